What follows belongs to an exercise in optimizing a design on an open flow for small area, a short achievable clock period and few clock cycles per item; a production flow would make more cautious choices.
In this exercise RTL edits were held to simulation tests only and were not proved equivalent to the original.
The runs stand in the order in which they began. Some may have run side by side, so a run need not build on the results above it, and the first need not be the original design.
Not every run is shown, and edits may drop behaviour that the tests do not exercise.

$ cat run.sh
#!/bin/bash
# synth_recipe.tcl (not shown) runs the flow's synth.tcl, then flattens the netlist and writes it again
# the make line also repeats each setting of config.mk as NAME=value (left out here)
make -C /OpenROAD-flow-scripts/flow DESIGN_CONFIG=/design/flow/config.mk WORK_HOME=/design/flow/orfs CLKGATE_MAP_FILE= SYNTH_SCRIPT=/design/flow/synth_recipe.tcl finish
$ cat config.mk
export PLATFORM = sky130hd
export DESIGN_NAME = position_velocity_kalman_filter
export DESIGN_NICKNAME = position_velocity_kalman_filter
export VERILOG_FILES = /design/flow/design.v
export SDC_FILE = /design/flow/constraint.sdc
export NUM_CORES = 4
export LEC_CHECK = 0
export CAP_MARGIN = 20
export CORE_MARGIN = 2
export CORE_UTILIZATION = 40
export PLACE_DENSITY = 0.6
export SLEW_MARGIN = 20
$ cat constraint.sdc
create_clock -name core_clock -period 12.0 [get_ports {clk}]
set_input_delay 2.4000 -clock core_clock [delete_from_list [all_inputs] [get_ports {clk}]]
set_output_delay 2.4000 -clock core_clock [all_outputs]
set_load 0.01 [all_outputs]
$ cat design.v
module position_velocity_kalman_filter (
	input  logic                   clk,
	input  logic                   arst_n,
	input  logic                   cfg_we,
	input  logic [1:0]             cfg_index,
	input  logic [30:0]            cfg_data,
	input  logic                   in_valid,
	output logic                   in_stall,
	input  logic signed [31:0]     measurement,
	output logic                   out_valid,
	input  logic                   out_stall,
	output logic signed [31:0]     position_est,
	output logic signed [31:0]     velocity_est
);
	localparam int FRAC_BITS = 16;
	localparam int WORD_W    = 32;
	localparam int REG_W     = 31;
	localparam int QUOT_W    = WORD_W + FRAC_BITS;
	typedef logic signed [WORD_W-1:0]   word_t;
	typedef logic signed [2*WORD_W-1:0] prod_t;
	typedef logic        [REG_W-1:0]    cfg_word_t;
	typedef logic        [1:0]          cfg_index_t;
	localparam cfg_index_t REG_STEP_TIME      = 2'd0;
	localparam cfg_index_t REG_POSITION_NOISE = 2'd1;
	localparam cfg_index_t REG_VELOCITY_NOISE = 2'd2;
	localparam cfg_index_t REG_MEASURE_NOISE  = 2'd3;
	localparam cfg_word_t RST_STEP_TIME      = 31'd65536;
	localparam cfg_word_t RST_POSITION_NOISE = 31'd655;
	localparam cfg_word_t RST_VELOCITY_NOISE = 31'd655;
	localparam cfg_word_t RST_MEASURE_NOISE  = 31'd65536;
	localparam word_t WORD_MAX = {1'b0, {(WORD_W-1){1'b1}}};
	localparam word_t WORD_MIN = {1'b1, {(WORD_W-1){1'b0}}};
	localparam word_t ONE      = word_t'(1) <<< FRAC_BITS;
	function automatic word_t sat_add(word_t a, word_t b);
		logic signed [WORD_W:0] sum;
		sum = {a[WORD_W-1], a} + {b[WORD_W-1], b};
		if (sum[WORD_W] != sum[WORD_W-1]) begin
			sat_add = sum[WORD_W] ? WORD_MIN : WORD_MAX;
		end else begin
			sat_add = sum[WORD_W-1:0];
		end
	endfunction
	function automatic word_t sat_sub(word_t a, word_t b);
		logic signed [WORD_W:0] dif;
		dif = {a[WORD_W-1], a} - {b[WORD_W-1], b};
		if (dif[WORD_W] != dif[WORD_W-1]) begin
			sat_sub = dif[WORD_W] ? WORD_MIN : WORD_MAX;
		end else begin
			sat_sub = dif[WORD_W-1:0];
		end
	endfunction
	function automatic word_t sat_mul(prod_t p);
		logic [2*WORD_W-1-FRAC_BITS-(WORD_W-1):0] top;
		top = p[2*WORD_W-1:WORD_W-1+FRAC_BITS];
		if (top != '0 && top != '1) begin
			sat_mul = p[2*WORD_W-1] ? WORD_MIN : WORD_MAX;
		end else begin
			sat_mul = p[WORD_W-1+FRAC_BITS:FRAC_BITS];
		end
	endfunction
	function automatic word_t abs_word(word_t a);
		abs_word = a[WORD_W-1] ? word_t'(-a) : a;
	endfunction
	function automatic word_t sat_quot(logic [QUOT_W-1:0] q, logic neg);
		if (neg) begin
			if (q[QUOT_W-1:WORD_W] != '0 || (q[WORD_W-1] && q[WORD_W-2:0] != '0)) begin
				sat_quot = WORD_MIN;
			end else begin
				sat_quot = word_t'(-q[WORD_W-1:0]);
			end
		end else if (q[QUOT_W-1:WORD_W-1] != '0) begin
			sat_quot = WORD_MAX;
		end else begin
			sat_quot = q[WORD_W-1:0];
		end
	endfunction
	localparam int DIV_STEPS = QUOT_W;
	localparam int CNT_W     = $clog2(DIV_STEPS);
	typedef enum logic [2:0] {
		S_IDLE,
		S_MUL,
		S_ACC,
		S_DIV,
		S_OUT
	} state_t;
	typedef enum logic [3:0] {
		OP_T00,
		OP_T01,
		OP_A00,
		OP_A10,
		OP_XP,
		OP_POS,
		OP_VEL,
		OP_P00,
		OP_P01,
		OP_P10,
		OP_P11
	} op_t;
	state_t    state_q;
	op_t       op_q;
	cfg_word_t dt_q, qp_q, qv_q, r_q;
	word_t     pos_q, vel_q, p00_q, p01_q, p10_q, p11_q;
	word_t     pos_est_q, vel_est_q;
	logic      out_valid_q;
	word_t     meas_q, a00_q, a01_q, a10_q, a11_q, xp_q, s_q, k0_q, k1_q, y_q, c_q;
	prod_t     prod_q;
	logic [QUOT_W-1:0] num_q;
	word_t             rem_q;
	word_t             ms_q;
	logic              neg_q;
	logic              ksel_q;
	logic [CNT_W-1:0]  div_cnt_q;
	word_t dt, qp, qv, r;
	word_t opa, opb, mres, s_next, kq;
	logic [WORD_W:0]   trial;
	logic              take;
	word_t             rem_next;
	logic [QUOT_W-1:0] num_next;
	logic              div_last;
	assign dt = word_t'({1'b0, dt_q});
	assign qp = word_t'({1'b0, qp_q});
	assign qv = word_t'({1'b0, qv_q});
	assign r  = word_t'({1'b0, r_q});
	assign in_stall     = (state_q != S_IDLE);
	assign out_valid    = out_valid_q;
	assign position_est = pos_est_q;
	assign velocity_est = vel_est_q;
	always_comb begin
		unique case (op_q)
			OP_T00:  begin opa = dt;    opb = p10_q; end
			OP_T01:  begin opa = dt;    opb = p11_q; end
			OP_A00:  begin opa = a01_q; opb = dt;    end
			OP_A10:  begin opa = p11_q; opb = dt;    end
			OP_XP:   begin opa = dt;    opb = vel_q; end
			OP_POS:  begin opa = k0_q;  opb = y_q;   end
			OP_VEL:  begin opa = k1_q;  opb = y_q;   end
			OP_P00:  begin opa = c_q;   opb = a00_q; end
			OP_P01:  begin opa = c_q;   opb = a01_q; end
			OP_P10:  begin opa = k1_q;  opb = a00_q; end
			OP_P11:  begin opa = k1_q;  opb = a01_q; end
			default: begin opa = '0;    opb = '0;    end
		endcase
	end
	assign mres   = sat_mul(prod_q);
	assign s_next = sat_add(a00_q, r);
	assign trial    = {rem_q, num_q[QUOT_W-1]};
	assign take     = (trial >= {1'b0, ms_q});
	assign rem_next = take ? word_t'(trial - {1'b0, ms_q}) : word_t'(trial[WORD_W-1:0]);
	assign num_next = {num_q[QUOT_W-2:0], take};
	assign div_last = (div_cnt_q == CNT_W'(DIV_STEPS - 1));
	assign kq       = (s_q == '0) ? '0 : sat_quot(num_next, neg_q);
	always_ff @(posedge clk or negedge arst_n) begin
		if (!arst_n) begin
			state_q     <= S_IDLE;
			op_q        <= OP_T00;
			dt_q        <= RST_STEP_TIME;
			qp_q        <= RST_POSITION_NOISE;
			qv_q        <= RST_VELOCITY_NOISE;
			r_q         <= RST_MEASURE_NOISE;
			pos_q       <= '0;
			vel_q       <= '0;
			p00_q       <= ONE;
			p01_q       <= '0;
			p10_q       <= '0;
			p11_q       <= ONE;
			pos_est_q   <= '0;
			vel_est_q   <= '0;
			out_valid_q <= 1'b0;
			ksel_q      <= 1'b0;
			div_cnt_q   <= '0;
		end else begin
			if (cfg_we) begin
				unique case (cfg_index)
					REG_STEP_TIME:      dt_q <= cfg_data;
					REG_POSITION_NOISE: qp_q <= cfg_data;
					REG_VELOCITY_NOISE: qv_q <= cfg_data;
					REG_MEASURE_NOISE:  r_q  <= cfg_data;
				endcase
			end
			if (out_valid_q && !out_stall && state_q != S_OUT) begin
				out_valid_q <= 1'b0;
			end
			unique case (state_q)
				S_IDLE: begin
					if (in_valid) begin
						op_q    <= OP_T00;
						state_q <= S_MUL;
					end
				end
				S_MUL: begin
					state_q <= S_ACC;
				end
				S_ACC: begin
					unique case (op_q)
						OP_POS:  pos_q <= sat_add(xp_q, mres);
						OP_VEL:  vel_q <= sat_add(vel_q, mres);
						OP_P00:  p00_q <= mres;
						OP_P01:  p01_q <= mres;
						OP_P10:  p10_q <= sat_sub(a10_q, mres);
						OP_P11:  p11_q <= sat_sub(a11_q, mres);
						default: ;
					endcase
					if (op_q == OP_XP) begin
						ksel_q    <= 1'b0;
						div_cnt_q <= '0;
						state_q   <= S_DIV;
					end else if (op_q == OP_P11) begin
						state_q <= S_OUT;
					end else begin
						op_q    <= op_t'(op_q + 4'd1);
						state_q <= S_MUL;
					end
				end
				S_DIV: begin
					div_cnt_q <= div_last ? '0 : div_cnt_q + CNT_W'(1);
					if (div_last) begin
						if (ksel_q) begin
							op_q    <= OP_POS;
							state_q <= S_MUL;
						end
						ksel_q <= 1'b1;
					end
				end
				S_OUT: begin
					if (!out_valid_q || !out_stall) begin
						pos_est_q   <= pos_q;
						vel_est_q   <= vel_q;
						out_valid_q <= 1'b1;
						state_q     <= S_IDLE;
					end
				end
				default: state_q <= S_IDLE;
			endcase
		end
	end
	always_ff @(posedge clk) begin
		if (state_q == S_IDLE && in_valid) begin
			meas_q <= measurement;
		end
		if (state_q == S_MUL) begin
			prod_q <= prod_t'(opa) * prod_t'(opb);
		end
		if (state_q == S_ACC) begin
			unique case (op_q)
				OP_T00: a00_q <= sat_add(p00_q, mres);
				OP_T01: a01_q <= sat_add(p01_q, mres);
				OP_A00: a00_q <= sat_add(sat_add(a00_q, mres), qp);
				OP_A10: begin
					a10_q <= sat_add(p10_q, mres);
					a11_q <= sat_add(p11_q, qv);
				end
				OP_XP: begin
					xp_q  <= sat_add(pos_q, mres);
					s_q   <= s_next;
					rem_q <= '0;
					ms_q  <= abs_word(s_next);
					neg_q <= a00_q[WORD_W-1] ^ s_next[WORD_W-1];
					num_q <= {abs_word(a00_q), {FRAC_BITS{1'b0}}};
				end
				OP_POS:  c_q <= sat_sub(ONE, k0_q);
				default: ;
			endcase
		end
		if (state_q == S_DIV) begin
			y_q <= sat_sub(meas_q, xp_q);
			if (div_last) begin
				if (ksel_q) begin
					k1_q <= kq;
				end else begin
					k0_q  <= kq;
					rem_q <= '0;
					neg_q <= a10_q[WORD_W-1] ^ s_q[WORD_W-1];
					num_q <= {abs_word(a10_q), {FRAC_BITS{1'b0}}};
				end
			end else begin
				rem_q <= rem_next;
				num_q <= num_next;
			end
		end
	end
endmodule
==> out/results.txt, run 1 <==
For the count of clock tree sinks, the log shows 907. The worst-case reg-to-reg path depth was 32; the final number of hold-violating endpoints was 0. In this run the most critical hold path is launched from num_q[0].

The clock passes through at most 3 buffers. In this run the mean area of a mapped cell was 9.340 sq um. Synthesis inferred 907 register bits. The worst setup path is launched from a flop.

Of the synthesized area, sequential elements account for 25.48%. The net count of the mapped netlist came out at 12083. Once the clock tree was built, the setup fixing pass inserted 0 buffers. After clock tree synthesis, the flow added hold-fix buffers numbering 0. The share of synthesized registers carrying an async set or reset is 43.55%, and the post-route fraction of the period consumed by the critical path is 93.66%. The most used flip-flop cell after synthesis is edfxtp_1.

The tools report the via count of the first global-routing pass as 78806. The cell with the most instances on the worst path is fa_1. Leaving out fill and tap cells, the most frequent cell in the layout is inv_1.

In this run the remaining antenna-violating nets after routing total 0. At the end of the flow, the number of nets in the layout was 12176. The final layout contains routed wiring with a total length of 372900 um. The worst relative slew slack was 17.16%; the clock latency at the later pin of the worst-skew pair was 810 ps. The largest individual stage delay along the critical path comes from the cell a222oi_1. 136 I/O pins were placed. In the routed design, unresolved DRC markers number 0.

The initial core utilization is 40.30%, and the last weighted congestion value of the routability-driven placer is 1.027. The flow ran to the end and the layout has no timing, DRC or antenna violations. In the post-route analysis, the smallest setup slack over all paths is 760.5 ps. Data arrives at the worst endpoint at 11760 ps. For the final routed database, the setup TNS stands at 0 ps. The register clock-pin slew on the reported worst setup and hold paths is 60 ps.

The category of the critical setup timing path was reg2reg. The post-detailed-placement half-perimeter wirelength came out at 298400 um. The yosys synthesis warning count is 1. Row generation in the floorplan step produced 179 rows.

The tools report the number of antenna violations at the first check in global routing as 24. Setup violations remaining at the end of the flow were counted as 0. Relative to the synthesized area, the layout overhead comes to 10.40%.

In the layout the commonest cells are inv_1, fa_1, nand2_1, nor2_1, ha_1. The cell type group with the largest total delay on the critical path was adder cells. Hold is met by 462.3 ps.

The cell depth of the worst hold path came out at 2. Nature of the critical path endpoint: a flop. In this run the critical register-to-register path is captured at prod_q[63].

The final route contains 79324 vias. The total area inside the core boundary comes to 0.2383 sq mm. The number of buffer cells added on primary ports was 135. The startpoint identified for the worst register-to-register timing path is op_q[0].

The worst setup slack after placement was 942.4 ps. The share of final-layout standard cells stronger than drive strength 1 was 7.775%; the total congestion overflow was 0. Across all register-to-register paths, the minimum setup slack is 760 ps. The data required time of the critical path was 12520 ps.

Setup repair after global routing left no endpoint under its margin. The synthesized design contains 431 enable-type register cells. Entering global routing, the biggest net connects 130 pins. The number of DRC violations after detailed-routing iteration 0 was 8974. In the global route stage, overall resource usage came out at 30.37%. Synthesis produced a netlist whose cell count is 10281. The number of different library cells used by synthesis comes to 112. The classification of the worst-slack hold path was reg2reg.

In this run, post-CTS repair resized a total of 0 instances. The number of iterations in the first detailed-routing pass is 14, and the worst clock skew on the final layout is 70.03 ps. In the final layout, the registers with the most flip-flops are num_q (48), prod_q (48). The tools report the fmax as 88.97 MHz. Clock tree synthesis inserted a total of 109 buffers. The die outline area is 0.2440 sq mm.

For hold timing, the worst endpoint is num_q[0]. The routed wire length per instance was 27.32 um; the number of slew-limit violations in the final report was 0. For the finished layout, the period the worst path requires is 11240 ps. The H-tree generated during clock tree synthesis spans 3 levels.

The transition time at the pin with the least slew margin is 1243 ps, and the critical path's largest stage delay is 1050 ps. The count of max-cap constraint violations came out at 0. TritonCTS built the clock tree. Of all nets on the critical path, the largest fanout is 19.

The cell at the root of the clock tree is clkbuf_16. Dividing the detail-routed via count by the number of cells gives 5.811. The critical path contains buffers and inverters numbering 6 combined. The chip height is 494.0 um, and the floorplan die width is 494.0 um. The utilization after layout came out at 44.49%. Summing every instance area after synthesis gives 0.09603 sq mm.

The first global-routing pass estimated 542500 um of wire.
## tightest hold or removal path: stages, from the launching register on
cell and delay (ps):
dfxtp_1 320, nand2_1 60, nand2_1 40
## through the flow
| step | instances | area [sq um] |
|---|---|---|
| 6_report | 13650 | 106000 |
| 5_1_grt | 13639 | 106000 |
| 4_1_cts | 13634 | 105900 |
| 3_5_place_dp | 13428 | 102100 |
| 3_3_place_gp | 13428 | 102100 |
| 2_1_floorplan | 10281 | 96030 |
## logic make-up (layout without fill, tap and decap cells)
logic type	Yosys count	in the layout	share of synthesized area, %
buffers and inverters	1771	1959	6.980
AOI/OAI and AO/OA	2274	2274	15.14
xor gates and xnor gates	530	530	4.842
other	0	14	0
and+or+nand+nor	2747	2747	12.84
muxes	202	202	2.356
adders and majority gates	1850	1850	32.36
DFF	907	907	25.48
## area by class of cell
type / count / area (sq um)
clock buffers: 153 / 3148
well taps: 3167 / 3963
clock inverters: 53 / 694.4
multi-input cells: 7603 / 65090
fillers: 22994 / 132300
flip-flops and latches: 907 / 24470
repair buffers: 430 / 3645
diodes: 14 / 35.03
inverters: 1323 / 4969
## Yosys cell counts (all sizes together), types with 163 or more instances
cell type  number  area share [%]
a21oi         616             3.2
dfrtp         379             9.9
fa           1095              23
nor2          809             3.2
xnor2         304             2.8
mux2          192             2.3
o21ai         607             3.2
a21o          268             2.1
nand2        1090             4.3
inv          1321             5.2
nand3         163            0.85
clkbuf        377             1.5
ha            637             8.3
edfxtp        431              13
xor2          226             2.1
## how the worst max path moves through the flow
| stage | from | endpoint | slack (ps) | cells past startpoint |
|---|---|---|---|---|
| final | op_q[0] | prod_q[63] | 760 | 32 |
| after global routing | op_q[1] | prod_q[63] | 220 | 33 |
| after CTS | op_q[1] | prod_q[63] | 880 | 33 |
| after detailed placement | op_q[1] | prod_q[63] | 940 | 33 |
| after global placement | op_q[0] | prod_q[63] | 1010 | 32 |
| after floorplan | op_q[0] | prod_q[63] | 2000 | 37 |
## layer usage
metal,vias up,wire [um],GRT usage (%)
met5,-,44,0
met3,749,33180,6.046
met4,6,25590,17.14
met2,3567,161100,45.78
met1,40075,153000,40.78
li1,34927,-,-
Testbench counts, summed over its fixed seeds: cycles 122,888, items 1,024.
Power of run 1 is left out: the tool's default activity adds up to more than one toggle a clock period on the data nets, which glitch-free logic cannot reach.
==> run 2: changes to the inputs <==
==> design.v (replaced) <==
module position_velocity_kalman_filter (
	input  logic                   clk,
	input  logic                   arst_n,
	input  logic                   cfg_we,
	input  logic [1:0]             cfg_index,
	input  logic [30:0]            cfg_data,
	input  logic                   in_valid,
	output logic                   in_stall,
	input  logic signed [31:0]     measurement,
	output logic                   out_valid,
	input  logic                   out_stall,
	output logic signed [31:0]     position_est,
	output logic signed [31:0]     velocity_est
);
	typedef logic signed [31:0] word_t;
	localparam word_t WORD_MAX = 32'sh7fffffff;
	localparam word_t WORD_MIN = 32'sh80000000;
	localparam word_t ONE      = 32'sh00010000;
	function automatic word_t sat_addsub(word_t a, word_t b, logic sub);
		logic [32:0] sum;
		sum = sub ? ({a[31], a} - {b[31], b}) : ({a[31], a} + {b[31], b});
		if (sum[32] != sum[31]) begin
			sat_addsub = sum[32] ? WORD_MIN : WORD_MAX;
		end else begin
			sat_addsub = sum[31:0];
		end
	endfunction
	localparam logic [3:0] OP_NONE = 4'd0;
	localparam logic [3:0] OP_A    = 4'd1;    
	localparam logic [3:0] OP_D    = 4'd2;    
	localparam logic [3:0] OP_B    = 4'd3;    
	localparam logic [3:0] OP_E    = 4'd4;    
	localparam logic [3:0] OP_C    = 4'd5;    
	localparam logic [3:0] OP_G    = 4'd6;    
	localparam logic [3:0] OP_F    = 4'd7;    
	localparam logic [3:0] OP_POS  = 4'd8;    
	localparam logic [3:0] OP_VEL  = 4'd9;    
	localparam logic [3:0] OP_XP   = 4'd10;   
	localparam logic [3:0] OP_LO   = 4'd11;   
	localparam logic [3:0] D_IDLE  = 4'd0;
	localparam logic [3:0] D_FCHK  = 4'd1;
	localparam logic [3:0] D_RUN   = 4'd2;
	localparam logic [3:0] D_SLOW1 = 4'd3;
	localparam logic [3:0] D_SLOW2 = 4'd4;
	localparam logic [3:0] D_SLOW3 = 4'd5;
	localparam logic [3:0] D_SLOW4 = 4'd6;
	localparam logic [3:0] D_FIX0  = 4'd7;
	localparam logic [3:0] D_FIX1  = 4'd8;
	localparam logic [3:0] D_DONE  = 4'd9;
	logic [30:0] dt_q, qp_q, qv_q, r_q;
	word_t       pos_q, vel_q, p00_q, p01_q, p10_q, p11_q;
	word_t       y_q, z_q, c_q;
	logic [31:0] k0_q, k1_q, d_q, rem0_q, rem1_q;
	logic [49:0] cs_s_q, cs_c_q;
	logic [33:0] lo_q;
	logic [3:0]  tag_q;
	logic        tag_p2_q;
	logic [3:0]  slot_q;
	logic        run_q, upd_q, prd_q, zav_q, outv_q;
	logic [1:0]  ps_q;
	logic [3:0]  dst_q;
	logic [3:0]  dcnt_q;
	logic        slow_q, neg0_q, neg1_q, sat0_q, sat1_q, szero_q, sneg_q;
	assign in_stall     = zav_q;
	assign out_valid    = outv_q;
	assign position_est = pos_q;
	assign velocity_est = vel_q;
	word_t dt, qp, qv, r;
	assign dt = word_t'({1'b0, dt_q});
	assign qp = word_t'({1'b0, qp_q});
	assign qv = word_t'({1'b0, qv_q});
	assign r  = word_t'({1'b0, r_q});
	logic        lt0, lt1, fast_ok, div_fin;
	logic [3:0] op;         
	logic       hold;       
	logic       prd_now;
	always_comb begin
		prd_now = (slot_q == 4'd4) ? zav_q : prd_q;
		op   = OP_NONE;
		hold = 1'b0;
		unique case (slot_q)
			4'd0:  op = upd_q ? OP_A : OP_NONE;
			4'd1:  op = upd_q ? OP_D : OP_NONE;
			4'd2:  op = upd_q ? OP_B : OP_NONE;
			4'd3:  op = upd_q ? OP_E : OP_NONE;
			4'd4:  op = prd_now ? OP_C : OP_NONE;
			4'd5:  op = prd_now ? OP_G : OP_NONE;
			4'd6:  op = prd_now ? OP_F : OP_NONE;
			4'd7:  begin
				op   = upd_q ? OP_POS : OP_NONE;
				hold = upd_q && outv_q;
			end
			4'd8:  op = upd_q ? OP_VEL : OP_NONE;
			4'd10: begin
				op   = prd_now ? OP_XP : OP_NONE;
				hold = prd_now && outv_q;
			end
			4'd13: hold = prd_now && !div_fin;
			default: op = OP_NONE;
		endcase
		if (!run_q) begin
			op   = OP_NONE;
			hold = 1'b1;
		end
	end
	word_t wop, nop;
	always_comb begin
		unique case (op)
			OP_A, OP_B, OP_F: wop = p01_q;
			OP_D, OP_E:       wop = p00_q;
			OP_C:             wop = p11_q;
			OP_G:             wop = p10_q;
			OP_POS, OP_VEL:   wop = y_q;
			default:          wop = vel_q;
		endcase
		unique case (op)
			OP_A, OP_D, OP_VEL: nop = k1_q;
			OP_B, OP_E:         nop = c_q;
			OP_POS:             nop = k0_q;
			default:            nop = dt;
		endcase
	end
	logic        fits;
	logic [17:0] nsel;
	logic        issue_full, issue_p1, issue_p2, advance;
	assign fits = (nop[31:17] == {15{nop[17]}});
	always_comb begin
		issue_full = 1'b0;
		issue_p1   = 1'b0;
		issue_p2   = 1'b0;
		nsel       = nop[17:0];
		if (op != OP_NONE && !hold) begin
			if (ps_q == 2'd2) begin
				issue_p2 = 1'b1;
				nsel     = {nop[31], nop[31], nop[31:17], 1'b0};
			end else if (ps_q == 2'd0) begin
				if (fits) begin
					issue_full = 1'b1;
				end else begin
					issue_p1 = 1'b1;
					nsel     = {1'b0, nop[16:0]};
				end
			end
		end
	end
	assign advance = run_q && !hold && (op == OP_NONE || issue_full || issue_p2);
	logic [49:0] cs_s, cs_c;
	pvkf_mul_csa u_mul (
		.w(wop),
		.n(nsel),
		.x(lo_q),
		.s(cs_s),
		.c(cs_c)
	);
	logic [49:0] prod, pv;
	word_t       m;
	assign prod = cs_s_q + cs_c_q;
	assign pv   = tag_p2_q ? prod : {{16{prod[49]}}, prod[49:16]};
	assign m    = (pv[49:31] == {19{pv[31]}}) ? pv[31:0] : (pv[49] ? WORD_MIN : WORD_MAX);
	word_t acc_x, acc;
	logic  acc_sub;
	always_comb begin
		acc_sub = (tag_q == OP_A || tag_q == OP_D);
		unique case (tag_q)
			OP_A:           acc_x = p11_q;
			OP_D:           acc_x = p10_q;
			OP_C:           acc_x = p01_q;
			OP_G, OP_F:     acc_x = p00_q;
			OP_POS:         acc_x = pos_q;
			OP_VEL:         acc_x = vel_q;
			OP_XP:          acc_x = pos_q;
			default:        acc_x = '0;
		endcase
	end
	assign acc = sat_addsub(acc_x, m, acc_sub);
	word_t ad_a, ad_b, ad_out, s_val;
	logic  ad_sub;
	always_comb begin
		ad_a   = p10_q;
		ad_b   = m;
		ad_sub = 1'b0;
		if (tag_q != OP_C) begin
			unique case (slot_q)
				4'd0: begin ad_a = ONE;   ad_b = word_t'(k0_q); ad_sub = 1'b1; end
				4'd6: begin ad_a = p11_q; ad_b = qv;            end
				default: begin ad_a = z_q; ad_b = pos_q; ad_sub = 1'b1; end
			endcase
		end
	end
	assign ad_out = sat_addsub(ad_a, ad_b, ad_sub);
	word_t a00_val;
	assign a00_val = sat_addsub(p00_q, qp, 1'b0);
	assign s_val   = sat_addsub(a00_val, r, 1'b0);
	word_t ng_in, ng_out, ng_abs;
	always_comb begin
		unique case (dst_q)
			D_SLOW1: ng_in = d_q;
			D_SLOW2: ng_in = p00_q;
			D_SLOW3: ng_in = p10_q;
			D_FIX0:  ng_in = k0_q;
			D_FIX1:  ng_in = k1_q;
			default: ng_in = c_q;
		endcase
	end
	assign ng_out = -ng_in;
	assign ng_abs = ng_in[31] ? ng_out : ng_in;
	function automatic word_t fixq(word_t q, word_t nq, logic neg, logic sat, logic sz);
		if (sz) begin
			fixq = '0;
		end else if (sat) begin
			fixq = neg ? WORD_MIN : WORD_MAX;
		end else if (neg) begin
			fixq = (q[31] && q[30:0] != '0) ? WORD_MIN : nq;
		end else begin
			fixq = q[31] ? WORD_MAX : q;
		end
	endfunction
	function automatic logic [64:0] div2(logic [31:0] rem, logic [31:0] q, logic [31:0] d);
		logic [33:0] t;
		logic [31:0] r1, q1;
		logic        tk;
		r1 = rem;
		q1 = q;
		for (int i = 0; i < 2; i++) begin
			t  = {1'b0, r1, q1[31]} - {2'b0, d};
			tk = !t[33];
			r1 = tk ? t[31:0] : {r1[30:0], q1[31]};
			q1 = {q1[30:0], tk};
		end
		div2 = {1'b0, r1, q1};
	endfunction
	logic [64:0] dv0, dv1;
	assign dv0     = div2(rem0_q, k0_q, d_q);
	assign dv1     = div2(rem1_q, k1_q, d_q);
	assign lt0     = (rem0_q < d_q);
	assign lt1     = (rem1_q < d_q);
	assign fast_ok = !rem0_q[31] && !d_q[31] && lt0 && lt1;
	assign div_fin = (dst_q == D_DONE) ||
		(dst_q == D_RUN && dcnt_q == 4'd0 && !slow_q && !neg1_q);
	always_ff @(posedge clk or negedge arst_n) begin
		if (!arst_n) begin
			dt_q    <= 31'd65536;
			qp_q    <= 31'd655;
			qv_q    <= 31'd655;
			r_q     <= 31'd65536;
			pos_q   <= '0;
			vel_q   <= '0;
			p00_q   <= ONE;
			p01_q   <= '0;
			p10_q   <= '0;
			p11_q   <= ONE;
			tag_q   <= OP_NONE;
			tag_p2_q <= 1'b0;
			slot_q  <= 4'd4;
			run_q   <= 1'b0;
			upd_q   <= 1'b0;
			prd_q   <= 1'b0;
			zav_q   <= 1'b0;
			outv_q  <= 1'b0;
			ps_q    <= 2'd0;
			dst_q   <= D_IDLE;
		end else begin
			if (cfg_we) begin
				unique case (cfg_index)
					2'd0: dt_q <= cfg_data;
					2'd1: qp_q <= cfg_data;
					2'd2: qv_q <= cfg_data;
					2'd3: r_q  <= cfg_data;
				endcase
			end
			if (in_valid && !zav_q) begin
				zav_q <= 1'b1;
			end
			if (outv_q && !out_stall) begin
				outv_q <= 1'b0;
			end
			tag_q    <= issue_p1 ? OP_LO : ((issue_full || issue_p2) ? op : OP_NONE);
			tag_p2_q <= issue_p2;
			if (issue_p1) begin
				ps_q <= 2'd1;
			end else if (ps_q == 2'd1) begin
				ps_q <= 2'd2;
			end else if (issue_p2) begin
				ps_q <= 2'd0;
			end
			unique case (tag_q)
				OP_A:   p11_q <= acc;
				OP_D:   p10_q <= acc;
				OP_B:   p01_q <= acc;
				OP_E:   p00_q <= acc;
				OP_C:   p01_q <= acc;
				OP_G:   p00_q <= acc;
				OP_F:   p00_q <= acc;
				OP_POS: pos_q <= acc;
				OP_XP:  pos_q <= acc;
				OP_VEL: vel_q <= acc;
				default: ;
			endcase
			if (!run_q) begin
				if (zav_q) begin
					run_q  <= 1'b1;
					slot_q <= 4'd4;
					upd_q  <= 1'b0;
				end
			end else if (advance) begin
				unique case (slot_q)
					4'd4: begin
						prd_q  <= zav_q;
						slot_q <= 4'd5;
					end
					4'd6: begin
						if (prd_q) p11_q <= ad_out;
						slot_q <= 4'd7;
					end
					4'd7: begin
						if (prd_q) p10_q <= c_q;
						slot_q <= 4'd8;
					end
					4'd8: begin
						if (prd_q) begin
							p00_q <= a00_val;
							dst_q <= D_FCHK;
						end
						slot_q <= 4'd9;
					end
					4'd9: begin
						if (upd_q) outv_q <= 1'b1;
						slot_q <= 4'd10;
					end
					4'd12: begin
						if (prd_q) zav_q <= 1'b0;
						slot_q <= 4'd13;
					end
					4'd13: begin
						if (prd_q) begin
							slot_q <= 4'd0;
							upd_q  <= 1'b1;
						end else begin
							slot_q <= 4'd4;
							upd_q  <= 1'b0;
							run_q  <= 1'b0;
						end
					end
					default: slot_q <= slot_q + 4'd1;
				endcase
			end
			unique case (dst_q)
				D_FCHK: dst_q <= fast_ok ? D_RUN : D_SLOW1;
				D_RUN: begin
					if (dcnt_q == 4'd0) begin
						dst_q <= slow_q ? D_FIX0 : (neg1_q ? D_FIX1 :
							((slot_q == 4'd13 && advance) ? D_IDLE : D_DONE));
					end
				end
				D_SLOW1: dst_q <= D_SLOW2;
				D_SLOW2: dst_q <= D_SLOW3;
				D_SLOW3: dst_q <= D_SLOW4;
				D_SLOW4: dst_q <= D_RUN;
				D_FIX0:  dst_q <= D_FIX1;
				D_FIX1:  dst_q <= D_DONE;
				D_DONE:  dst_q <= (slot_q == 4'd13 && advance) ? D_IDLE : D_DONE;
				default: ;
			endcase
		end
	end
	always_ff @(posedge clk) begin
		if (in_valid && !zav_q) begin
			z_q <= measurement;
		end
		cs_s_q <= cs_s;
		cs_c_q <= cs_c;
		lo_q   <= (tag_q == OP_LO) ? prod[49:16] : '0;
		if (tag_q == OP_C) begin
			c_q <= ad_out;
		end
		if (run_q && advance) begin
			unique case (slot_q)
				4'd0: if (upd_q) c_q <= ad_out;
				4'd7: if (prd_q) begin
					rem1_q <= ng_abs;
					neg1_q <= c_q[31];
				end
				4'd8: if (prd_q) begin
					rem0_q <= a00_val;
					d_q    <= s_val;
					k0_q   <= '0;
					k1_q   <= '0;
				end
				4'd12: if (prd_q) y_q <= ad_out;
				default: ;
			endcase
		end
		unique case (dst_q)
			D_FCHK: begin
				slow_q  <= 1'b0;
				sat0_q  <= 1'b0;
				sat1_q  <= 1'b0;
				szero_q <= 1'b0;
				neg0_q  <= 1'b0;
				dcnt_q  <= 4'd6;
				if (fast_ok) begin
					{rem0_q, k0_q} <= dv0[63:0];
					{rem1_q, k1_q} <= dv1[63:0];
				end
			end
			D_RUN: begin
				dcnt_q <= dcnt_q - 4'd1;
				{rem0_q, k0_q} <= dv0[63:0];
				{rem1_q, k1_q} <= dv1[63:0];
			end
			D_SLOW1: begin
				slow_q  <= 1'b1;
				sneg_q  <= d_q[31];
				szero_q <= (d_q == '0);
				d_q     <= ng_abs;
			end
			D_SLOW2: begin
				rem0_q <= {16'b0, ng_abs[31:16]};
				k0_q   <= {ng_abs[15:0], 16'b0};
				neg0_q <= p00_q[31] ^ sneg_q;
			end
			D_SLOW3: begin
				rem1_q <= {16'b0, ng_abs[31:16]};
				k1_q   <= {ng_abs[15:0], 16'b0};
				neg1_q <= p10_q[31] ^ sneg_q;
			end
			D_SLOW4: begin
				sat0_q <= !lt0;
				sat1_q <= !lt1;
				dcnt_q <= 4'd15;
			end
			D_FIX0: k0_q <= fixq(k0_q, ng_out, neg0_q, sat0_q, szero_q);
			D_FIX1: k1_q <= fixq(k1_q, ng_out, neg1_q, sat1_q, szero_q);
			default: ;
		endcase
	end
endmodule
module pvkf_mul_csa (
	input  logic [31:0] w,
	input  logic [17:0] n,
	input  logic [33:0] x,
	output logic [49:0] s,
	output logic [49:0] c
);
  wire one0 = n[0] ^ 1'b0;
  wire two0 = (n[1] & ~n[0] & ~1'b0) | (~n[1] & n[0] & 1'b0);
  wire neg0 = n[1];
  wire pp0_0 = ((w[0] & one0) | (1'b0 & two0)) ^ neg0;
  wire pp0_1 = ((w[1] & one0) | (w[0] & two0)) ^ neg0;
  wire pp0_2 = ((w[2] & one0) | (w[1] & two0)) ^ neg0;
  wire pp0_3 = ((w[3] & one0) | (w[2] & two0)) ^ neg0;
  wire pp0_4 = ((w[4] & one0) | (w[3] & two0)) ^ neg0;
  wire pp0_5 = ((w[5] & one0) | (w[4] & two0)) ^ neg0;
  wire pp0_6 = ((w[6] & one0) | (w[5] & two0)) ^ neg0;
  wire pp0_7 = ((w[7] & one0) | (w[6] & two0)) ^ neg0;
  wire pp0_8 = ((w[8] & one0) | (w[7] & two0)) ^ neg0;
  wire pp0_9 = ((w[9] & one0) | (w[8] & two0)) ^ neg0;
  wire pp0_10 = ((w[10] & one0) | (w[9] & two0)) ^ neg0;
  wire pp0_11 = ((w[11] & one0) | (w[10] & two0)) ^ neg0;
  wire pp0_12 = ((w[12] & one0) | (w[11] & two0)) ^ neg0;
  wire pp0_13 = ((w[13] & one0) | (w[12] & two0)) ^ neg0;
  wire pp0_14 = ((w[14] & one0) | (w[13] & two0)) ^ neg0;
  wire pp0_15 = ((w[15] & one0) | (w[14] & two0)) ^ neg0;
  wire pp0_16 = ((w[16] & one0) | (w[15] & two0)) ^ neg0;
  wire pp0_17 = ((w[17] & one0) | (w[16] & two0)) ^ neg0;
  wire pp0_18 = ((w[18] & one0) | (w[17] & two0)) ^ neg0;
  wire pp0_19 = ((w[19] & one0) | (w[18] & two0)) ^ neg0;
  wire pp0_20 = ((w[20] & one0) | (w[19] & two0)) ^ neg0;
  wire pp0_21 = ((w[21] & one0) | (w[20] & two0)) ^ neg0;
  wire pp0_22 = ((w[22] & one0) | (w[21] & two0)) ^ neg0;
  wire pp0_23 = ((w[23] & one0) | (w[22] & two0)) ^ neg0;
  wire pp0_24 = ((w[24] & one0) | (w[23] & two0)) ^ neg0;
  wire pp0_25 = ((w[25] & one0) | (w[24] & two0)) ^ neg0;
  wire pp0_26 = ((w[26] & one0) | (w[25] & two0)) ^ neg0;
  wire pp0_27 = ((w[27] & one0) | (w[26] & two0)) ^ neg0;
  wire pp0_28 = ((w[28] & one0) | (w[27] & two0)) ^ neg0;
  wire pp0_29 = ((w[29] & one0) | (w[28] & two0)) ^ neg0;
  wire pp0_30 = ((w[30] & one0) | (w[29] & two0)) ^ neg0;
  wire pp0_31 = ((w[31] & one0) | (w[30] & two0)) ^ neg0;
  wire pp0_32 = ~(((w[31] & one0) | (w[31] & two0)) ^ neg0);
  wire one1 = n[2] ^ n[1];
  wire two1 = (n[3] & ~n[2] & ~n[1]) | (~n[3] & n[2] & n[1]);
  wire neg1 = n[3];
  wire pp1_0 = ((w[0] & one1) | (1'b0 & two1)) ^ neg1;
  wire pp1_1 = ((w[1] & one1) | (w[0] & two1)) ^ neg1;
  wire pp1_2 = ((w[2] & one1) | (w[1] & two1)) ^ neg1;
  wire pp1_3 = ((w[3] & one1) | (w[2] & two1)) ^ neg1;
  wire pp1_4 = ((w[4] & one1) | (w[3] & two1)) ^ neg1;
  wire pp1_5 = ((w[5] & one1) | (w[4] & two1)) ^ neg1;
  wire pp1_6 = ((w[6] & one1) | (w[5] & two1)) ^ neg1;
  wire pp1_7 = ((w[7] & one1) | (w[6] & two1)) ^ neg1;
  wire pp1_8 = ((w[8] & one1) | (w[7] & two1)) ^ neg1;
  wire pp1_9 = ((w[9] & one1) | (w[8] & two1)) ^ neg1;
  wire pp1_10 = ((w[10] & one1) | (w[9] & two1)) ^ neg1;
  wire pp1_11 = ((w[11] & one1) | (w[10] & two1)) ^ neg1;
  wire pp1_12 = ((w[12] & one1) | (w[11] & two1)) ^ neg1;
  wire pp1_13 = ((w[13] & one1) | (w[12] & two1)) ^ neg1;
  wire pp1_14 = ((w[14] & one1) | (w[13] & two1)) ^ neg1;
  wire pp1_15 = ((w[15] & one1) | (w[14] & two1)) ^ neg1;
  wire pp1_16 = ((w[16] & one1) | (w[15] & two1)) ^ neg1;
  wire pp1_17 = ((w[17] & one1) | (w[16] & two1)) ^ neg1;
  wire pp1_18 = ((w[18] & one1) | (w[17] & two1)) ^ neg1;
  wire pp1_19 = ((w[19] & one1) | (w[18] & two1)) ^ neg1;
  wire pp1_20 = ((w[20] & one1) | (w[19] & two1)) ^ neg1;
  wire pp1_21 = ((w[21] & one1) | (w[20] & two1)) ^ neg1;
  wire pp1_22 = ((w[22] & one1) | (w[21] & two1)) ^ neg1;
  wire pp1_23 = ((w[23] & one1) | (w[22] & two1)) ^ neg1;
  wire pp1_24 = ((w[24] & one1) | (w[23] & two1)) ^ neg1;
  wire pp1_25 = ((w[25] & one1) | (w[24] & two1)) ^ neg1;
  wire pp1_26 = ((w[26] & one1) | (w[25] & two1)) ^ neg1;
  wire pp1_27 = ((w[27] & one1) | (w[26] & two1)) ^ neg1;
  wire pp1_28 = ((w[28] & one1) | (w[27] & two1)) ^ neg1;
  wire pp1_29 = ((w[29] & one1) | (w[28] & two1)) ^ neg1;
  wire pp1_30 = ((w[30] & one1) | (w[29] & two1)) ^ neg1;
  wire pp1_31 = ((w[31] & one1) | (w[30] & two1)) ^ neg1;
  wire pp1_32 = ~(((w[31] & one1) | (w[31] & two1)) ^ neg1);
  wire one2 = n[4] ^ n[3];
  wire two2 = (n[5] & ~n[4] & ~n[3]) | (~n[5] & n[4] & n[3]);
  wire neg2 = n[5];
  wire pp2_0 = ((w[0] & one2) | (1'b0 & two2)) ^ neg2;
  wire pp2_1 = ((w[1] & one2) | (w[0] & two2)) ^ neg2;
  wire pp2_2 = ((w[2] & one2) | (w[1] & two2)) ^ neg2;
  wire pp2_3 = ((w[3] & one2) | (w[2] & two2)) ^ neg2;
  wire pp2_4 = ((w[4] & one2) | (w[3] & two2)) ^ neg2;
  wire pp2_5 = ((w[5] & one2) | (w[4] & two2)) ^ neg2;
  wire pp2_6 = ((w[6] & one2) | (w[5] & two2)) ^ neg2;
  wire pp2_7 = ((w[7] & one2) | (w[6] & two2)) ^ neg2;
  wire pp2_8 = ((w[8] & one2) | (w[7] & two2)) ^ neg2;
  wire pp2_9 = ((w[9] & one2) | (w[8] & two2)) ^ neg2;
  wire pp2_10 = ((w[10] & one2) | (w[9] & two2)) ^ neg2;
  wire pp2_11 = ((w[11] & one2) | (w[10] & two2)) ^ neg2;
  wire pp2_12 = ((w[12] & one2) | (w[11] & two2)) ^ neg2;
  wire pp2_13 = ((w[13] & one2) | (w[12] & two2)) ^ neg2;
  wire pp2_14 = ((w[14] & one2) | (w[13] & two2)) ^ neg2;
  wire pp2_15 = ((w[15] & one2) | (w[14] & two2)) ^ neg2;
  wire pp2_16 = ((w[16] & one2) | (w[15] & two2)) ^ neg2;
  wire pp2_17 = ((w[17] & one2) | (w[16] & two2)) ^ neg2;
  wire pp2_18 = ((w[18] & one2) | (w[17] & two2)) ^ neg2;
  wire pp2_19 = ((w[19] & one2) | (w[18] & two2)) ^ neg2;
  wire pp2_20 = ((w[20] & one2) | (w[19] & two2)) ^ neg2;
  wire pp2_21 = ((w[21] & one2) | (w[20] & two2)) ^ neg2;
  wire pp2_22 = ((w[22] & one2) | (w[21] & two2)) ^ neg2;
  wire pp2_23 = ((w[23] & one2) | (w[22] & two2)) ^ neg2;
  wire pp2_24 = ((w[24] & one2) | (w[23] & two2)) ^ neg2;
  wire pp2_25 = ((w[25] & one2) | (w[24] & two2)) ^ neg2;
  wire pp2_26 = ((w[26] & one2) | (w[25] & two2)) ^ neg2;
  wire pp2_27 = ((w[27] & one2) | (w[26] & two2)) ^ neg2;
  wire pp2_28 = ((w[28] & one2) | (w[27] & two2)) ^ neg2;
  wire pp2_29 = ((w[29] & one2) | (w[28] & two2)) ^ neg2;
  wire pp2_30 = ((w[30] & one2) | (w[29] & two2)) ^ neg2;
  wire pp2_31 = ((w[31] & one2) | (w[30] & two2)) ^ neg2;
  wire pp2_32 = ~(((w[31] & one2) | (w[31] & two2)) ^ neg2);
  wire one3 = n[6] ^ n[5];
  wire two3 = (n[7] & ~n[6] & ~n[5]) | (~n[7] & n[6] & n[5]);
  wire neg3 = n[7];
  wire pp3_0 = ((w[0] & one3) | (1'b0 & two3)) ^ neg3;
  wire pp3_1 = ((w[1] & one3) | (w[0] & two3)) ^ neg3;
  wire pp3_2 = ((w[2] & one3) | (w[1] & two3)) ^ neg3;
  wire pp3_3 = ((w[3] & one3) | (w[2] & two3)) ^ neg3;
  wire pp3_4 = ((w[4] & one3) | (w[3] & two3)) ^ neg3;
  wire pp3_5 = ((w[5] & one3) | (w[4] & two3)) ^ neg3;
  wire pp3_6 = ((w[6] & one3) | (w[5] & two3)) ^ neg3;
  wire pp3_7 = ((w[7] & one3) | (w[6] & two3)) ^ neg3;
  wire pp3_8 = ((w[8] & one3) | (w[7] & two3)) ^ neg3;
  wire pp3_9 = ((w[9] & one3) | (w[8] & two3)) ^ neg3;
  wire pp3_10 = ((w[10] & one3) | (w[9] & two3)) ^ neg3;
  wire pp3_11 = ((w[11] & one3) | (w[10] & two3)) ^ neg3;
  wire pp3_12 = ((w[12] & one3) | (w[11] & two3)) ^ neg3;
  wire pp3_13 = ((w[13] & one3) | (w[12] & two3)) ^ neg3;
  wire pp3_14 = ((w[14] & one3) | (w[13] & two3)) ^ neg3;
  wire pp3_15 = ((w[15] & one3) | (w[14] & two3)) ^ neg3;
  wire pp3_16 = ((w[16] & one3) | (w[15] & two3)) ^ neg3;
  wire pp3_17 = ((w[17] & one3) | (w[16] & two3)) ^ neg3;
  wire pp3_18 = ((w[18] & one3) | (w[17] & two3)) ^ neg3;
  wire pp3_19 = ((w[19] & one3) | (w[18] & two3)) ^ neg3;
  wire pp3_20 = ((w[20] & one3) | (w[19] & two3)) ^ neg3;
  wire pp3_21 = ((w[21] & one3) | (w[20] & two3)) ^ neg3;
  wire pp3_22 = ((w[22] & one3) | (w[21] & two3)) ^ neg3;
  wire pp3_23 = ((w[23] & one3) | (w[22] & two3)) ^ neg3;
  wire pp3_24 = ((w[24] & one3) | (w[23] & two3)) ^ neg3;
  wire pp3_25 = ((w[25] & one3) | (w[24] & two3)) ^ neg3;
  wire pp3_26 = ((w[26] & one3) | (w[25] & two3)) ^ neg3;
  wire pp3_27 = ((w[27] & one3) | (w[26] & two3)) ^ neg3;
  wire pp3_28 = ((w[28] & one3) | (w[27] & two3)) ^ neg3;
  wire pp3_29 = ((w[29] & one3) | (w[28] & two3)) ^ neg3;
  wire pp3_30 = ((w[30] & one3) | (w[29] & two3)) ^ neg3;
  wire pp3_31 = ((w[31] & one3) | (w[30] & two3)) ^ neg3;
  wire pp3_32 = ~(((w[31] & one3) | (w[31] & two3)) ^ neg3);
  wire one4 = n[8] ^ n[7];
  wire two4 = (n[9] & ~n[8] & ~n[7]) | (~n[9] & n[8] & n[7]);
  wire neg4 = n[9];
  wire pp4_0 = ((w[0] & one4) | (1'b0 & two4)) ^ neg4;
  wire pp4_1 = ((w[1] & one4) | (w[0] & two4)) ^ neg4;
  wire pp4_2 = ((w[2] & one4) | (w[1] & two4)) ^ neg4;
  wire pp4_3 = ((w[3] & one4) | (w[2] & two4)) ^ neg4;
  wire pp4_4 = ((w[4] & one4) | (w[3] & two4)) ^ neg4;
  wire pp4_5 = ((w[5] & one4) | (w[4] & two4)) ^ neg4;
  wire pp4_6 = ((w[6] & one4) | (w[5] & two4)) ^ neg4;
  wire pp4_7 = ((w[7] & one4) | (w[6] & two4)) ^ neg4;
  wire pp4_8 = ((w[8] & one4) | (w[7] & two4)) ^ neg4;
  wire pp4_9 = ((w[9] & one4) | (w[8] & two4)) ^ neg4;
  wire pp4_10 = ((w[10] & one4) | (w[9] & two4)) ^ neg4;
  wire pp4_11 = ((w[11] & one4) | (w[10] & two4)) ^ neg4;
  wire pp4_12 = ((w[12] & one4) | (w[11] & two4)) ^ neg4;
  wire pp4_13 = ((w[13] & one4) | (w[12] & two4)) ^ neg4;
  wire pp4_14 = ((w[14] & one4) | (w[13] & two4)) ^ neg4;
  wire pp4_15 = ((w[15] & one4) | (w[14] & two4)) ^ neg4;
  wire pp4_16 = ((w[16] & one4) | (w[15] & two4)) ^ neg4;
  wire pp4_17 = ((w[17] & one4) | (w[16] & two4)) ^ neg4;
  wire pp4_18 = ((w[18] & one4) | (w[17] & two4)) ^ neg4;
  wire pp4_19 = ((w[19] & one4) | (w[18] & two4)) ^ neg4;
  wire pp4_20 = ((w[20] & one4) | (w[19] & two4)) ^ neg4;
  wire pp4_21 = ((w[21] & one4) | (w[20] & two4)) ^ neg4;
  wire pp4_22 = ((w[22] & one4) | (w[21] & two4)) ^ neg4;
  wire pp4_23 = ((w[23] & one4) | (w[22] & two4)) ^ neg4;
  wire pp4_24 = ((w[24] & one4) | (w[23] & two4)) ^ neg4;
  wire pp4_25 = ((w[25] & one4) | (w[24] & two4)) ^ neg4;
  wire pp4_26 = ((w[26] & one4) | (w[25] & two4)) ^ neg4;
  wire pp4_27 = ((w[27] & one4) | (w[26] & two4)) ^ neg4;
  wire pp4_28 = ((w[28] & one4) | (w[27] & two4)) ^ neg4;
  wire pp4_29 = ((w[29] & one4) | (w[28] & two4)) ^ neg4;
  wire pp4_30 = ((w[30] & one4) | (w[29] & two4)) ^ neg4;
  wire pp4_31 = ((w[31] & one4) | (w[30] & two4)) ^ neg4;
  wire pp4_32 = ~(((w[31] & one4) | (w[31] & two4)) ^ neg4);
  wire one5 = n[10] ^ n[9];
  wire two5 = (n[11] & ~n[10] & ~n[9]) | (~n[11] & n[10] & n[9]);
  wire neg5 = n[11];
  wire pp5_0 = ((w[0] & one5) | (1'b0 & two5)) ^ neg5;
  wire pp5_1 = ((w[1] & one5) | (w[0] & two5)) ^ neg5;
  wire pp5_2 = ((w[2] & one5) | (w[1] & two5)) ^ neg5;
  wire pp5_3 = ((w[3] & one5) | (w[2] & two5)) ^ neg5;
  wire pp5_4 = ((w[4] & one5) | (w[3] & two5)) ^ neg5;
  wire pp5_5 = ((w[5] & one5) | (w[4] & two5)) ^ neg5;
  wire pp5_6 = ((w[6] & one5) | (w[5] & two5)) ^ neg5;
  wire pp5_7 = ((w[7] & one5) | (w[6] & two5)) ^ neg5;
  wire pp5_8 = ((w[8] & one5) | (w[7] & two5)) ^ neg5;
  wire pp5_9 = ((w[9] & one5) | (w[8] & two5)) ^ neg5;
  wire pp5_10 = ((w[10] & one5) | (w[9] & two5)) ^ neg5;
  wire pp5_11 = ((w[11] & one5) | (w[10] & two5)) ^ neg5;
  wire pp5_12 = ((w[12] & one5) | (w[11] & two5)) ^ neg5;
  wire pp5_13 = ((w[13] & one5) | (w[12] & two5)) ^ neg5;
  wire pp5_14 = ((w[14] & one5) | (w[13] & two5)) ^ neg5;
  wire pp5_15 = ((w[15] & one5) | (w[14] & two5)) ^ neg5;
  wire pp5_16 = ((w[16] & one5) | (w[15] & two5)) ^ neg5;
  wire pp5_17 = ((w[17] & one5) | (w[16] & two5)) ^ neg5;
  wire pp5_18 = ((w[18] & one5) | (w[17] & two5)) ^ neg5;
  wire pp5_19 = ((w[19] & one5) | (w[18] & two5)) ^ neg5;
  wire pp5_20 = ((w[20] & one5) | (w[19] & two5)) ^ neg5;
  wire pp5_21 = ((w[21] & one5) | (w[20] & two5)) ^ neg5;
  wire pp5_22 = ((w[22] & one5) | (w[21] & two5)) ^ neg5;
  wire pp5_23 = ((w[23] & one5) | (w[22] & two5)) ^ neg5;
  wire pp5_24 = ((w[24] & one5) | (w[23] & two5)) ^ neg5;
  wire pp5_25 = ((w[25] & one5) | (w[24] & two5)) ^ neg5;
  wire pp5_26 = ((w[26] & one5) | (w[25] & two5)) ^ neg5;
  wire pp5_27 = ((w[27] & one5) | (w[26] & two5)) ^ neg5;
  wire pp5_28 = ((w[28] & one5) | (w[27] & two5)) ^ neg5;
  wire pp5_29 = ((w[29] & one5) | (w[28] & two5)) ^ neg5;
  wire pp5_30 = ((w[30] & one5) | (w[29] & two5)) ^ neg5;
  wire pp5_31 = ((w[31] & one5) | (w[30] & two5)) ^ neg5;
  wire pp5_32 = ~(((w[31] & one5) | (w[31] & two5)) ^ neg5);
  wire one6 = n[12] ^ n[11];
  wire two6 = (n[13] & ~n[12] & ~n[11]) | (~n[13] & n[12] & n[11]);
  wire neg6 = n[13];
  wire pp6_0 = ((w[0] & one6) | (1'b0 & two6)) ^ neg6;
  wire pp6_1 = ((w[1] & one6) | (w[0] & two6)) ^ neg6;
  wire pp6_2 = ((w[2] & one6) | (w[1] & two6)) ^ neg6;
  wire pp6_3 = ((w[3] & one6) | (w[2] & two6)) ^ neg6;
  wire pp6_4 = ((w[4] & one6) | (w[3] & two6)) ^ neg6;
  wire pp6_5 = ((w[5] & one6) | (w[4] & two6)) ^ neg6;
  wire pp6_6 = ((w[6] & one6) | (w[5] & two6)) ^ neg6;
  wire pp6_7 = ((w[7] & one6) | (w[6] & two6)) ^ neg6;
  wire pp6_8 = ((w[8] & one6) | (w[7] & two6)) ^ neg6;
  wire pp6_9 = ((w[9] & one6) | (w[8] & two6)) ^ neg6;
  wire pp6_10 = ((w[10] & one6) | (w[9] & two6)) ^ neg6;
  wire pp6_11 = ((w[11] & one6) | (w[10] & two6)) ^ neg6;
  wire pp6_12 = ((w[12] & one6) | (w[11] & two6)) ^ neg6;
  wire pp6_13 = ((w[13] & one6) | (w[12] & two6)) ^ neg6;
  wire pp6_14 = ((w[14] & one6) | (w[13] & two6)) ^ neg6;
  wire pp6_15 = ((w[15] & one6) | (w[14] & two6)) ^ neg6;
  wire pp6_16 = ((w[16] & one6) | (w[15] & two6)) ^ neg6;
  wire pp6_17 = ((w[17] & one6) | (w[16] & two6)) ^ neg6;
  wire pp6_18 = ((w[18] & one6) | (w[17] & two6)) ^ neg6;
  wire pp6_19 = ((w[19] & one6) | (w[18] & two6)) ^ neg6;
  wire pp6_20 = ((w[20] & one6) | (w[19] & two6)) ^ neg6;
  wire pp6_21 = ((w[21] & one6) | (w[20] & two6)) ^ neg6;
  wire pp6_22 = ((w[22] & one6) | (w[21] & two6)) ^ neg6;
  wire pp6_23 = ((w[23] & one6) | (w[22] & two6)) ^ neg6;
  wire pp6_24 = ((w[24] & one6) | (w[23] & two6)) ^ neg6;
  wire pp6_25 = ((w[25] & one6) | (w[24] & two6)) ^ neg6;
  wire pp6_26 = ((w[26] & one6) | (w[25] & two6)) ^ neg6;
  wire pp6_27 = ((w[27] & one6) | (w[26] & two6)) ^ neg6;
  wire pp6_28 = ((w[28] & one6) | (w[27] & two6)) ^ neg6;
  wire pp6_29 = ((w[29] & one6) | (w[28] & two6)) ^ neg6;
  wire pp6_30 = ((w[30] & one6) | (w[29] & two6)) ^ neg6;
  wire pp6_31 = ((w[31] & one6) | (w[30] & two6)) ^ neg6;
  wire pp6_32 = ~(((w[31] & one6) | (w[31] & two6)) ^ neg6);
  wire one7 = n[14] ^ n[13];
  wire two7 = (n[15] & ~n[14] & ~n[13]) | (~n[15] & n[14] & n[13]);
  wire neg7 = n[15];
  wire pp7_0 = ((w[0] & one7) | (1'b0 & two7)) ^ neg7;
  wire pp7_1 = ((w[1] & one7) | (w[0] & two7)) ^ neg7;
  wire pp7_2 = ((w[2] & one7) | (w[1] & two7)) ^ neg7;
  wire pp7_3 = ((w[3] & one7) | (w[2] & two7)) ^ neg7;
  wire pp7_4 = ((w[4] & one7) | (w[3] & two7)) ^ neg7;
  wire pp7_5 = ((w[5] & one7) | (w[4] & two7)) ^ neg7;
  wire pp7_6 = ((w[6] & one7) | (w[5] & two7)) ^ neg7;
  wire pp7_7 = ((w[7] & one7) | (w[6] & two7)) ^ neg7;
  wire pp7_8 = ((w[8] & one7) | (w[7] & two7)) ^ neg7;
  wire pp7_9 = ((w[9] & one7) | (w[8] & two7)) ^ neg7;
  wire pp7_10 = ((w[10] & one7) | (w[9] & two7)) ^ neg7;
  wire pp7_11 = ((w[11] & one7) | (w[10] & two7)) ^ neg7;
  wire pp7_12 = ((w[12] & one7) | (w[11] & two7)) ^ neg7;
  wire pp7_13 = ((w[13] & one7) | (w[12] & two7)) ^ neg7;
  wire pp7_14 = ((w[14] & one7) | (w[13] & two7)) ^ neg7;
  wire pp7_15 = ((w[15] & one7) | (w[14] & two7)) ^ neg7;
  wire pp7_16 = ((w[16] & one7) | (w[15] & two7)) ^ neg7;
  wire pp7_17 = ((w[17] & one7) | (w[16] & two7)) ^ neg7;
  wire pp7_18 = ((w[18] & one7) | (w[17] & two7)) ^ neg7;
  wire pp7_19 = ((w[19] & one7) | (w[18] & two7)) ^ neg7;
  wire pp7_20 = ((w[20] & one7) | (w[19] & two7)) ^ neg7;
  wire pp7_21 = ((w[21] & one7) | (w[20] & two7)) ^ neg7;
  wire pp7_22 = ((w[22] & one7) | (w[21] & two7)) ^ neg7;
  wire pp7_23 = ((w[23] & one7) | (w[22] & two7)) ^ neg7;
  wire pp7_24 = ((w[24] & one7) | (w[23] & two7)) ^ neg7;
  wire pp7_25 = ((w[25] & one7) | (w[24] & two7)) ^ neg7;
  wire pp7_26 = ((w[26] & one7) | (w[25] & two7)) ^ neg7;
  wire pp7_27 = ((w[27] & one7) | (w[26] & two7)) ^ neg7;
  wire pp7_28 = ((w[28] & one7) | (w[27] & two7)) ^ neg7;
  wire pp7_29 = ((w[29] & one7) | (w[28] & two7)) ^ neg7;
  wire pp7_30 = ((w[30] & one7) | (w[29] & two7)) ^ neg7;
  wire pp7_31 = ((w[31] & one7) | (w[30] & two7)) ^ neg7;
  wire pp7_32 = ~(((w[31] & one7) | (w[31] & two7)) ^ neg7);
  wire one8 = n[16] ^ n[15];
  wire two8 = (n[17] & ~n[16] & ~n[15]) | (~n[17] & n[16] & n[15]);
  wire neg8 = n[17];
  wire pp8_0 = ((w[0] & one8) | (1'b0 & two8)) ^ neg8;
  wire pp8_1 = ((w[1] & one8) | (w[0] & two8)) ^ neg8;
  wire pp8_2 = ((w[2] & one8) | (w[1] & two8)) ^ neg8;
  wire pp8_3 = ((w[3] & one8) | (w[2] & two8)) ^ neg8;
  wire pp8_4 = ((w[4] & one8) | (w[3] & two8)) ^ neg8;
  wire pp8_5 = ((w[5] & one8) | (w[4] & two8)) ^ neg8;
  wire pp8_6 = ((w[6] & one8) | (w[5] & two8)) ^ neg8;
  wire pp8_7 = ((w[7] & one8) | (w[6] & two8)) ^ neg8;
  wire pp8_8 = ((w[8] & one8) | (w[7] & two8)) ^ neg8;
  wire pp8_9 = ((w[9] & one8) | (w[8] & two8)) ^ neg8;
  wire pp8_10 = ((w[10] & one8) | (w[9] & two8)) ^ neg8;
  wire pp8_11 = ((w[11] & one8) | (w[10] & two8)) ^ neg8;
  wire pp8_12 = ((w[12] & one8) | (w[11] & two8)) ^ neg8;
  wire pp8_13 = ((w[13] & one8) | (w[12] & two8)) ^ neg8;
  wire pp8_14 = ((w[14] & one8) | (w[13] & two8)) ^ neg8;
  wire pp8_15 = ((w[15] & one8) | (w[14] & two8)) ^ neg8;
  wire pp8_16 = ((w[16] & one8) | (w[15] & two8)) ^ neg8;
  wire pp8_17 = ((w[17] & one8) | (w[16] & two8)) ^ neg8;
  wire pp8_18 = ((w[18] & one8) | (w[17] & two8)) ^ neg8;
  wire pp8_19 = ((w[19] & one8) | (w[18] & two8)) ^ neg8;
  wire pp8_20 = ((w[20] & one8) | (w[19] & two8)) ^ neg8;
  wire pp8_21 = ((w[21] & one8) | (w[20] & two8)) ^ neg8;
  wire pp8_22 = ((w[22] & one8) | (w[21] & two8)) ^ neg8;
  wire pp8_23 = ((w[23] & one8) | (w[22] & two8)) ^ neg8;
  wire pp8_24 = ((w[24] & one8) | (w[23] & two8)) ^ neg8;
  wire pp8_25 = ((w[25] & one8) | (w[24] & two8)) ^ neg8;
  wire pp8_26 = ((w[26] & one8) | (w[25] & two8)) ^ neg8;
  wire pp8_27 = ((w[27] & one8) | (w[26] & two8)) ^ neg8;
  wire pp8_28 = ((w[28] & one8) | (w[27] & two8)) ^ neg8;
  wire pp8_29 = ((w[29] & one8) | (w[28] & two8)) ^ neg8;
  wire pp8_30 = ((w[30] & one8) | (w[29] & two8)) ^ neg8;
  wire pp8_31 = ((w[31] & one8) | (w[30] & two8)) ^ neg8;
  wire pp8_32 = ~(((w[31] & one8) | (w[31] & two8)) ^ neg8);
  wire xs = ~x[33];
  wire t1 = pp0_14 ^ pp1_12;
  wire t2 = pp0_14 & pp1_12;
  wire t3 = pp0_15 ^ pp1_13;
  wire t4 = pp0_15 & pp1_13;
  wire t5 = pp0_16 ^ pp1_14 ^ pp2_12;
  wire t6 = (pp0_16 & pp1_14) | (pp0_16 & pp2_12) | (pp1_14 & pp2_12);
  wire t7 = pp3_10 ^ pp4_8;
  wire t8 = pp3_10 & pp4_8;
  wire t9 = pp0_17 ^ pp1_15 ^ pp2_13;
  wire t10 = (pp0_17 & pp1_15) | (pp0_17 & pp2_13) | (pp1_15 & pp2_13);
  wire t11 = pp3_11 ^ pp4_9;
  wire t12 = pp3_11 & pp4_9;
  wire t13 = pp0_18 ^ pp1_16 ^ pp2_14;
  wire t14 = (pp0_18 & pp1_16) | (pp0_18 & pp2_14) | (pp1_16 & pp2_14);
  wire t15 = pp3_12 ^ pp4_10;
  wire t16 = pp3_12 & pp4_10;
  wire t17 = pp0_19 ^ pp1_17 ^ pp2_15;
  wire t18 = (pp0_19 & pp1_17) | (pp0_19 & pp2_15) | (pp1_17 & pp2_15);
  wire t19 = pp3_13 ^ pp4_11;
  wire t20 = pp3_13 & pp4_11;
  wire t21 = pp0_20 ^ pp1_18 ^ pp2_16;
  wire t22 = (pp0_20 & pp1_18) | (pp0_20 & pp2_16) | (pp1_18 & pp2_16);
  wire t23 = pp3_14 ^ pp4_12;
  wire t24 = pp3_14 & pp4_12;
  wire t25 = pp0_21 ^ pp1_19 ^ pp2_17;
  wire t26 = (pp0_21 & pp1_19) | (pp0_21 & pp2_17) | (pp1_19 & pp2_17);
  wire t27 = pp3_15 ^ pp4_13;
  wire t28 = pp3_15 & pp4_13;
  wire t29 = pp0_22 ^ pp1_20 ^ pp2_18;
  wire t30 = (pp0_22 & pp1_20) | (pp0_22 & pp2_18) | (pp1_20 & pp2_18);
  wire t31 = pp3_16 ^ pp4_14;
  wire t32 = pp3_16 & pp4_14;
  wire t33 = pp0_23 ^ pp1_21 ^ pp2_19;
  wire t34 = (pp0_23 & pp1_21) | (pp0_23 & pp2_19) | (pp1_21 & pp2_19);
  wire t35 = pp3_17 ^ pp4_15;
  wire t36 = pp3_17 & pp4_15;
  wire t37 = pp0_24 ^ pp1_22 ^ pp2_20;
  wire t38 = (pp0_24 & pp1_22) | (pp0_24 & pp2_20) | (pp1_22 & pp2_20);
  wire t39 = pp3_18 ^ pp4_16;
  wire t40 = pp3_18 & pp4_16;
  wire t41 = pp0_25 ^ pp1_23 ^ pp2_21;
  wire t42 = (pp0_25 & pp1_23) | (pp0_25 & pp2_21) | (pp1_23 & pp2_21);
  wire t43 = pp3_19 ^ pp4_17;
  wire t44 = pp3_19 & pp4_17;
  wire t45 = pp0_26 ^ pp1_24 ^ pp2_22;
  wire t46 = (pp0_26 & pp1_24) | (pp0_26 & pp2_22) | (pp1_24 & pp2_22);
  wire t47 = pp3_20 ^ pp4_18;
  wire t48 = pp3_20 & pp4_18;
  wire t49 = pp0_27 ^ pp1_25 ^ pp2_23;
  wire t50 = (pp0_27 & pp1_25) | (pp0_27 & pp2_23) | (pp1_25 & pp2_23);
  wire t51 = pp3_21 ^ pp4_19;
  wire t52 = pp3_21 & pp4_19;
  wire t53 = pp0_28 ^ pp1_26 ^ pp2_24;
  wire t54 = (pp0_28 & pp1_26) | (pp0_28 & pp2_24) | (pp1_26 & pp2_24);
  wire t55 = pp3_22 ^ pp4_20;
  wire t56 = pp3_22 & pp4_20;
  wire t57 = pp0_29 ^ pp1_27 ^ pp2_25;
  wire t58 = (pp0_29 & pp1_27) | (pp0_29 & pp2_25) | (pp1_27 & pp2_25);
  wire t59 = pp3_23 ^ pp4_21;
  wire t60 = pp3_23 & pp4_21;
  wire t61 = pp0_30 ^ pp1_28 ^ pp2_26;
  wire t62 = (pp0_30 & pp1_28) | (pp0_30 & pp2_26) | (pp1_28 & pp2_26);
  wire t63 = pp3_24 ^ pp4_22;
  wire t64 = pp3_24 & pp4_22;
  wire t65 = pp0_31 ^ pp1_29 ^ pp2_27;
  wire t66 = (pp0_31 & pp1_29) | (pp0_31 & pp2_27) | (pp1_29 & pp2_27);
  wire t67 = pp3_25 ^ pp4_23;
  wire t68 = pp3_25 & pp4_23;
  wire t69 = pp0_32 ^ pp1_30 ^ pp2_28;
  wire t70 = (pp0_32 & pp1_30) | (pp0_32 & pp2_28) | (pp1_30 & pp2_28);
  wire t71 = pp3_26 ^ pp4_24 ^ pp5_22;
  wire t72 = (pp3_26 & pp4_24) | (pp3_26 & pp5_22) | (pp4_24 & pp5_22);
  wire t73 = pp1_31 ^ pp2_29 ^ pp3_27;
  wire t74 = (pp1_31 & pp2_29) | (pp1_31 & pp3_27) | (pp2_29 & pp3_27);
  wire t75 = pp0_8 ^ pp1_6;
  wire t76 = pp0_8 & pp1_6;
  wire t77 = pp0_9 ^ pp1_7;
  wire t78 = pp0_9 & pp1_7;
  wire t79 = pp0_10 ^ pp1_8 ^ pp2_6;
  wire t80 = (pp0_10 & pp1_8) | (pp0_10 & pp2_6) | (pp1_8 & pp2_6);
  wire t81 = pp3_4 ^ pp4_2;
  wire t82 = pp3_4 & pp4_2;
  wire t83 = pp0_11 ^ pp1_9 ^ pp2_7;
  wire t84 = (pp0_11 & pp1_9) | (pp0_11 & pp2_7) | (pp1_9 & pp2_7);
  wire t85 = pp3_5 ^ pp4_3;
  wire t86 = pp3_5 & pp4_3;
  wire t87 = pp0_12 ^ pp1_10 ^ pp2_8;
  wire t88 = (pp0_12 & pp1_10) | (pp0_12 & pp2_8) | (pp1_10 & pp2_8);
  wire t89 = pp3_6 ^ pp4_4 ^ pp5_2;
  wire t90 = (pp3_6 & pp4_4) | (pp3_6 & pp5_2) | (pp4_4 & pp5_2);
  wire t91 = pp6_0 ^ neg6;
  wire t92 = pp6_0 & neg6;
  wire t93 = pp0_13 ^ pp1_11 ^ pp2_9;
  wire t94 = (pp0_13 & pp1_11) | (pp0_13 & pp2_9) | (pp1_11 & pp2_9);
  wire t95 = pp3_7 ^ pp4_5 ^ pp5_3;
  wire t96 = (pp3_7 & pp4_5) | (pp3_7 & pp5_3) | (pp4_5 & pp5_3);
  wire t97 = pp6_1 ^ x[13];
  wire t98 = pp6_1 & x[13];
  wire t99 = t1 ^ pp2_10 ^ pp3_8;
  wire t100 = (t1 & pp2_10) | (t1 & pp3_8) | (pp2_10 & pp3_8);
  wire t101 = pp4_6 ^ pp5_4 ^ pp6_2;
  wire t102 = (pp4_6 & pp5_4) | (pp4_6 & pp6_2) | (pp5_4 & pp6_2);
  wire t103 = pp7_0 ^ neg7 ^ x[14];
  wire t104 = (pp7_0 & neg7) | (pp7_0 & x[14]) | (neg7 & x[14]);
  wire t105 = t3 ^ pp2_11 ^ pp3_9;
  wire t106 = (t3 & pp2_11) | (t3 & pp3_9) | (pp2_11 & pp3_9);
  wire t107 = pp4_7 ^ pp5_5 ^ pp6_3;
  wire t108 = (pp4_7 & pp5_5) | (pp4_7 & pp6_3) | (pp5_5 & pp6_3);
  wire t109 = pp7_1 ^ x[15] ^ t2;
  wire t110 = (pp7_1 & x[15]) | (pp7_1 & t2) | (x[15] & t2);
  wire t111 = t5 ^ t7 ^ pp5_6;
  wire t112 = (t5 & t7) | (t5 & pp5_6) | (t7 & pp5_6);
  wire t113 = pp6_4 ^ pp7_2 ^ pp8_0;
  wire t114 = (pp6_4 & pp7_2) | (pp6_4 & pp8_0) | (pp7_2 & pp8_0);
  wire t115 = neg8 ^ x[16] ^ t4;
  wire t116 = (neg8 & x[16]) | (neg8 & t4) | (x[16] & t4);
  wire t117 = t9 ^ t11 ^ pp5_7;
  wire t118 = (t9 & t11) | (t9 & pp5_7) | (t11 & pp5_7);
  wire t119 = pp6_5 ^ pp7_3 ^ pp8_1;
  wire t120 = (pp6_5 & pp7_3) | (pp6_5 & pp8_1) | (pp7_3 & pp8_1);
  wire t121 = x[17] ^ t6 ^ t8;
  wire t122 = (x[17] & t6) | (x[17] & t8) | (t6 & t8);
  wire t123 = t13 ^ t15 ^ pp5_8;
  wire t124 = (t13 & t15) | (t13 & pp5_8) | (t15 & pp5_8);
  wire t125 = pp6_6 ^ pp7_4 ^ pp8_2;
  wire t126 = (pp6_6 & pp7_4) | (pp6_6 & pp8_2) | (pp7_4 & pp8_2);
  wire t127 = x[18] ^ t10 ^ t12;
  wire t128 = (x[18] & t10) | (x[18] & t12) | (t10 & t12);
  wire t129 = t17 ^ t19 ^ pp5_9;
  wire t130 = (t17 & t19) | (t17 & pp5_9) | (t19 & pp5_9);
  wire t131 = pp6_7 ^ pp7_5 ^ pp8_3;
  wire t132 = (pp6_7 & pp7_5) | (pp6_7 & pp8_3) | (pp7_5 & pp8_3);
  wire t133 = x[19] ^ t14 ^ t16;
  wire t134 = (x[19] & t14) | (x[19] & t16) | (t14 & t16);
  wire t135 = t21 ^ t23 ^ pp5_10;
  wire t136 = (t21 & t23) | (t21 & pp5_10) | (t23 & pp5_10);
  wire t137 = pp6_8 ^ pp7_6 ^ pp8_4;
  wire t138 = (pp6_8 & pp7_6) | (pp6_8 & pp8_4) | (pp7_6 & pp8_4);
  wire t139 = x[20] ^ t18 ^ t20;
  wire t140 = (x[20] & t18) | (x[20] & t20) | (t18 & t20);
  wire t141 = t25 ^ t27 ^ pp5_11;
  wire t142 = (t25 & t27) | (t25 & pp5_11) | (t27 & pp5_11);
  wire t143 = pp6_9 ^ pp7_7 ^ pp8_5;
  wire t144 = (pp6_9 & pp7_7) | (pp6_9 & pp8_5) | (pp7_7 & pp8_5);
  wire t145 = x[21] ^ t22 ^ t24;
  wire t146 = (x[21] & t22) | (x[21] & t24) | (t22 & t24);
  wire t147 = t29 ^ t31 ^ pp5_12;
  wire t148 = (t29 & t31) | (t29 & pp5_12) | (t31 & pp5_12);
  wire t149 = pp6_10 ^ pp7_8 ^ pp8_6;
  wire t150 = (pp6_10 & pp7_8) | (pp6_10 & pp8_6) | (pp7_8 & pp8_6);
  wire t151 = x[22] ^ t26 ^ t28;
  wire t152 = (x[22] & t26) | (x[22] & t28) | (t26 & t28);
  wire t153 = t33 ^ t35 ^ pp5_13;
  wire t154 = (t33 & t35) | (t33 & pp5_13) | (t35 & pp5_13);
  wire t155 = pp6_11 ^ pp7_9 ^ pp8_7;
  wire t156 = (pp6_11 & pp7_9) | (pp6_11 & pp8_7) | (pp7_9 & pp8_7);
  wire t157 = x[23] ^ t30 ^ t32;
  wire t158 = (x[23] & t30) | (x[23] & t32) | (t30 & t32);
  wire t159 = t37 ^ t39 ^ pp5_14;
  wire t160 = (t37 & t39) | (t37 & pp5_14) | (t39 & pp5_14);
  wire t161 = pp6_12 ^ pp7_10 ^ pp8_8;
  wire t162 = (pp6_12 & pp7_10) | (pp6_12 & pp8_8) | (pp7_10 & pp8_8);
  wire t163 = x[24] ^ t34 ^ t36;
  wire t164 = (x[24] & t34) | (x[24] & t36) | (t34 & t36);
  wire t165 = t41 ^ t43 ^ pp5_15;
  wire t166 = (t41 & t43) | (t41 & pp5_15) | (t43 & pp5_15);
  wire t167 = pp6_13 ^ pp7_11 ^ pp8_9;
  wire t168 = (pp6_13 & pp7_11) | (pp6_13 & pp8_9) | (pp7_11 & pp8_9);
  wire t169 = x[25] ^ t38 ^ t40;
  wire t170 = (x[25] & t38) | (x[25] & t40) | (t38 & t40);
  wire t171 = t45 ^ t47 ^ pp5_16;
  wire t172 = (t45 & t47) | (t45 & pp5_16) | (t47 & pp5_16);
  wire t173 = pp6_14 ^ pp7_12 ^ pp8_10;
  wire t174 = (pp6_14 & pp7_12) | (pp6_14 & pp8_10) | (pp7_12 & pp8_10);
  wire t175 = x[26] ^ t42 ^ t44;
  wire t176 = (x[26] & t42) | (x[26] & t44) | (t42 & t44);
  wire t177 = t49 ^ t51 ^ pp5_17;
  wire t178 = (t49 & t51) | (t49 & pp5_17) | (t51 & pp5_17);
  wire t179 = pp6_15 ^ pp7_13 ^ pp8_11;
  wire t180 = (pp6_15 & pp7_13) | (pp6_15 & pp8_11) | (pp7_13 & pp8_11);
  wire t181 = x[27] ^ t46 ^ t48;
  wire t182 = (x[27] & t46) | (x[27] & t48) | (t46 & t48);
  wire t183 = t53 ^ t55 ^ pp5_18;
  wire t184 = (t53 & t55) | (t53 & pp5_18) | (t55 & pp5_18);
  wire t185 = pp6_16 ^ pp7_14 ^ pp8_12;
  wire t186 = (pp6_16 & pp7_14) | (pp6_16 & pp8_12) | (pp7_14 & pp8_12);
  wire t187 = x[28] ^ t50 ^ t52;
  wire t188 = (x[28] & t50) | (x[28] & t52) | (t50 & t52);
  wire t189 = t57 ^ t59 ^ pp5_19;
  wire t190 = (t57 & t59) | (t57 & pp5_19) | (t59 & pp5_19);
  wire t191 = pp6_17 ^ pp7_15 ^ pp8_13;
  wire t192 = (pp6_17 & pp7_15) | (pp6_17 & pp8_13) | (pp7_15 & pp8_13);
  wire t193 = x[29] ^ t54 ^ t56;
  wire t194 = (x[29] & t54) | (x[29] & t56) | (t54 & t56);
  wire t195 = t61 ^ t63 ^ pp5_20;
  wire t196 = (t61 & t63) | (t61 & pp5_20) | (t63 & pp5_20);
  wire t197 = pp6_18 ^ pp7_16 ^ pp8_14;
  wire t198 = (pp6_18 & pp7_16) | (pp6_18 & pp8_14) | (pp7_16 & pp8_14);
  wire t199 = x[30] ^ t58 ^ t60;
  wire t200 = (x[30] & t58) | (x[30] & t60) | (t58 & t60);
  wire t201 = t65 ^ t67 ^ pp5_21;
  wire t202 = (t65 & t67) | (t65 & pp5_21) | (t67 & pp5_21);
  wire t203 = pp6_19 ^ pp7_17 ^ pp8_15;
  wire t204 = (pp6_19 & pp7_17) | (pp6_19 & pp8_15) | (pp7_17 & pp8_15);
  wire t205 = x[31] ^ t62 ^ t64;
  wire t206 = (x[31] & t62) | (x[31] & t64) | (t62 & t64);
  wire t207 = t69 ^ t71 ^ pp6_20;
  wire t208 = (t69 & t71) | (t69 & pp6_20) | (t71 & pp6_20);
  wire t209 = pp7_18 ^ pp8_16 ^ x[32];
  wire t210 = (pp7_18 & pp8_16) | (pp7_18 & x[32]) | (pp8_16 & x[32]);
  wire t211 = 1'b1 ^ t66 ^ t68;
  wire t212 = (1'b1 & t66) | (1'b1 & t68) | (t66 & t68);
  wire t213 = t73 ^ pp4_25 ^ pp5_23;
  wire t214 = (t73 & pp4_25) | (t73 & pp5_23) | (pp4_25 & pp5_23);
  wire t215 = pp6_21 ^ pp7_19 ^ pp8_17;
  wire t216 = (pp6_21 & pp7_19) | (pp6_21 & pp8_17) | (pp7_19 & pp8_17);
  wire t217 = xs ^ t70 ^ t72;
  wire t218 = (xs & t70) | (xs & t72) | (t70 & t72);
  wire t219 = pp1_32 ^ pp2_30 ^ pp3_28;
  wire t220 = (pp1_32 & pp2_30) | (pp1_32 & pp3_28) | (pp2_30 & pp3_28);
  wire t221 = pp4_26 ^ pp5_24 ^ pp6_22;
  wire t222 = (pp4_26 & pp5_24) | (pp4_26 & pp6_22) | (pp5_24 & pp6_22);
  wire t223 = pp7_20 ^ pp8_18 ^ t74;
  wire t224 = (pp7_20 & pp8_18) | (pp7_20 & t74) | (pp8_18 & t74);
  wire t225 = pp2_31 ^ pp3_29 ^ pp4_27;
  wire t226 = (pp2_31 & pp3_29) | (pp2_31 & pp4_27) | (pp3_29 & pp4_27);
  wire t227 = pp5_25 ^ pp6_23 ^ pp7_21;
  wire t228 = (pp5_25 & pp6_23) | (pp5_25 & pp7_21) | (pp6_23 & pp7_21);
  wire t229 = pp8_19 ^ 1'b1;
  wire t230 = pp8_19 & 1'b1;
  wire t231 = pp2_32 ^ pp3_30 ^ pp4_28;
  wire t232 = (pp2_32 & pp3_30) | (pp2_32 & pp4_28) | (pp3_30 & pp4_28);
  wire t233 = pp5_26 ^ pp6_24 ^ pp7_22;
  wire t234 = (pp5_26 & pp6_24) | (pp5_26 & pp7_22) | (pp6_24 & pp7_22);
  wire t235 = pp3_31 ^ pp4_29 ^ pp5_27;
  wire t236 = (pp3_31 & pp4_29) | (pp3_31 & pp5_27) | (pp4_29 & pp5_27);
  wire t237 = pp6_25 ^ pp7_23;
  wire t238 = pp6_25 & pp7_23;
  wire t239 = pp3_32 ^ pp4_30 ^ pp5_28;
  wire t240 = (pp3_32 & pp4_30) | (pp3_32 & pp5_28) | (pp4_30 & pp5_28);
  wire t241 = pp4_31 ^ pp5_29;
  wire t242 = pp4_31 & pp5_29;
  wire t243 = pp0_4 ^ pp1_2;
  wire t244 = pp0_4 & pp1_2;
  wire t245 = pp0_5 ^ pp1_3;
  wire t246 = pp0_5 & pp1_3;
  wire t247 = pp0_6 ^ pp1_4 ^ pp2_2;
  wire t248 = (pp0_6 & pp1_4) | (pp0_6 & pp2_2) | (pp1_4 & pp2_2);
  wire t249 = pp3_0 ^ neg3;
  wire t250 = pp3_0 & neg3;
  wire t251 = pp0_7 ^ pp1_5 ^ pp2_3;
  wire t252 = (pp0_7 & pp1_5) | (pp0_7 & pp2_3) | (pp1_5 & pp2_3);
  wire t253 = pp3_1 ^ x[7];
  wire t254 = pp3_1 & x[7];
  wire t255 = t75 ^ pp2_4 ^ pp3_2;
  wire t256 = (t75 & pp2_4) | (t75 & pp3_2) | (pp2_4 & pp3_2);
  wire t257 = pp4_0 ^ neg4 ^ x[8];
  wire t258 = (pp4_0 & neg4) | (pp4_0 & x[8]) | (neg4 & x[8]);
  wire t259 = t77 ^ pp2_5 ^ pp3_3;
  wire t260 = (t77 & pp2_5) | (t77 & pp3_3) | (pp2_5 & pp3_3);
  wire t261 = pp4_1 ^ x[9] ^ t76;
  wire t262 = (pp4_1 & x[9]) | (pp4_1 & t76) | (x[9] & t76);
  wire t263 = t79 ^ t81 ^ pp5_0;
  wire t264 = (t79 & t81) | (t79 & pp5_0) | (t81 & pp5_0);
  wire t265 = neg5 ^ x[10] ^ t78;
  wire t266 = (neg5 & x[10]) | (neg5 & t78) | (x[10] & t78);
  wire t267 = t83 ^ t85 ^ pp5_1;
  wire t268 = (t83 & t85) | (t83 & pp5_1) | (t85 & pp5_1);
  wire t269 = x[11] ^ t80 ^ t82;
  wire t270 = (x[11] & t80) | (x[11] & t82) | (t80 & t82);
  wire t271 = t87 ^ t89 ^ t91;
  wire t272 = (t87 & t89) | (t87 & t91) | (t89 & t91);
  wire t273 = x[12] ^ t84 ^ t86;
  wire t274 = (x[12] & t84) | (x[12] & t86) | (t84 & t86);
  wire t275 = t93 ^ t95 ^ t97;
  wire t276 = (t93 & t95) | (t93 & t97) | (t95 & t97);
  wire t277 = t88 ^ t90 ^ t92;
  wire t278 = (t88 & t90) | (t88 & t92) | (t90 & t92);
  wire t279 = t99 ^ t101 ^ t103;
  wire t280 = (t99 & t101) | (t99 & t103) | (t101 & t103);
  wire t281 = t94 ^ t96 ^ t98;
  wire t282 = (t94 & t96) | (t94 & t98) | (t96 & t98);
  wire t283 = t105 ^ t107 ^ t109;
  wire t284 = (t105 & t107) | (t105 & t109) | (t107 & t109);
  wire t285 = t100 ^ t102 ^ t104;
  wire t286 = (t100 & t102) | (t100 & t104) | (t102 & t104);
  wire t287 = t111 ^ t113 ^ t115;
  wire t288 = (t111 & t113) | (t111 & t115) | (t113 & t115);
  wire t289 = t106 ^ t108 ^ t110;
  wire t290 = (t106 & t108) | (t106 & t110) | (t108 & t110);
  wire t291 = t117 ^ t119 ^ t121;
  wire t292 = (t117 & t119) | (t117 & t121) | (t119 & t121);
  wire t293 = t112 ^ t114 ^ t116;
  wire t294 = (t112 & t114) | (t112 & t116) | (t114 & t116);
  wire t295 = t123 ^ t125 ^ t127;
  wire t296 = (t123 & t125) | (t123 & t127) | (t125 & t127);
  wire t297 = t118 ^ t120 ^ t122;
  wire t298 = (t118 & t120) | (t118 & t122) | (t120 & t122);
  wire t299 = t129 ^ t131 ^ t133;
  wire t300 = (t129 & t131) | (t129 & t133) | (t131 & t133);
  wire t301 = t124 ^ t126 ^ t128;
  wire t302 = (t124 & t126) | (t124 & t128) | (t126 & t128);
  wire t303 = t135 ^ t137 ^ t139;
  wire t304 = (t135 & t137) | (t135 & t139) | (t137 & t139);
  wire t305 = t130 ^ t132 ^ t134;
  wire t306 = (t130 & t132) | (t130 & t134) | (t132 & t134);
  wire t307 = t141 ^ t143 ^ t145;
  wire t308 = (t141 & t143) | (t141 & t145) | (t143 & t145);
  wire t309 = t136 ^ t138 ^ t140;
  wire t310 = (t136 & t138) | (t136 & t140) | (t138 & t140);
  wire t311 = t147 ^ t149 ^ t151;
  wire t312 = (t147 & t149) | (t147 & t151) | (t149 & t151);
  wire t313 = t142 ^ t144 ^ t146;
  wire t314 = (t142 & t144) | (t142 & t146) | (t144 & t146);
  wire t315 = t153 ^ t155 ^ t157;
  wire t316 = (t153 & t155) | (t153 & t157) | (t155 & t157);
  wire t317 = t148 ^ t150 ^ t152;
  wire t318 = (t148 & t150) | (t148 & t152) | (t150 & t152);
  wire t319 = t159 ^ t161 ^ t163;
  wire t320 = (t159 & t161) | (t159 & t163) | (t161 & t163);
  wire t321 = t154 ^ t156 ^ t158;
  wire t322 = (t154 & t156) | (t154 & t158) | (t156 & t158);
  wire t323 = t165 ^ t167 ^ t169;
  wire t324 = (t165 & t167) | (t165 & t169) | (t167 & t169);
  wire t325 = t160 ^ t162 ^ t164;
  wire t326 = (t160 & t162) | (t160 & t164) | (t162 & t164);
  wire t327 = t171 ^ t173 ^ t175;
  wire t328 = (t171 & t173) | (t171 & t175) | (t173 & t175);
  wire t329 = t166 ^ t168 ^ t170;
  wire t330 = (t166 & t168) | (t166 & t170) | (t168 & t170);
  wire t331 = t177 ^ t179 ^ t181;
  wire t332 = (t177 & t179) | (t177 & t181) | (t179 & t181);
  wire t333 = t172 ^ t174 ^ t176;
  wire t334 = (t172 & t174) | (t172 & t176) | (t174 & t176);
  wire t335 = t183 ^ t185 ^ t187;
  wire t336 = (t183 & t185) | (t183 & t187) | (t185 & t187);
  wire t337 = t178 ^ t180 ^ t182;
  wire t338 = (t178 & t180) | (t178 & t182) | (t180 & t182);
  wire t339 = t189 ^ t191 ^ t193;
  wire t340 = (t189 & t191) | (t189 & t193) | (t191 & t193);
  wire t341 = t184 ^ t186 ^ t188;
  wire t342 = (t184 & t186) | (t184 & t188) | (t186 & t188);
  wire t343 = t195 ^ t197 ^ t199;
  wire t344 = (t195 & t197) | (t195 & t199) | (t197 & t199);
  wire t345 = t190 ^ t192 ^ t194;
  wire t346 = (t190 & t192) | (t190 & t194) | (t192 & t194);
  wire t347 = t201 ^ t203 ^ t205;
  wire t348 = (t201 & t203) | (t201 & t205) | (t203 & t205);
  wire t349 = t196 ^ t198 ^ t200;
  wire t350 = (t196 & t198) | (t196 & t200) | (t198 & t200);
  wire t351 = t207 ^ t209 ^ t211;
  wire t352 = (t207 & t209) | (t207 & t211) | (t209 & t211);
  wire t353 = t202 ^ t204 ^ t206;
  wire t354 = (t202 & t204) | (t202 & t206) | (t204 & t206);
  wire t355 = t213 ^ t215 ^ t217;
  wire t356 = (t213 & t215) | (t213 & t217) | (t215 & t217);
  wire t357 = t208 ^ t210 ^ t212;
  wire t358 = (t208 & t210) | (t208 & t212) | (t210 & t212);
  wire t359 = t219 ^ t221 ^ t223;
  wire t360 = (t219 & t221) | (t219 & t223) | (t221 & t223);
  wire t361 = t214 ^ t216 ^ t218;
  wire t362 = (t214 & t216) | (t214 & t218) | (t216 & t218);
  wire t363 = t225 ^ t227 ^ t229;
  wire t364 = (t225 & t227) | (t225 & t229) | (t227 & t229);
  wire t365 = t220 ^ t222 ^ t224;
  wire t366 = (t220 & t222) | (t220 & t224) | (t222 & t224);
  wire t367 = t231 ^ t233 ^ pp8_20;
  wire t368 = (t231 & t233) | (t231 & pp8_20) | (t233 & pp8_20);
  wire t369 = t226 ^ t228 ^ t230;
  wire t370 = (t226 & t228) | (t226 & t230) | (t228 & t230);
  wire t371 = t235 ^ t237 ^ pp8_21;
  wire t372 = (t235 & t237) | (t235 & pp8_21) | (t237 & pp8_21);
  wire t373 = 1'b1 ^ t232 ^ t234;
  wire t374 = (1'b1 & t232) | (1'b1 & t234) | (t232 & t234);
  wire t375 = t239 ^ pp6_26 ^ pp7_24;
  wire t376 = (t239 & pp6_26) | (t239 & pp7_24) | (pp6_26 & pp7_24);
  wire t377 = pp8_22 ^ t236 ^ t238;
  wire t378 = (pp8_22 & t236) | (pp8_22 & t238) | (t236 & t238);
  wire t379 = t241 ^ pp6_27 ^ pp7_25;
  wire t380 = (t241 & pp6_27) | (t241 & pp7_25) | (pp6_27 & pp7_25);
  wire t381 = pp8_23 ^ 1'b1 ^ t240;
  wire t382 = (pp8_23 & 1'b1) | (pp8_23 & t240) | (1'b1 & t240);
  wire t383 = pp4_32 ^ pp5_30 ^ pp6_28;
  wire t384 = (pp4_32 & pp5_30) | (pp4_32 & pp6_28) | (pp5_30 & pp6_28);
  wire t385 = pp7_26 ^ pp8_24 ^ t242;
  wire t386 = (pp7_26 & pp8_24) | (pp7_26 & t242) | (pp8_24 & t242);
  wire t387 = pp5_31 ^ pp6_29 ^ pp7_27;
  wire t388 = (pp5_31 & pp6_29) | (pp5_31 & pp7_27) | (pp6_29 & pp7_27);
  wire t389 = pp8_25 ^ 1'b1;
  wire t390 = pp8_25 & 1'b1;
  wire t391 = pp5_32 ^ pp6_30 ^ pp7_28;
  wire t392 = (pp5_32 & pp6_30) | (pp5_32 & pp7_28) | (pp6_30 & pp7_28);
  wire t393 = pp6_31 ^ pp7_29;
  wire t394 = pp6_31 & pp7_29;
  wire t395 = pp0_2 ^ pp1_0;
  wire t396 = pp0_2 & pp1_0;
  wire t397 = pp0_3 ^ pp1_1;
  wire t398 = pp0_3 & pp1_1;
  wire t399 = t243 ^ pp2_0 ^ neg2;
  wire t400 = (t243 & pp2_0) | (t243 & neg2) | (pp2_0 & neg2);
  wire t401 = t245 ^ pp2_1 ^ x[5];
  wire t402 = (t245 & pp2_1) | (t245 & x[5]) | (pp2_1 & x[5]);
  wire t403 = t247 ^ t249 ^ x[6];
  wire t404 = (t247 & t249) | (t247 & x[6]) | (t249 & x[6]);
  wire t405 = t251 ^ t253 ^ t248;
  wire t406 = (t251 & t253) | (t251 & t248) | (t253 & t248);
  wire t407 = t255 ^ t257 ^ t252;
  wire t408 = (t255 & t257) | (t255 & t252) | (t257 & t252);
  wire t409 = t259 ^ t261 ^ t256;
  wire t410 = (t259 & t261) | (t259 & t256) | (t261 & t256);
  wire t411 = t263 ^ t265 ^ t260;
  wire t412 = (t263 & t265) | (t263 & t260) | (t265 & t260);
  wire t413 = t267 ^ t269 ^ t264;
  wire t414 = (t267 & t269) | (t267 & t264) | (t269 & t264);
  wire t415 = t271 ^ t273 ^ t268;
  wire t416 = (t271 & t273) | (t271 & t268) | (t273 & t268);
  wire t417 = t275 ^ t277 ^ t272;
  wire t418 = (t275 & t277) | (t275 & t272) | (t277 & t272);
  wire t419 = t279 ^ t281 ^ t276;
  wire t420 = (t279 & t281) | (t279 & t276) | (t281 & t276);
  wire t421 = t283 ^ t285 ^ t280;
  wire t422 = (t283 & t285) | (t283 & t280) | (t285 & t280);
  wire t423 = t287 ^ t289 ^ t284;
  wire t424 = (t287 & t289) | (t287 & t284) | (t289 & t284);
  wire t425 = t291 ^ t293 ^ t288;
  wire t426 = (t291 & t293) | (t291 & t288) | (t293 & t288);
  wire t427 = t295 ^ t297 ^ t292;
  wire t428 = (t295 & t297) | (t295 & t292) | (t297 & t292);
  wire t429 = t299 ^ t301 ^ t296;
  wire t430 = (t299 & t301) | (t299 & t296) | (t301 & t296);
  wire t431 = t303 ^ t305 ^ t300;
  wire t432 = (t303 & t305) | (t303 & t300) | (t305 & t300);
  wire t433 = t307 ^ t309 ^ t304;
  wire t434 = (t307 & t309) | (t307 & t304) | (t309 & t304);
  wire t435 = t311 ^ t313 ^ t308;
  wire t436 = (t311 & t313) | (t311 & t308) | (t313 & t308);
  wire t437 = t315 ^ t317 ^ t312;
  wire t438 = (t315 & t317) | (t315 & t312) | (t317 & t312);
  wire t439 = t319 ^ t321 ^ t316;
  wire t440 = (t319 & t321) | (t319 & t316) | (t321 & t316);
  wire t441 = t323 ^ t325 ^ t320;
  wire t442 = (t323 & t325) | (t323 & t320) | (t325 & t320);
  wire t443 = t327 ^ t329 ^ t324;
  wire t444 = (t327 & t329) | (t327 & t324) | (t329 & t324);
  wire t445 = t331 ^ t333 ^ t328;
  wire t446 = (t331 & t333) | (t331 & t328) | (t333 & t328);
  wire t447 = t335 ^ t337 ^ t332;
  wire t448 = (t335 & t337) | (t335 & t332) | (t337 & t332);
  wire t449 = t339 ^ t341 ^ t336;
  wire t450 = (t339 & t341) | (t339 & t336) | (t341 & t336);
  wire t451 = t343 ^ t345 ^ t340;
  wire t452 = (t343 & t345) | (t343 & t340) | (t345 & t340);
  wire t453 = t347 ^ t349 ^ t344;
  wire t454 = (t347 & t349) | (t347 & t344) | (t349 & t344);
  wire t455 = t351 ^ t353 ^ t348;
  wire t456 = (t351 & t353) | (t351 & t348) | (t353 & t348);
  wire t457 = t355 ^ t357 ^ t352;
  wire t458 = (t355 & t357) | (t355 & t352) | (t357 & t352);
  wire t459 = t359 ^ t361 ^ t356;
  wire t460 = (t359 & t361) | (t359 & t356) | (t361 & t356);
  wire t461 = t363 ^ t365 ^ t360;
  wire t462 = (t363 & t365) | (t363 & t360) | (t365 & t360);
  wire t463 = t367 ^ t369 ^ t364;
  wire t464 = (t367 & t369) | (t367 & t364) | (t369 & t364);
  wire t465 = t371 ^ t373 ^ t368;
  wire t466 = (t371 & t373) | (t371 & t368) | (t373 & t368);
  wire t467 = t375 ^ t377 ^ t372;
  wire t468 = (t375 & t377) | (t375 & t372) | (t377 & t372);
  wire t469 = t379 ^ t381 ^ t376;
  wire t470 = (t379 & t381) | (t379 & t376) | (t381 & t376);
  wire t471 = t383 ^ t385 ^ t380;
  wire t472 = (t383 & t385) | (t383 & t380) | (t385 & t380);
  wire t473 = t387 ^ t389 ^ t384;
  wire t474 = (t387 & t389) | (t387 & t384) | (t389 & t384);
  wire t475 = t391 ^ pp8_26 ^ t388;
  wire t476 = (t391 & pp8_26) | (t391 & t388) | (pp8_26 & t388);
  wire t477 = t393 ^ pp8_27 ^ 1'b1;
  wire t478 = (t393 & pp8_27) | (t393 & 1'b1) | (pp8_27 & 1'b1);
  wire t479 = pp6_32 ^ pp7_30 ^ pp8_28;
  wire t480 = (pp6_32 & pp7_30) | (pp6_32 & pp8_28) | (pp7_30 & pp8_28);
  wire t481 = pp7_31 ^ pp8_29;
  wire t482 = pp7_31 & pp8_29;
  wire t483 = pp0_0 ^ neg0;
  wire t484 = pp0_0 & neg0;
  wire t485 = pp0_1 ^ x[1];
  wire t486 = pp0_1 & x[1];
  wire t487 = t395 ^ neg1 ^ x[2];
  wire t488 = (t395 & neg1) | (t395 & x[2]) | (neg1 & x[2]);
  wire t489 = t397 ^ x[3] ^ t396;
  wire t490 = (t397 & x[3]) | (t397 & t396) | (x[3] & t396);
  wire t491 = t399 ^ x[4] ^ t398;
  wire t492 = (t399 & x[4]) | (t399 & t398) | (x[4] & t398);
  wire t493 = t401 ^ t244 ^ t400;
  wire t494 = (t401 & t244) | (t401 & t400) | (t244 & t400);
  wire t495 = t403 ^ t246 ^ t402;
  wire t496 = (t403 & t246) | (t403 & t402) | (t246 & t402);
  wire t497 = t405 ^ t250 ^ t404;
  wire t498 = (t405 & t250) | (t405 & t404) | (t250 & t404);
  wire t499 = t407 ^ t254 ^ t406;
  wire t500 = (t407 & t254) | (t407 & t406) | (t254 & t406);
  wire t501 = t409 ^ t258 ^ t408;
  wire t502 = (t409 & t258) | (t409 & t408) | (t258 & t408);
  wire t503 = t411 ^ t262 ^ t410;
  wire t504 = (t411 & t262) | (t411 & t410) | (t262 & t410);
  wire t505 = t413 ^ t266 ^ t412;
  wire t506 = (t413 & t266) | (t413 & t412) | (t266 & t412);
  wire t507 = t415 ^ t270 ^ t414;
  wire t508 = (t415 & t270) | (t415 & t414) | (t270 & t414);
  wire t509 = t417 ^ t274 ^ t416;
  wire t510 = (t417 & t274) | (t417 & t416) | (t274 & t416);
  wire t511 = t419 ^ t278 ^ t418;
  wire t512 = (t419 & t278) | (t419 & t418) | (t278 & t418);
  wire t513 = t421 ^ t282 ^ t420;
  wire t514 = (t421 & t282) | (t421 & t420) | (t282 & t420);
  wire t515 = t423 ^ t286 ^ t422;
  wire t516 = (t423 & t286) | (t423 & t422) | (t286 & t422);
  wire t517 = t425 ^ t290 ^ t424;
  wire t518 = (t425 & t290) | (t425 & t424) | (t290 & t424);
  wire t519 = t427 ^ t294 ^ t426;
  wire t520 = (t427 & t294) | (t427 & t426) | (t294 & t426);
  wire t521 = t429 ^ t298 ^ t428;
  wire t522 = (t429 & t298) | (t429 & t428) | (t298 & t428);
  wire t523 = t431 ^ t302 ^ t430;
  wire t524 = (t431 & t302) | (t431 & t430) | (t302 & t430);
  wire t525 = t433 ^ t306 ^ t432;
  wire t526 = (t433 & t306) | (t433 & t432) | (t306 & t432);
  wire t527 = t435 ^ t310 ^ t434;
  wire t528 = (t435 & t310) | (t435 & t434) | (t310 & t434);
  wire t529 = t437 ^ t314 ^ t436;
  wire t530 = (t437 & t314) | (t437 & t436) | (t314 & t436);
  wire t531 = t439 ^ t318 ^ t438;
  wire t532 = (t439 & t318) | (t439 & t438) | (t318 & t438);
  wire t533 = t441 ^ t322 ^ t440;
  wire t534 = (t441 & t322) | (t441 & t440) | (t322 & t440);
  wire t535 = t443 ^ t326 ^ t442;
  wire t536 = (t443 & t326) | (t443 & t442) | (t326 & t442);
  wire t537 = t445 ^ t330 ^ t444;
  wire t538 = (t445 & t330) | (t445 & t444) | (t330 & t444);
  wire t539 = t447 ^ t334 ^ t446;
  wire t540 = (t447 & t334) | (t447 & t446) | (t334 & t446);
  wire t541 = t449 ^ t338 ^ t448;
  wire t542 = (t449 & t338) | (t449 & t448) | (t338 & t448);
  wire t543 = t451 ^ t342 ^ t450;
  wire t544 = (t451 & t342) | (t451 & t450) | (t342 & t450);
  wire t545 = t453 ^ t346 ^ t452;
  wire t546 = (t453 & t346) | (t453 & t452) | (t346 & t452);
  wire t547 = t455 ^ t350 ^ t454;
  wire t548 = (t455 & t350) | (t455 & t454) | (t350 & t454);
  wire t549 = t457 ^ t354 ^ t456;
  wire t550 = (t457 & t354) | (t457 & t456) | (t354 & t456);
  wire t551 = t459 ^ t358 ^ t458;
  wire t552 = (t459 & t358) | (t459 & t458) | (t358 & t458);
  wire t553 = t461 ^ t362 ^ t460;
  wire t554 = (t461 & t362) | (t461 & t460) | (t362 & t460);
  wire t555 = t463 ^ t366 ^ t462;
  wire t556 = (t463 & t366) | (t463 & t462) | (t366 & t462);
  wire t557 = t465 ^ t370 ^ t464;
  wire t558 = (t465 & t370) | (t465 & t464) | (t370 & t464);
  wire t559 = t467 ^ t374 ^ t466;
  wire t560 = (t467 & t374) | (t467 & t466) | (t374 & t466);
  wire t561 = t469 ^ t378 ^ t468;
  wire t562 = (t469 & t378) | (t469 & t468) | (t378 & t468);
  wire t563 = t471 ^ t382 ^ t470;
  wire t564 = (t471 & t382) | (t471 & t470) | (t382 & t470);
  wire t565 = t473 ^ t386 ^ t472;
  wire t566 = (t473 & t386) | (t473 & t472) | (t386 & t472);
  wire t567 = t475 ^ t390 ^ t474;
  wire t568 = (t475 & t390) | (t475 & t474) | (t390 & t474);
  wire t569 = t477 ^ t392 ^ t476;
  wire t570 = (t477 & t392) | (t477 & t476) | (t392 & t476);
  wire t571 = t479 ^ t394 ^ t478;
  wire t572 = (t479 & t394) | (t479 & t478) | (t394 & t478);
  wire t573 = t481 ^ 1'b1 ^ t480;
  wire t574 = (t481 & 1'b1) | (t481 & t480) | (1'b1 & t480);
  wire t575 = pp7_32 ^ pp8_30 ^ t482;
  wire t576 = (pp7_32 & pp8_30) | (pp7_32 & t482) | (pp8_30 & t482);
  wire t577 = pp8_31 ^ 1'b1;
  wire t578 = pp8_31 & 1'b1;
  assign s = {1'b1, pp8_32, t577, t575, t573, t571, t569, t567, t565, t563, t561, t559, t557, t555, t553, t551, t549, t547, t545, t543, t541, t539, t537, t535, t533, t531, t529, t527, t525, t523, t521, t519, t517, t515, t513, t511, t509, t507, t505, t503, t501, t499, t497, t495, t493, t491, t489, t487, t485, t483};
  assign c = {1'b0, t578, t576, t574, t572, t570, t568, t566, t564, t562, t560, t558, t556, t554, t552, t550, t548, t546, t544, t542, t540, t538, t536, t534, t532, t530, t528, t526, t524, t522, t520, t518, t516, t514, t512, t510, t508, t506, t504, t502, t500, t498, t496, t494, t492, t490, t488, t486, t484, x[0]};
endmodule
--- a/config.mk
+++ b/config.mk
@@ -5,8 +5,10 @@
 export SDC_FILE = /design/flow/constraint.sdc
 export NUM_CORES = 4
 export LEC_CHECK = 0
+export ABC_AREA = 1
 export CAP_MARGIN = 20
 export CORE_MARGIN = 2
 export CORE_UTILIZATION = 40
 export PLACE_DENSITY = 0.6
+export SETUP_SLACK_MARGIN = 5
 export SLEW_MARGIN = 20
==> out/results.txt, run 2 <==
The flow ran to the end and the layout has no timing, DRC or antenna violations. Summed over all layers, the global routing overflow is 0. The predominant post-synthesis flop cell is dfrtp_1. Post-detailed-placement cell area: 0.07523 sq mm. The synthesis-to-layout area growth is 25.92%. The logs give 0 ps for the final setup TNS and 11437 for the post-layout net count.

Final worst hold slack: 328.4 ps. The floorplan die width is 425.8 um. By area the synthesized netlist is led by nand2_1, dfrtp_1, inv_1, ha_1, edfxtp_1. The tools report the number of DRC violations after detailed-routing iteration 0 as 11335. The tools report the yosys synthesis warning count as 1. Of the available clock period, the critical path in the final layout requires 59.88%. Once the floorplan was initialized, standard cells occupied 40.32% of the core. Row generation in the floorplan step produced 154 rows. The logs give 810 ps for the clock latency at the later pin of the worst-skew pair and 302300 um for the post-detailed-placement half-perimeter wirelength. Sequential area share after synthesis: 25.45%. The first detailed-routing pass took 10 iterations.

Counting flops with a built-in enable in the synthesized netlist gives 169. The post-synthesis instance area was 0.07116 sq mm. The run gives 75452 as the via count of the first global-routing pass. The last weighted congestion value of the routability-driven placer is 1.065, and the fmax is 139.2 MHz. Data on the critical path is required at its endpoint by 12520 ps. Setup repair after global routing could not meet its margin everywhere. Dividing the detail-routed wire length by the instance count gives 31.90 um. The run gives 72.13 ps as the worst clock skew on the final layout. The number of distinct library cells after synthesis was 66. The deepest clock path buffer count was 3. The largest registers in the layout are cs_c_q (49), cs_s_q (49), lo_q (34).

By count the netlist is led by nand2_1, inv_1, o21ai_0. The number of remaining DRC errors was 0; the number of hold buffers added after cts was 0. The finished cells cover 0.08960 sq mm. At the pin with the least slew margin, the transition time is 1238 ps. The most common cell after layout, fill and taps aside is nand2_1. Summed over all layers, the routed wires come to 419300 um. The largest total area in the synthesized netlist belongs to nand2_1. The chip height came out at 425.8 um.

In this run the mean area of a mapped cell was 6.936 sq um. The slowest stage of the critical path belongs to the cell dfrtp_2. The first global-routing pass estimated 564900 um of wire. The die covers 0.1813 sq mm. In this run, synthesis produced a sequential element count of 735. Synthesis handed over a netlist of 10259 instances. Summing over every cut layer, the via total after detailed routing is 81567. Setup violations remaining at the end of the flow were counted as 0. Of the post-synthesis cell area, the part taken by muxes is 0.1125%. In this run the worst path has a maximum fanout of 18.

STA classifies the critical path endpoint as a flop. OpenSTA, run right after detailed placement, puts the worst setup slack at 1984 ps. TritonCTS built the clock tree.

The tools report the number of slew-limit violations in the final report as 0. The library cells used most frequently in the layout, excluding fill and tap cells, are nand2_1, inv_1, o21ai_0, nor2_1, buf_4. During placement, the flow inserted port buffers numbering 135. By area, the combinational part of the netlist is dominated by simple AND/OR/NAND/NOR gates. The smallest clock period supported by the final layout is computed as 7185 ps. The H-tree was split into 3 levels. Summing the areas of all compound-gate instances in the mapped netlist gives 19.98% of the synthesized area.

The cell at the root of the clock tree was clkbuf_16. 136 I/O pins were placed. Of the total synthesized cell area, the portion taken by AND, OR, NAND and NOR gates is 22.34%. Entering global routing, the biggest net connects 130 pins. The worst pin sits at a relative slew slack of 17.26%. Dividing the detail-routed via count by the number of cells gives 6.206. The tools report the type of origin of the critical path as a flop. In this run the biggest area consumer among cell types represents 13.94% of the synthesized area. The run gives 43 as the number of antenna violations at the first check in global routing.

Worst setup slack after layout: 4815 ps. After clock tree synthesis, the clock-pin slew on the worst setup and hold paths is 70 ps. Counting every sink on the clock net gives 735. When the netlist entered floorplanning its net count stood at 10999. The layout has 17462 filler cells.

The arrival time of the worst setup path is 7700 ps. Most common cell in the synthesized netlist: nand2_1. After synthesis, the share of flip-flops with an asynchronous set or reset is 45.71%. The tightest min-delay check is of the reg2reg type. Summing the areas of all fa, ha and maj instances in the mapped netlist gives 14.43% of the synthesized area.

The largest single stage delay on the critical path is 510 ps. The logs give 43.78% for the all-layer global routing usage and 0 for the final number of hold-violating endpoints. The detail route stage leaves a number of antenna-violating nets equal to 0. The tool flagged a number of max-cap violations equal to 0.

The core region is 0.1765 sq mm. TritonCTS created 94 clock buffers. Cells with a size suffix above 1 make up 18.17% of the layout.

The category of the critical setup timing path was reg2reg. The xor and xnor fraction of the mapped netlist area was 6.843%.
[run 2: cell types whose count changed after synthesis, moves of 211 or more]
cell | previous run | this run
nand2_1 | 1089 | 2643
fa_1 | 1095 | 251
o22ai_1 | 41 | 357
edfxtp_1 | 431 | 169
a21o_1 | 268 | 12
ha_1 | 637 | 419
nand3_1 | 163 | 374
[run 2: worst paths after layout]
| check | startpoint | end | slack [ps] | cells after the start |
|---|---|---|---|---|
| worst max-delay path | p00_q[0] | d_q[21] | 4810 | 48 |
| worst min-delay path | lo_q[0] | cs_c_q[0] | 330 | 0 |
| worst max register to register | p00_q[0] | d_q[21] | 4810 | 48 |
| worst min register to register | lo_q[0] | cs_c_q[0] | 330 | 0 |
| max in group asynchronous | arst_n | p00_q[1] | 8020 | 3 |
| min in group asynchronous | arst_n | p11_q[28] | 1680 | 1 |
[run 2: through the flow]
| stage | cells | utilization, % |
|---|---|---|
| 6_report | 13144 | 50.77 |
| 2_1_floorplan | 10259 | - |
| 4_1_cts | 12899 | 48.13 |
| 3_5_place_dp | 12455 | 42.62 |
| 3_3_place_gp | 12455 | 42.62 |
| 5_1_grt | 13121 | 50.73 |
[run 2: logic make-up (layout without fill, tap and decap cells)]
| family | after synthesis | count (layout) |
|---|---|---|
| AOI/OAI and AO/OA | 2394 | 2395 |
| xor gates and xnor gates | 556 | 556 |
| buffers and inverters | 1985 | 2497 |
| muxes | 8 | 8 |
| and+or+nand+nor | 3911 | 3918 |
| other | 0 | 25 |
| DFF | 735 | 735 |
| adders and majority gates | 670 | 670 |
[run 2: repair_timing]
item,in CTS,in global routing
setup endpoints to repair,563,411
resized for setup,946,602
cloned,33,29
setup buffers,233,189
pin swaps,165,256
endpoints found under the hold margin,0,0
[run 2: worst max-delay path, delay by kind of cell (launching register included)]
kind                       cells  cell delay [ps]
DFF                            1              510
and+or+nand+nor               12             1310
buffers and inverters         13             1270
AOI/OAI and AO/OA             19             2690
adders and majority gates      4             1070
[run 2: area by class of cell]
cell class | instances | area, sq um | share of cell area, %
inverter | 1506 | 5919 | 6.606
timing repair inverter | 5 | 37.54 | 0.04189
timing repair buffer | 808 | 8382 | 9.354
clock buffer | 130 | 2713 | 3.027
sequential | 735 | 18130 | 20.24
antenna | 25 | 62.56 | 0.06982
clock inverter | 48 | 651.9 | 0.7275
multi-input combinational | 7547 | 50770 | 56.67
tap | 2340 | 2928 | 3.268
[run 2: per-layer routing]
| layer | vias to the layer above | wire length (um) | global-route usage, % | share of wire [%] |
|---|---|---|---|---|
| met2 | 5963 | 173400 | 64.65 | 41 |
| li1 | 34866 | - | - | - |
| met5 | - | 319 | 0 | 0.076 |
| met3 | 1825 | 52810 | 14.05 | 13 |
| met1 | 38879 | 149300 | 52.12 | 36 |
| met4 | 34 | 43450 | 35.29 | 10 |
Testbench counts for the RTL of run 2, summed over its fixed seeds: cycles 17,480, items 1,024.
Power of run 2 is left out for the same reason.
==> run 3: changes to the inputs <==
--- a/design.v
+++ b/design.v
@@ -38,7 +38,6 @@
 	localparam logic [3:0] OP_XP   = 4'd10;   
 	localparam logic [3:0] OP_LO   = 4'd11;   
 	localparam logic [3:0] D_IDLE  = 4'd0;
-	localparam logic [3:0] D_FCHK  = 4'd1;
 	localparam logic [3:0] D_RUN   = 4'd2;
 	localparam logic [3:0] D_SLOW1 = 4'd3;
 	localparam logic [3:0] D_SLOW2 = 4'd4;
@@ -65,12 +64,11 @@
 	assign out_valid    = outv_q;
 	assign position_est = pos_q;
 	assign velocity_est = vel_q;
-	word_t dt, qp, qv, r;
+	word_t dt, qp, qv;
 	assign dt = word_t'({1'b0, dt_q});
 	assign qp = word_t'({1'b0, qp_q});
 	assign qv = word_t'({1'b0, qv_q});
-	assign r  = word_t'({1'b0, r_q});
-	logic        lt0, lt1, fast_ok, div_fin;
+	logic div_fin;
 	logic [3:0] op;         
 	logic       hold;       
 	logic       prd_now;
@@ -93,9 +91,9 @@
 			4'd8:  op = upd_q ? OP_VEL : OP_NONE;
 			4'd10: begin
 				op   = prd_now ? OP_XP : OP_NONE;
-				hold = prd_now && outv_q;
+				hold = prd_now && outv_q && out_stall;
 			end
-			4'd13: hold = prd_now && !div_fin;
+			4'd11: hold = prd_now && !div_fin;
 			default: op = OP_NONE;
 		endcase
 		if (!run_q) begin
@@ -128,17 +126,21 @@
 		issue_full = 1'b0;
 		issue_p1   = 1'b0;
 		issue_p2   = 1'b0;
-		nsel       = nop[17:0];
+		if (ps_q == 2'd2) begin
+			nsel = {nop[31], nop[31], nop[31:17], 1'b0};
+		end else if (fits) begin
+			nsel = nop[17:0];
+		end else begin
+			nsel = {1'b0, nop[16:0]};
+		end
 		if (op != OP_NONE && !hold) begin
 			if (ps_q == 2'd2) begin
 				issue_p2 = 1'b1;
-				nsel     = {nop[31], nop[31], nop[31:17], 1'b0};
 			end else if (ps_q == 2'd0) begin
 				if (fits) begin
 					issue_full = 1'b1;
 				end else begin
 					issue_p1 = 1'b1;
-					nsel     = {1'b0, nop[16:0]};
 				end
 			end
 		end
@@ -166,14 +168,27 @@
 			OP_D:           acc_x = p10_q;
 			OP_C:           acc_x = p01_q;
 			OP_G, OP_F:     acc_x = p00_q;
-			OP_POS:         acc_x = pos_q;
+			OP_POS, OP_XP:  acc_x = pos_q;
 			OP_VEL:         acc_x = vel_q;
-			OP_XP:          acc_x = pos_q;
 			default:        acc_x = '0;
 		endcase
 	end
 	assign acc = sat_addsub(acc_x, m, acc_sub);
-	word_t ad_a, ad_b, ad_out, s_val;
+	logic [33:0] f_sum;
+	logic [34:0] g_sum;
+	logic [32:0] e_sum;
+	word_t       a00_val, s_val, s_min;
+	logic        e_low;
+	assign e_sum   = {p00_q[31], p00_q} + {m[31], m};
+	assign e_low   = e_sum[32] && !e_sum[31];
+	assign f_sum   = {{2{p00_q[31]}}, p00_q} + {{2{m[31]}}, m} + {3'b0, qp_q};
+	assign g_sum   = {{3{p00_q[31]}}, p00_q} + {{3{m[31]}}, m} + {4'b0, qp_q} + {4'b0, r_q};
+	assign s_min   = word_t'({1'b1, qp_q}) + word_t'({1'b0, r_q});
+	assign a00_val = e_low ? word_t'({1'b1, qp_q}) :
+		((f_sum[33:31] != 3'b000 && !f_sum[33]) ? WORD_MAX : f_sum[31:0]);
+	assign s_val   = e_low ? s_min :
+		((g_sum[34:31] != 4'b0000 && !g_sum[34]) ? WORD_MAX : g_sum[31:0]);
+	word_t ad_a, ad_b, ad_out;
 	logic  ad_sub;
 	always_comb begin
 		ad_a   = p10_q;
@@ -188,9 +203,6 @@
 		end
 	end
 	assign ad_out = sat_addsub(ad_a, ad_b, ad_sub);
-	word_t a00_val;
-	assign a00_val = sat_addsub(p00_q, qp, 1'b0);
-	assign s_val   = sat_addsub(a00_val, r, 1'b0);
 	word_t ng_in, ng_out, ng_abs;
 	always_comb begin
 		unique case (dst_q)
@@ -229,9 +241,14 @@
 		end
 		div2 = {1'b0, r1, q1};
 	endfunction
+	logic        div_go, lt0, lt1, fast_ok;
+	logic [31:0] q0_in, q1_in;
 	logic [64:0] dv0, dv1;
-	assign dv0     = div2(rem0_q, k0_q, d_q);
-	assign dv1     = div2(rem1_q, k1_q, d_q);
+	assign div_go  = run_q && advance && slot_q == 4'd8 && prd_q;
+	assign q0_in   = (slot_q == 4'd8) ? '0 : k0_q;
+	assign q1_in   = (slot_q == 4'd8) ? '0 : k1_q;
+	assign dv0     = div2(rem0_q, q0_in, d_q);
+	assign dv1     = div2(rem1_q, q1_in, d_q);
 	assign lt0     = (rem0_q < d_q);
 	assign lt1     = (rem1_q < d_q);
 	assign fast_ok = !rem0_q[31] && !d_q[31] && lt0 && lt1;
@@ -239,26 +256,26 @@
 		(dst_q == D_RUN && dcnt_q == 4'd0 && !slow_q && !neg1_q);
 	always_ff @(posedge clk or negedge arst_n) begin
 		if (!arst_n) begin
-			dt_q    <= 31'd65536;
-			qp_q    <= 31'd655;
-			qv_q    <= 31'd655;
-			r_q     <= 31'd65536;
-			pos_q   <= '0;
-			vel_q   <= '0;
-			p00_q   <= ONE;
-			p01_q   <= '0;
-			p10_q   <= '0;
-			p11_q   <= ONE;
-			tag_q   <= OP_NONE;
+			dt_q     <= 31'd65536;
+			qp_q     <= 31'd655;
+			qv_q     <= 31'd655;
+			r_q      <= 31'd65536;
+			pos_q    <= '0;
+			vel_q    <= '0;
+			p00_q    <= ONE;
+			p01_q    <= '0;
+			p10_q    <= '0;
+			p11_q    <= ONE;
+			tag_q    <= OP_NONE;
 			tag_p2_q <= 1'b0;
-			slot_q  <= 4'd4;
-			run_q   <= 1'b0;
-			upd_q   <= 1'b0;
-			prd_q   <= 1'b0;
-			zav_q   <= 1'b0;
-			outv_q  <= 1'b0;
-			ps_q    <= 2'd0;
-			dst_q   <= D_IDLE;
+			slot_q   <= 4'd4;
+			run_q    <= 1'b0;
+			upd_q    <= 1'b0;
+			prd_q    <= 1'b0;
+			zav_q    <= 1'b0;
+			outv_q   <= 1'b0;
+			ps_q     <= 2'd0;
+			dst_q    <= D_IDLE;
 		end else begin
 			if (cfg_we) begin
 				unique case (cfg_index)
@@ -290,7 +307,7 @@
 				OP_E:   p00_q <= acc;
 				OP_C:   p01_q <= acc;
 				OP_G:   p00_q <= acc;
-				OP_F:   p00_q <= acc;
+				OP_F:   p00_q <= a00_val;
 				OP_POS: pos_q <= acc;
 				OP_XP:  pos_q <= acc;
 				OP_VEL: vel_q <= acc;
@@ -304,34 +321,26 @@
 				end
 			end else if (advance) begin
 				unique case (slot_q)
+					4'd1: begin
+						zav_q  <= 1'b0;
+						slot_q <= 4'd2;
+					end
 					4'd4: begin
 						prd_q  <= zav_q;
 						slot_q <= 4'd5;
 					end
 					4'd6: begin
-						if (prd_q) p11_q <= ad_out;
-						slot_q <= 4'd7;
-					end
-					4'd7: begin
-						if (prd_q) p10_q <= c_q;
-						slot_q <= 4'd8;
-					end
-					4'd8: begin
 						if (prd_q) begin
-							p00_q <= a00_val;
-							dst_q <= D_FCHK;
+							p11_q <= ad_out;
+							p10_q <= c_q;
 						end
-						slot_q <= 4'd9;
+						slot_q <= 4'd7;
 					end
 					4'd9: begin
 						if (upd_q) outv_q <= 1'b1;
 						slot_q <= 4'd10;
 					end
-					4'd12: begin
-						if (prd_q) zav_q <= 1'b0;
-						slot_q <= 4'd13;
-					end
-					4'd13: begin
+					4'd11: begin
 						if (prd_q) begin
 							slot_q <= 4'd0;
 							upd_q  <= 1'b1;
@@ -344,12 +353,14 @@
 					default: slot_q <= slot_q + 4'd1;
 				endcase
 			end
+			if (div_go) begin
+				dst_q <= fast_ok ? D_RUN : D_SLOW1;
+			end
 			unique case (dst_q)
-				D_FCHK: dst_q <= fast_ok ? D_RUN : D_SLOW1;
 				D_RUN: begin
 					if (dcnt_q == 4'd0) begin
 						dst_q <= slow_q ? D_FIX0 : (neg1_q ? D_FIX1 :
-							((slot_q == 4'd13 && advance) ? D_IDLE : D_DONE));
+							((slot_q == 4'd11 && advance) ? D_IDLE : D_DONE));
 					end
 				end
 				D_SLOW1: dst_q <= D_SLOW2;
@@ -358,7 +369,7 @@
 				D_SLOW4: dst_q <= D_RUN;
 				D_FIX0:  dst_q <= D_FIX1;
 				D_FIX1:  dst_q <= D_DONE;
-				D_DONE:  dst_q <= (slot_q == 4'd13 && advance) ? D_IDLE : D_DONE;
+				D_DONE:  dst_q <= (slot_q == 4'd11 && advance) ? D_IDLE : D_DONE;
 				default: ;
 			endcase
 		end
@@ -373,36 +384,34 @@
 		if (tag_q == OP_C) begin
 			c_q <= ad_out;
 		end
+		if (tag_q == OP_F) begin
+			rem0_q <= a00_val;
+			d_q    <= s_val;
+		end
 		if (run_q && advance) begin
 			unique case (slot_q)
 				4'd0: if (upd_q) c_q <= ad_out;
-				4'd7: if (prd_q) begin
+				4'd1: if (upd_q) y_q <= ad_out;
+				4'd6: if (prd_q) begin
 					rem1_q <= ng_abs;
 					neg1_q <= c_q[31];
 				end
-				4'd8: if (prd_q) begin
-					rem0_q <= a00_val;
-					d_q    <= s_val;
-					k0_q   <= '0;
-					k1_q   <= '0;
-				end
-				4'd12: if (prd_q) y_q <= ad_out;
 				default: ;
 			endcase
 		end
-		unique case (dst_q)
-			D_FCHK: begin
-				slow_q  <= 1'b0;
-				sat0_q  <= 1'b0;
-				sat1_q  <= 1'b0;
-				szero_q <= 1'b0;
-				neg0_q  <= 1'b0;
-				dcnt_q  <= 4'd6;
-				if (fast_ok) begin
-					{rem0_q, k0_q} <= dv0[63:0];
-					{rem1_q, k1_q} <= dv1[63:0];
-				end
+		if (div_go) begin
+			slow_q  <= 1'b0;
+			sat0_q  <= 1'b0;
+			sat1_q  <= 1'b0;
+			szero_q <= 1'b0;
+			neg0_q  <= 1'b0;
+			dcnt_q  <= 4'd6;
+			if (fast_ok) begin
+				{rem0_q, k0_q} <= dv0[63:0];
+				{rem1_q, k1_q} <= dv1[63:0];
 			end
+		end
+		unique case (dst_q)
 			D_RUN: begin
 				dcnt_q <= dcnt_q - 4'd1;
 				{rem0_q, k0_q} <= dv0[63:0];
--- a/config.mk
+++ b/config.mk
@@ -6,9 +6,11 @@
 export NUM_CORES = 4
 export LEC_CHECK = 0
 export ABC_AREA = 1
+export ABC_CLOCK_PERIOD_IN_PS = 6000
 export CAP_MARGIN = 20
 export CORE_MARGIN = 2
 export CORE_UTILIZATION = 40
 export PLACE_DENSITY = 0.6
 export SETUP_SLACK_MARGIN = 5
 export SLEW_MARGIN = 20
+export TNS_END_PERCENT = 10
==> out/results.txt, run 3 <==
The cell accounting for the most synthesized area is nand2_1. The post-route netlist has 17.43% of its cells at a drive strength greater than 1. The largest net degree at the start of global routing is 74.

The run finished with no timing, DRC or antenna violations. After global routing the overflow that remains totals 0. Headroom to the max-slew limit came out at 14.58%. The first global-routing pass estimated 586100 um of wire.

Once detailed placement completed, the half-perimeter wirelength came to 313000 um. In this run the vertical extent of the chip is 438.5 um. Derived from the worst setup path, the maximum achievable clock frequency is 138.0 MHz. After the flow finishes, the layout carries non-filler instances totaling 13693. The run gives 0 as the number of remaining DRC errors. Sorting the synthesized cells by area gives the leading types as nand2_1, dfrtp_1, fa_1, ha_1, inv_1. TritonCTS built the clock tree. The run gives 0 as the count of max-cap constraint violations.

The floorplan step set the die width to 438.5 um. Data on the critical path arrives at its endpoint at 7910 ps. The run gives 24 as the number of antenna violations at the first check in global routing. The most common cell in the synthesized netlist is nand2_1. All-layer global routing usage: 42.62%. On the final layout, the worst clock skew is 53.25 ps. The die outline area came out at 0.1923 sq mm. The launching instance or port of the critical path is slot_q[1].

The tools report the placed instance count as 13053. The level count of the clock H-tree is 3, and the total wire length after detailed routing is 427200 um. The number of buffers and inverters on the critical path is 11. In this run the critical register-to-register path is launched from slot_q[1]. The via count normalized by instance count was 6.096; the share of Yosys cell area claimed by the top area cell type was 13.37%.

Setup repair after global routing could not meet its margin everywhere. In the synthesized netlist, the number of instances is 10703. For this run, global-route usage on met2 was measured as 63.21%. In this run the most critical hold path is launched from lo_q[0].

The run gives 1.099 as the last weighted congestion value of the routability-driven placer. In the final timing run, aggregate negative setup slack is 0 ps. The root buffer cell chosen for the clock tree is clkbuf_16.

The run gives 0 as the final number of hold-violating endpoints. The critical path's largest stage delay was 670 ps; the cell area after layout was 0.09327 sq mm. The via count of the first global-routing pass was 78423.

Counting the buffers created by CTS gives 101. The number of filler instances in the final layout was 18655; the register clock-pin slew on the reported worst setup and hold paths was 60 ps. The shortest clock period the worst path allows after layout came out at 7246 ps.

The number of cells on the worst reg-to-reg path is 34. The routed layout has 83475 vias. Counting every net in the synthesized netlist gives 11602. The largest registers in the layout are cs_c_q (49), cs_s_q (49), lo_q (34). The routed wire length per instance is 31.20 um.

The library cell used most frequently in the layout, excluding fill and tap cells, is nand2_1. Global routing used 50.42% of the available met1 tracks. Sequential elements use 24.00% of the synthesized area. Port buffering added 135 buffers.

The count of flip-flops with a built-in enable after synthesis is 170. Once the floorplan was initialized, standard cells occupied 40.25% of the core. The region available for standard cell placement spans 0.1876 sq mm. For this design, the sink count on the clock tree is 735. Yosys synthesis warning count: 1. The run gives 12660 ps as the data required time of the critical path. The run gives 0.07551 sq mm as the post-synthesis instance area. The number of endpoints failing setup at the final stage is 0, and the number of hold buffers added after cts is 0.

Summing all placed instances gives a cell area of 0.07985 sq mm. Predominant post-synthesis flop cell: dfrtp_1. Leaving out fill and tap cells, the most frequent cells in the layout are nand2_1, inv_1, o21ai_0, nor2_1, buf_4. The endpoint identified for the worst register-to-register timing path is cs_s_q[19]. The slowest library cell on the worst path was fa_2.

The met3 routing resource usage after global routing was 10.60%; the share of synthesized registers carrying an async set or reset was 45.71%. The transition time at the pin with the least slew margin came out at 1268 ps. STA classifies the critical path startpoint as a flop. By startpoint and endpoint, the worst setup path is classified as reg2reg. The number of top-level pins was 136. For this run, the detailed router's first-pass iteration total came to 7. Along the worst path, the maximum fanout reaches 10. The worst setup path is captured at a flop.

The synthesized netlist contains 75 unique library cells. The min-delay analysis places its worst path in the category reg2reg. For the final worst hold slack, the log shows 333.3 ps. Post-route antenna net violation count: 0. In the synthesized netlist, the cells that appear most often are nand2_1, inv_1, o21ai_0. A synthesized cell averages 7.055 sq um. The endpoint of the worst setup timing path is cs_s_q[19].

Flop and latch count out of synthesis: 735. The deepest clock path buffer count came out at 3. The logic depth of the worst path, buffers included was 34; the synthesis-to-layout area growth was 23.52%.

The worst hold path passes through 0 cells. The worst reg-to-reg setup slack is 4750 ps, and the clock latency at the later pin of the worst-skew pair is 800 ps. The cell type group with the largest total delay on the critical path is adder cells. The net count of the finished layout is 11995. The number of DRC violations after detailed-routing iteration 0 came out at 10960.

Number of slew-limit violations in the final report: 0. The floorplan has 159 rows. met2 is the most crowded layer.

The post-route fraction of the period consumed by the critical path works out to 60.38%.
-- run 3: cell families (layout without fill, tap and decap cells) --
group | count (synthesis) | in the layout | share of synthesized area, %
adder cells (fa/ha/maj) | 829 | 829 | 17.17
flip-flops | 735 | 735 | 24.00
XOR/XNOR | 613 | 613 | 7.110
other | 0 | 14 | 0
multiplexers | 20 | 20 | 0.2651
AO/OA/AOI/OAI | 2320 | 2322 | 18.15
buffers and inverters | 1962 | 2416 | 10.09
AND/OR/NAND/NOR | 4224 | 4249 | 23.22
-- run 3: worst min-delay path by stage --
stage                     end  slack [ps]
finish              cs_c_q[0]         330
global route        cs_c_q[0]         340
CTS                 cs_c_q[0]         330
detailed placement  cs_c_q[0]         320
global placement    cs_c_q[0]         320
floorplan           cs_c_q[0]         310
-- run 3: layer usage --
layer	up-vias	share of wire, %	routed length, um
met5	-	0.047	200
met4	20	12	51350
met3	1693	11	48200
met2	5770	41	177300
met1	39754	35	150200
li1	36238	-	-
-- run 3: repair_timing --
action,CTS,global route
pin swaps,205,274
setup buffers,235,151
endpoints found under the setup margin,518,464
resized for setup,890,578
gates cloned,32,17
endpoints found under the hold margin,0,0
-- run 3: metrics by stage --
step	utilization (%)	setup slack (ps)
floorplan	-	5004
global placement	42.56	1873
detailed placement	42.56	1821
CTS	47.63	4902
global route	49.70	4500
finish	49.72	4754
-- run 3: final cells by class --
type                            count  area [sq um]  area share, %
Antenna cell                       14         35.03        0.03756
Clock buffer                      132          2848          3.053
Clock inverter                     59         709.4         0.7606
Inverter                         1473          5727          6.140
Multi-Input combinational cell   8033         55390          59.38
Sequential cell                   735         18140          19.45
Tap cell                         2495          3122          3.347
Timing Repair Buffer              751          7291          7.817
Timing Repair inverter              1         8.758       0.009390
Testbench counts for the RTL of run 3, summed over its fixed seeds: cycles 16,456, items 1,024.
Power of run 3 is left out for the same reason.
==> run 4: changes to the inputs <==
--- a/config.mk
+++ b/config.mk
@@ -10,7 +10,7 @@
 export CAP_MARGIN = 20
 export CORE_MARGIN = 2
 export CORE_UTILIZATION = 40
-export PLACE_DENSITY = 0.6
+export PLACE_DENSITY = 0.5
 export SETUP_SLACK_MARGIN = 5
 export SLEW_MARGIN = 20
 export TNS_END_PERCENT = 10
==> out/results.txt, run 4 <==
The tool flagged a number of max-cap violations equal to 0. Counting flops with an async set or reset pin after synthesis yields a share of 45.71%. During I/O placement, the number of pins put on the boundary was 136.

Cells with a size suffix above 1 make up 17.60% of the layout. Of the available clock period, the critical path in the final layout requires 60.86%. The tools report the count of clock tree sinks as 735. The first detailed-routing pass took 8 iterations. After detailed routing, the average wire length per cell comes to 32.71 um. The number of buffer and inverter stages on the critical path works out to 10.

After synthesis, the cell types taking the most area are nand2_1, dfrtp_1, fa_1, ha_1, inv_1. Leaving out fill and tap cells, the most frequent cells in the layout are nand2_1, inv_1, o21ai_0, nor2_1, buf_4. The share of Yosys cell area claimed by the top area cell type is 13.37%. Counting flops with a built-in enable in the synthesized netlist gives 170. The number of standard cells in the final layout excluding fillers was 13727; the xor and xnor fraction of the mapped netlist area was 7.110%. The tree is rooted in a clkbuf_16. In the synthesized netlist, the cells that appear most often are nand2_1, inv_1, o21ai_0.

Synthesis instantiated 75 different standard cells from the library. The post-synthesis instance area is 0.07551 sq mm, and the post-route antenna net violation count is 0. The classification of the worst-slack hold path was reg2reg. The total CTS buffers came out at 99. The nature of the critical path endpoint was a flop. For this run, the register share of the synthesized area comes to 24.00%. The tools report the yosys synthesis warning count as 1.

The cell with the most instances on the worst path was inv_1. The fmax was 136.9 MHz; the transition time at the pin with the least slew margin was 1239 ps. By instance count, the leading cell after synthesis is nand2_1. The flow ran to the end and the layout has no timing, DRC or antenna violations. In this run the tool buffered the top-level ports with 135 buffer cells.

Of the total synthesized cell area, the portion taken by full adders, half adders and majority gates is 17.17%. The number of slew-limit violations in the final report is 0, and the share of the synthesized area in compound gates (AO/OA/AOI/OAI) is 18.15%. Relative to the synthesized area, the layout overhead comes to 24.32%. The worst setup path is of the reg2reg kind. In this design, the stage delay of the slowest critical-path cell is 550 ps. TritonCTS built the clock tree.

The cell area after layout is 0.09388 sq mm, and the maximum fanout encountered on the critical timing path is 15. The number of filler instances in the final layout came out at 18727. Once detailed placement completed, the half-perimeter wirelength came to 331800 um.

Across every metal layer, demand over resource in global routing totals 45.15%. Counting along the longest clock path gives a buffer depth of 3. Net count of the mapped netlist: 11602.

In this run the vertical extent of the chip is 438.5 um. Worst clock skew on the final layout: 46.53 ps. The detailed-route via count was 84079. Clock latency on the worst-skew pair, taken at its later pin, is 820 ps. Slowest library cell on the worst path: fa_1. The type of origin of the critical path is a flop. The cell accounting for the most synthesized area is nand2_1.

The logs give 40.25% for the initial core utilization and 12650 ps for the data required time of the critical path. After detailed routing, the number of vias per cell comes to 6.125. The flop and latch count out of synthesis came out at 735. The floorplan die width works out to 438.5 um.

The cell type group with the largest total delay on the critical path is adder cells. The post-synthesis simple-gate area fraction came out at 23.22%. The largest registers in the layout are cs_c_q (49), cs_s_q (49), lo_q (34). The die outline area is 0.1923 sq mm. The number of DRC violations after detailed-routing iteration 0 is 11429.

The tools report the number of antenna violations at the first check in global routing as 45. Via count of the first global-routing pass: 78707. Measured against the total synthesized area, the mux share comes to 0.2651%.

The routed design has 449000 um of wire. The predominant post-synthesis flop cell is dfrtp_1. The standard-cell row count was 159. For the final routed database, the setup TNS stands at 0 ps.

The register clock-pin slew on the reported worst setup and hold paths works out to 60 ps. The shortest clock period the worst path allows after layout came out at 7303 ps. The last weighted congestion value of the routability-driven placer was 1.082.

The run gives 16.52% as the worst relative slew slack. For the total congestion overflow, the log shows 0. The dominant combinational cell family by area after synthesis was simple AND/OR/NAND/NOR gates. Largest net degree at the start of global routing: 131. For the final number of hold-violating endpoints, the log shows 0.

The most common cell after layout, fill and taps aside is nand2_1. Setup repair after global routing could not meet its margin everywhere. In the routed design, unresolved DRC markers number 0.

A synthesized cell averages 7.055 sq um. The post-detailed-placement cell area was 0.08003 sq mm; the arrival time of the worst setup path was 7950 ps. The net count of the finished layout is 12030. The run gives 13074 as the placed instance count. The cell count after synthesis came out at 10703. Area of the core: 0.1876 sq mm. The clock tree synthesis step divided the H-tree into 3 levels. For the wire length of the first global-routing pass, the log shows 614100 um. The number of endpoints failing setup at the final stage was 0.
-- run 4: cell count changes in the layout (fill, tap and decap cells not counted), moves of 15 or more --
cell     previous run  this run
nand2_4           100        84
nor2_4             73        56
buf_4             486       513
nand2_1          2470      2455
buf_12             48        64
-- run 4: path summary, 6_finish.rpt --
| path | slack (ps) | startpoint | cells after the start | endpoint |
|---|---|---|---|---|
| setup / recovery | 4700 | slot_q[0] | 33 | cs_s_q[33] |
| hold / removal | 340 | lo_q[0] | 0 | cs_c_q[0] |
| setup reg to reg | 4700 | slot_q[0] | 33 | cs_s_q[33] |
| hold reg to reg | 340 | lo_q[0] | 0 | cs_c_q[0] |
| max in group asynchronous | 7760 | arst_n | 3 | outv_q |
| min in group asynchronous | 1670 | arst_n | 1 | p10_q[22] |
-- run 4: logic make-up (layout without fill, tap and decap cells) --
| logic type | after synthesis | count (layout) |
|---|---|---|
| compound gates | 2320 | 2320 |
| xor+xnor | 613 | 613 |
| fa+ha+maj | 829 | 829 |
| buf+inv | 1962 | 2459 |
| flops | 735 | 735 |
| mux | 20 | 20 |
| other cells | 0 | 15 |
| simple gates | 4224 | 4241 |
-- run 4: layer usage --
metal / vias to the layer above / share of wire, % / track usage, %
li1: 36335 / - / -
met1: 40752 / 39 / 58.15
met2: 5528 / 40 / 63.91
met3: 1436 / 12 / 12.50
met4: 28 / 9.4 / 34.27
met5: - / 0.047 / 0
-- run 4: layout make-up --
class | instances | area (sq um) | area share, %
multi-input cells | 8023 | 55350 | 58.96
clock buffers | 140 | 2927 | 3.118
well taps | 2495 | 3122 | 3.325
clock inverters | 47 | 583.1 | 0.6211
diodes | 15 | 37.54 | 0.03999
repair inverters | 2 | 16.27 | 0.01733
inverters | 1473 | 5728 | 6.102
flip-flops and latches | 735 | 18120 | 19.31
repair buffers | 797 | 7990 | 8.511
-- run 4: repair_timing --
| action | 4_1_cts | 5_1_grt |
|---|---|---|
| setup buffers | 297 | 105 |
| endpoints found under the setup margin | 505 | 449 |
| resized for setup | 1088 | 381 |
| hold buffers | 0 | 0 |
| pin swaps | 240 | 202 |
| gates cloned | 41 | 7 |
-- run 4: through the flow --
stage                     hold slack, ps  setup WS, ps  utilization (%)
final                              338.6          4697            50.04
after global routing               343.2          4504            50.02
after CTS                          338.6          4817            48.56
after detailed placement           313.6          1549            42.66
after global placement             316.6          1575            42.65
after floorplan                    309.6          5004                -
Power of run 4 is left out for the same reason.
==> run 5: changes to the inputs <==
--- a/design.v
+++ b/design.v
@@ -173,14 +173,14 @@
 			default:        acc_x = '0;
 		endcase
 	end
-	assign acc = sat_addsub(acc_x, m, acc_sub);
+	logic [32:0] acc_raw;
+	assign acc_raw = acc_sub ? ({acc_x[31], acc_x} - {m[31], m}) : ({acc_x[31], acc_x} + {m[31], m});
+	assign acc     = (acc_raw[32] != acc_raw[31]) ? (acc_raw[32] ? WORD_MIN : WORD_MAX) : acc_raw[31:0];
 	logic [33:0] f_sum;
 	logic [34:0] g_sum;
-	logic [32:0] e_sum;
 	word_t       a00_val, s_val, s_min;
 	logic        e_low;
-	assign e_sum   = {p00_q[31], p00_q} + {m[31], m};
-	assign e_low   = e_sum[32] && !e_sum[31];
+	assign e_low   = acc_raw[32] && !acc_raw[31];
 	assign f_sum   = {{2{p00_q[31]}}, p00_q} + {{2{m[31]}}, m} + {3'b0, qp_q};
 	assign g_sum   = {{3{p00_q[31]}}, p00_q} + {{3{m[31]}}, m} + {4'b0, qp_q} + {4'b0, r_q};
 	assign s_min   = word_t'({1'b1, qp_q}) + word_t'({1'b0, r_q});
--- a/config.mk
+++ b/config.mk
@@ -10,7 +10,7 @@
 export CAP_MARGIN = 20
 export CORE_MARGIN = 2
 export CORE_UTILIZATION = 40
-export PLACE_DENSITY = 0.5
+export PLACE_DENSITY = 0.6
 export SETUP_SLACK_MARGIN = 5
 export SLEW_MARGIN = 20
 export TNS_END_PERCENT = 10
==> out/results.txt, run 5 <==
The core region is 0.1831 sq mm. The number of slew-limit violations in the final report came out at 0. The count of cells in the finished layout, fillers not included, comes to 13310. In this run the mean area of a mapped cell was 7.075 sq um. In this run the critical register-to-register path is launched from tag_p2_q.

The total CTS buffers is 96. In this run the vertical extent of the chip is 433.1 um. In this run the tightest slew margin relative to its limit is 10.56%. Share of synthesized registers carrying an async set or reset: 45.71%. The worst setup path is launched from a flop. The floorplan step defined a die boundary enclosing 0.1876 sq mm. For this run, design rule violations remaining after detail routing come to 0. The worst setup path is captured at a flop.

After detailed routing, the number of vias per cell comes to 6.139. At the worst endpoint, the arrival time is 8370 ps. The standard-cell row count is 157, and the last weighted congestion value of the routability-driven placer is 1.081. The count of max-cap constraint violations came out at 0. The H-tree was split into 3 levels. Launching instance or port of the critical path: tag_p2_q. Setup repair after global routing could not meet its margin everywhere.

After layout, the minimum clock period comes to 7843 ps. The flop and latch count out of synthesis is 735, and the post-route fraction of the period consumed by the critical path is 65.35%. In this run the biggest area consumer among cell types represents 13.48% of the synthesized area. Of all cell types, the one taking the most synthesized area is nand2_1. The critical path contains buffers and inverters numbering 6 combined. The library cells used most frequently in the layout, excluding fill and tap cells, are nand2_1, inv_1, o21ai_0, nor2_1, xor2_1. The critical path's largest stage delay came out at 890 ps. The slowest library cell on the worst path is dfrtp_1. The via count of the first global-routing pass was 75802; the share of final-layout standard cells stronger than drive strength 1 was 16.09%. TritonCTS built the clock tree. The tree is rooted in a clkbuf_16.

The share of the Yosys chip area taken by registers is 24.60%. Along the worst path, the maximum fanout reaches 42. The min-delay analysis places its worst path in the category reg2reg. Hold is met by 329.1 ps. The number of buffer cells added on primary ports works out to 135. The clock passes through at most 3 buffers. Number of DRC violations after detailed-routing iteration 0: 10527. After clock tree synthesis, the clock-pin slew on the worst setup and hold paths is 60 ps.

By count the netlist is led by nand2_1, inv_1, o21ai_0. The logs give 1 for the yosys synthesis warning count and 0 for the number of hold buffers added after cts. The largest registers in the layout are cs_c_q (49), cs_s_q (49), lo_q (34).

Count of flip-flops with a built-in enable after synthesis: 170. For the pin with the worst max-slew slack, the measured transition is 1342 ps. The startpoint of the most critical hold path was lo_q[0]. In the final design database the tool counted 11606 nets. The tools report the total wire length after detailed routing as 425500 um.

The cell type group with the largest total delay on the critical path is simple AND/OR/NAND/NOR gates. Once the floorplan was initialized, standard cells occupied 40.23% of the core. From synthesis to final layout, the design area changed by 22.37%. For the final database, setup skew stands at 74.83 ps. For the wire length of the first global-routing pass, the log shows 579900 um.

The flow ran to the end and the layout has no timing, DRC or antenna violations. The number of filler instances in the final layout is 18374, and the number of top-level pins is 136. Static timing analysis puts the maximum clock frequency at 127.5 MHz. Final number of hold-violating endpoints: 0. In this run the horizontal extent of the chip is 433.1 um. The tools report the number of antenna violations at the first check in global routing as 45. Synthesis produced a netlist whose cell count is 10410. For the data required time of the critical path, the log shows 12530 ps. The tools report the net count of the mapped netlist as 11280. The tools report the number of iterations in the first detailed-routing pass as 8.

The total congestion overflow came out at 0. The clock latency at the later pin of the worst-skew pair is 820 ps. For the post-synthesis instance area, the log shows 0.07366 sq mm. The post-route antenna net violation count came out at 0.

Predominant post-synthesis flop cell: dfrtp_1. The all-layer global routing usage was 43.68%; the detailed-route via count was 81707. The routed wire length per instance is 31.97 um.

In this run, placement finished with an instance count of 12749. Most common cell after layout, fill and taps aside: nand2_1. Setup violations remaining at the end of the flow were counted as 0. Largest net degree at the start of global routing: 120.

In the post-synthesis netlist, the cell with the most instances is nand2_1. After synthesis, the netlist uses 74 different library cells. For the final routed database, the setup TNS stands at 0 ps.

The setup path with the least slack is of type reg2reg. After synthesis, the cell types taking the most area are nand2_1, dfrtp_1, fa_1, ha_1, inv_1. The post-detailed-placement half-perimeter wirelength was 320600 um; the count of clock tree sinks was 735.
## run 5: cells by family (layout without fill, tap and decap cells)
family,count (synthesis),after routing,synth area share (%)
AND/OR/NAND/NOR,4069,4089,22.77
other,0,29,0
multiplexers,8,8,0.1087
adder cells (fa/ha/maj),800,800,17.11
flip-flops,735,735,24.60
buffers and inverters,1911,2296,10.00
XOR/XNOR,606,606,7.206
AO/OA/AOI/OAI,2281,2283,18.21
## run 5: per-layer routing
| layer | routed length (um) | vias up | global-route usage, % | part of all wire [%] |
|---|---|---|---|---|
| li1 | - | 35098 | - | - |
| met4 | 46400 | 24 | 37.40 | 11 |
| met3 | 49500 | 1635 | 12.19 | 12 |
| met5 | 154 | - | 0 | 0.036 |
| met2 | 175400 | 5726 | 64.14 | 41 |
| met1 | 154000 | 39224 | 52.64 | 36 |
## run 5: timing repair
action | CTS | global route
cloned | 26 | 16
setup buffers | 154 | 157
resized for setup | 723 | 715
pin swaps | 147 | 250
endpoints found under the setup margin | 458 | 448
## run 5: cell type report
cell class / instances / area [sq um] / share of cell area, %
Antenna cell: 29 / 72.57 / 0.08051
Clock buffer: 138 / 2680 / 2.973
Clock inverter: 41 / 376.6 / 0.4178
Inverter: 1449 / 5580 / 6.191
Multi-Input combinational cell: 7786 / 53710 / 59.59
Sequential cell: 735 / 18120 / 20.10
Tap cell: 2464 / 3083 / 3.420
Timing Repair Buffer: 664 / 6476 / 7.185
Timing Repair inverter: 4 / 32.53 / 0.03609
## run 5: final timing paths
| check | cells past startpoint | to | slack (ps) |
|---|---|---|---|
| min | 0 | cs_c_q[0] | 330 |
| min in group asynchronous | 1 | p10_q[21] | 1660 |
| max | 32 | y_q[8] | 4160 |
| max in group asynchronous | 3 | outv_q | 7800 |
| max reg2reg | 32 | y_q[8] | 4160 |
| min reg2reg | 0 | cs_c_q[0] | 330 |
## run 5: worst reg2reg max path: cells and delay by family (launching register included)
family	cells	cell delay [ps]
xor+xnor	3	760
buf+inv	6	1480
compound gates	5	1150
flops	1	890
simple gates	17	2950
fa+ha+maj	1	360
## run 5: metrics by stage
step / worst slack, ps / instance area [sq um] / util [%]
final: 4157 / 90130 / 49.23
after global routing: 4025 / 90080 / 49.20
after CTS: 4176 / 85450 / 46.67
after detailed placement: 1407 / 78000 / 42.60
after global placement: 1367 / 77980 / 42.59
after floorplan: 5028 / 73660 / -
Testbench counts for the RTL of run 5, summed over its fixed seeds: cycles 16,456, items 1,024.
Power of run 5 is left out for the same reason.
==> run 6: changes to the inputs <==
--- a/design.v
+++ b/design.v
@@ -173,14 +173,14 @@
 			default:        acc_x = '0;
 		endcase
 	end
-	logic [32:0] acc_raw;
-	assign acc_raw = acc_sub ? ({acc_x[31], acc_x} - {m[31], m}) : ({acc_x[31], acc_x} + {m[31], m});
-	assign acc     = (acc_raw[32] != acc_raw[31]) ? (acc_raw[32] ? WORD_MIN : WORD_MAX) : acc_raw[31:0];
+	assign acc = sat_addsub(acc_x, m, acc_sub);
 	logic [33:0] f_sum;
 	logic [34:0] g_sum;
+	logic [32:0] e_sum;
 	word_t       a00_val, s_val, s_min;
 	logic        e_low;
-	assign e_low   = acc_raw[32] && !acc_raw[31];
+	assign e_sum   = {p00_q[31], p00_q} + {m[31], m};
+	assign e_low   = e_sum[32] && !e_sum[31];
 	assign f_sum   = {{2{p00_q[31]}}, p00_q} + {{2{m[31]}}, m} + {3'b0, qp_q};
 	assign g_sum   = {{3{p00_q[31]}}, p00_q} + {{3{m[31]}}, m} + {4'b0, qp_q} + {4'b0, r_q};
 	assign s_min   = word_t'({1'b1, qp_q}) + word_t'({1'b0, r_q});
--- a/config.mk
+++ b/config.mk
@@ -9,8 +9,8 @@
 export ABC_CLOCK_PERIOD_IN_PS = 6000
 export CAP_MARGIN = 20
 export CORE_MARGIN = 2
-export CORE_UTILIZATION = 40
-export PLACE_DENSITY = 0.6
+export CORE_UTILIZATION = 45
+export PLACE_DENSITY = 0.65
 export SETUP_SLACK_MARGIN = 5
 export SLEW_MARGIN = 20
 export TNS_END_PERCENT = 10
==> out/results.txt, run 6 <==
The flow ran to the end and the layout has no timing, DRC or antenna violations. The tools report the worst setup slack after layout as 4636 ps. Once detail routing completed, the nets flagged for antenna violations numbered 0. The yosys synthesis warning count was 1; the share of final-layout standard cells stronger than drive strength 1 was 18.91%. Share of Yosys cell area claimed by the top area cell type: 13.37%.

In the finished design, the share of the clock period the worst path needs comes to 61.37%. The core region is 0.1668 sq mm. The tools report the cell at the root of the clock tree as clkbuf_16. Following the worst setup path forward leads to its endpoint at cs_s_q[32]. For this run, the leading register cell type out of synthesis is dfrtp_1. The H-tree was split into 3 levels. The number of remaining DRC errors is 0. The type of origin of the critical path is a flop.

On the critical path, the stage with the largest delay is an instance of dfstp_2. STA puts the critical path data arrival time at 7980 ps. Ranked by total cell area, the synthesized netlist is headed by nand2_1, dfrtp_1, fa_1, ha_1, inv_1. Setup violations remaining at the end of the flow were counted as 0.

Global routing consumed, over all layers together, 48.53% of the routing resources. The instance count of the mapped netlist came out at 10703. After clock tree synthesis, the clock-pin slew on the worst setup and hold paths is 50 ps.

The number of DRC violations after detailed-routing iteration 0 was 13449. The transition time at the pin with the least slew margin was 1316 ps. The library cells used most frequently in the layout, excluding fill and tap cells, are nand2_1, inv_1, o21ai_0, nor2_1, buf_4. For this run, asynchronously set or reset flops after synthesis account for 45.71%. The run gives 86819 as the detailed-route via count. Category of the critical setup timing path: reg2reg.

The first detailed-routing pass took 9 iterations. The endpoint of the worst register-to-register path was cs_s_q[32]. The tools report the via count of the first global-routing pass as 78671.

The die covers 0.1711 sq mm. The net count of the finished layout is 12088. Buffers placed on the I/O ports in this run total 135.

The smallest clock period supported by the final layout is computed as 7364 ps. For the final setup TNS, the log shows 0 ps. Setup repair after global routing could not meet its margin everywhere. Headroom to the max-slew limit came out at 11.34%. Timing would allow up to 135.8 MHz.

After synthesis, flip-flops and latches occupy 24.00% of the total area. The initial utilization of the core area, before any placement, comes to 45.26%. After detailed routing, the number of vias per cell comes to 6.428.

The reg-to-reg startpoint is slot_q[2]. Measured in cells, the most critical reg-to-reg path has a length of 33. Entering global routing, the biggest net connects 101 pins.

The largest registers in the layout are cs_c_q (49), cs_s_q (49), lo_q (34). Nature of the critical path endpoint: a flop. After synthesis, the most frequently instantiated cells are nand2_1, inv_1, o21ai_0. Of all nets on the critical path, the largest fanout is 9. Summed over all layers, the routed wires come to 437300 um.

The biggest area contributor in the post-synthesis netlist is nand2_1. TritonCTS built the clock tree. Synthesis produced a netlist with a net count of 11602.

The routed wire length per instance is 32.38 um. The synthesized design contains 170 enable-type register cells. The number of top-level pins is 136, and the mean post-synth cell area is 7.055 sq um.

The congestion estimate from routability-driven global placement came to 1.133. The logs give 588400 um for the wire length of the first global-routing pass and 96 for the total CTS buffers. In this run, post-CTS hold repair placed 0 buffers.

Classification of the worst-slack hold path: reg2reg. Counting flops and latches in the post-synthesis netlist gives 735. Clock skew on the completed layout was measured at 81.71 ps. The run gives 52 as the number of antenna violations at the first check in global routing. The run gives 810 ps as the clock latency at the later pin of the worst-skew pair. The most critical setup path has its startpoint at slot_q[2]. The floorplan die width came out at 413.6 um.

The logs give 0 for the number of slew-limit violations in the final report and 0 for the total congestion overflow. Cell with the most instances on the worst path: fa_1. Excluding fillers, the count of instances in the completed layout stands at 13506. The data required time of the critical path is 12620 ps, and the worst setup slack after placement is 1792 ps.

In this run the vertical extent of the chip is 413.6 um. Row generation in the floorplan step produced 150 rows. For the worst reg-to-reg setup slack, the log shows 4640 ps. The most common cell in the synthesized netlist was nand2_1. The clock net in this run drives a total of 735 sinks.

Synthesis instantiated 75 different standard cells from the library. The post-synthesis instance area was 0.07551 sq mm; the deepest clock path buffer count was 3. The synthesis-to-layout area growth was 25.64%. The number of placed instances, taps included, is 12774. The library cell used most frequently in the layout, excluding fill and tap cells, is nand2_1. The critical path's largest stage delay was 630 ps; the post-detailed-placement half-perimeter wirelength was 315400 um. The final number of hold-violating endpoints was 0; the count of max-cap constraint violations was 0.
-- run 6: changes by cell type after synthesis, moves of 38 or more --
cell / previous run / this run
o21ai_0: 756 / 809
nor2_1: 658 / 699
buf_2: 42 / 83
nand2_1: 2645 / 2689
nand2_2: 35 / 78
nand4_1: 78 / 116
o221ai_1: 65 / 105
-- run 6: area by class of cell --
| cell class | instances | area (sq um) |
|---|---|---|
| diodes | 30 | 75.07 |
| clock buffers | 130 | 2755 |
| clock inverters | 51 | 505.5 |
| fillers | 15649 | 71980 |
| inverters | 1473 | 5766 |
| multi-input cells | 8029 | 56530 |
| flip-flops and latches | 735 | 18130 |
| well taps | 2204 | 2758 |
| repair buffers | 853 | 8347 |
| repair inverters | 1 | 11.26 |
-- run 6: what timing repair did --
action | in CTS | in global routing
cloned | 24 | 23
pin swaps | 137 | 331
setup endpoints to repair | 498 | 451
setup buffers | 207 | 266
resized for setup | 921 | 814
-- run 6: worst min-delay path by stage --
stage,from,endpoint,depth (start not counted)
detailed placement,lo_q[0],cs_c_q[0],0
floorplan,lo_q[0],cs_c_q[0],0
CTS,lo_q[0],cs_c_q[0],0
global route,lo_q[0],cs_c_q[0],0
finish,lo_q[0],cs_c_q[0],0
global placement,lo_q[0],cs_c_q[0],0
-- run 6: stage by stage --
| stage | util, % | hold slack, ps | cell area (sq um) |
|---|---|---|---|
| CTS | 53.10 | 330.2 | 88590 |
| global placement | 47.66 | 318.8 | 79520 |
| detailed placement | 47.66 | 317.1 | 79520 |
| global route | 56.82 | 338.0 | 94800 |
| finish | 56.86 | 330.2 | 94870 |
| floorplan | - | 309.6 | 75510 |
-- run 6: worst max-delay path: cells and delay by family (launching register included) --
kind	cells	cell delay, ps
AOI/OAI and AO/OA	6	720
adders and majority gates	5	2700
DFF	1	630
and+or+nand+nor	9	1310
buffers and inverters	12	1610
xor gates and xnor gates	1	170
-- run 6: kinds of logic (layout without fill, tap and decap cells) --
kind of cell / count (synthesis) / after routing / synth area share (%)
AOI/OAI and AO/OA: 2320 / 2320 / 18.15
xor gates and xnor gates: 613 / 613 / 7.110
adders and majority gates: 829 / 829 / 17.17
buffers and inverters: 1962 / 2508 / 10.09
DFF: 735 / 735 / 24.00
muxes: 20 / 20 / 0.2651
other: 0 / 30 / 0
and+or+nand+nor: 4224 / 4247 / 23.22
-- run 6: per-layer routing --
layer,vias to the layer above,GRT usage (%),share of wire [%]
met5,-,0,0.055
met4,30,37.86,10
met3,1996,19.43,15
met2,7143,68.15,40
met1,41208,58.77,35
li1,36442,-,-
Testbench counts for the RTL of run 6, summed over its fixed seeds: cycles 16,456, items 1,024.
Power of run 6 is left out for the same reason.

==> afterwards: timing with drivers on the ports <==
Ports are ideal in the flow. The routed layouts listed here were re-timed in OpenROAD. Step 1 (the two cells are an assumption about what drives the block):
set clk [get_ports {clk}]
set_driving_cell -lib_cell sky130_fd_sc_hd__clkbuf_16 $clk
set_driving_cell -lib_cell sky130_fd_sc_hd__buf_2 [delete_from_list [all_inputs] $clk]
Step 2 adds t to the input delays and takes it off the output delays; t is the mean of the earliest and latest rising clock arrival at the registers after step 1. Input paths then give back, and output paths get back, about the clock's delay inside the block. a / b / c = no drivers / after step 1 / after step 2; a / b = the first two.
run	shift t [ns]	setup slack, ns	latest minus earliest clock arrival (ns)
run 1	0.861	0.761 / 0.761 / 0.761	0.071 / 0.071
run 2	0.861	4.815 / 4.815 / 4.815	0.072 / 0.072
run 3	0.871	4.754 / 4.754 / 4.501	0.053 / 0.053
run 4	0.899	4.697 / 4.697 / 4.648	0.047 / 0.047
run 5	0.879	4.157 / 4.157 / 4.157	0.075 / 0.075
run 6	0.861	4.636 / 4.636 / 4.602	0.081 / 0.082
After both steps every run listed still meets setup and hold. For run 3, which loses most, drivers alone change the setup slack by 0.000 ns; drivers and shift together by -0.253 ns.
